Context: an optimization exercise on an open-source flow, tuned for small area. The choices shown serve that exercise and are no tape-out recipe.
In this exercise RTL edits were held to simulation tests only and were not proved equivalent to the original.
Order is by start time. A run may have started before the one above it ended, and the first run may already hold edits.
Not every run is shown, and edits may drop behaviour that the tests do not exercise.
Power figures rest on the tool's default switching activity, not on a simulated workload.

==> flow/design.v <==
package fabric_pkg;
  localparam int LUT_K   = 4;
  localparam int SEL_W   = 3;
  localparam int TRUTH_W = 2 ** LUT_K;
  localparam int TRUTH_LSB = 0;
  localparam int SEL_LSB   = 16;
  localparam int REG_BIT   = 28;
  localparam int REGION_FIELD_LSB = 8;
  localparam int REGION_FIELD_W   = 4;
  typedef logic [31:0] wb_addr_t;
  typedef logic [31:0] wb_data_t;
  typedef logic [3:0]  wb_sel_t;
  typedef logic [31:0]        cfg_word_t;
  typedef logic [TRUTH_W-1:0] truth_t;
  typedef logic [15:0]        push_count_t;
  typedef logic [REGION_FIELD_LSB-1:0] reg_offset_t;
  typedef logic [REGION_FIELD_W-1:0]   region_id_t;
  localparam reg_offset_t CTRL_OFFSET     = 8'h00;
  localparam reg_offset_t COL_OFFSET_BASE = 8'h04;
  typedef enum logic {
    REG_IDLE,
    REG_ACK
  } region_state_t;
endpackage
`timescale 1ns/1ps
module logic_cell #(
  parameter int WS = 4
) (
  input  logic                  wb_clk_i,
  input  logic                  arst_n_i,
  input  logic                  cen_i,
  input  logic                  cfg_shift_i,
  input  fabric_pkg::cfg_word_t cfg_i,
  input  logic [WS-1:0]         west_i,
  input  logic [WS-1:0]         fb_i,
  output fabric_pkg::cfg_word_t cfg_o,
  output logic                  q_o,
  output logic                  out_o
);
  fabric_pkg::cfg_word_t          cfg_q;
  fabric_pkg::truth_t             truth;
  logic [fabric_pkg::LUT_K-1:0]   lut_in;
  logic                           lut_out;
  logic                           ff_q;
  always_ff @(posedge wb_clk_i or negedge arst_n_i) begin
    if (!arst_n_i) begin
      cfg_q <= '0;
    end else if (cfg_shift_i) begin
      cfg_q <= cfg_i;
    end
  end
  assign truth = cfg_q[fabric_pkg::TRUTH_LSB +: fabric_pkg::TRUTH_W];
  for (genvar k = 0; k < fabric_pkg::LUT_K; k++) begin : g_sel
    logic [fabric_pkg::SEL_W-1:0] sel;
    assign sel = cfg_q[fabric_pkg::SEL_LSB + k * fabric_pkg::SEL_W +: fabric_pkg::SEL_W];
    assign lut_in[k] = sel[fabric_pkg::SEL_W-1] ? fb_i[sel[fabric_pkg::SEL_W-2:0]]
                                                 : west_i[sel[fabric_pkg::SEL_W-2:0]];
  end
  assign lut_out = truth[lut_in];
  always_ff @(posedge wb_clk_i or negedge arst_n_i) begin
    if (!arst_n_i) begin
      ff_q <= 1'b0;
    end else if (cen_i) begin
      ff_q <= lut_out;
    end
  end
  assign out_o = cfg_q[fabric_pkg::REG_BIT] ? ff_q : lut_out;
  assign q_o   = ff_q;
  assign cfg_o = cfg_q;
endmodule
`timescale 1ns/1ps
module clb_tile_unidir #(
  parameter int WS = 4
) (
  input  logic                  wb_clk_i,
  input  logic                  arst_n_i,
  input  logic                  cen_i,
  input  logic                  cfg_shift_i,
  input  fabric_pkg::cfg_word_t cfg_i,
  input  logic [WS-1:0]         west_i,
  output fabric_pkg::cfg_word_t cfg_o,
  output logic [WS-1:0]         east_o
);
  fabric_pkg::cfg_word_t cfg_chain [WS+1];
  logic [WS-1:0] q_bus;
  logic [WS-1:0] cell_out;
  assign cfg_chain[0] = cfg_i;
  for (genvar i = 0; i < WS; i++) begin : g_cell
    logic_cell #(
      .WS(WS)
    ) logic_cell_i (
      .wb_clk_i   (wb_clk_i),
      .arst_n_i   (arst_n_i),
      .cen_i      (cen_i),
      .cfg_shift_i(cfg_shift_i),
      .cfg_i      (cfg_chain[i]),
      .west_i     (west_i),
      .fb_i       (q_bus),
      .cfg_o      (cfg_chain[i+1]),
      .q_o        (q_bus[i]),
      .out_o      (cell_out[i])
    );
  end
  assign cfg_o = cfg_chain[WS];
  assign east_o = cell_out;
endmodule
`timescale 1ns/1ps
module fabric_config_region #(
  parameter int COLS_PER_REGION = 2,
  parameter int REGION_ID       = 0
) (
  input  logic                       wb_clk_i,
  input  logic                       arst_n_i,
  input  logic                       wbs_cyc_i,
  input  logic                       wbs_stb_i,
  input  logic                       wbs_we_i,
  input  fabric_pkg::wb_sel_t        wbs_sel_i,
  input  fabric_pkg::wb_addr_t       wbs_addr_i,
  input  fabric_pkg::wb_data_t       wbs_data_i,
  output logic                       wbs_ack_o,
  output fabric_pkg::wb_data_t       wbs_data_o,
  output fabric_pkg::cfg_word_t      cfg_o,
  output logic [COLS_PER_REGION-1:0] col_shift_o,
  output logic                       cen_o
);
  fabric_pkg::region_state_t  state_q;
  fabric_pkg::reg_offset_t    offset;
  fabric_pkg::push_count_t    push_count_q [COLS_PER_REGION];
  fabric_pkg::wb_data_t       rdata;
  fabric_pkg::wb_data_t       rdata_q;
  fabric_pkg::cfg_word_t      cfg_q;
  logic [COLS_PER_REGION-1:0] col_sel;
  logic [COLS_PER_REGION-1:0] shift_q;
  logic                       region_hit;
  logic                       accept;
  logic                       is_ctrl;
  logic                       full_word;
  logic                       cen_q;
  assign region_hit = wbs_cyc_i && wbs_stb_i &&
                      (wbs_addr_i[fabric_pkg::REGION_FIELD_LSB +: fabric_pkg::REGION_FIELD_W] ==
                       fabric_pkg::region_id_t'(REGION_ID));
  assign accept = region_hit && (state_q == fabric_pkg::REG_IDLE);
  assign offset    = wbs_addr_i[fabric_pkg::REGION_FIELD_LSB-1:0];
  assign is_ctrl   = (offset == fabric_pkg::CTRL_OFFSET);
  assign full_word = &wbs_sel_i;
  always_comb begin
    col_sel = '0;
    for (int c = 0; c < COLS_PER_REGION; c++) begin
      col_sel[c] = (offset == fabric_pkg::reg_offset_t'(fabric_pkg::COL_OFFSET_BASE + 4 * c));
    end
  end
  always_comb begin
    rdata = '0;
    if (is_ctrl) begin
      rdata[0] = cen_q;
    end
    for (int c = 0; c < COLS_PER_REGION; c++) begin
      if (col_sel[c]) begin
        rdata = fabric_pkg::wb_data_t'(push_count_q[c]);
      end
    end
  end
  always_ff @(posedge wb_clk_i or negedge arst_n_i) begin
    if (!arst_n_i) begin
      state_q <= fabric_pkg::REG_IDLE;
      shift_q <= '0;
      cen_q   <= 1'b0;
      for (int c = 0; c < COLS_PER_REGION; c++) begin
        push_count_q[c] <= '0;
      end
    end else begin
      shift_q <= '0;
      case (state_q)
        fabric_pkg::REG_IDLE: begin
          if (accept) begin
            state_q <= fabric_pkg::REG_ACK;
            if (wbs_we_i && is_ctrl && wbs_sel_i[0]) begin
              cen_q <= wbs_data_i[0];
            end
            if (wbs_we_i && full_word) begin
              shift_q <= col_sel;
              for (int c = 0; c < COLS_PER_REGION; c++) begin
                if (col_sel[c] && (push_count_q[c] != '1)) begin
                  push_count_q[c] <= push_count_q[c] + 1'b1;
                end
              end
            end
          end
        end
        fabric_pkg::REG_ACK: begin
          state_q <= fabric_pkg::REG_IDLE;
        end
        default: begin
          state_q <= fabric_pkg::REG_IDLE;
        end
      endcase
    end
  end
  always_ff @(posedge wb_clk_i) begin
    if (accept) begin
      rdata_q <= wbs_we_i ? '0 : rdata;
      if (wbs_we_i && full_word) begin
        cfg_q <= wbs_data_i;
      end
    end
  end
  assign wbs_ack_o   = (state_q == fabric_pkg::REG_ACK);
  assign wbs_data_o  = wbs_ack_o ? rdata_q : '0;
  assign cfg_o       = cfg_q;
  assign col_shift_o = shift_q;
  assign cen_o       = cen_q;
endmodule
`timescale 1ns/1ps
module fpga_unidir #(
  parameter int MX                 = 4,
  parameter int MY                 = 2,
  parameter int WS                 = 4,
  parameter int NUM_CONFIG_REGIONS = 2
) (
  input  logic                  wb_clk_i,
  input  logic                  arst_n_i,
  input  logic                  wbs_cyc_i,
  input  logic                  wbs_stb_i,
  input  logic                  wbs_we_i,
  input  fabric_pkg::wb_sel_t   wbs_sel_i,
  input  fabric_pkg::wb_addr_t  wbs_addr_i,
  input  fabric_pkg::wb_data_t  wbs_data_i,
  output logic                  wbs_ack_o,
  output fabric_pkg::wb_data_t  wbs_data_o,
  input  logic [MY*WS-1:0]      fabric_in_i,
  output logic [MY*WS-1:0]      fabric_out_o
);
  localparam int COLS_PER_REGION = MX / NUM_CONFIG_REGIONS;
  logic [WS-1:0]         west_w [MY][MX+1];
  fabric_pkg::cfg_word_t cfg_w [MY+1][MX];
  logic [MX-1:0]         col_shift;
  logic [MX-1:0]         col_cen;
  fabric_pkg::cfg_word_t      region_cfg   [NUM_CONFIG_REGIONS];
  logic [COLS_PER_REGION-1:0] region_shift [NUM_CONFIG_REGIONS];
  fabric_pkg::wb_data_t       region_data  [NUM_CONFIG_REGIONS];
  logic [NUM_CONFIG_REGIONS-1:0] region_cen;
  logic [NUM_CONFIG_REGIONS-1:0] region_ack;
  for (genvar y = 0; y < MY; y++) begin : g_row
    assign west_w[y][0]              = fabric_in_i[y*WS +: WS];
    assign fabric_out_o[y*WS +: WS]  = west_w[y][MX];
    for (genvar x = 0; x < MX; x++) begin : g_col
      clb_tile_unidir #(
        .WS(WS)
      ) clb_tile_unidir_i (
        .wb_clk_i   (wb_clk_i),
        .arst_n_i   (arst_n_i),
        .cen_i      (col_cen[x]),
        .cfg_shift_i(col_shift[x]),
        .cfg_i      (cfg_w[y][x]),
        .west_i     (west_w[y][x]),
        .cfg_o      (cfg_w[y+1][x]),
        .east_o     (west_w[y][x+1])
      );
    end
  end
  for (genvar r = 0; r < NUM_CONFIG_REGIONS; r++) begin : g_region
    fabric_config_region #(
      .COLS_PER_REGION(COLS_PER_REGION),
      .REGION_ID      (r)
    ) fabric_config_region_i (
      .wb_clk_i   (wb_clk_i),
      .arst_n_i   (arst_n_i),
      .wbs_cyc_i  (wbs_cyc_i),
      .wbs_stb_i  (wbs_stb_i),
      .wbs_we_i   (wbs_we_i),
      .wbs_sel_i  (wbs_sel_i),
      .wbs_addr_i (wbs_addr_i),
      .wbs_data_i (wbs_data_i),
      .wbs_ack_o  (region_ack[r]),
      .wbs_data_o (region_data[r]),
      .cfg_o      (region_cfg[r]),
      .col_shift_o(region_shift[r]),
      .cen_o      (region_cen[r])
    );
    for (genvar c = 0; c < COLS_PER_REGION; c++) begin : g_fan
      assign cfg_w[0][r*COLS_PER_REGION + c] = region_cfg[r];
      assign col_shift[r*COLS_PER_REGION + c] = region_shift[r][c];
      assign col_cen[r*COLS_PER_REGION + c]   = region_cen[r];
    end
  end
  always_comb begin
    wbs_data_o = '0;
    for (int r = 0; r < NUM_CONFIG_REGIONS; r++) begin
      wbs_data_o = wbs_data_o | region_data[r];
    end
  end
  assign wbs_ack_o = |region_ack;
endmodule
==> flow/run.sh <==
#!/bin/bash
# synth_recipe.tcl (not shown) runs the flow's synth.tcl, then flattens the netlist and writes it again
# the make line also repeats each setting of config.mk as NAME=value (left out here)
make -C /OpenROAD-flow-scripts/flow DESIGN_CONFIG=/design/flow/config.mk WORK_HOME=/design/flow/orfs CLKGATE_MAP_FILE= SYNTH_SCRIPT=/design/flow/synth_recipe.tcl finish
==> flow/config.mk <==
export PLATFORM = sky130hd
export DESIGN_NAME = fpga_unidir
export DESIGN_NICKNAME = fpga_unidir
export VERILOG_FILES = /design/flow/design.v
export SDC_FILE = /design/flow/constraint.sdc
export NUM_CORES = 4
export LEC_CHECK = 0
export CAP_MARGIN = 20
export CORE_MARGIN = 2
export CORE_UTILIZATION = 40
export SETUP_SLACK_MARGIN = 0.3
export SLEW_MARGIN = 20
==> flow/constraint.sdc <==
create_clock -name core_clock -period 16.0 [get_ports {wb_clk_i}]
set_input_delay 3.2000 -clock core_clock [delete_from_list [all_inputs] [get_ports {wb_clk_i}]]
set_output_delay 3.2000 -clock core_clock [all_outputs]
set_load 0.01 [all_outputs]
==> flow_summary_export.csv, run 1 <==
group,metric,value,unit
outcome,status,"no timing/DRC/antenna violations",
power,p_clk_frac,0.474,
power,seqPwrFrac,0.470,
synth,synth-seq-cells,1122,
critical_path,cp_max_fo,16,
critical_path,critical_path_class,"primary input to output port",
synth,synth_top_area_share,0.442,
floorplan,ios,122,
detailed_routing,dr.pass1.iters,5,
power,p_comb_frac,0.056,
detailed_routing,drt-initial-drc-count,3024,
critical_path,crit_arrival,12.11,ns
power,p_leak,28.6,nW
sta,hold_violations,0,
critical_path,startpoint,"fabric_in_i[2]",
sta,clock_skew,0.0493,ns
synth,synth-main-ff-cell,"dfrtp_1",
synth,synth_cell_types,124,
synth,synthArstFlopShare,0.920,
critical_path,critPathRequiredTime,12.80,ns
place,pre_cts_ws,0.341,ns
floorplan,fp.coreArea,145000,um2
critical_path,crit_path_end_kind,"output port",
sta,fmax,65.3,MHz
clock_network,clock_latency,0.76,ns
synth,syn-instance-count,4819,
power,internal_power,4.73,mW
sta,slew_violations,0,
detailed_routing,wl_per_cell,21.8,um
floorplan,chipHeight,386,um
clock_network,clk_pin_slew,0.06,ns
power,p_total,6.15,mW
sta,rsz0062_at_grt,"no",
power,switching_share,0.232,
hold_path,hold_path_class,"flip-flop to flip-flop",
synth,synth-seq-area-share,0.488,
global_routing,grt_start_max_net_pins,198,
final_layout,layout-drive-gt1-share,0.299,
final_layout,fill_cells,13300,
clock_network,cts-htree-levels,3,
clock_network,cts_setup_buffers,0,
synth,yosys-top-cells-count,"dfrtp_1 (1032), mux2_2 (900), nand2_1 (359), mux2i_1 (275), clkbuf_1 (232)",
synth,syn_area_per_cell,12.1,um2
global_routing,grt_use_total,0.201,
detailed_routing,routed_wl,149000,um
global_routing,first_global_vias,39300,
detailed_routing,antenna_left,0,
sta,period_minus_slack,15.31,ns
global_routing,antenna_found_initial,0,
synth,synth_edf_count,90,
sta,worst_slew_pin_slew,1.19,ns
clock_network,cts_tree,"done",
sta,worst_slack,0.691,ns
floorplan,initial_core_util,0.402,
final_layout,num_antenna_cells,0,
sta,slew_headroom,0.204,
synth,synth_area,58400,um2
final_layout,area_growth,12.1,%
floorplan,die_w,386,um
place,portBuffers,82,
floorplan,std_cell_rows,140,
clock_network,cts_root_buf,"clkbuf_16",
clock_network,cts_buffer_depth,3,
place,gp_congestion,0.854,
synth,yosys_warnings,16,
synth,yosysTopAreaCell,"dfrtp_1",
critical_path,cp-start-kind,"primary input",
detailed_routing,drc,0,
power,p_per_area,93.9,nW/um2
global_routing,grt_pass1_wl,237000,um
floorplan,die_area,149000,um2
final_layout,fin_nets,4906,
global_routing,gr-total-overflow,0,
clock_network,numClockSinks,1122,
sta,fin_setup_tns,0,ns
flow_run,maxCapViolations,0,
power,ir_worst_vdd,0.0878,mV
place,hpwl,104000,um
synth,synthTopCellsByArea,"dfrtp_1 (44%), mux2_2 (17%), mux4_2 (6.2%), mux2i_1 (4.7%), edfxtp_1 (4.6%)",
sta,fin_crit_sh,0.957,
clock_network,postCtsHoldBufs,0,
power,power_switching,1.43,mW
detailed_routing,num_vias,39600,
sta,finalSetupViolations,0,
synth,yosys.cell_count.top_type,"dfrtp_1",
clock_network,cts_buffers,118,
detailed_routing,via_per_inst,5.78,
final timing paths:
check                                             end  slack [ns]  cells after the start
min in group asynchronous  asynchronous set/reset pin        2.54                      1
max in group asynchronous  asynchronous set/reset pin       10.43                      4
min reg2reg                                 flip-flop        0.48                      2
min                                         flip-flop        0.48                      2
max reg2reg                                 flip-flop        7.40                     25
max                                   fabric_out_o[2]        0.69                     27
cell type report:
cell class | instances | area [um2] | share of cell area
Clock buffer | 158 | 3340 | 0.0509
Clock inverter | 65 | 831 | 0.0127
Inverter | 169 | 634 | 0.00968
Multi-Input combinational cell | 3209 | 28000 | 0.427
Sequential cell | 1122 | 28500 | 0.436
Tap cell | 1917 | 2400 | 0.0366
Timing Repair Buffer | 201 | 1810 | 0.0277
power groups by stage:
| stage | registers [mW] | clock network (mW) | logic [mW] |
|---|---|---|---|
| floorplan | 2.93 | 0 | 0.207 |
| global placement | 2.94 | 0 | 0.339 |
| detailed placement | 2.94 | 0 | 0.343 |
| CTS | 2.89 | 2.98 | 0.345 |
| global route | 2.89 | 3.10 | 0.376 |
| finish | 2.89 | 2.92 | 0.345 |
per-layer routing:
metal | vias up | routed length, um | GRT usage
li1 | 18000 | - | -
met1 | 20400 | 70200 | 0.297
met2 | 1040 | 68600 | 0.313
met3 | 185 | 7050 | 0.0232
met4 | 0 | 3290 | 0.0556
met5 | - | 0 | 0
worst max-delay path, stage by stage:
cell and delay, ns:
dlygate4sd2_1 0.46, mux4_2 0.58, mux2i_4 0.36, mux4_2 0.57
o22ai_1 0.49, nand2b_1 0.34, a221o_1 0.42, a21o_1 0.30
a221oi_1 0.33, a211oi_1 0.11, o21a_1 0.27, nor3_1 0.16
buf_4 0.24, mux2i_1 0.09, mux4_2 0.60, mux4_2 0.45
mux2_2 0.30, nor3_1 0.23, buf_4 0.29, nor3_1 0.09
o211ai_2 0.48, mux2i_1 0.15, mux4_1 0.53, nor2_1 0.15
a31oi_2 0.06, mux2i_1 0.24, clkdlybuf4s50_1 0.60
logic make-up after synthesis:
logic type / share of synthesized area
muxes: 0.286
DFF: 0.488
and+or+nand+nor: 0.0742
AOI/OAI and AO/OA: 0.105
buffers and inverters: 0.0361
xor gates and xnor gates: 0.00899
adders and majority gates: 0.000856
other: 0.0000642
cell usage in the layout (no fill, tap or decap), types with 36 or more instances in the layout:
master              n
clkdlybuf4s50_1    73
dfrtp_1          1028
inv_1             169
mux2i_1           274
nor3_1             42
a22oi_1            54
clkbuf_16         120
mux2_2            900
o211ai_1           42
a21oi_1           105
mux4_2            160
nor2b_1            37
buf_4             112
o21ai_0           206
a211oi_1           36
edfxtp_1           90
nor2_1            215
nand3_1            72
a31oi_1            42
nand2_1           359
xnor2_1            40
registers in the layout, summed over array words and instances, names as in the netlist:
signal	flops
g_region.fabric_config_region_i.shift_q	4
g_region.fabric_config_region_i.state_q	2
g_region.fabric_config_region_i.cen_q	2
g_region.fabric_config_region_i.push_count_q	64
g_row.g_col.clb_tile_unidir_i.g_cell.logic_cell_i.ff_q	32
g_region.fabric_config_region_i.cfg_q	58
g_row.g_col.clb_tile_unidir_i.g_cell.logic_cell_i.cfg_q	928
g_region.fabric_config_region_i.rdata_q	32
timing repair:
item | 4_1_cts | 5_1_grt
resized for setup | 1 | 19
endpoints found under the setup margin | 1 | 8
cloned | 0 | 0
per-stage QoR:
step                       util  hold WS [ns]  area (um2)  instances
after floorplan               -         0.449       58500       4834
after global placement    0.421         0.462       61300       6618
after detailed placement  0.421         0.464       61300       6618
after CTS                 0.450         0.476       65400       6841
after global routing      0.451         0.508       65500       6841
final                     0.451         0.478       65500       6841
==> inputs of run 2 (changes only) <==
==> flow/design.v (replaced) <==
package fabric_pkg;
  localparam int LUT_K   = 4;
  localparam int SEL_W   = 3;
  localparam int TRUTH_W = 2 ** LUT_K;
  localparam int TRUTH_LSB = 0;
  localparam int SEL_LSB   = 16;
  localparam int REG_BIT   = 28;
  localparam int REGION_FIELD_LSB = 8;
  localparam int REGION_FIELD_W   = 4;
  typedef logic [31:0] wb_addr_t;
  typedef logic [31:0] wb_data_t;
  typedef logic [3:0]  wb_sel_t;
  typedef logic [31:0]        cfg_word_t;
  typedef logic [TRUTH_W-1:0] truth_t;
  typedef logic [15:0]        push_count_t;
  typedef logic [REGION_FIELD_LSB-1:0] reg_offset_t;
  typedef logic [REGION_FIELD_W-1:0]   region_id_t;
  localparam reg_offset_t CTRL_OFFSET     = 8'h00;
  localparam reg_offset_t COL_OFFSET_BASE = 8'h04;
  typedef enum logic {
    REG_IDLE,
    REG_ACK
  } region_state_t;
endpackage
`timescale 1ns/1ps
module logic_cell #(
  parameter int WS = 4
) (
  input  logic                  wb_clk_i,
  input  logic                  arst_n_i,
  input  logic                  cen_i,
  input  logic                  cfg_shift_i,
  input  logic                  valid_i,
  input  logic [28:0]           cfg_i,
  input  logic [WS-1:0]         west_i,
  input  logic [WS-1:0]         fb_i,
  output logic [28:0]           cfg_o,
  output logic                  q_o,
  output logic                  out_o
);
  logic [28:0]                    cfg_q;
  fabric_pkg::truth_t             truth;
  logic [fabric_pkg::LUT_K-1:0]   lut_in;
  logic                           lut_out;
  logic                           ff_q;
  always_ff @(posedge wb_clk_i) begin
    if (cfg_shift_i) begin
      cfg_q <= cfg_i;
    end
  end
  assign truth = cfg_q[fabric_pkg::TRUTH_LSB +: fabric_pkg::TRUTH_W];
  for (genvar k = 0; k < fabric_pkg::LUT_K; k++) begin : g_sel
    logic [fabric_pkg::SEL_W-1:0] sel;
    assign sel = cfg_q[fabric_pkg::SEL_LSB + k * fabric_pkg::SEL_W +: fabric_pkg::SEL_W];
    assign lut_in[k] = sel[fabric_pkg::SEL_W-1] ? fb_i[sel[fabric_pkg::SEL_W-2:0]]
                                                 : west_i[sel[fabric_pkg::SEL_W-2:0]];
  end
  assign lut_out = valid_i & truth[lut_in];
  always_ff @(posedge wb_clk_i or negedge arst_n_i) begin
    if (!arst_n_i) begin
      ff_q <= 1'b0;
    end else if (cen_i) begin
      ff_q <= lut_out;
    end
  end
  assign out_o = valid_i & (cfg_q[fabric_pkg::REG_BIT] ? ff_q : truth[lut_in]);
  assign q_o   = ff_q;
  assign cfg_o = cfg_q;
endmodule
`timescale 1ns/1ps
module clb_tile_unidir #(
  parameter int WS = 4
) (
  input  logic                  wb_clk_i,
  input  logic                  arst_n_i,
  input  logic                  cen_i,
  input  logic                  cfg_shift_i,
  input  logic [WS-1:0]         valid_i,
  input  logic [28:0]           cfg_i,
  input  logic [WS-1:0]         west_i,
  output logic [28:0]           cfg_o,
  output logic [WS-1:0]         east_o
);
  logic [28:0] cfg_chain [WS+1];
  logic [WS-1:0] q_bus;
  logic [WS-1:0] cell_out;
  assign cfg_chain[0] = cfg_i;
  for (genvar i = 0; i < WS; i++) begin : g_cell
    logic_cell #(
      .WS(WS)
    ) logic_cell_i (
      .wb_clk_i   (wb_clk_i),
      .arst_n_i   (arst_n_i),
      .cen_i      (cen_i),
      .cfg_shift_i(cfg_shift_i),
      .valid_i    (valid_i[i]),
      .cfg_i      (cfg_chain[i]),
      .west_i     (west_i),
      .fb_i       (q_bus),
      .cfg_o      (cfg_chain[i+1]),
      .q_o        (q_bus[i]),
      .out_o      (cell_out[i])
    );
  end
  assign cfg_o = cfg_chain[WS];
  assign east_o = cell_out;
endmodule
`timescale 1ns/1ps
module fabric_config_region #(
  parameter int COLS_PER_REGION    = 2,
  parameter int NUM_CONFIG_REGIONS = 2,
  parameter int CHAIN              = 8
) (
  input  logic                       wb_clk_i,
  input  logic                       arst_n_i,
  input  logic                       wbs_cyc_i,
  input  logic                       wbs_stb_i,
  input  logic                       wbs_we_i,
  input  fabric_pkg::wb_sel_t        wbs_sel_i,
  input  fabric_pkg::wb_addr_t       wbs_addr_i,
  input  fabric_pkg::wb_data_t       wbs_data_i,
  output logic                       wbs_ack_o,
  output fabric_pkg::wb_data_t       wbs_data_o,
  output logic [28:0]                cfg_o,
  output logic [NUM_CONFIG_REGIONS*COLS_PER_REGION-1:0] col_shift_o,
  output logic [NUM_CONFIG_REGIONS*COLS_PER_REGION*CHAIN-1:0] col_valid_o,
  output logic [NUM_CONFIG_REGIONS-1:0] cen_o
);
  localparam int NCOL = NUM_CONFIG_REGIONS * COLS_PER_REGION;
  fabric_pkg::reg_offset_t    offset;
  fabric_pkg::push_count_t    push_count_q [NCOL];
  logic [NUM_CONFIG_REGIONS-1:0] ack_q;
  logic [NUM_CONFIG_REGIONS-1:0] cen_q;
  logic [NUM_CONFIG_REGIONS-1:0] accept;
  logic [COLS_PER_REGION-1:0] col_sel;
  logic [COLS_PER_REGION-1:0] rd_col_q;
  logic [COLS_PER_REGION-1:0] wr_col_q;
  logic                       rd_ctrl_q;
  logic                       is_ctrl;
  logic                       full_word;
  logic [28:0]                cfg_q;
  assign offset    = wbs_addr_i[fabric_pkg::REGION_FIELD_LSB-1:0];
  assign is_ctrl   = (offset == fabric_pkg::CTRL_OFFSET);
  assign full_word = &wbs_sel_i;
  always_comb begin
    for (int c = 0; c < COLS_PER_REGION; c++) begin
      col_sel[c] = (offset == fabric_pkg::reg_offset_t'(fabric_pkg::COL_OFFSET_BASE + 4 * c));
    end
  end
  for (genvar r = 0; r < NUM_CONFIG_REGIONS; r++) begin : g_acc
    assign accept[r] = wbs_cyc_i && wbs_stb_i && !ack_q[r] &&
                       (wbs_addr_i[fabric_pkg::REGION_FIELD_LSB +: fabric_pkg::REGION_FIELD_W] ==
                        fabric_pkg::region_id_t'(r));
  end
  always_ff @(posedge wb_clk_i or negedge arst_n_i) begin
    if (!arst_n_i) begin
      ack_q <= '0;
      cen_q <= '0;
    end else begin
      ack_q <= accept;
      for (int r = 0; r < NUM_CONFIG_REGIONS; r++) begin
        if (accept[r] && wbs_we_i && is_ctrl && wbs_sel_i[0]) begin
          cen_q[r] <= wbs_data_i[0];
        end
      end
    end
  end
  always_ff @(posedge wb_clk_i) begin
    cfg_q     <= wbs_data_i[28:0];
    rd_ctrl_q <= !wbs_we_i && is_ctrl;
    rd_col_q  <= wbs_we_i ? '0 : col_sel;
    wr_col_q  <= (wbs_we_i && full_word) ? col_sel : '0;
  end
  for (genvar c = 0; c < NCOL; c++) begin : g_col
    assign col_shift_o[c] = ack_q[c / COLS_PER_REGION] && wr_col_q[c % COLS_PER_REGION];
    always_ff @(posedge wb_clk_i or negedge arst_n_i) begin
      if (!arst_n_i) begin
        push_count_q[c] <= '0;
      end else if (col_shift_o[c] && (push_count_q[c] != '1)) begin
        push_count_q[c] <= push_count_q[c] + 1'b1;
      end
    end
    for (genvar j = 0; j < CHAIN; j++) begin : g_valid
      assign col_valid_o[c * CHAIN + j] = (push_count_q[c] > fabric_pkg::push_count_t'(j));
    end
  end
  always_comb begin
    wbs_data_o = '0;
    for (int r = 0; r < NUM_CONFIG_REGIONS; r++) begin
      wbs_data_o[0] = wbs_data_o[0] | (ack_q[r] & rd_ctrl_q & cen_q[r]);
      for (int c = 0; c < COLS_PER_REGION; c++) begin
        if (ack_q[r] && rd_col_q[c]) begin
          wbs_data_o[15:0] = wbs_data_o[15:0] | push_count_q[r * COLS_PER_REGION + c];
        end
      end
    end
  end
  assign wbs_ack_o = |ack_q;
  assign cfg_o     = cfg_q;
  assign cen_o     = cen_q;
endmodule
`timescale 1ns/1ps
module fpga_unidir #(
  parameter int MX                 = 4,
  parameter int MY                 = 2,
  parameter int WS                 = 4,
  parameter int NUM_CONFIG_REGIONS = 2
) (
  input  logic                  wb_clk_i,
  input  logic                  arst_n_i,
  input  logic                  wbs_cyc_i,
  input  logic                  wbs_stb_i,
  input  logic                  wbs_we_i,
  input  fabric_pkg::wb_sel_t   wbs_sel_i,
  input  fabric_pkg::wb_addr_t  wbs_addr_i,
  input  fabric_pkg::wb_data_t  wbs_data_i,
  output logic                  wbs_ack_o,
  output fabric_pkg::wb_data_t  wbs_data_o,
  input  logic [MY*WS-1:0]      fabric_in_i,
  output logic [MY*WS-1:0]      fabric_out_o
);
  localparam int COLS_PER_REGION = MX / NUM_CONFIG_REGIONS;
  localparam int CHAIN           = MY * WS;
  logic [WS-1:0]         west_w [MY][MX+1];
  logic [28:0]           cfg_w [MY+1][MX];
  logic [28:0]           bus_cfg;
  logic [MX-1:0]         col_shift;
  logic [MX*CHAIN-1:0]   col_valid;
  logic [NUM_CONFIG_REGIONS-1:0] region_cen;
  for (genvar y = 0; y < MY; y++) begin : g_row
    assign west_w[y][0]              = fabric_in_i[y*WS +: WS];
    assign fabric_out_o[y*WS +: WS]  = west_w[y][MX];
    for (genvar x = 0; x < MX; x++) begin : g_col
      clb_tile_unidir #(
        .WS(WS)
      ) clb_tile_unidir_i (
        .wb_clk_i   (wb_clk_i),
        .arst_n_i   (arst_n_i),
        .cen_i      (region_cen[x / COLS_PER_REGION]),
        .cfg_shift_i(col_shift[x]),
        .valid_i    (col_valid[x*CHAIN + y*WS +: WS]),
        .cfg_i      (cfg_w[y][x]),
        .west_i     (west_w[y][x]),
        .cfg_o      (cfg_w[y+1][x]),
        .east_o     (west_w[y][x+1])
      );
    end
  end
  for (genvar x = 0; x < MX; x++) begin : g_fan
    assign cfg_w[0][x] = bus_cfg;
  end
  fabric_config_region #(
    .COLS_PER_REGION   (COLS_PER_REGION),
    .NUM_CONFIG_REGIONS(NUM_CONFIG_REGIONS),
    .CHAIN             (CHAIN)
  ) fabric_config_region_i (
    .wb_clk_i   (wb_clk_i),
    .arst_n_i   (arst_n_i),
    .wbs_cyc_i  (wbs_cyc_i),
    .wbs_stb_i  (wbs_stb_i),
    .wbs_we_i   (wbs_we_i),
    .wbs_sel_i  (wbs_sel_i),
    .wbs_addr_i (wbs_addr_i),
    .wbs_data_i (wbs_data_i),
    .wbs_ack_o  (wbs_ack_o),
    .wbs_data_o (wbs_data_o),
    .cfg_o      (bus_cfg),
    .col_shift_o(col_shift),
    .col_valid_o(col_valid),
    .cen_o      (region_cen)
  );
endmodule
==> flow_summary_export.csv, run 2 <==
group,metric,value,unit
outcome,status,"no timing/DRC/antenna violations",
floorplan,fp.coreArea,125000,um2
clock_network,cts_root_buf,"clkbuf_16",
critical_path,cp_slowest_cell,"mux4_1",
synth,synth-xor-area-share,0.00988,
power,p_clk_frac,0.468,
global_routing,antenna_found_initial,1,
detailed_routing,via_per_inst,5.75,
clock_network,clock_latency,0.73,ns
synth,synthTopCellsByArea,"edfxtp_1 (55%), mux4_2 (6.8%), mux2i_1 (5.8%), dfrtp_1 (5.0%), nand2_1 (2.1%)",
synth,yosys.cell_count.top_type,"edfxtp_1",
sta,worst_slew_pin_slew,1.09,ns
clock_network,cts_buffer_depth,3,
synth,yosysTopAreaCell,"edfxtp_1",
critical_path,critPathRequiredTime,12.80,ns
global_routing,grt_use_total,0.187,
detailed_routing,antenna_left,0,
sta,slew_violations,0,
floorplan,die_w,359,um
final_layout,fin_nets,3821,
critical_path,cp-start-kind,"primary input",
clock_network,numClockSinks,1062,
synth,synth_mux_area_frac,0.142,
sta,clock_skew,0.0323,ns
synth,synth_simple_gate_area_frac,0.0825,
sta,hold_violations,0,
synth,synth_cell_types,115,
critical_path,crit_path_end_kind,"output port",
final_layout,layout-drive-gt1-share,0.141,
power,seqPwrFrac,0.518,
global_routing,use_met2,0.289,
power,switching_share,0.201,
place,hpwl,86600,um
power,p_comb_frac,0.014,
critical_path,r2r_cells,25,
clock_network,cts-htree-levels,3,
detailed_routing,dr.pass1.iters,6,
power,p_per_area,101,nW/um2
power,internal_power,4.63,mW
global_routing,grt_busiest_layer,"met2",
critical_path,cp_max_fo,16,
place,portBuffers,82,
hold_path,hold_path_class,"flip-flop to flip-flop",
clock_network,cts_tree,"done",
sta,fin_crit_sh,0.950,
final_layout,design_area,57100,um2
floorplan,std_cell_rows,130,
final_layout,final_common_cell,"edfxtp_1",
sta,fmax,65.8,MHz
sta,fin_setup_tns,0,ns
synth,synth_edf_count,928,
detailed_routing,routed_wl,122000,um
flow_run,maxCapViolations,0,
clock_network,clk_pin_slew,0.06,ns
synth,synth-main-ff-cell,"edfxtp_1",
critical_path,critical_path_class,"primary input to output port",
synth,syn_area_per_cell,14.0,um2
synth,synth-adder-area-share,0.00421,
synth,syn-instance-count,3618,
critical_path,crit_arrival,12.00,ns
synth,yosys-top-cells-count,"edfxtp_1 (928), mux2i_1 (291), nand2_1 (279), nor2_1 (174), mux4_2 (152)",
floorplan,ios,122,
global_routing,grt_use_met1,0.274,
synth,synth_top_area_share,0.552,
sta,period_minus_slack,15.20,ns
power,ir_worst_vdd,0.0947,mV
synth,synthArstFlopShare,0.0942,
global_routing,first_global_vias,29900,
sta,finalSetupViolations,0,
synth,synth-seq-cells,1062,
synth,synth-seq-area-share,0.615,
synth,synth_compound_area_frac,0.122,
sta,slew_headroom,0.271,
critical_path,regToRegSetupSlack,7.35,ns
final_layout,mostFrequentLayoutCells,"edfxtp_1 (928), mux2i_1 (291), nand2_1 (279)",
synth,synth_comb_area_leader,"multiplexers",
floorplan,initial_core_util,0.403,
final_layout,top_register,"g_row.g_col.clb_tile_unidir_i.g_cell.logic_cell_i.cfg_q",
global_routing,gr-total-overflow,0,
detailed_routing,wl_per_cell,22.4,um
final_layout,top_regs,"g_row.g_col.clb_tile_unidir_i.g_cell.logic_cell_i.cfg_q: 928 flops, fabric_config_region_i.push_count_q: 64 flops, g_row.g_col.clb_tile_unidir_i.g_cell.logic_cell_i.ff_q: 32 flops",
floorplan,die_area,129000,um2
detailed_routing,num_vias,31500,
power,power_switching,1.16,mW
power,p_leak,19.8,nW
synth,yosys_warnings,11,
detailed_routing,drc,0,
global_routing,grt_start_max_net_pins,194,
place,dpl_cell_area,53200,um2
global_routing,grt_pass1_wl,187000,um
critical_path,critPathMaxStageDelay,0.61,ns
hold_path,worstHoldPathCells,0,
final_layout,area_growth,13.1,%
clock_network,cts_buffers,112,
sta,rsz0062_at_grt,"no",
sta,worst_hold_slack,0.444,ns
final_layout,fill_cells,11000,
final_layout,largest_reg_flops,928,
final_layout,num_antenna_cells,0,
global_routing,met3_usage,0.0265,
floorplan,chipHeight,359,um
place,gp_congestion,0.843,
detailed_routing,drt-initial-drc-count,3028,
synth,synth_area,50500,um2
==> run 2: changes by cell type after synthesis, moves of 80 or more <==
cell	change
dfrtp_1	-932
mux2_2	-846
edfxtp_1	+838
clkbuf_1	-125
o21ai_0	-85
nand2_1	-80
==> run 2: worst max path at each step <==
stage | start | endpoint | slack (ns)
after floorplan | fabric_in_i[1] | fabric_out_o[3] | 2.95
after global placement | fabric_in_i[1] | fabric_out_o[3] | 0.60
final | fabric_in_i[0] | fabric_out_o[3] | 0.80
after global routing | fabric_in_i[0] | fabric_out_o[3] | 0.36
after detailed placement | fabric_in_i[1] | fabric_out_o[3] | 0.53
after CTS | fabric_in_i[5] | fabric_out_o[5] | 0.52
==> run 2: what timing repair did <==
action,in CTS,in global routing
resized for setup,0,12
hold buffers,0,0
endpoints found under the setup margin,0,8
setup buffers,0,2
==> run 2: layer usage <==
| metal | share of wire | up-vias |
|---|---|---|
| li1 | - | 14600 |
| met1 | 0.46 | 15600 |
| met2 | 0.46 | 1092 |
| met3 | 0.061 | 169 |
| met4 | 0.021 | 0 |
| met5 | 0 | - |
==> run 2: cell families after synthesis <==
family | after synthesis
XOR/XNOR | 57
other | 1
multiplexers | 509
AO/OA/AOI/OAI | 821
adder cells (fa/ha/maj) | 17
AND/OR/NAND/NOR | 852
flip-flops | 1062
buffers and inverters | 299
==> run 2: stage by stage <==
step | setup WS (ns) | power (mW) | util | std cells
after floorplan | 2.95 | 3.09 | - | 3633
after global placement | 0.600 | 3.14 | 0.424 | 5257
after detailed placement | 0.531 | 3.14 | 0.424 | 5257
after CTS | 0.519 | 5.85 | 0.455 | 5467
after global routing | 0.360 | 5.95 | 0.456 | 5469
final | 0.803 | 5.79 | 0.456 | 5469
==> run 2: power by group through the flow <==
stage / Clock (mW) / Combinational, mW / Sequential, mW
floorplan: 0 / 0.0504 / 3.04
global placement: 0 / 0.0803 / 3.06
detailed placement: 0 / 0.0814 / 3.06
CTS: 2.76 / 0.0818 / 3.00
global route: 2.86 / 0.0884 / 3.00
finish: 2.71 / 0.0816 / 3.00
==> run 2: worst max-delay path, delay by kind of cell <==
family	cells	cell delay, ns
AND/OR/NAND/NOR	5	1.65
buffers and inverters	4	1.30
multiplexers	8	2.98
AO/OA/AOI/OAI	12	2.85
==> run 2: area by class of cell <==
class,instances,area (um2),share of cell area
clock buffers,132,2940,0.0515
clock inverters,78,933,0.0163
inverters,130,508,0.00889
multi-input cells,2272,18300,0.320
flip-flops and latches,1062,31000,0.544
well taps,1650,2060,0.0361
repair buffers,145,1330,0.0233
==> inputs of run 3 (changes only) <==
--- a/flow/design.v
+++ b/flow/design.v
@@ -40,7 +40,7 @@
 );
   logic [28:0]                    cfg_q;
   fabric_pkg::truth_t             truth;
-  logic [fabric_pkg::LUT_K-1:0]   lut_in;
+  logic [fabric_pkg::LUT_K-1:0]   lut_in_n;
   logic                           lut_out;
   logic                           ff_q;
   always_ff @(posedge wb_clk_i) begin
@@ -52,10 +52,23 @@
   for (genvar k = 0; k < fabric_pkg::LUT_K; k++) begin : g_sel
     logic [fabric_pkg::SEL_W-1:0] sel;
     assign sel = cfg_q[fabric_pkg::SEL_LSB + k * fabric_pkg::SEL_W +: fabric_pkg::SEL_W];
-    assign lut_in[k] = sel[fabric_pkg::SEL_W-1] ? fb_i[sel[fabric_pkg::SEL_W-2:0]]
-                                                 : west_i[sel[fabric_pkg::SEL_W-2:0]];
-  end
-  assign lut_out = valid_i & truth[lut_in];
+    logic west_sel;
+    logic fb_sel;
+    fabric_mux4 west_mux_i (.d_i(west_i), .s_i(sel[1:0]), .y_o(west_sel));
+    fabric_mux4 fb_mux_i   (.d_i(fb_i),   .s_i(sel[1:0]), .y_o(fb_sel));
+    fabric_mux2i in_mux_i (.d_i({fb_sel, west_sel}), .s_i(sel[2]), .y_no(lut_in_n[k]));
+  end
+  fabric_pkg::truth_t truth_rev;
+  logic [3:0] lut_lo;
+  logic       lut_raw;
+  for (genvar b = 0; b < fabric_pkg::TRUTH_W; b++) begin : g_rev
+    assign truth_rev[b] = truth[fabric_pkg::TRUTH_W-1-b];
+  end
+  for (genvar m = 0; m < 4; m++) begin : g_lut
+    fabric_mux4 lut_mux_i (.d_i(truth_rev[4*m +: 4]), .s_i(lut_in_n[1:0]), .y_o(lut_lo[m]));
+  end
+  fabric_mux4 lut_top_i (.d_i(lut_lo), .s_i(lut_in_n[3:2]), .y_o(lut_raw));
+  assign lut_out = valid_i & lut_raw;
   always_ff @(posedge wb_clk_i or negedge arst_n_i) begin
     if (!arst_n_i) begin
       ff_q <= 1'b0;
@@ -63,9 +76,23 @@
       ff_q <= lut_out;
     end
   end
-  assign out_o = valid_i & (cfg_q[fabric_pkg::REG_BIT] ? ff_q : truth[lut_in]);
+  assign out_o = valid_i & (cfg_q[fabric_pkg::REG_BIT] ? ff_q : lut_raw);
   assign q_o   = ff_q;
   assign cfg_o = cfg_q;
+endmodule
+module fabric_mux4 (
+  input  logic [3:0] d_i,
+  input  logic [1:0] s_i,
+  output logic       y_o
+);
+  assign y_o = d_i[s_i];
+endmodule
+module fabric_mux2i (
+  input  logic [1:0] d_i,
+  input  logic       s_i,
+  output logic       y_no
+);
+  assign y_no = ~d_i[s_i];
 endmodule
 `timescale 1ns/1ps
 module clb_tile_unidir #(
==> flow/flow/run.sh (new file) <==
#!/bin/bash
# Standard layout, logged here
cat standard.sh > standard_sh_copy.log
cat config.mk > config_mk_copy.log
bash standard.sh > standard.log 2>&1
==> flow/standard.sh (new file) <==
#!/bin/bash
# synth_recipe.tcl (not shown) runs the flow's synth.tcl, then flattens the netlist and writes it again
# the make line also repeats each setting of config.mk as NAME=value (left out here)
make -C /OpenROAD-flow-scripts/flow DESIGN_CONFIG=/design/flow/config.mk WORK_HOME=/design/flow/orfs CLKGATE_MAP_FILE= SYNTH_SCRIPT=/design/flow/synth_recipe.tcl "${@:-finish}"
--- a/flow/config.mk
+++ b/flow/config.mk
@@ -7,6 +7,7 @@
 export LEC_CHECK = 0
 export CAP_MARGIN = 20
 export CORE_MARGIN = 2
-export CORE_UTILIZATION = 40
-export SETUP_SLACK_MARGIN = 0.3
+export CORE_UTILIZATION = 55
+export CTS_BUF_LIST = sky130_fd_sc_hd__clkbuf_4 sky130_fd_sc_hd__clkbuf_8
 export SLEW_MARGIN = 20
+export SYNTH_HIERARCHICAL = 1
removed: flow/run.sh
==> flow_summary_export.csv, run 3 <==
group,metric,value,unit
outcome,status,"no timing/DRC/antenna violations",
synth,synth_edf_count,928,
detailed_routing,via_per_inst,6.11,
critical_path,critical_path_class,"primary input to output port",
synth,yosys_warnings,17,
critical_path,regToRegSetupSlack,5.89,ns
floorplan,initial_core_util,0.553,
final_layout,fill_cells,5634,
critical_path,crit_top_cell,"mux4_2",
place,hpwl,65900,um
final_layout,layout-drive-gt1-share,0.350,
hold_path,hold_path_class,"flip-flop to flip-flop",
place,pre_cts_ws,-0.922,ns
final_layout,final_common_cell,"edfxtp_1",
sta,fmax,63.7,MHz
synth,synth_top_area_share,0.616,
synth,synth-main-ff-cell,"edfxtp_1",
sta,finalSetupViolations,0,
detailed_routing,drt-initial-drc-count,1939,
clock_network,numClockSinks,1062,
clock_network,cts_buffers,172,
clock_network,cts_buffer_depth,3,
floorplan,chipHeight,291,um
synth,synthArstFlopShare,0.0942,
flow_run,maxCapViolations,0,
sta,clock_skew,0.0447,ns
detailed_routing,num_vias,23100,
critical_path,crit_arrival,12.49,ns
floorplan,die_area,84600,um2
clock_network,clk_pin_slew,0.06,ns
critical_path,cp_slowest_cell,"mux4_2",
sta,fin_setup_tns,0,ns
synth,synth-seq-cells,1062,
power,p_per_area,104,nW/um2
place,gp_congestion,0.830,
detailed_routing,antenna_left,0,
synth,syn-instance-count,2174,
detailed_routing,drc,0,
floorplan,die_w,291,um
synth,yosys-top-cells-count,"edfxtp_1 (928), mux4_2 (416), mux2i_1 (161), dfrtp_1 (100), nand2_1 (57)",
clock_network,clock_latency,0.82,ns
clock_network,cts_tree,"done",
synth,syn_area_per_cell,20.8,um2
sta,worst_slack,0.308,ns
sta,fin_crit_sh,0.981,
detailed_routing,routed_wl,99200,um
final_layout,fin_nets,2675,
sta,period_minus_slack,15.69,ns
final_layout,mostFrequentLayoutCells,"edfxtp_1 (928), mux4_2 (416), clkbuf_8 (195)",
power,p_total,5.45,mW
floorplan,std_cell_rows,105,
global_routing,first_global_vias,24400,
synth,yosysTopAreaCell,"edfxtp_1",
clock_network,cts_root_buf,"clkbuf_8",
floorplan,ios,122,
sta,slew_headroom,0.249,
sta,slew_violations,0,
detailed_routing,dr.pass1.iters,5,
critical_path,critPathRequiredTime,12.80,ns
power,p_leak,17.9,nW
global_routing,grt_start_max_net_pins,145,
synth,synthTopCellsByArea,"edfxtp_1 (62%), mux4_2 (21%), dfrtp_1 (5.5%), mux2i_1 (3.6%), dfxtp_1 (1.5%)",
place,portBuffers,82,
sta,rsz0062_at_grt,"no",
floorplan,fp.coreArea,81800,um2
critical_path,cp-start-kind,"primary input",
critical_path,cp_max_fo,8,
synth,synth_cell_types,53,
sta,worst_slew_pin_slew,1.13,ns
synth,yosys.cell_count.top_type,"edfxtp_1",
final_layout,area_growth,15.8,%
global_routing,grt_pass1_wl,152000,um
critical_path,crit_path_end_kind,"output port",
global_routing,antenna_found_initial,12,
clock_network,cts-htree-levels,4,
power,ir_worst_vdd,0.0995,mV
critical_path,startpoint,"fabric_in_i[7]",
final_layout,largest_reg_flops,928,
synth,synth-seq-area-share,0.686,
synth,synth_area,45300,um2
sta,hold_violations,0,
final_layout,top_regs,"g_row.g_col.clb_tile_unidir_i.g_cell.logic_cell_i.cfg_q: 928 flops, fabric_config_region_i.push_count_q: 64 flops, g_row.g_col.clb_tile_unidir_i.g_cell.logic_cell_i.ff_q: 32 flops",
global_routing,gr-total-overflow,0,
detailed_routing,wl_per_cell,26.2,um
critical_path,critPathMaxStageDelay,0.56,ns
global_routing,grt_use_total,0.240,
final_layout,top_register,"g_row.g_col.clb_tile_unidir_i.g_cell.logic_cell_i.cfg_q",
==> run 3: changes by cell type after synthesis, moves of 80 or more <==
| cell | previous run | this run |
|---|---|---|
| inv_1 | 128 | 47 |
| nor2_1 | 174 | 35 |
| a21oi_1 | 123 | 5 |
| mux4_2 | 152 | 416 |
| o21ai_0 | 122 | 42 |
| nand2_1 | 279 | 57 |
| clkbuf_1 | 107 | 13 |
| mux2i_1 | 291 | 161 |
==> run 3: area by class of cell <==
type / instances / area [um2] / area share
flip-flops and latches: 1062 / 31000 / 0.592
repair buffers: 249 / 2100 / 0.0401
clock buffers: 260 / 3170 / 0.0605
clock inverters: 51 / 368 / 0.00702
inverters: 48 / 203 / 0.00387
multi-input cells: 1041 / 14200 / 0.271
diodes: 3 / 7.51 / 0.000143
well taps: 1070 / 1340 / 0.0255
==> run 3: modules after synthesis, one instance, submodules excluded, excerpt <==
module	copies in the design	cells inside
fabric_mux2i	128	1
fabric_mux4	416	1
==> run 3: cells by family (layout without fill, tap and decap cells) <==
family / count (synthesis) / count (layout) / synth area share
fa+ha+maj: 20 / 20 / 0.00553
mux: 580 / 580 / 0.243
simple gates: 269 / 269 / 0.0317
buf+inv: 86 / 608 / 0.00871
other cells: 1 / 19 / 0.0000828
xor+xnor: 55 / 55 / 0.0106
compound gates: 101 / 101 / 0.0140
flops: 1062 / 1062 / 0.686
==> run 3: worst max-delay path, delay by kind of cell <==
family        cells  cell delay [ns]
buf+inv           8             1.45
simple gates      4             0.42
mux              20             7.39
==> run 3: repair_timing <==
item | CTS | global route
pin swaps | 0 | 0
gates resized for setup | 64 | 50
hold buffers | 0 | 0
setup buffers | 1 | 2
setup endpoints to repair | 8 | 8
==> run 3: metrics by stage <==
stage | hold slack, ns | area, um2 | cells | utilization
after floorplan | 0.421 | 45300 | 2189 | -
after global placement | 0.426 | 48500 | 3465 | 0.593
after detailed placement | 0.427 | 48500 | 3465 | 0.593
after CTS | 0.424 | 52200 | 3777 | 0.638
after global routing | 0.445 | 52400 | 3782 | 0.641
final | 0.434 | 52400 | 3784 | 0.641
==> run 3: worst paths after layout <==
kind,endpoint,cells past startpoint
min in group asynchronous,fabric_config_region_i.push_count_q[2][15],1
max in group asynchronous,asynchronous set/reset pin,2
min reg2reg,flip-flop,0
min,flip-flop,0
max,fabric_out_o[6],32
max reg2reg,flip-flop,34
==> run 3: power breakdown <==
part | switching (mW) | internal, mW
Sequential | 0.0253 | 2.98
Clock | 1.06 | 1.31
Combinational | 0.0331 | 0.0443
==> run 3: layer usage <==
layer  up-vias  wire length (um)  track usage
met3       124              6140       0.0457
met5         -                 0            0
met1     12100             41200        0.334
met4         0              2400       0.0785
li1      10100                 -            -
met2       821             49400        0.389
==> inputs of run 4 (changes only) <==
==> flow/flow/run.sh (replaced) <==
#!/bin/bash
# Standard synthesis, then the standard ORFS layout steps with a leaner clock
# tree (larger sink clusters, no dummy loads) and the smallest buffer on each
# port. Every tool's output goes to a log file in this folder.
set -euo pipefail
bash standard.sh synth > synth.log 2>&1
bash standard.sh \
  'CTS_ARGS=-sink_clustering_enable -repair_clock_nets -dont_use_dummy_load -sink_clustering_size 20 -sink_clustering_max_diameter 50 -buf_list {sky130_fd_sc_hd__clkbuf_8 sky130_fd_sc_hd__clkbuf_16}' \
  'BUFFER_PORTS_ARGS=-inputs -outputs -buffer_cell sky130_fd_sc_hd__buf_1' \
  finish > layout.log 2>&1
--- a/flow/config.mk
+++ b/flow/config.mk
@@ -8,6 +8,5 @@
 export CAP_MARGIN = 20
 export CORE_MARGIN = 2
 export CORE_UTILIZATION = 55
-export CTS_BUF_LIST = sky130_fd_sc_hd__clkbuf_4 sky130_fd_sc_hd__clkbuf_8
 export SLEW_MARGIN = 20
 export SYNTH_HIERARCHICAL = 1
==> flow_summary_export.csv, run 4 <==
group,metric,value,unit
outcome,status,"no timing/DRC/antenna violations",
detailed_routing,drc,0,
sta,fmax,63.6,MHz
clock_network,cts_buffer_depth,3,
place,gp_congestion,0.843,
detailed_routing,dr.pass1.iters,5,
synth,synth-main-ff-cell,"edfxtp_1",
synth,syn_area_per_cell,20.8,um2
critical_path,cp-start-kind,"primary input",
sta,fin_setup_tns,0,ns
critical_path,critical_path_class,"primary input to output port",
floorplan,initial_core_util,0.553,
sta,rsz0062_at_grt,"yes",
power,p_per_area,101,nW/um2
floorplan,die_w,291,um
final_layout,final_common_cell,"edfxtp_1",
floorplan,die_area,84600,um2
sta,worst_hold_slack,0.413,ns
floorplan,chipHeight,291,um
floorplan,std_cell_rows,105,
final_layout,layout-drive-gt1-share,0.281,
sta,hold_violations,0,
final_layout,top_register,"g_row.g_col.clb_tile_unidir_i.g_cell.logic_cell_i.cfg_q",
global_routing,antenna_found_initial,9,
synth,yosys-top-cells-count,"edfxtp_1 (928), mux4_2 (416), mux2i_1 (161), dfrtp_1 (100), nand2_1 (57)",
detailed_routing,num_vias,22400,
clock_network,cts_root_buf,"clkbuf_16",
detailed_routing,drt-initial-drc-count,2370,
clock_network,numClockSinks,1062,
sta,worst_slew_pin_slew,1.11,ns
power,p_leak,16.8,nW
synth,synth-seq-area-share,0.686,
sta,slew_violations,0,
synth,synth-seq-cells,1062,
place,pre_cts_ws,-0.247,ns
hold_path,worstHoldPathCells,0,
detailed_routing,wl_per_cell,27.5,um
global_routing,grt_start_max_net_pins,160,
critical_path,cp_slowest_cell,"mux4_2",
sta,fin_crit_sh,0.983,
critical_path,crit_top_cell,"mux4_2",
global_routing,grt_use_total,0.235,
place,hpwl,65200,um
critical_path,startpoint,"fabric_in_i[7]",
final_layout,top_regs,"g_row.g_col.clb_tile_unidir_i.g_cell.logic_cell_i.cfg_q: 928 flops, fabric_config_region_i.push_count_q: 64 flops, g_row.g_col.clb_tile_unidir_i.g_cell.logic_cell_i.ff_q: 32 flops",
global_routing,gr-total-overflow,0,
synth,yosysTopAreaCell,"edfxtp_1",
critical_path,r2r_cells,31,
synth,yosys.cell_count.top_type,"edfxtp_1",
sta,clock_skew,0.0782,ns
final_layout,area_growth,11.7,%
final_layout,utilization,0.618,
synth,yosys_warnings,17,
clock_network,clk_pin_slew,0.05,ns
detailed_routing,antenna_left,0,
detailed_routing,routed_wl,97300,um
global_routing,first_global_vias,23200,
power,ir_worst_vdd,0.0959,mV
flow_run,maxCapViolations,0,
global_routing,grt_pass1_wl,148000,um
synth,synth_top_area_share,0.616,
critical_path,crit_path_end_kind,"output port",
synth,synth_cell_types,53,
critical_path,regToRegSetupSlack,6.00,ns
synth,syn-instance-count,2174,
critical_path,cp_max_fo,13,
place,portBuffers,82,
synth,synthArstFlopShare,0.0942,
sta,period_minus_slack,15.72,ns
synth,synth_edf_count,928,
clock_network,clock_latency,0.67,ns
synth,synth_area,45300,um2
final_layout,fin_nets,2569,
final_layout,final_cells,3539,
critical_path,crit_arrival,12.52,ns
synth,synthTopCellsByArea,"edfxtp_1 (62%), mux4_2 (21%), dfrtp_1 (5.5%), mux2i_1 (3.6%), dfxtp_1 (1.5%)",
place,dp_cells,3432,
sta,slew_headroom,0.262,
critical_path,critPathRequiredTime,12.80,ns
floorplan,ios,122,
clock_network,cts-htree-levels,3,
sta,worst_slack,0.279,ns
final_layout,largest_reg_flops,928,
clock_network,cts_buffers,103,
critical_path,critPathMaxStageDelay,0.56,ns
clock_network,cts_tree,"done",
final_layout,mostFrequentLayoutCells,"edfxtp_1 (928), mux4_2 (416), mux2i_1 (150)",
hold_path,hold_path_class,"flip-flop to flip-flop",
sta,finalSetupViolations,0,
floorplan,fp.coreArea,81800,um2
detailed_routing,via_per_inst,6.33,
==> run 4: routing by layer <==
metal / up-vias / global-route usage / share of wire
met4: 0 / 0.0578 / 0.018
li1: 9763 / - / -
met2: 686 / 0.383 / 0.51
met3: 100 / 0.0460 / 0.063
met1: 11800 / 0.333 / 0.41
met5: - / 0 / 0
==> run 4: stage by stage <==
step | power [mW] | area (um2)
2_1_floorplan | 3.08 | 45300
3_5_place_dp | 3.13 | 47800
6_report | 5.11 | 50600
3_3_place_gp | 3.13 | 47800
4_1_cts | 5.15 | 50400
5_1_grt | 5.26 | 50600
==> run 4: worst max-delay path, delay by kind of cell <==
kind / cells / cell delay (ns)
muxes: 20 / 7.40
buffers and inverters: 7 / 1.28
and+or+nand+nor: 4 / 0.61
==> run 4: cells by family after synthesis <==
logic type,Yosys count,share of synthesized area
AOI/OAI and AO/OA,101,0.0140
xor gates and xnor gates,55,0.0106
adders and majority gates,20,0.00553
buffers and inverters,86,0.00871
DFF,1062,0.686
muxes,580,0.243
other,1,0.0000828
and+or+nand+nor,269,0.0317
==> run 4: worst max path at each step <==
stage                            endpoint  depth (start not counted)
after floorplan           fabric_out_o[4]                         24
after global placement    fabric_out_o[5]                         31
after detailed placement  fabric_out_o[5]                         31
after CTS                 fabric_out_o[5]                         31
after global routing      fabric_out_o[4]                         31
final                     fabric_out_o[5]                         31
==> run 4: what timing repair did <==
item | 4_1_cts | 5_1_grt
hold buffers | 0 | 0
resized for setup | 8 | 26
endpoints found under the hold margin | 0 | 0
endpoints found under the setup margin | 4 | 6
setup buffers | 0 | 0
==> run 4: modules after synthesis, one instance, submodules excluded, excerpt <==
module        cell area (um2)  cells
fabric_mux2i             10.0      1
fabric_mux4              22.5      1
==> run 4: layout make-up <==
cell class / instances / area [um2]
fillers: 5804 / 31300
flip-flops and latches: 1062 / 31000
multi-input cells: 1041 / 14000
clock buffers: 103 / 2580
repair buffers: 212 / 1370
well taps: 1070 / 1340
inverters: 48 / 203
diodes: 3 / 7.51
==> run 4: power by group <==
group	switching (mW)	internal, mW	total (mW)
clock	0.913	1.12	2.03
sequential	0.0258	2.98	3.01
combinational	0.0321	0.0343	0.0663
==> inputs of run 5 (changes only) <==
==> flow/flow/run.sh (replaced) <==
#!/bin/bash
# Standard synthesis, then the standard ORFS layout steps with a leaner clock
# tree (larger sink clusters, no dummy loads) and the smallest buffer on each
# port. Every tool's output goes to a log file in this folder.
set -euo pipefail
bash standard.sh synth > synth.log 2>&1
bash standard.sh \
  'CTS_ARGS=-sink_clustering_enable -repair_clock_nets -dont_use_dummy_load -sink_clustering_size 16 -sink_clustering_max_diameter 60 -buf_list {sky130_fd_sc_hd__clkbuf_4 sky130_fd_sc_hd__clkbuf_8}' \
  'BUFFER_PORTS_ARGS=-inputs -outputs -buffer_cell sky130_fd_sc_hd__buf_1' \
  finish > layout.log 2>&1
==> flow_summary_export.csv, run 5 <==
group,metric,value,unit
critical_path,critical_path_class,"primary input to output port",
detailed_routing,num_vias,22300,
sta,slew_violations,0,
clock_network,clock_latency,0.74,ns
global_routing,grt_pass1_wl,148000,um
critical_path,cp_slowest_cell,"mux4_2",
synth,yosys.cell_count.top_type,"edfxtp_1",
global_routing,grt_use_total,0.235,
clock_network,cts_tree,"done",
final_layout,top_regs,"g_row.g_col.clb_tile_unidir_i.g_cell.logic_cell_i.cfg_q: 928 flops, fabric_config_region_i.push_count_q: 64 flops, g_row.g_col.clb_tile_unidir_i.g_cell.logic_cell_i.ff_q: 32 flops",
floorplan,fp.coreArea,81800,um2
synth,yosysTopAreaCell,"edfxtp_1",
critical_path,regToRegSetupSlack,6.09,ns
sta,slew_headroom,0.259,
detailed_routing,dr_wl_met3,5490,um
critical_path,critPathMaxStageDelay,0.56,ns
power,p_per_area,89.0,nW/um2
power,p_leak,16.2,nW
critical_path,cp-start-kind,"primary input",
critical_path,crit_path_end_kind,"output port",
power,p_comb_frac,0.015,
hold_path,hold_path_class,"flip-flop to flip-flop",
synth,synth-main-ff-cell,"edfxtp_1",
sta,worst_slew_pin_slew,1.11,ns
power,ir_worst_vdd,0.0782,mV
critical_path,critPathRequiredTime,12.80,ns
floorplan,ios,122,
power,internal_power,3.50,mW
detailed_routing,routed_wl,97500,um
synth,syn_area_per_cell,20.8,um2
global_routing,antenna_found_initial,10,
detailed_routing,wl_per_cell,27.6,um
floorplan,chipHeight,291,um
critical_path,cp_max_fo,13,
detailed_routing,antenna_left,0,
critical_path,crit_arrival,12.49,ns
floorplan,die_w,291,um
place,gp_congestion,0.843,
final_layout,area_growth,8.73,%
synth,synth_top_area_share,0.616,
synth,yosys_warnings,17,
detailed_routing,wirelength_met1,41000,um
detailed_routing,drt-initial-drc-count,2278,
place,portBuffers,82,
synth,synth_cell_types,53,
critical_path,r2r_cells,30,
synth,synthArstFlopShare,0.0942,
final_layout,final_common_cell,"edfxtp_1",
clock_network,clk_pin_slew,0.09,ns
power,seqPwrFrac,0.685,
synth,yosys-top-cells-count,"edfxtp_1 (928), mux4_2 (416), mux2i_1 (161), dfrtp_1 (100), nand2_1 (57)",
detailed_routing,via_per_inst,6.31,
detailed_routing,topRoutingLayerUsed,"met4",
clock_network,cts_buffers,87,
synth,synth_area,45300,um2
detailed_routing,dr.pass1.iters,5,
synth,synthTopCellsByArea,"edfxtp_1 (62%), mux4_2 (21%), dfrtp_1 (5.5%), mux2i_1 (3.6%), dfxtp_1 (1.5%)",
synth,synth-seq-area-share,0.686,
clock_network,cts_buffer_depth,3,
sta,finalSetupViolations,0,
critical_path,setup.worst_path.end,"fabric_out_o[5]",
floorplan,std_cell_rows,105,
final_layout,fin_nets,2553,
clock_network,cts-htree-levels,3,
place,hpwl,65200,um
power,power_switching,0.885,mW
critical_path,crit_top_cell,"mux4_2",
flow_run,maxCapViolations,0,
clock_network,cts_setup_buffers,0,
sta,fmax,63.7,MHz
sta,clock_skew,0.128,ns
outcome,status,"no timing/DRC/antenna violations",
synth,synth_edf_count,928,
detailed_routing,drc,0,
critical_path,startpoint,"fabric_in_i[7]",
power,switching_share,0.202,
sta,period_minus_slack,15.69,ns
clock_network,cts.repair.resized,8,
final_layout,mostFrequentLayoutCells,"edfxtp_1 (928), mux4_2 (416), mux2i_1 (149)",
clock_network,postCtsHoldBufs,0,
global_routing,gr-total-overflow,0,
clock_network,cts_root_buf,"clkbuf_8",
sta,fin_crit_sh,0.981,
final_layout,layout-drive-gt1-share,0.277,
floorplan,die_area,84600,um2
global_routing,grt_start_max_net_pins,160,
sta,hold_violations,0,
final_layout,largest_reg_flops,928,
final_layout,top_register,"g_row.g_col.clb_tile_unidir_i.g_cell.logic_cell_i.cfg_q",
final_layout,utilization,0.601,
clock_network,numClockSinks,1062,
floorplan,initial_core_util,0.553,
synth,synth-seq-cells,1062,
power,p_total,4.38,mW
synth,syn-instance-count,2174,
power,p_clk_frac,0.300,
global_routing,first_global_vias,23000,
detailed_routing,wl_met2,48700,um
[run 5: cell types whose count changed in the layout (fill, tap and decap cells not counted)]
cell	before	now
clkbuf_16	103	0
clkbuf_8	0	87
diode_2	3	7
mux2i_1	150	149
mux2i_4	6	7
nor2b_1	22	21
nor2b_4	4	5
[run 5: modules after synthesis (local to each module, per instance), a selection]
module / cell area [um2] / copies in the design / flip-flops and latches
fabric_mux4: 22.5 / 416 / 0
fabric_mux2i: 10.0 / 128 / 0
[run 5: through the flow]
stage	hold WS [ns]	TNS (ns)	area (um2)	worst slack, ns	instances
finish	0.416	0	49200	0.311	3527
global route	0.424	-0.000442	49200	-0.000442	3523
CTS	0.394	0	49000	0.0169	3519
detailed placement	0.429	-0.822	47800	-0.247	3432
global placement	0.426	-0.655	47800	-0.182	3432
floorplan	0.421	0	45300	0.885	2189
[run 5: cell families after synthesis]
kind of cell / synth area share
AOI/OAI and AO/OA: 0.0140
other: 0.0000828
buffers and inverters: 0.00871
and+or+nand+nor: 0.0317
adders and majority gates: 0.00553
DFF: 0.686
muxes: 0.243
xor gates and xnor gates: 0.0106
[run 5: worst min-delay path by stage]
stage              start   endpoint  cells after the start
6_report       flip-flop  flip-flop                      0
5_1_grt        flip-flop  flip-flop                      0
4_1_cts        flip-flop  flip-flop                      0
3_5_place_dp   flip-flop  flip-flop                      0
3_3_place_gp   flip-flop  flip-flop                      0
2_1_floorplan  flip-flop  flip-flop                      0
[run 5: cell type report]
type / count / area, um2
sequential: 1062 / 31000
multi-input combinational: 1041 / 14000
fill: 5941 / 32600
timing repair buffer: 212 / 1370
tap: 1070 / 1340
clock buffer: 87 / 1200
antenna: 7 / 17.5
inverter: 48 / 203
[run 5: critical path, delay by kind of cell]
kind	cells	cell delay, ns
buffers and inverters	8	1.55
AND/OR/NAND/NOR	4	0.55
multiplexers	20	7.15
[run 5: per-layer routing]
layer	GRT usage	vias to the layer above
li1	-	9692
met1	0.334	11800
met2	0.383	667
met3	0.0438	121
met4	0.0571	0
met5	0	-
[run 5: power groups by stage]
stage | combinational [mW] | clock, mW | sequential (mW)
2_1_floorplan | 0.0386 | 0 | 3.04
3_3_place_gp | 0.0648 | 0 | 3.06
3_5_place_dp | 0.0661 | 0 | 3.06
4_1_cts | 0.0663 | 1.36 | 3.00
5_1_grt | 0.0721 | 1.45 | 3.00
6_report | 0.0665 | 1.31 | 3.00
==> inputs of run 6 (changes only) <==
--- a/flow/config.mk
+++ b/flow/config.mk
@@ -7,6 +7,7 @@
 export LEC_CHECK = 0
 export CAP_MARGIN = 20
 export CORE_MARGIN = 2
-export CORE_UTILIZATION = 55
+export CORE_UTILIZATION = 70
+export PLACE_DENSITY = 0.78
 export SLEW_MARGIN = 20
 export SYNTH_HIERARCHICAL = 1
==> flow_summary_export.csv, run 6 <==
group,metric,value,unit
outcome,status,"no timing/DRC/antenna violations",
final_layout,fin_nets,2540,
sta,finalSetupViolations,0,
critical_path,critPathMaxStageDelay,0.56,ns
final_layout,top_register,"g_row.g_col.clb_tile_unidir_i.g_cell.logic_cell_i.cfg_q",
critical_path,crit_arrival,12.52,ns
synth,synth_edf_count,928,
critical_path,critPathBufInv,6,
sta,worst_hold_slack,0.413,ns
place,portBuffers,82,
synth,yosys.cell_count.top_type,"edfxtp_1",
detailed_routing,drt-initial-drc-count,2505,
critical_path,path_delay_family,"multiplexers",
synth,yosysTopAreaCell,"edfxtp_1",
final_layout,layout-drive-gt1-share,0.281,
critical_path,cp_max_fo,12,
synth,syn-instance-count,2174,
power,p_leak,16.1,nW
critical_path,critical_path_class,"primary input to output port",
sta,period_minus_slack,15.72,ns
final_layout,design_area,48800,um2
sta,fmax,63.6,MHz
final_layout,area_growth,7.81,%
sta,rsz0062_at_grt,"yes",
critical_path,critPathRequiredTime,12.80,ns
synth,synthArstFlopShare,0.0942,
floorplan,die_w,258,um
synth,synth_cell_types,53,
detailed_routing,wl_per_cell,28.0,um
global_routing,gr-total-overflow,0,
floorplan,initial_core_util,0.705,
floorplan,std_cell_rows,93,
synth,synth_top_area_share,0.616,
detailed_routing,routed_wl,92700,um
clock_network,cts_tree,"done",
synth,synth_area,45300,um2
floorplan,fp.coreArea,64200,um2
sta,worst_slew_pin_slew,1.10,ns
clock_network,cts-htree-levels,3,
floorplan,ios,122,
synth,syn_area_per_cell,20.8,um2
sta,fin_crit_sh,0.983,
synth,synth-seq-cells,1062,
critical_path,cp_slowest_cell,"mux4_2",
clock_network,clk_pin_slew,0.09,ns
global_routing,antenna_found_initial,19,
synth,yosys-top-cells-count,"edfxtp_1 (928), mux4_2 (416), mux2i_1 (161), dfrtp_1 (100), nand2_1 (57)",
critical_path,crit_path_end_kind,"output port",
detailed_routing,antenna_left,0,
detailed_routing,num_vias,22500,
sta,slew_headroom,0.265,
clock_network,cts_buffer_depth,3,
synth,synthTopCellsByArea,"edfxtp_1 (62%), mux4_2 (21%), dfrtp_1 (5.5%), mux2i_1 (3.6%), dfxtp_1 (1.5%)",
floorplan,chipHeight,258,um
hold_path,hold_path_class,"flip-flop to flip-flop",
synth,synth-seq-area-share,0.686,
detailed_routing,drc,0,
clock_network,clock_latency,0.72,ns
clock_network,cts_buffers,79,
detailed_routing,via_per_inst,6.80,
global_routing,grt_use_total,0.285,
power,p_total,4.30,mW
synth,yosys_warnings,17,
power,p_per_area,88.0,nW/um2
final_layout,final_common_cell,"edfxtp_1",
final_layout,mostFrequentLayoutCells,"edfxtp_1 (928), mux4_2 (416), mux2i_1 (148)",
place,gp_congestion,0.907,
sta,fin_setup_tns,0,ns
global_routing,grt_start_max_net_pins,149,
global_routing,grt_pass1_wl,139000,um
detailed_routing,dr.pass1.iters,5,
place,dpl_cell_area,47400,um2
critical_path,crit_top_cell,"mux4_2",
final_layout,top_regs,"g_row.g_col.clb_tile_unidir_i.g_cell.logic_cell_i.cfg_q: 928 flops, fabric_config_region_i.push_count_q: 64 flops, g_row.g_col.clb_tile_unidir_i.g_cell.logic_cell_i.ff_q: 32 flops",
clock_network,cts_root_buf,"clkbuf_8",
sta,clock_skew,0.0878,ns
critical_path,startpoint,"fabric_in_i[7]",
final_layout,largest_reg_flops,928,
sta,hold_violations,0,
synth,synth-main-ff-cell,"edfxtp_1",
power,ir_worst_vdd,0.102,mV
global_routing,first_global_vias,22600,
flow_run,maxCapViolations,0,
sta,slew_violations,0,
clock_network,numClockSinks,1062,
place,hpwl,62200,um
critical_path,cp-start-kind,"primary input",
floorplan,die_area,66700,um2
==> run 6: cell counts after synthesis <==
Identical to the previous run, type by type.
==> run 6: worst paths after layout <==
path | to | slack, ns | cells after the start
worst max-delay path | fabric_out_o[6] | 0.28 | 30
worst min-delay path | flip-flop | 0.41 | 0
worst max register to register | flip-flop | 6.01 | 29
worst min register to register | flip-flop | 0.41 | 0
max in group asynchronous | fabric_config_region_i.push_count_q[3][7] | 12.07 | 2
min in group asynchronous | fabric_config_region_i.push_count_q[1][11] | 2.56 | 1
==> run 6: per-module statistics from Yosys (local to each module, per instance), excerpt <==
module	flops+latches	area [um2]	times used	cells inside
fabric_mux4	0	22.5	416	1
fabric_mux2i	0	10.0	128	1
==> run 6: logic make-up (layout without fill, tap and decap cells) <==
group	count (synthesis)	after routing	share of synthesized area
compound gates	101	101	0.0140
other cells	1	33	0.0000828
mux	580	580	0.243
flops	1062	1062	0.686
fa+ha+maj	20	20	0.00553
simple gates	269	269	0.0317
xor+xnor	55	55	0.0106
buf+inv	86	334	0.00871
==> run 6: cell type report <==
class | instances | area (um2)
Sequential cell | 1062 | 31100
Fill cell | 3554 | 15400
Multi-Input combinational cell | 1041 | 14100
Timing Repair Buffer | 207 | 1270
Clock buffer | 79 | 1090
Tap cell | 855 | 1070
Inverter | 48 | 203
Antenna cell | 17 | 42.5
==> run 6: power breakdown <==
part	total [mW]	switching [mW]	leakage [nW]	internal [mW]
combinational	0.0660	0.0315	5.69	0.0345
sequential	3.00	0.0284	9.85	2.98
clock	1.23	0.782	0.568	0.444
total	4.30	0.842	16.1	3.45
==> run 6: through the flow <==
step,setup WS [ns],cells,util
finish,0.278,3309,0.760
global route,-0.0266,3294,0.759
CTS,0.00125,3289,0.756
detailed placement,-0.444,3210,0.738
floorplan,0.885,2189,-
global placement,-0.350,3210,0.738
==> run 6: repair_timing <==
action                                  CTS  global route
setup buffers                             0             3
endpoints found under the setup margin    4             8
hold buffers                              0             0
resized for setup                        17            42
==> run 6: metal layers <==
metal / wire length, um / vias to the layer above / global-route usage
li1: - / 9669 / -
met1: 34800 / 11700 / 0.408
met2: 47400 / 1000 / 0.466
met3: 7860 / 130 / 0.0451
met4: 2610 / 0 / 0.0899
met5: 0 / - / 0
==> inputs of run 7 (changes only) <==
==> flow/config.mk (replaced) <==
export PLATFORM = sky130hd
export DESIGN_NAME = fpga_unidir
export DESIGN_NICKNAME = fpga_unidir
export VERILOG_FILES = /design/flow/design.v
export SDC_FILE = /design/flow/constraint.sdc
export NUM_CORES = 4
export LEC_CHECK = 0
export CAP_MARGIN = 5
export CORE_MARGIN = 2
export CORE_UTILIZATION = 55
export SLEW_MARGIN = 5
export SYNTH_HIERARCHICAL = 1
==> flow_summary_export.csv, run 7 <==
group,metric,value,unit
outcome,status,"no timing/DRC/antenna violations",
clock_network,clk_pin_slew,0.09,ns
clock_network,clock_latency,0.75,ns
flow_run,maxCapViolations,0,
final_layout,top_register,"g_row.g_col.clb_tile_unidir_i.g_cell.logic_cell_i.cfg_q",
final_layout,fill_cells,5941,
global_routing,grt_pass1_wl,147000,um
sta,period_minus_slack,15.74,ns
final_layout,area_growth,8.66,%
sta,clock_skew,0.102,ns
floorplan,die_w,291,um
sta,slew_violations,0,
critical_path,regToRegSetupSlack,6.00,ns
sta,slew_headroom,0.200,
synth,synth-seq-area-share,0.686,
floorplan,fp.coreArea,81800,um2
final_layout,mostFrequentLayoutCells,"edfxtp_1 (928), mux4_2 (416), mux2i_1 (151)",
synth,yosys.cell_count.top_type,"edfxtp_1",
final_layout,final_common_cell,"edfxtp_1",
synth,synth_top_area_share,0.616,
clock_network,cts_buffers,89,
critical_path,crit_path_end_kind,"output port",
global_routing,gr-total-overflow,0,
power,p_comb_frac,0.015,
critical_path,cp_slowest_cell,"mux4_2",
synth,synth-main-ff-cell,"edfxtp_1",
synth,synthTopCellsByArea,"edfxtp_1 (62%), mux4_2 (21%), dfrtp_1 (5.5%), mux2i_1 (3.6%), dfxtp_1 (1.5%)",
critical_path,cp-start-kind,"primary input",
clock_network,cts-htree-levels,3,
critical_path,startpoint,"fabric_in_i[7]",
global_routing,grt_use_total,0.235,
detailed_routing,num_vias,22300,
synth,yosysTopAreaCell,"edfxtp_1",
critical_path,crit_arrival,12.54,ns
hold_path,hold_path_class,"flip-flop to flip-flop",
place,dp_cells,3433,
sta,worst_slew_pin_slew,1.20,ns
sta,finalSetupViolations,0,
critical_path,r2r_cells,31,
sta,fin_setup_tns,0,ns
power,p_clk_frac,0.300,
power,p_per_area,89.1,nW/um2
floorplan,chipHeight,291,um
power,p_leak,16.2,nW
clock_network,cts_buffer_depth,3,
critical_path,critPathBufInv,7,
place,gp_congestion,0.843,
critical_path,cp_max_fo,13,
synth,synth_area,45300,um2
synth,yosys-top-cells-count,"edfxtp_1 (928), mux4_2 (416), mux2i_1 (161), dfrtp_1 (100), nand2_1 (57)",
clock_network,cts_tree,"done",
critical_path,critPathRequiredTime,12.80,ns
clock_network,numClockSinks,1062,
power,seqPwrFrac,0.685,
final_layout,utilization,0.601,
critical_path,critPathMaxStageDelay,0.55,ns
synth,synth-seq-cells,1062,
floorplan,die_area,84600,um2
detailed_routing,dr.pass1.iters,6,
place,hpwl,65300,um
synth,syn-instance-count,2174,
final_layout,multi_input_area,14000,um2
clock_network,postCtsHoldBufs,0,
synth,synthArstFlopShare,0.0942,
power,switching_share,0.200,
sta,hold_violations,0,
power,power_switching,0.876,mW
floorplan,initial_core_util,0.553,
synth,synth_edf_count,928,
power,internal_power,3.51,mW
final_layout,largest_reg_flops,928,
detailed_routing,drc,0,
final_layout,fin_nets,2556,
synth,yosys_warnings,17,
place,portBuffers,82,
critical_path,crit_cells,31,
detailed_routing,wl_per_cell,27.6,um
floorplan,ios,122,
critical_path,setup.worst_path.end,"fabric_out_o[5]",
detailed_routing,drt-initial-drc-count,2147,
clock_network,cts_root_buf,"clkbuf_8",
floorplan,std_cell_rows,105,
critical_path,path_delay_family,"multiplexers",
global_routing,first_global_vias,23000,
global_routing,grt_start_max_net_pins,160,
sta,fin_crit_sh,0.984,
final_layout,final_cells,3528,
power,ir_worst_vdd,0.0772,mV
critical_path,crit_top_cell,"mux4_2",
detailed_routing,antenna_left,0,
global_routing,antenna_found_initial,10,
synth,syn_area_per_cell,20.8,um2
synth,synth_cell_types,53,
final_layout,seq_area,31000,um2
detailed_routing,via_per_inst,6.33,
hold_path,worstHoldPathCells,0,
critical_path,critical_path_class,"primary input to output port",
final_layout,layout-drive-gt1-share,0.277,
final_layout,top_regs,"g_row.g_col.clb_tile_unidir_i.g_cell.logic_cell_i.cfg_q: 928 flops, fabric_config_region_i.push_count_q: 64 flops, g_row.g_col.clb_tile_unidir_i.g_cell.logic_cell_i.ff_q: 32 flops",
detailed_routing,routed_wl,97500,um
sta,fmax,63.5,MHz
run 7: cell families (layout without fill, tap and decap cells):
kind of cell / count (synthesis) / in the layout / share of synthesized area
xor+xnor: 55 / 55 / 0.0106
other cells: 1 / 21 / 0.0000828
flops: 1062 / 1062 / 0.686
simple gates: 269 / 269 / 0.0317
compound gates: 101 / 101 / 0.0140
fa+ha+maj: 20 / 20 / 0.00553
mux: 580 / 580 / 0.243
buf+inv: 86 / 350 / 0.00871
run 7: worst min path at each step:
stage / from / to / slack (ns)
2_1_floorplan: flip-flop / flip-flop / 0.42
3_3_place_gp: flip-flop / flip-flop / 0.43
3_5_place_dp: flip-flop / flip-flop / 0.43
4_1_cts: flip-flop / flip-flop / 0.42
5_1_grt: flip-flop / flip-flop / 0.43
6_report: flip-flop / flip-flop / 0.42
run 7: cell type report:
class,instances,share of cell area
Sequential cell,1062,0.631
Multi-Input combinational cell,1041,0.285
Timing Repair Buffer,213,0.0274
Tap cell,1070,0.0272
Clock buffer,89,0.0249
Inverter,48,0.00412
Antenna cell,5,0.000254
run 7: per-stage QoR:
| stage | total power, mW | hold slack [ns] | worst slack [ns] | instance area (um2) |
|---|---|---|---|---|
| CTS | 4.43 | 0.421 | 0.00548 | 49100 |
| detailed placement | 3.13 | 0.429 | -0.218 | 47800 |
| global placement | 3.13 | 0.426 | -0.182 | 47800 |
| floorplan | 3.08 | 0.421 | 0.885 | 45300 |
| finish | 4.38 | 0.424 | 0.258 | 49200 |
| global route | 4.53 | 0.428 | -0.0250 | 49200 |
run 7: routing by layer:
| layer | track usage | up-vias | routed length [um] | part of all wire |
|---|---|---|---|---|
| met4 | 0.0735 | 0 | 3230 | 0.033 |
| met3 | 0.0506 | 148 | 6060 | 0.062 |
| met1 | 0.328 | 11800 | 40200 | 0.41 |
| met5 | 0 | - | 0 | 0 |
| li1 | - | 9713 | - | - |
| met2 | 0.375 | 670 | 48000 | 0.49 |
run 7: worst reg2reg max path: cells and delay by family (launching register included):
| kind | cells | cell delay [ns] |
|---|---|---|
| compound gates | 1 | 0.08 |
| buf+inv | 7 | 1.33 |
| flops | 1 | 0.71 |
| mux | 19 | 7.19 |
| simple gates | 4 | 0.57 |
run 7: repair_timing:
action                                  CTS  global route
pin swaps                                 0             0
setup buffers                             0             1
endpoints found under the setup margin    4             7
resized for setup                         9            27
run 7: modules after synthesis (local to each module, per instance), excerpt:
module,cell area [um2],flops+latches
fabric_mux4,22.5,0
fabric_mux2i,10.0,0
run 7: power by group through the flow:
stage	Clock [mW]	Sequential, mW	Combinational, mW
finish	1.31	3.00	0.0661
global route	1.45	3.00	0.0716
CTS	1.37	3.00	0.0662
detailed placement	0	3.06	0.0658
global placement	0	3.06	0.0648
floorplan	0	3.04	0.0386
==> inputs of run 8 (changes only) <==
==> flow/flow/run.sh (replaced) <==
#!/bin/bash
# Standard synthesis, then the standard ORFS layout steps with a leaner clock
# tree (larger sink clusters, no dummy loads) and the smallest buffer on each
# port. Every tool's output goes to a log file in this folder.
set -euo pipefail
bash standard.sh synth > synth.log 2>&1
bash standard.sh \
  'CTS_ARGS=-sink_clustering_enable -repair_clock_nets -dont_use_dummy_load -sink_clustering_size 10 -sink_clustering_max_diameter 45 -sink_clustering_buffer sky130_fd_sc_hd__clkbuf_4 -buf_list {sky130_fd_sc_hd__clkbuf_4 sky130_fd_sc_hd__clkbuf_8}' \
  'BUFFER_PORTS_ARGS=-inputs -outputs -buffer_cell sky130_fd_sc_hd__buf_1' \
  finish > layout.log 2>&1
--- a/flow/config.mk
+++ b/flow/config.mk
@@ -5,8 +5,8 @@
 export SDC_FILE = /design/flow/constraint.sdc
 export NUM_CORES = 4
 export LEC_CHECK = 0
-export CAP_MARGIN = 5
+export CAP_MARGIN = 20
 export CORE_MARGIN = 2
 export CORE_UTILIZATION = 55
-export SLEW_MARGIN = 5
+export SLEW_MARGIN = 20
 export SYNTH_HIERARCHICAL = 1
==> flow_summary_export.csv, run 8 <==
group,metric,value,unit
sta,fin_crit_sh,0.981,
outcome,status,"no timing/DRC/antenna violations",
final_layout,design_area,49200,um2
synth,synthArstFlopShare,0.0942,
detailed_routing,wl_per_cell,27.3,um
synth,yosys.cell_count.top_type,"edfxtp_1",
clock_network,postCtsHoldBufs,0,
synth,synth-main-ff-cell,"edfxtp_1",
synth,syn-instance-count,2174,
synth,synth_top_area_share,0.616,
sta,period_minus_slack,15.70,ns
synth,synth_simple_gate_area_frac,0.0317,
final_layout,area_growth,8.68,%
critical_path,path_delay_family,"multiplexers",
synth,synth-seq-cells,1062,
sta,finalSetupViolations,0,
clock_network,cts_tree,"done",
sta,hold_violations,0,
synth,synth_edf_count,928,
place,gp_congestion,0.843,
clock_network,cts-htree-levels,4,
clock_network,clock_latency,0.79,ns
floorplan,fp.coreArea,81800,um2
critical_path,cp-start-kind,"primary input",
critical_path,critPathMaxStageDelay,0.56,ns
final_layout,fin_nets,2607,
sta,fmax,63.7,MHz
clock_network,numClockSinks,1062,
detailed_routing,routed_wl,97900,um
global_routing,first_global_vias,23500,
flow_run,maxCapViolations,0,
global_routing,grt_use_total,0.237,
final_layout,multi_input_area,14100,um2
place,hpwl,65200,um
final_layout,largest_reg_flops,928,
final_layout,top_register,"g_row.g_col.clb_tile_unidir_i.g_cell.logic_cell_i.cfg_q",
synth,synth-seq-area-share,0.686,
global_routing,grt_start_max_net_pins,160,
clock_network,cts_setup_buffers,0,
synth,yosysTopAreaCell,"edfxtp_1",
global_routing,met3_usage,0.0491,
critical_path,critical_path_class,"primary input to output port",
detailed_routing,drt-initial-drc-count,2292,
global_routing,grt_use_met1,0.333,
detailed_routing,dr.pass1.iters,7,
clock_network,cts_buffers,141,
floorplan,chipHeight,291,um
hold_path,hold_path_class,"flip-flop to flip-flop",
floorplan,initial_core_util,0.553,
sta,rsz0062_at_grt,"no",
critical_path,crit_arrival,12.50,ns
detailed_routing,num_vias,22700,
critical_path,cp_max_fo,13,
place,dpl_cell_area,47800,um2
synth,synth_compound_area_frac,0.0140,
synth,synth_area,45300,um2
synth,synth_mux_area_frac,0.243,
sta,worst_slew_pin_slew,1.11,ns
sta,clock_skew,0.0766,ns
final_layout,top_regs,"g_row.g_col.clb_tile_unidir_i.g_cell.logic_cell_i.cfg_q: 928 flops, fabric_config_region_i.push_count_q: 64 flops, g_row.g_col.clb_tile_unidir_i.g_cell.logic_cell_i.ff_q: 32 flops",
clock_network,cts_buffer_depth,3,
clock_network,clk_pin_slew,0.10,ns
global_routing,use_met2,0.383,
final_layout,layout-drive-gt1-share,0.293,
final_layout,seq_area,31000,um2
critical_path,critPathRequiredTime,12.80,ns
critical_path,crit_path_end_kind,"output port",
global_routing,grt_pass1_wl,149000,um
global_routing,gr-total-overflow,0,
power,ir_worst_vdd,0.0896,mV
clock_network,cts_root_buf,"clkbuf_8",
clock_network,cts.repair.resized,8,
floorplan,ios,122,
final_layout,mostFrequentLayoutCells,"edfxtp_1 (928), mux4_2 (416), mux2i_1 (148)",
place,portBuffers,82,
critical_path,critPathBufInv,8,
power,p_per_area,88.7,nW/um2
synth,synth-xor-area-share,0.0106,
critical_path,crit_top_cell,"mux4_2",
synth,synthTopCellsByArea,"edfxtp_1 (62%), mux4_2 (21%), dfrtp_1 (5.5%), mux2i_1 (3.6%), dfxtp_1 (1.5%)",
power,p_leak,16.3,nW
synth,synth_comb_area_leader,"multiplexers",
floorplan,std_cell_rows,105,
sta,fin_setup_tns,0,ns
synth,yosys_warnings,17,
floorplan,die_w,291,um
synth,synth_cell_types,53,
sta,slew_headroom,0.260,
synth,synth-adder-area-share,0.00553,
floorplan,die_area,84600,um2
detailed_routing,antenna_left,0,
detailed_routing,via_per_inst,6.33,
final_layout,final_common_cell,"edfxtp_1",
detailed_routing,drc,0,
final_layout,fill_cells,5993,
global_routing,grt_busiest_layer,"met2",
synth,syn_area_per_cell,20.8,um2
critical_path,cp_slowest_cell,"mux4_2",
sta,slew_violations,0,
synth,yosys-top-cells-count,"edfxtp_1 (928), mux4_2 (416), mux2i_1 (161), dfrtp_1 (100), nand2_1 (57)",
global_routing,antenna_found_initial,10,
-- run 8: cell counts after synthesis --
No cell type changed its count.
-- run 8: layer usage --
metal  up-vias  share of wire
met4         0          0.024
li1       9857              -
met1     11900           0.41
met5         -              0
met3       148          0.064
met2       788           0.50
-- run 8: per-module statistics from Yosys (local to each module, per instance), a selection --
module        cells  flops+latches
fabric_mux4       1              0
fabric_mux2i      1              0
-- run 8: path summary, 6_finish.rpt --
kind	to	slack, ns	start	depth (start not counted)
min in group asynchronous	asynchronous set/reset pin	2.51	arst_n_i	1
max	fabric_out_o[5]	0.30	fabric_in_i[7]	32
max in group asynchronous	fabric_config_region_i.push_count_q[0][8]	12.01	arst_n_i	2
min reg2reg	flip-flop	0.39	flip-flop	0
min	flip-flop	0.39	flip-flop	0
max reg2reg	flip-flop	6.01	flip-flop	31
-- run 8: report_power, final --
part,switching [mW],leakage (nW),total [mW],internal (mW)
registers,0.0257,9.85,3.00,2.98
logic,0.0322,5.72,0.0665,0.0343
clock network,0.839,0.693,1.29,0.455
total,0.897,16.3,4.36,3.47
-- run 8: logic make-up after synthesis --
logic type / Yosys count
other: 1
XOR/XNOR: 55
AO/OA/AOI/OAI: 101
adder cells (fa/ha/maj): 20
flip-flops: 1062
buffers and inverters: 86
multiplexers: 580
AND/OR/NAND/NOR: 269
-- run 8: final cells by class --
cell class | count | share of cell area
antenna | 6 | 0.000305
inverter | 48 | 0.00412
timing repair buffer | 212 | 0.0279
tap | 1070 | 0.0272
sequential | 1062 | 0.631
multi-input combinational | 1041 | 0.286
clock buffer | 141 | 0.0237
-- run 8: worst reg2reg max path: cells and delay by family (launching register included) --
family,cells,cell delay (ns)
muxes,19,7.18
buffers and inverters,7,1.31
DFF,1,0.71
and+or+nand+nor,4,0.60
AOI/OAI and AO/OA,1,0.08
-- run 8: metrics by stage --
step,power (mW),hold slack (ns),util,instances,setup WS (ns)
after detailed placement,3.13,0.429,0.584,3432,-0.247
after global placement,3.13,0.426,0.584,3432,-0.182
after floorplan,3.08,0.421,-,2189,0.885
final,4.36,0.394,0.601,3580,0.300
after global routing,4.52,0.420,0.601,3575,0.0121
after CTS,4.42,0.396,0.599,3573,0.000958
==> inputs of run 9 (changes only) <==
--- a/flow/design.v
+++ b/flow/design.v
@@ -200,11 +200,18 @@
   end
   for (genvar c = 0; c < NCOL; c++) begin : g_col
     assign col_shift_o[c] = ack_q[c / COLS_PER_REGION] && wr_col_q[c % COLS_PER_REGION];
+    fabric_pkg::push_count_t toggle;
+    always_comb begin
+      toggle[0] = col_shift_o[c] && (push_count_q[c] != '1);
+      for (int b = 1; b < 16; b++) begin
+        toggle[b] = toggle[b-1] && push_count_q[c][b-1];
+      end
+    end
     always_ff @(posedge wb_clk_i or negedge arst_n_i) begin
       if (!arst_n_i) begin
         push_count_q[c] <= '0;
-      end else if (col_shift_o[c] && (push_count_q[c] != '1)) begin
-        push_count_q[c] <= push_count_q[c] + 1'b1;
+      end else begin
+        push_count_q[c] <= push_count_q[c] ^ toggle;
       end
     end
     for (genvar j = 0; j < CHAIN; j++) begin : g_valid
==> flow/flow/run.sh (replaced) <==
#!/bin/bash
# Standard synthesis, then the standard ORFS layout steps with a leaner clock
# tree (larger sink clusters, no dummy loads) and the smallest buffer on each
# port. Every tool's output goes to a log file in this folder.
set -euo pipefail
bash standard.sh synth > synth.log 2>&1
bash standard.sh \
  'CTS_ARGS=-sink_clustering_enable -repair_clock_nets -dont_use_dummy_load -sink_clustering_size 16 -sink_clustering_max_diameter 60 -buf_list {sky130_fd_sc_hd__clkbuf_4 sky130_fd_sc_hd__clkbuf_8}' \
  'BUFFER_PORTS_ARGS=-inputs -outputs -buffer_cell sky130_fd_sc_hd__buf_1' \
  finish > layout.log 2>&1
==> flow/config.mk (replaced) <==
export PLATFORM = sky130hd
export DESIGN_NAME = fpga_unidir
export DESIGN_NICKNAME = fpga_unidir
export VERILOG_FILES = /design/flow/design.v
export SDC_FILE = /design/flow/constraint.sdc
export NUM_CORES = 4
export LEC_CHECK = 0
export CAP_MARGIN = 5
export CORE_MARGIN = 2
export CORE_UTILIZATION = 70
export PLACE_DENSITY = 0.78
export SLEW_MARGIN = 5
export SYNTH_HIERARCHICAL = 1
==> flow_summary_export.csv, run 9 <==
group,metric,value,unit
outcome,status,"no timing/DRC/antenna violations",
sta,hold_violations,0,
synth,synth_compound_area_frac,0.0111,
floorplan,die_w,256,um
final_layout,multi_input_area,13500,um2
clock_network,clk_pin_slew,0.10,ns
critical_path,crit_cells,32,
synth,yosys-top-cells-count,"edfxtp_1 (928), mux4_2 (416), mux2i_1 (160), dfrtp_1 (100), ha_1 (60)",
clock_network,cts_buffers,77,
sta,rsz0062_at_grt,"no",
critical_path,critPathMaxStageDelay,0.56,ns
synth,synth-main-ff-cell,"edfxtp_1",
critical_path,cp-start-kind,"primary input",
floorplan,chipHeight,256,um
clock_network,cts_root_buf,"clkbuf_8",
place,portBuffers,82,
clock_network,clock_latency,0.69,ns
synth,syn-instance-count,2029,
critical_path,critical_path_class,"primary input to output port",
detailed_routing,dr.pass1.iters,5,
detailed_routing,drt-initial-drc-count,2231,
detailed_routing,via_per_inst,6.88,
sta,fmax,63.4,MHz
synth,synth-seq-area-share,0.696,
synth,yosysTopAreaCell,"edfxtp_1",
critical_path,regToRegSetupSlack,5.93,ns
global_routing,grt_pass1_wl,136000,um
global_routing,gr-total-overflow,0,
clock_network,numClockSinks,1062,
place,gp_congestion,0.894,
synth,synthTopCellsByArea,"edfxtp_1 (62%), mux4_2 (21%), dfrtp_1 (5.6%), mux2i_1 (3.6%), ha_1 (1.7%)",
detailed_routing,num_vias,21700,
power,p_leak,16.3,nW
final_layout,fill_cells,3502,
critical_path,critPathBufInv,8,
sta,worst_slew_pin_slew,1.27,ns
sta,finalSetupViolations,0,
hold_path,worstHoldPathCells,0,
synth,synth_mux_area_frac,0.246,
floorplan,initial_core_util,0.707,
critical_path,path_delay_family,"multiplexers",
sta,clock_skew,0.0531,ns
critical_path,crit_arrival,12.57,ns
synth,yosys.cell_count.top_type,"edfxtp_1",
clock_network,cts-htree-levels,3,
clock_network,postCtsHoldBufs,0,
sta,period_minus_slack,15.77,ns
synth,synth_cell_types,31,
hold_path,hold_path_class,"flip-flop to flip-flop",
global_routing,antenna_found_initial,14,
detailed_routing,antenna_left,0,
detailed_routing,drc,0,
clock_network,cts_buffer_depth,3,
synth,synth_area,44600,um2
final_layout,area_growth,7.85,%
place,hpwl,61000,um
floorplan,ios,122,
critical_path,cp_max_fo,12,
sta,worst_hold_slack,0.428,ns
floorplan,std_cell_rows,92,
critical_path,cp_slowest_cell,"mux4_2",
sta,fin_setup_tns,0,ns
synth,synth-xor-area-share,0.000785,
synth,synth_comb_area_leader,"multiplexers",
sta,fin_crit_sh,0.986,
floorplan,fp.coreArea,63100,um2
critical_path,critPathRequiredTime,12.80,ns
power,ir_worst_vdd,0.0919,mV
floorplan,die_area,65800,um2
synth,synth_top_area_share,0.625,
flow_run,maxCapViolations,0,
detailed_routing,wl_per_cell,28.6,um
synth,syn_area_per_cell,22.0,um2
synth,synth-adder-area-share,0.0168,
final_layout,top_register,"g_row.g_col.clb_tile_unidir_i.g_cell.logic_cell_i.cfg_q",
global_routing,grt_start_max_net_pins,145,
final_layout,layout-drive-gt1-share,0.287,
final_layout,mostFrequentLayoutCells,"edfxtp_1 (928), mux4_2 (416), mux2i_1 (145)",
sta,slew_headroom,0.157,
synth,synth_simple_gate_area_frac,0.0215,
detailed_routing,routed_wl,89900,um
power,p_total,4.28,mW
final_layout,seq_area,31000,um2
sta,slew_violations,0,
critical_path,crit_top_cell,"mux4_2",
clock_network,cts_tree,"done",
final_layout,final_common_cell,"edfxtp_1",
critical_path,r2r_cells,29,
final_layout,top_regs,"g_row.g_col.clb_tile_unidir_i.g_cell.logic_cell_i.cfg_q: 928 flops, fabric_config_region_i.push_count_q: 64 flops, g_row.g_col.clb_tile_unidir_i.g_cell.logic_cell_i.ff_q: 32 flops",
critical_path,crit_path_end_kind,"output port",
synth,synth-seq-cells,1062,
final_layout,largest_reg_flops,928,
global_routing,first_global_vias,22500,
synth,yosys_warnings,17,
final_layout,fin_nets,2440,
synth,synthArstFlopShare,0.0942,
power,p_per_area,88.9,nW/um2
global_routing,grt_use_total,0.282,
synth,synth_edf_count,928,
run 9: cell count changes in the layout (fill, tap and decap cells not counted), sizes merged, moves of 16 or more:
cell	before	now
nand3	55	39
xor2	21	4
ha	20	60
clkbuf	145	82
nor2	36	14
nand2	58	38
xnor2	34	0
run 9: cell type report:
type                            instances  area share
Sequential cell                      1062       0.645
Multi-Input combinational cell        913       0.281
Inverter                               45     0.00413
Timing Repair Buffer                  200      0.0253
Clock buffer                           77      0.0220
Antenna cell                            5    0.000260
Tap cell                              846      0.0220
run 9: worst max path at each step:
| stage | slack [ns] | end | from |
|---|---|---|---|
| global placement | -0.44 | fabric_out_o[5] | fabric_in_i[7] |
| floorplan | 0.89 | fabric_out_o[4] | fabric_in_i[7] |
| finish | 0.23 | fabric_out_o[5] | fabric_in_i[7] |
| global route | 0.008 | fabric_out_o[3] | fabric_in_i[3] |
| CTS | 0.007 | fabric_out_o[3] | fabric_in_i[0] |
| detailed placement | -0.46 | fabric_out_o[5] | fabric_in_i[7] |
run 9: cell families after synthesis:
family	Yosys count
AOI/OAI and AO/OA	77
adders and majority gates	60
xor gates and xnor gates	4
DFF	1062
and+or+nand+nor	178
other	1
buffers and inverters	69
muxes	578
run 9: worst register-to-register path: cells and delay by family (launching register included):
family,cells,cell delay (ns)
buffers and inverters,5,0.96
AOI/OAI and AO/OA,1,0.12
muxes,19,7.54
and+or+nand+nor,4,0.58
DFF,1,0.70
run 9: through the flow:
step                std cells  cell area, um2  worst slack [ns]  utilization
global route             3144           48100           0.00826        0.763
detailed placement       3065           46800            -0.459        0.742
CTS                      3142           47900           0.00664        0.760
floorplan                2044           44700             0.885            -
global placement         3065           46800            -0.441        0.742
finish                   3148           48100             0.230        0.763
run 9: power by group:
group          switching [mW]  internal (mW)
clock                   0.772          0.433
sequential             0.0283           2.98
combinational          0.0321         0.0340
total                   0.832           3.44
run 9: repair_timing:
item	4_1_cts	5_1_grt
setup buffers	0	1
gates resized for setup	20	39
setup endpoints to repair	4	8
run 9: modules after synthesis, one instance, submodules excluded, a selection:
| module | times used | cells | flops+latches | area, um2 |
|---|---|---|---|---|
| fabric_mux4 | 416 | 1 | 0 | 22.5 |
| fabric_mux2i | 128 | 1 | 0 | 10.0 |
run 9: per-layer routing:
metal  vias to the layer above  track usage  share of wire
li1                       9235            -              -
met1                     11200        0.392           0.37
met2                      1018        0.456           0.50
met3                       167       0.0548          0.092
met4                         8        0.107          0.036
met5                         -            0        0.00066
==> inputs of run 10 (changes only) <==
==> flow/flow/run.sh (replaced) <==
#!/bin/bash
# Standard synthesis, then the standard ORFS layout steps with a leaner clock
# tree (larger sink clusters, no dummy loads) and the smallest buffer on each
# port. Every tool's output goes to a log file in this folder.
set -euo pipefail
bash standard.sh synth > synth.log 2>&1
bash standard.sh \
  'CTS_ARGS=-sink_clustering_enable -repair_clock_nets -dont_use_dummy_load -sink_clustering_size 20 -sink_clustering_max_diameter 60 -buf_list {sky130_fd_sc_hd__clkbuf_4 sky130_fd_sc_hd__clkbuf_8}' \
  'BUFFER_PORTS_ARGS=-inputs -outputs -buffer_cell sky130_fd_sc_hd__buf_1' \
  finish > layout.log 2>&1
==> flow_summary_export.csv, run 10 <==
group,metric,value,unit
critical_path,critPathMaxStageDelay,0.56,ns
floorplan,die_w,256,um
final_layout,final_cells,3143,
critical_path,crit_path_end_kind,"output port",
place,portBuffers,82,
clock_network,postCtsHoldBufs,0,
power,p_per_area,87.8,nW/um2
synth,synthTopCellsByArea,"edfxtp_1 (62%), mux4_2 (21%), dfrtp_1 (5.6%), mux2i_1 (3.6%), ha_1 (1.7%)",
clock_network,cts_buffers,68,
hold_path,hold_path_class,"flip-flop to flip-flop",
global_routing,grt_start_max_net_pins,145,
floorplan,std_cell_rows,92,
synth,syn-instance-count,2029,
sta,fmax,63.5,MHz
global_routing,grt_use_total,0.281,
sta,worst_slew_pin_slew,1.27,ns
place,dp_cells,3065,
synth,synth_top_area_share,0.625,
detailed_routing,drt-initial-drc-count,2019,
sta,fin_crit_sh,0.985,
final_layout,seq_area,31000,um2
detailed_routing,num_vias,21700,
detailed_routing,wl_per_cell,28.7,um
place,hpwl,61000,um
critical_path,cp_max_fo,12,
sta,rsz0062_at_grt,"no",
final_layout,fill_cells,3535,
global_routing,gr-total-overflow,0,
global_routing,grt_pass1_wl,135000,um
sta,worst_slack,0.246,ns
sta,clock_skew,0.0703,ns
flow_run,maxCapViolations,0,
clock_network,numClockSinks,1062,
synth,yosys-top-cells-count,"edfxtp_1 (928), mux4_2 (416), mux2i_1 (160), dfrtp_1 (100), ha_1 (60)",
final_layout,largest_reg_flops,928,
synth,synth_edf_count,928,
synth,synth_area,44600,um2
synth,syn_area_per_cell,22.0,um2
global_routing,antenna_found_initial,17,
sta,period_minus_slack,15.75,ns
place,gp_congestion,0.894,
floorplan,fp.coreArea,63100,um2
synth,yosysTopAreaCell,"edfxtp_1",
floorplan,chipHeight,256,um
critical_path,critPathRequiredTime,12.80,ns
final_layout,layout-drive-gt1-share,0.285,
synth,yosys_warnings,17,
final_layout,area_growth,7.60,%
floorplan,ios,122,
final_layout,top_register,"g_row.g_col.clb_tile_unidir_i.g_cell.logic_cell_i.cfg_q",
final_layout,mostFrequentLayoutCells,"edfxtp_1 (928), mux4_2 (416), mux2i_1 (145)",
critical_path,crit_arrival,12.55,ns
detailed_routing,routed_wl,90100,um
sta,hold_violations,0,
clock_network,clk_pin_slew,0.11,ns
final_layout,fin_nets,2431,
power,p_leak,16.2,nW
critical_path,critical_path_class,"primary input to output port",
detailed_routing,via_per_inst,6.90,
global_routing,first_global_vias,22300,
final_layout,final_common_cell,"edfxtp_1",
clock_network,cts_tree,"done",
power,p_total,4.22,mW
clock_network,cts_root_buf,"clkbuf_8",
place,pre_cts_ws,-0.459,ns
clock_network,clock_latency,0.71,ns
final_layout,utilization,0.761,
sta,finalSetupViolations,0,
clock_network,cts-htree-levels,3,
synth,synth-seq-area-share,0.696,
synth,synth-seq-cells,1062,
final_layout,top_regs,"g_row.g_col.clb_tile_unidir_i.g_cell.logic_cell_i.cfg_q: 928 flops, fabric_config_region_i.push_count_q: 64 flops, g_row.g_col.clb_tile_unidir_i.g_cell.logic_cell_i.ff_q: 32 flops",
final_layout,multi_input_area,13500,um2
synth,synthArstFlopShare,0.0942,
sta,slew_headroom,0.154,
synth,yosys.cell_count.top_type,"edfxtp_1",
outcome,status,"no timing/DRC/antenna violations",
detailed_routing,drc,0,
detailed_routing,dr.pass1.iters,5,
floorplan,initial_core_util,0.707,
synth,synth_cell_types,31,
critical_path,cp_slowest_cell,"mux4_2",
power,ir_worst_vdd,0.116,mV
sta,slew_violations,0,
floorplan,die_area,65800,um2
synth,synth-main-ff-cell,"edfxtp_1",
critical_path,crit_top_cell,"mux4_2",
detailed_routing,antenna_left,0,
clock_network,cts_buffer_depth,3,
critical_path,cp-start-kind,"primary input",
run 10: worst max-delay path, delay by kind of cell:
kind | cells | cell delay, ns
mux | 20 | 7.46
simple gates | 4 | 0.55
buf+inv | 8 | 1.32
run 10: layout make-up:
| cell class | instances | area share |
|---|---|---|
| diodes | 9 | 0.000469 |
| inverters | 45 | 0.00414 |
| well taps | 846 | 0.0221 |
| multi-input cells | 913 | 0.282 |
| clock buffers | 68 | 0.0195 |
| flip-flops and latches | 1062 | 0.647 |
| repair buffers | 200 | 0.0254 |
run 10: cell families (layout without fill, tap and decap cells):
| family | Yosys count | after routing | synth area share |
|---|---|---|---|
| other cells | 1 | 25 | 0.0000841 |
| flops | 1062 | 1062 | 0.696 |
| compound gates | 77 | 77 | 0.0111 |
| buf+inv | 69 | 313 | 0.00726 |
| simple gates | 178 | 178 | 0.0215 |
| fa+ha+maj | 60 | 60 | 0.0168 |
| xor+xnor | 4 | 4 | 0.000785 |
| mux | 578 | 578 | 0.246 |
run 10: repair_timing:
item                                    CTS  global route
hold endpoints to repair                  0             0
endpoints found under the setup margin    4             8
cloned                                    0             0
resized for setup                        20            40
setup buffers                             0             1
run 10: per-module statistics from Yosys, one instance, submodules excluded, a selection:
module | cells | area (um2) | flops+latches | times used
fabric_mux2i | 1 | 10.0 | 0 | 128
fabric_mux4 | 1 | 22.5 | 0 | 416
run 10: metrics by stage:
step                hold WS (ns)  setup TNS, ns  instance area, um2
global route               0.435              0               48000
CTS                        0.428              0               47800
global placement           0.425          -1.35               46800
finish                     0.427              0               48000
detailed placement         0.428          -1.35               46800
floorplan                  0.421              0               44700
run 10: power by group:
part	internal, mW	leakage [nW]	total [mW]	switching [mW]
Clock	0.385	0.489	1.15	0.761
Sequential	2.98	9.85	3.00	0.0284
Combinational	0.0340	5.85	0.0661	0.0321
Total	3.40	16.2	4.22	0.822
run 10: path summary, 6_finish.rpt:
check                      slack [ns]           start  depth (start not counted)                                         end
max                              0.25  fabric_in_i[7]                         32                             fabric_out_o[6]
min reg2reg                      0.43       flip-flop                          0                                   flip-flop
min                              0.43       flip-flop                          0                                   flip-flop
min in group asynchronous        2.58        arst_n_i                          1   fabric_config_region_i.push_count_q[1][9]
max reg2reg                      5.98       flip-flop                         30                                   flip-flop
max in group asynchronous       12.11        arst_n_i                          2  fabric_config_region_i.push_count_q[3][14]
run 10: metal layers:
layer | track usage | wire length (um)
met1 | 0.392 | 33700
met2 | 0.453 | 45400
met3 | 0.0602 | 7880
met4 | 0.101 | 3090
met5 | 0 | 17
==> inputs of run 11 (changes only) <==
==> flow/flow/run.sh (replaced) <==
#!/bin/bash
# Standard synthesis, then the standard ORFS layout steps with a leaner clock
# tree (larger sink clusters, no dummy loads) and the smallest buffer on each
# port. Every tool's output goes to a log file in this folder.
set -euo pipefail
bash standard.sh synth > synth.log 2>&1
bash standard.sh \
  'CTS_ARGS=-sink_clustering_enable -repair_clock_nets -dont_use_dummy_load -sink_clustering_size 16 -sink_clustering_max_diameter 60 -buf_list {sky130_fd_sc_hd__clkbuf_4 sky130_fd_sc_hd__clkbuf_8}' \
  'BUFFER_PORTS_ARGS=-inputs -outputs -buffer_cell sky130_fd_sc_hd__buf_1' \
  finish > layout.log 2>&1
--- a/flow/config.mk
+++ b/flow/config.mk
@@ -7,7 +7,7 @@
 export LEC_CHECK = 0
 export CAP_MARGIN = 5
 export CORE_MARGIN = 2
-export CORE_UTILIZATION = 70
-export PLACE_DENSITY = 0.78
+export CORE_UTILIZATION = 75
+export PLACE_DENSITY = 0.82
 export SLEW_MARGIN = 5
 export SYNTH_HIERARCHICAL = 1
==> flow_summary_export.csv, run 11 <==
group,metric,value,unit
clock_network,clk_pin_slew,0.09,ns
final_layout,area_growth,7.61,%
detailed_routing,drt-initial-drc-count,2718,
critical_path,r2r_cells,29,
synth,yosys_warnings,17,
sta,clock_skew,0.0496,ns
final_layout,fin_nets,2435,
detailed_routing,routed_wl,94600,um
floorplan,die_area,61400,um2
detailed_routing,dr.pass1.iters,6,
critical_path,critical_path_class,"primary input to output port",
sta,period_minus_slack,15.83,ns
detailed_routing,via_per_inst,7.24,
synth,synthTopCellsByArea,"edfxtp_1 (62%), mux4_2 (21%), dfrtp_1 (5.6%), mux2i_1 (3.6%), ha_1 (1.7%)",
final_layout,final_common_cell,"edfxtp_1",
sta,finalSetupViolations,0,
place,pre_cts_ws,-0.184,ns
synth,synth-seq-cells,1062,
flow_run,maxCapViolations,0,
sta,slew_violations,0,
sta,fin_crit_sh,0.989,
final_layout,seq_area,31000,um2
synth,yosysTopAreaCell,"edfxtp_1",
hold_path,worstHoldPathCells,0,
detailed_routing,num_vias,22200,
global_routing,gr-total-overflow,0,
global_routing,grt_pass1_wl,140000,um
synth,synth-main-ff-cell,"edfxtp_1",
final_layout,top_regs,"g_row.g_col.clb_tile_unidir_i.g_cell.logic_cell_i.cfg_q: 928 flops, fabric_config_region_i.push_count_q: 64 flops, g_row.g_col.clb_tile_unidir_i.g_cell.logic_cell_i.ff_q: 32 flops",
power,p_per_area,89.0,nW/um2
clock_network,cts-htree-levels,3,
global_routing,first_global_vias,22800,
critical_path,cp-start-kind,"primary input",
final_layout,largest_reg_flops,928,
synth,synth_cell_types,31,
critical_path,cp_slowest_cell,"mux4_2",
critical_path,regToRegSetupSlack,5.84,ns
global_routing,antenna_found_initial,17,
outcome,status,"no timing/DRC/antenna violations",
place,hpwl,65100,um
synth,synthArstFlopShare,0.0942,
final_layout,top_register,"g_row.g_col.clb_tile_unidir_i.g_cell.logic_cell_i.cfg_q",
clock_network,cts_buffer_depth,3,
clock_network,numClockSinks,1062,
clock_network,clock_latency,0.71,ns
place,portBuffers,82,
floorplan,chipHeight,248,um
synth,synth-seq-area-share,0.696,
power,p_leak,16.2,nW
sta,worst_slew_pin_slew,1.25,ns
critical_path,crit_arrival,12.63,ns
synth,syn_area_per_cell,22.0,um2
detailed_routing,antenna_left,0,
critical_path,cp_max_fo,12,
critical_path,crit_path_end_kind,"output port",
sta,slew_headroom,0.165,
clock_network,cts_tree,"done",
sta,fmax,63.2,MHz
floorplan,fp.coreArea,58900,um2
synth,synth_top_area_share,0.625,
power,ir_worst_vdd,0.108,mV
sta,hold_violations,0,
floorplan,ios,122,
global_routing,grt_use_total,0.320,
critical_path,critPathRequiredTime,12.80,ns
final_layout,final_cells,3072,
final_layout,mostFrequentLayoutCells,"edfxtp_1 (928), mux4_2 (416), mux2i_1 (143)",
detailed_routing,drc,0,
final_layout,multi_input_area,13500,um2
sta,fin_setup_tns,0,ns
clock_network,cts_buffers,76,
floorplan,std_cell_rows,89,
synth,yosys.cell_count.top_type,"edfxtp_1",
synth,yosys-top-cells-count,"edfxtp_1 (928), mux4_2 (416), mux2i_1 (160), dfrtp_1 (100), ha_1 (60)",
critical_path,critPathMaxStageDelay,0.57,ns
floorplan,die_w,248,um
floorplan,initial_core_util,0.757,
sta,worst_slack,0.171,ns
place,gp_congestion,0.947,
synth,syn-instance-count,2029,
clock_network,cts_root_buf,"clkbuf_8",
final_layout,utilization,0.815,
synth,synth_edf_count,928,
synth,synth_area,44600,um2
final_layout,fill_cells,2702,
global_routing,grt_start_max_net_pins,154,
critical_path,crit_top_cell,"mux4_2",
final_layout,layout-drive-gt1-share,0.289,
hold_path,hold_path_class,"flip-flop to flip-flop",
detailed_routing,wl_per_cell,30.8,um
place,dp_cells,2988,
## run 11: where the power goes
part | switching, mW | internal (mW)
sequential | 0.0279 | 2.98
clock | 0.774 | 0.428
combinational | 0.0325 | 0.0338
total | 0.834 | 3.44
## run 11: what timing repair did
action,CTS,global route
setup buffers,0,1
gates resized for setup,15,55
hold buffers,0,0
setup endpoints to repair,8,8
pin swaps,0,0
## run 11: critical path: cells and delay by family
kind / cells / cell delay, ns
multiplexers: 20 / 7.51
buffers and inverters: 7 / 1.31
AND/OR/NAND/NOR: 4 / 0.57
## run 11: cells by family after synthesis
kind of cell             count (synthesis)  share of synthesized area
flip-flops                            1062                      0.696
multiplexers                           578                      0.246
AND/OR/NAND/NOR                        178                     0.0215
AO/OA/AOI/OAI                           77                     0.0111
buffers and inverters                   69                    0.00726
adder cells (fa/ha/maj)                 60                     0.0168
XOR/XNOR                                 4                   0.000785
other                                    1                  0.0000841
## run 11: cell type report
cell class	count	share of cell area
flip-flops and latches	1062	0.647
multi-input cells	913	0.282
repair buffers	196	0.0247
clock buffers	76	0.0218
well taps	773	0.0201
inverters	45	0.00414
diodes	7	0.000365
## run 11: per-stage QoR
| step | power [mW] | area, um2 | hold slack [ns] |
|---|---|---|---|
| after floorplan | 3.08 | 44700 | 0.421 |
| after global routing | 4.38 | 48000 | 0.444 |
| final | 4.27 | 48000 | 0.436 |
| after global placement | 3.13 | 46700 | 0.424 |
| after CTS | 4.29 | 47800 | 0.439 |
| after detailed placement | 3.13 | 46700 | 0.429 |
## run 11: worst max-delay path by stage
stage,from,to,slack (ns),cells after the start
4_1_cts,fabric_in_i[0],fabric_out_o[0],0.007,30
2_1_floorplan,fabric_in_i[7],fabric_out_o[4],0.89,24
3_3_place_gp,fabric_in_i[7],fabric_out_o[7],-0.14,29
6_report,fabric_in_i[4],fabric_out_o[4],0.17,31
5_1_grt,fabric_in_i[7],fabric_out_o[4],-0.06,31
3_5_place_dp,fabric_in_i[7],fabric_out_o[4],-0.18,31
## run 11: per-layer routing
metal	routed length [um]	track usage	vias up
met4	4250	0.144	4
met3	8750	0.0536	219
met5	31	0	-
li1	-	-	9210
met2	48600	0.522	1279
met1	33000	0.439	11500
## run 11: modules after synthesis, one instance, submodules excluded, excerpt
module        times used  cell area, um2  cells  flops+latches
fabric_mux4          416            22.5      1              0
fabric_mux2i         128            10.0      1              0
==> inputs of run 12 (changes only) <==
--- a/flow/flow/run.sh
+++ b/flow/flow/run.sh
@@ -7,4 +7,5 @@
 bash standard.sh \
   'CTS_ARGS=-sink_clustering_enable -repair_clock_nets -dont_use_dummy_load -sink_clustering_size 16 -sink_clustering_max_diameter 60 -buf_list {sky130_fd_sc_hd__clkbuf_4 sky130_fd_sc_hd__clkbuf_8}' \
   'BUFFER_PORTS_ARGS=-inputs -outputs -buffer_cell sky130_fd_sc_hd__buf_1' \
+  'GPL_KEEP_OVERFLOW=0' \
   finish > layout.log 2>&1
--- a/flow/config.mk
+++ b/flow/config.mk
@@ -7,7 +7,7 @@
 export LEC_CHECK = 0
 export CAP_MARGIN = 5
 export CORE_MARGIN = 2
-export CORE_UTILIZATION = 75
-export PLACE_DENSITY = 0.82
+export CORE_UTILIZATION = 70
+export PLACE_DENSITY = 0.78
 export SLEW_MARGIN = 5
 export SYNTH_HIERARCHICAL = 1
==> flow_summary_export.csv, run 12 <==
group,metric,value,unit
floorplan,initial_core_util,0.707,
synth,syn_area_per_cell,22.0,um2
synth,synth-seq-cells,1062,
global_routing,grt_start_max_net_pins,152,
clock_network,cts_buffer_depth,3,
synth,synthTopCellsByArea,"edfxtp_1 (62%), mux4_2 (21%), dfrtp_1 (5.6%), mux2i_1 (3.6%), ha_1 (1.7%)",
clock_network,cts-htree-levels,3,
place,dpl_cell_area,46100,um2
global_routing,gr-total-overflow,0,
power,p_leak,16.1,nW
hold_path,hold_path_class,"flip-flop to flip-flop",
detailed_routing,dr.pass1.iters,5,
synth,yosys.cell_count.top_type,"edfxtp_1",
detailed_routing,antenna_left,0,
final_layout,fill_cells,3353,
final_layout,design_area,48700,um2
detailed_routing,routed_wl,91500,um
sta,period_minus_slack,15.85,ns
sta,finalSetupViolations,0,
clock_network,cts_root_buf,"clkbuf_8",
synth,yosys-top-cells-count,"edfxtp_1 (928), mux4_2 (416), mux2i_1 (160), dfrtp_1 (100), ha_1 (60)",
critical_path,critPathMaxStageDelay,0.59,ns
floorplan,die_area,65800,um2
floorplan,fp.coreArea,63100,um2
final_layout,layout-drive-gt1-share,0.297,
critical_path,critPathRequiredTime,12.80,ns
critical_path,crit_top_cell,"mux4_2",
critical_path,crit_arrival,12.65,ns
floorplan,die_w,256,um
synth,synth_cell_types,31,
detailed_routing,via_per_inst,6.96,
global_routing,grt_use_total,0.280,
synth,synthArstFlopShare,0.0942,
sta,clock_skew,0.0508,ns
synth,synth_edf_count,928,
clock_network,clock_latency,0.69,ns
global_routing,grt_pass1_wl,134000,um
sta,worst_hold_slack,0.425,ns
sta,worst_slew_pin_slew,1.29,ns
power,ir_worst_vdd,0.0942,mV
synth,synth_area,44600,um2
clock_network,clk_pin_slew,0.10,ns
sta,fin_setup_tns,0,ns
clock_network,numClockSinks,1062,
synth,synth-main-ff-cell,"edfxtp_1",
synth,yosys_warnings,17,
critical_path,critical_path_class,"primary input to output port",
flow_run,maxCapViolations,0,
final_layout,top_register,"g_row.g_col.clb_tile_unidir_i.g_cell.logic_cell_i.cfg_q",
clock_network,cts_buffers,77,
critical_path,cp_slowest_cell,"mux4_2",
synth,synth_top_area_share,0.625,
critical_path,path_delay_family,"multiplexers",
clock_network,cts_tree,"done",
power,p_per_area,88.1,nW/um2
floorplan,std_cell_rows,92,
final_layout,area_growth,9.20,%
sta,slew_violations,0,
final_layout,largest_reg_flops,928,
global_routing,antenna_found_initial,17,
detailed_routing,drt-initial-drc-count,2644,
detailed_routing,drc,0,
critical_path,cp-start-kind,"primary input",
sta,slew_headroom,0.138,
power,p_total,4.29,mW
detailed_routing,wl_per_cell,29.5,um
global_routing,first_global_vias,21800,
critical_path,crit_path_end_kind,"output port",
final_layout,top_regs,"g_row.g_col.clb_tile_unidir_i.g_cell.logic_cell_i.cfg_q: 928 flops, fabric_config_region_i.push_count_q: 64 flops, g_row.g_col.clb_tile_unidir_i.g_cell.logic_cell_i.ff_q: 32 flops",
critical_path,critPathBufInv,4,
final_layout,mostFrequentLayoutCells,"edfxtp_1 (928), mux4_2 (416), dfrtp_1 (100)",
sta,fin_crit_sh,0.991,
sta,hold_violations,0,
final_layout,fin_nets,2383,
detailed_routing,num_vias,21600,
place,hpwl,58600,um
sta,fmax,63.1,MHz
final_layout,final_common_cell,"edfxtp_1",
floorplan,ios,122,
place,portBuffers,82,
critical_path,cp_max_fo,16,
place,gp_congestion,0.897,
synth,yosysTopAreaCell,"edfxtp_1",
floorplan,chipHeight,256,um
synth,synth-seq-area-share,0.696,
outcome,status,"no timing/DRC/antenna violations",
clock_network,postCtsHoldBufs,0,
sta,worst_slack,0.147,ns
synth,syn-instance-count,2029,
place,pre_cts_ws,-1.99,ns
==> run 12: cell count changes in the layout (fill, tap and decap cells not counted), sizes merged <==
cell	delta
diode	+12
buf	-52
clkbuf	-4
nor2b	+4
==> run 12: per-stage QoR <==
| stage | instances | utilization |
|---|---|---|
| 2_1_floorplan | 2044 | - |
| 5_1_grt | 3087 | 0.772 |
| 3_3_place_gp | 2948 | 0.727 |
| 6_report | 3105 | 0.772 |
| 4_1_cts | 3044 | 0.760 |
| 3_5_place_dp | 2954 | 0.730 |
==> run 12: kinds of logic after synthesis <==
logic type	synth area share
flip-flops	0.696
multiplexers	0.246
AND/OR/NAND/NOR	0.0215
AO/OA/AOI/OAI	0.0111
buffers and inverters	0.00726
adder cells (fa/ha/maj)	0.0168
XOR/XNOR	0.000785
other	0.0000841
==> run 12: per-layer routing <==
metal | track usage | share of wire
met2 | 0.457 | 0.52
met4 | 0.0961 | 0.028
met1 | 0.399 | 0.37
met3 | 0.0418 | 0.087
met5 | 0 | 0
==> run 12: repair_timing <==
item	CTS	global route
cloned	0	4
setup buffers	13	38
resized for setup	113	66
endpoints found under the setup margin	8	8
==> run 12: modules after synthesis, one instance, submodules excluded, a selection <==
module        flip-flops and latches  area, um2  copies in the design
fabric_mux4                        0       22.5                   416
fabric_mux2i                       0       10.0                   128
==> run 12: worst paths after layout <==
check	from	to	slack (ns)	cells past startpoint
worst max-delay path	fabric_in_i[3]	fabric_out_o[2]	0.15	28
worst min-delay path	flip-flop	flip-flop	0.43	0
worst max register to register	flip-flop	flip-flop	5.88	26
worst min register to register	flip-flop	flip-flop	0.43	0
max in group asynchronous	arst_n_i	asynchronous set/reset pin	12.42	3
min in group asynchronous	arst_n_i	asynchronous set/reset pin	2.59	1
==> run 12: worst reg2reg max path: stages (launching register included) <==
cell     delay (ns)
dfrtp_1        0.70
mux4_2         0.63
mux2i_4        0.18
buf_12         0.15
mux4_2         0.52
mux4_2         0.58
mux2i_4        0.31
nor2b_4        0.13
mux4_2         0.51
mux2i_4        0.19
buf_12         0.15
mux4_2         0.52
mux4_2         0.55
mux2i_4        0.22
nor2b_4        0.12
mux4_2         0.51
mux2i_4        0.30
mux4_2         0.57
mux4_2         0.57
mux2i_4        0.25
nor2b_4        0.13
mux4_2         0.50
mux2i_4        0.31
mux4_2         0.59
mux4_2         0.54
nand3_1        0.10
o21ai_0        0.11
==> run 12: final cells by class <==
class                      count  area [um2]  area share
multi-input combinational    917       14200       0.291
sequential                  1062       31000       0.637
timing repair buffer         139        1100      0.0227
clock buffer                  77        1060      0.0218
inverter                      45         199     0.00408
antenna                       19        47.5    0.000976
tap                          846        1060      0.0217
==> run 12: power by group <==
part	switching (mW)	internal [mW]
logic	0.0352	0.0368
registers	0.0288	2.98
clock network	0.783	0.433
==> inputs of run 13 (changes only) <==
==> flow/flow/run.sh (replaced) <==
#!/bin/bash
# Standard synthesis, then the standard ORFS layout steps with a leaner clock
# tree (larger sink clusters, no dummy loads) and the smallest buffer on each
# port. Every tool's output goes to a log file in this folder.
set -euo pipefail
bash standard.sh synth > synth.log 2>&1
bash standard.sh \
  'CTS_ARGS=-sink_clustering_enable -repair_clock_nets -dont_use_dummy_load -sink_clustering_size 24 -sink_clustering_max_diameter 45 -buf_list {sky130_fd_sc_hd__clkbuf_4 sky130_fd_sc_hd__clkbuf_8}' \
  'BUFFER_PORTS_ARGS=-inputs -outputs -buffer_cell sky130_fd_sc_hd__buf_1' \
  finish > layout.log 2>&1
==> flow_summary_export.csv, run 13 <==
group,metric,value,unit
outcome,status,"no timing/DRC/antenna violations",
place,dpl_cell_area,46800,um2
synth,synth_top_area_share,0.625,
critical_path,critPathRequiredTime,12.80,ns
place,portBuffers,82,
final_layout,area_growth,8.65,%
sta,fin_setup_tns,0,ns
synth,yosys.cell_count.top_type,"edfxtp_1",
sta,worst_hold_slack,0.390,ns
clock_network,cts-htree-levels,3,
synth,yosys_warnings,17,
final_layout,final_common_cell,"edfxtp_1",
clock_network,cts_buffer_depth,3,
final_layout,fin_nets,2465,
power,p_per_area,91.6,nW/um2
clock_network,numClockSinks,1062,
clock_network,cts_root_buf,"clkbuf_8",
critical_path,cp_max_fo,11,
global_routing,antenna_found_initial,15,
clock_network,clk_pin_slew,0.11,ns
critical_path,crit_path_end_kind,"output port",
critical_path,crit_arrival,12.56,ns
power,p_leak,16.4,nW
place,gp_congestion,0.894,
synth,synth-seq-cells,1062,
final_layout,utilization,0.768,
final_layout,layout-drive-gt1-share,0.295,
global_routing,grt_pass1_wl,136000,um
synth,yosys-top-cells-count,"edfxtp_1 (928), mux4_2 (416), mux2i_1 (160), dfrtp_1 (100), ha_1 (60)",
detailed_routing,num_vias,21800,
final_layout,largest_reg_flops,928,
floorplan,ios,122,
final_layout,design_area,48500,um2
synth,synthTopCellsByArea,"edfxtp_1 (62%), mux4_2 (21%), dfrtp_1 (5.6%), mux2i_1 (3.6%), ha_1 (1.7%)",
sta,clock_skew,0.0925,ns
place,hpwl,61000,um
synth,synth-adder-area-share,0.0168,
critical_path,critical_path_class,"primary input to output port",
detailed_routing,routed_wl,90300,um
place,dp_cells,3065,
synth,yosysTopAreaCell,"edfxtp_1",
floorplan,die_w,256,um
floorplan,fp.coreArea,63100,um2
clock_network,clock_latency,0.73,ns
global_routing,grt_use_total,0.283,
synth,synth_simple_gate_area_frac,0.0215,
synth,synth_mux_area_frac,0.246,
synth,synth-main-ff-cell,"edfxtp_1",
critical_path,crit_top_cell,"mux4_2",
global_routing,grt_start_max_net_pins,145,
synth,syn_area_per_cell,22.0,um2
floorplan,chipHeight,256,um
synth,synth_area,44600,um2
sta,fin_crit_sh,0.985,
synth,synth-seq-area-share,0.696,
synth,synth_compound_area_frac,0.0111,
sta,worst_slew_pin_slew,1.30,ns
final_layout,final_cells,3179,
clock_network,postCtsHoldBufs,0,
sta,slew_headroom,0.130,
synth,synth_comb_area_leader,"multiplexers",
critical_path,cp-start-kind,"primary input",
global_routing,gr-total-overflow,0,
sta,rsz0062_at_grt,"no",
floorplan,initial_core_util,0.707,
final_layout,mostFrequentLayoutCells,"edfxtp_1 (928), mux4_2 (416), mux2i_1 (144)",
synth,synth_edf_count,928,
detailed_routing,drc,0,
synth,synth-xor-area-share,0.000785,
clock_network,cts_buffers,102,
detailed_routing,drt-initial-drc-count,2368,
power,ir_worst_vdd,0.0960,mV
flow_run,maxCapViolations,0,
critical_path,cp_slowest_cell,"mux4_2",
sta,slew_violations,0,
synth,synthArstFlopShare,0.0942,
detailed_routing,dr.pass1.iters,8,
detailed_routing,antenna_left,0,
final_layout,top_register,"g_row.g_col.clb_tile_unidir_i.g_cell.logic_cell_i.cfg_q",
global_routing,first_global_vias,22600,
synth,synth_cell_types,31,
final_layout,top_regs,"g_row.g_col.clb_tile_unidir_i.g_cell.logic_cell_i.cfg_q: 928 flops, fabric_config_region_i.push_count_q: 64 flops, g_row.g_col.clb_tile_unidir_i.g_cell.logic_cell_i.ff_q: 32 flops",
detailed_routing,via_per_inst,6.86,
clock_network,cts_tree,"done",
synth,syn-instance-count,2029,
sta,period_minus_slack,15.76,ns
sta,fmax,63.4,MHz
detailed_routing,wl_per_cell,28.4,um
hold_path,hold_path_class,"flip-flop to flip-flop",
floorplan,std_cell_rows,92,
sta,hold_violations,0,
critical_path,critPathMaxStageDelay,0.55,ns
sta,finalSetupViolations,0,
floorplan,die_area,65800,um2
run 13: report_power, final:
group	total (mW)	switching, mW	internal [mW]
clock network	1.37	0.801	0.565
registers	3.01	0.0284	2.98
logic	0.0661	0.0321	0.0340
run 13: worst paths after layout:
kind	to	from	depth (start not counted)	slack, ns
setup reg to reg	flip-flop	flip-flop	29	5.91
hold reg to reg	flip-flop	flip-flop	0	0.39
min in group asynchronous	asynchronous set/reset pin	arst_n_i	1	2.56
max in group asynchronous	fabric_config_region_i.push_count_q[3][14]	arst_n_i	2	12.14
setup / recovery	fabric_out_o[2]	fabric_in_i[2]	30	0.24
hold / removal	flip-flop	flip-flop	0	0.39
run 13: cell families after synthesis:
| logic type | Yosys count |
|---|---|
| AO/OA/AOI/OAI | 77 |
| XOR/XNOR | 4 |
| adder cells (fa/ha/maj) | 60 |
| buffers and inverters | 69 |
| flip-flops | 1062 |
| multiplexers | 578 |
| other | 1 |
| AND/OR/NAND/NOR | 178 |
run 13: metrics by stage:
| stage | setup WS, ns | total power [mW] |
|---|---|---|
| 5_1_grt | 0.0204 | 4.56 |
| 6_report | 0.238 | 4.44 |
| 4_1_cts | 0.0197 | 4.47 |
| 3_5_place_dp | -0.459 | 3.13 |
| 2_1_floorplan | 0.885 | 3.08 |
| 3_3_place_gp | -0.441 | 3.13 |
run 13: worst max-delay path, delay by kind of cell:
kind,cells,cell delay [ns]
and+or+nand+nor,4,0.69
buffers and inverters,6,1.12
muxes,20,7.50
run 13: per-module statistics from Yosys (local to each module, per instance), excerpt:
module | cell area (um2) | times used
fabric_mux2i | 10.0 | 128
fabric_mux4 | 22.5 | 416
run 13: routing by layer:
layer | track usage | routed length (um) | vias to the layer above
met5 | 0 | 27 | -
met4 | 0.108 | 3020 | 4
met3 | 0.0536 | 7210 | 155
met2 | 0.453 | 45500 | 966
met1 | 0.399 | 34600 | 11400
li1 | - | - | 9287
run 13: final cells by class:
cell class | instances | area [um2]
multi-input combinational | 913 | 13500
tap | 846 | 1060
clock buffer | 102 | 1400
inverter | 45 | 199
antenna | 11 | 27.5
sequential | 1062 | 31000
timing repair buffer | 200 | 1220
fill | 3471 | 14600
run 13: what timing repair did:
action / in CTS / in global routing
resized for setup: 21 / 38
pin swaps: 0 / 0
setup buffers: 0 / 1
setup endpoints to repair: 4 / 8
==> inputs of run 14 (changes only) <==
==> flow/flow/run.sh (replaced) <==
#!/bin/bash
# Standard synthesis, then the standard ORFS layout steps with a leaner clock
# tree (larger sink clusters, no dummy loads) and the smallest buffer on each
# port. Every tool's output goes to a log file in this folder.
set -euo pipefail
bash standard.sh synth > synth.log 2>&1
bash standard.sh \
  'CTS_ARGS=-sink_clustering_enable -repair_clock_nets -dont_use_dummy_load -sink_clustering_size 30 -sink_clustering_max_diameter 45 -sink_clustering_buffer sky130_fd_sc_hd__clkbuf_16 -buf_list {sky130_fd_sc_hd__clkbuf_4 sky130_fd_sc_hd__clkbuf_8 sky130_fd_sc_hd__clkbuf_16}' \
  'BUFFER_PORTS_ARGS=-inputs -outputs -buffer_cell sky130_fd_sc_hd__buf_1' \
  finish > layout.log 2>&1
==> flow_summary_export.csv, run 14 <==
group,metric,value,unit
place,gp_congestion,0.894,
global_routing,first_global_vias,23100,
synth,yosysTopAreaCell,"edfxtp_1",
synth,synth_cell_types,31,
floorplan,initial_core_util,0.707,
hold_path,worstHoldPathCells,0,
power,p_total,5.09,mW
synth,synthArstFlopShare,0.0942,
clock_network,cts_root_buf,"clkbuf_16",
global_routing,antenna_found_initial,18,
sta,period_minus_slack,15.84,ns
sta,slew_violations,0,
place,pre_cts_ws,-0.459,ns
power,p_clk_frac,0.395,
clock_network,postCtsHoldBufs,0,
clock_network,clock_latency,0.67,ns
floorplan,die_area,65800,um2
sta,fin_setup_tns,0,ns
power,p_leak,17.0,nW
synth,yosys-top-cells-count,"edfxtp_1 (928), mux4_2 (416), mux2i_1 (160), dfrtp_1 (100), ha_1 (60)",
global_routing,grt_start_max_net_pins,145,
synth,synth-seq-area-share,0.696,
global_routing,gr-total-overflow,0,
critical_path,critPathRequiredTime,12.80,ns
clock_network,cts_tree,"done",
detailed_routing,dr.pass1.iters,6,
hold_path,hold_path_class,"flip-flop to flip-flop",
floorplan,chipHeight,256,um
synth,synth_top_area_share,0.625,
detailed_routing,routed_wl,97400,um
sta,worst_slack,0.156,ns
synth,synthTopCellsByArea,"edfxtp_1 (62%), mux4_2 (21%), dfrtp_1 (5.6%), mux2i_1 (3.6%), ha_1 (1.7%)",
final_layout,utilization,0.788,
critical_path,crit_top_cell,"mux4_2",
flow_run,maxCapViolations,0,
critical_path,regToRegSetupSlack,5.85,ns
detailed_routing,wl_per_cell,30.6,um
critical_path,cp_max_fo,11,
detailed_routing,drt-initial-drc-count,2519,
clock_network,clk_pin_slew,0.07,ns
final_layout,fin_nets,2465,
final_layout,layout-drive-gt1-share,0.298,
critical_path,crit_arrival,12.64,ns
sta,fmax,63.1,MHz
synth,synth_edf_count,928,
detailed_routing,num_vias,22300,
synth,syn_area_per_cell,22.0,um2
outcome,status,"no timing/DRC/antenna violations",
detailed_routing,via_per_inst,7.03,
power,ir_worst_vdd,0.140,mV
place,hpwl,61000,um
detailed_routing,antenna_left,0,
detailed_routing,drc,0,
global_routing,grt_pass1_wl,145000,um
critical_path,critPathMaxStageDelay,0.55,ns
floorplan,fp.coreArea,63100,um2
synth,yosys.cell_count.top_type,"edfxtp_1",
power,p_comb_frac,0.013,
final_layout,final_cells,3179,
floorplan,die_w,256,um
clock_network,cts-htree-levels,3,
final_layout,mostFrequentLayoutCells,"edfxtp_1 (928), mux4_2 (416), mux2i_1 (140)",
power,p_per_area,102,nW/um2
critical_path,critical_path_class,"primary input to output port",
synth,yosys_warnings,17,
synth,synth-main-ff-cell,"edfxtp_1",
floorplan,std_cell_rows,92,
place,dpl_cell_area,46800,um2
clock_network,cts_buffer_depth,3,
place,dp_cells,3065,
clock_network,numClockSinks,1062,
sta,worst_hold_slack,0.412,ns
critical_path,cp-start-kind,"primary input",
sta,worst_slew_pin_slew,1.36,ns
power,power_switching,0.961,mW
synth,synth-seq-cells,1062,
sta,fin_crit_sh,0.990,
synth,syn-instance-count,2029,
sta,hold_violations,0,
power,internal_power,4.13,mW
critical_path,crit_path_end_kind,"output port",
sta,clock_skew,0.0605,ns
final_layout,top_register,"g_row.g_col.clb_tile_unidir_i.g_cell.logic_cell_i.cfg_q",
final_layout,top_regs,"g_row.g_col.clb_tile_unidir_i.g_cell.logic_cell_i.cfg_q: 928 flops, fabric_config_region_i.push_count_q: 64 flops, g_row.g_col.clb_tile_unidir_i.g_cell.logic_cell_i.ff_q: 32 flops",
global_routing,grt_use_total,0.303,
final_layout,design_area,49700,um2
sta,slew_headroom,0.0932,
power,switching_share,0.189,
place,portBuffers,82,
synth,synth_area,44600,um2
critical_path,cp_slowest_cell,"mux4_2",
clock_network,cts_buffers,102,
power,seqPwrFrac,0.592,
final_layout,final_common_cell,"edfxtp_1",
final_layout,largest_reg_flops,928,
sta,finalSetupViolations,0,
critical_path,r2r_cells,29,
final_layout,area_growth,11.4,%
floorplan,ios,122,
run 14: changes by cell type in the layout (fill, tap and decap cells not counted), sizes merged:
cell    before  now
buf        195  196
clkbuf     107  106
run 14: routing by layer:
layer,up-vias,track usage,wire length (um)
li1,9311,-,-
met1,11700,0.411,35300
met2,1129,0.499,49800
met3,197,0.0598,8320
met4,8,0.121,3880
met5,-,0,66
run 14: worst max path at each step:
stage	startpoint	to	depth (start not counted)
detailed placement	fabric_in_i[7]	fabric_out_o[5]	30
floorplan	fabric_in_i[7]	fabric_out_o[4]	24
global placement	fabric_in_i[7]	fabric_out_o[5]	30
finish	fabric_in_i[2]	fabric_out_o[3]	30
global route	fabric_in_i[3]	fabric_out_o[3]	31
CTS	fabric_in_i[7]	fabric_out_o[5]	32
run 14: final cells by class:
cell class,instances,area [um2]
Sequential cell,1062,31000
Multi-Input combinational cell,913,13600
Fill cell,3222,13400
Clock buffer,102,2550
Timing Repair Buffer,200,1220
Tap cell,846,1060
Inverter,45,199
Antenna cell,11,27.5
run 14: cells by family after synthesis:
group	after synthesis	share of synthesized area
AO/OA/AOI/OAI	77	0.0111
XOR/XNOR	4	0.000785
adder cells (fa/ha/maj)	60	0.0168
buffers and inverters	69	0.00726
flip-flops	1062	0.696
multiplexers	578	0.246
other	1	0.0000841
AND/OR/NAND/NOR	178	0.0215
run 14: worst max-delay path: cells and delay by family:
kind / cells / cell delay [ns]
multiplexers: 20 / 7.66
buffers and inverters: 6 / 1.13
AND/OR/NAND/NOR: 4 / 0.62
run 14: what timing repair did:
| item | 4_1_cts | 5_1_grt |
|---|---|---|
| cloned | 0 | 0 |
| endpoints found under the setup margin | 8 | 8 |
| setup buffers | 1 | 0 |
| pin swaps | 0 | 0 |
| resized for setup | 42 | 31 |
run 14: per-module statistics from Yosys (local to each module, per instance), excerpt:
module        cells  times used  flip-flops and latches
fabric_mux2i      1         128                       0
fabric_mux4       1         416                       0
run 14: power by group through the flow:
stage               Clock, mW  Combinational [mW]  Sequential, mW
CTS                      2.04              0.0668            3.01
detailed placement          0              0.0644            3.07
global placement            0              0.0628            3.07
global route             2.13              0.0719            3.01
floorplan                   0              0.0386            3.04
finish                   2.01              0.0682            3.01
==> inputs of run 15 (changes only) <==
--- a/flow/design.v
+++ b/flow/design.v
@@ -76,7 +76,7 @@
       ff_q <= lut_out;
     end
   end
-  assign out_o = valid_i & (cfg_q[fabric_pkg::REG_BIT] ? ff_q : lut_raw);
+  assign out_o = cfg_q[fabric_pkg::REG_BIT] ? ff_q : lut_out;
   assign q_o   = ff_q;
   assign cfg_o = cfg_q;
 endmodule
==> flow/flow/run.sh (replaced) <==
#!/bin/bash
# Standard synthesis, then the standard ORFS layout steps with a leaner clock
# tree (larger sink clusters, no dummy loads) and the smallest buffer on each
# port. Every tool's output goes to a log file in this folder.
set -euo pipefail
bash standard.sh synth > synth.log 2>&1
bash standard.sh \
  'CTS_ARGS=-sink_clustering_enable -repair_clock_nets -dont_use_dummy_load -sink_clustering_size 16 -sink_clustering_max_diameter 60 -buf_list {sky130_fd_sc_hd__clkbuf_4 sky130_fd_sc_hd__clkbuf_8}' \
  'BUFFER_PORTS_ARGS=-inputs -outputs -buffer_cell sky130_fd_sc_hd__buf_1' \
  finish > layout.log 2>&1
==> flow_summary_export.csv, run 15 <==
group,metric,value,unit
final_layout,largest_reg_flops,928,
power,power_switching,0.842,mW
critical_path,crit_top_cell,"mux4_2",
power,p_per_area,89.6,nW/um2
floorplan,ios,122,
global_routing,antenna_found_initial,5,
sta,fmax,63.3,MHz
synth,yosys-top-cells-count,"edfxtp_1 (928), mux4_2 (416), mux2i_1 (128), nand2_1 (102), dfrtp_1 (100)",
critical_path,crit_arrival,12.59,ns
synth,yosys_warnings,17,
synth,synth_cell_types,31,
power,internal_power,3.45,mW
detailed_routing,num_vias,21800,
floorplan,fp.coreArea,63000,um2
clock_network,postCtsHoldBufs,0,
detailed_routing,drc,0,
place,dpl_cell_area,46700,um2
clock_network,cts-htree-levels,3,
outcome,status,"no timing/DRC/antenna violations",
detailed_routing,antenna_left,0,
synth,synth_area,44500,um2
floorplan,initial_core_util,0.707,
final_layout,final_common_cell,"edfxtp_1",
sta,worst_slew_pin_slew,1.17,ns
sta,period_minus_slack,15.79,ns
critical_path,path_delay_family,"multiplexers",
synth,yosys.cell_count.top_type,"edfxtp_1",
final_layout,layout-drive-gt1-share,0.280,
critical_path,critPathRequiredTime,12.80,ns
final_layout,fill_cells,3536,
floorplan,die_w,256,um
power,p_total,4.29,mW
synth,synth_edf_count,928,
clock_network,cts_setup_buffers,0,
place,portBuffers,82,
critical_path,cp_slowest_cell,"mux4_2",
power,switching_share,0.196,
detailed_routing,routed_wl,89200,um
power,p_leak,16.1,nW
sta,clock_skew,0.0609,ns
final_layout,mostFrequentLayoutCells,"edfxtp_1 (928), mux4_2 (416), buf_4 (125)",
global_routing,gr-total-overflow,0,
sta,hold_violations,0,
final_layout,seq_area,31000,um2
clock_network,cts_tree,"done",
synth,yosysTopAreaCell,"edfxtp_1",
synth,syn-instance-count,2061,
place,pre_cts_ws,-0.142,ns
detailed_routing,via_per_inst,6.85,
clock_network,cts_buffer_depth,3,
synth,syn_area_per_cell,21.6,um2
clock_network,cts_buffers,77,
synth,synth-seq-area-share,0.698,
final_layout,multi_input_area,13300,um2
hold_path,worstHoldPathCells,0,
critical_path,critPathBufInv,7,
floorplan,chipHeight,256,um
final_layout,top_regs,"g_row.g_col.clb_tile_unidir_i.g_cell.logic_cell_i.cfg_q: 928 flops, fabric_config_region_i.push_count_q: 64 flops, g_row.g_col.clb_tile_unidir_i.g_cell.logic_cell_i.ff_q: 32 flops",
flow_run,maxCapViolations,0,
clock_network,clk_pin_slew,0.09,ns
power,ir_worst_vdd,0.0985,mV
floorplan,std_cell_rows,92,
power,p_comb_frac,0.018,
sta,fin_crit_sh,0.987,
synth,synth-main-ff-cell,"edfxtp_1",
power,seqPwrFrac,0.699,
critical_path,cp-start-kind,"primary input",
detailed_routing,drt-initial-drc-count,2458,
detailed_routing,wl_per_cell,28.0,um
critical_path,regToRegSetupSlack,6.26,ns
clock_network,numClockSinks,1062,
critical_path,critPathMaxStageDelay,0.56,ns
sta,slew_headroom,0.219,
clock_network,clock_latency,0.72,ns
detailed_routing,dr.pass1.iters,5,
critical_path,critical_path_class,"primary input to output port",
sta,finalSetupViolations,0,
final_layout,area_growth,7.65,%
critical_path,crit_path_end_kind,"output port",
global_routing,grt_use_total,0.281,
synth,synth-seq-cells,1062,
synth,synthTopCellsByArea,"edfxtp_1 (63%), mux4_2 (21%), dfrtp_1 (5.6%), mux2i_1 (2.9%), ha_1 (1.7%)",
global_routing,first_global_vias,22700,
place,hpwl,61200,um
global_routing,grt_pass1_wl,137000,um
clock_network,cts_root_buf,"clkbuf_8",
global_routing,grt_start_max_net_pins,151,
synth,synthArstFlopShare,0.0942,
power,p_clk_frac,0.283,
place,gp_congestion,0.918,
sta,slew_violations,0,
critical_path,cp_max_fo,11,
floorplan,die_area,65600,um2
final_layout,top_register,"g_row.g_col.clb_tile_unidir_i.g_cell.logic_cell_i.cfg_q",
sta,worst_slack,0.210,ns
final_layout,fin_nets,2479,
synth,synth_top_area_share,0.626,
final_layout,design_area,47900,um2
hold_path,hold_path_class,"flip-flop to flip-flop",
critical_path,r2r_cells,28,
[run 15: worst max path at each step]
stage	start	to	slack (ns)	depth (start not counted)
after floorplan	fabric_in_i[7]	fabric_out_o[7]	0.91	24
after global placement	fabric_in_i[7]	fabric_out_o[4]	-0.09	32
after detailed placement	fabric_in_i[7]	fabric_out_o[4]	-0.14	31
after CTS	fabric_in_i[7]	fabric_out_o[5]	0.02	31
after global routing	fabric_in_i[7]	fabric_out_o[5]	-0.006	32
final	fabric_in_i[0]	fabric_out_o[2]	0.21	31
[run 15: layout make-up]
type,instances,share of cell area
Antenna cell,5,0.000261
Clock buffer,77,0.0221
Inverter,45,0.00415
Multi-Input combinational cell,945,0.277
Sequential cell,1062,0.648
Tap cell,846,0.0221
Timing Repair Buffer,207,0.0263
[run 15: metal layers]
layer | vias up | part of all wire | track usage
li1 | 9339 | - | -
met1 | 11500 | 0.38 | 0.388
met2 | 862 | 0.51 | 0.466
met3 | 167 | 0.070 | 0.0535
met4 | 2 | 0.036 | 0.0924
met5 | - | 0.00012 | 0
[run 15: timing repair]
action	4_1_cts	5_1_grt
endpoints found under the hold margin	0	0
endpoints found under the setup margin	8	8
gates resized for setup	6	21
cloned	0	0
[run 15: cells by family (layout without fill, tap and decap cells)]
kind of cell | Yosys count | after routing | share of synthesized area
other cells | 1 | 21 | 0.0000843
xor+xnor | 4 | 4 | 0.000787
mux | 546 | 546 | 0.240
buf+inv | 69 | 329 | 0.00728
compound gates | 109 | 109 | 0.0148
flops | 1062 | 1062 | 0.698
simple gates | 210 | 210 | 0.0225
fa+ha+maj | 60 | 60 | 0.0169
[run 15: modules after synthesis (local to each module, per instance), excerpt]
module / cells inside / area (um2)
fabric_mux4: 1 / 22.5
fabric_mux2i: 1 / 10.0
[run 15: power groups by stage]
| stage | registers, mW | logic, mW | clock network, mW |
|---|---|---|---|
| finish | 3.00 | 0.0775 | 1.21 |
| global route | 3.00 | 0.0827 | 1.33 |
| CTS | 3.00 | 0.0777 | 1.24 |
| detailed placement | 3.06 | 0.0771 | 0 |
| global placement | 3.06 | 0.0754 | 0 |
| floorplan | 3.04 | 0.0464 | 0 |
[run 15: stage by stage]
stage          utilization  setup TNS, ns  hold slack [ns]  std cells
2_1_floorplan            -              0            0.421       2076
3_3_place_gp         0.742         -0.276            0.425       3105
3_5_place_dp         0.742         -0.670            0.427       3105
4_1_cts              0.759              0            0.443       3182
5_1_grt              0.761       -0.00600            0.452       3183
6_report             0.761              0            0.440       3187
==> inputs of run 16 (changes only) <==
--- a/flow/config.mk
+++ b/flow/config.mk
@@ -8,6 +8,7 @@
 export CAP_MARGIN = 5
 export CORE_MARGIN = 2
 export CORE_UTILIZATION = 70
+export GPL_ROUTABILITY_DRIVEN = 0
 export PLACE_DENSITY = 0.78
 export SLEW_MARGIN = 5
 export SYNTH_HIERARCHICAL = 1
==> flow_summary_export.csv, run 16 <==
group,metric,value,unit
synth,synth_cell_types,31,
power,p_clk_frac,0.283,
clock_network,cts_root_buf,"clkbuf_8",
final_layout,final_common_cell,"edfxtp_1",
clock_network,numClockSinks,1062,
global_routing,met3_usage,0.0522,
critical_path,critical_path_class,"primary input to output port",
critical_path,path_delay_family,"multiplexers",
final_layout,seq_area,31000,um2
place,dp_cells,3100,
clock_network,cts_setup_buffers,0,
sta,finalSetupViolations,0,
sta,hold_violations,0,
sta,period_minus_slack,15.78,ns
floorplan,die_area,65600,um2
final_layout,final_cells,3181,
clock_network,cts_buffers,77,
power,seqPwrFrac,0.699,
final_layout,top_regs,"g_row.g_col.clb_tile_unidir_i.g_cell.logic_cell_i.cfg_q: 928 flops, fabric_config_region_i.push_count_q: 64 flops, g_row.g_col.clb_tile_unidir_i.g_cell.logic_cell_i.ff_q: 32 flops",
final_layout,largest_reg_flops,928,
clock_network,cts-htree-levels,3,
global_routing,grt_use_met1,0.397,
global_routing,antenna_found_initial,13,
final_layout,mostFrequentLayoutCells,"edfxtp_1 (928), mux4_2 (416), mux2i_1 (124)",
detailed_routing,wl_per_cell,28.4,um
final_layout,top_register,"g_row.g_col.clb_tile_unidir_i.g_cell.logic_cell_i.cfg_q",
synth,yosys-top-cells-count,"edfxtp_1 (928), mux4_2 (416), mux2i_1 (128), nand2_1 (102), dfrtp_1 (100)",
global_routing,gr-total-overflow,0,
critical_path,critPathMaxStageDelay,0.57,ns
outcome,status,"no timing/DRC/antenna violations",
critical_path,crit_top_cell,"mux4_2",
global_routing,use_met2,0.472,
detailed_routing,routed_wl,90300,um
final_layout,layout-drive-gt1-share,0.274,
sta,worst_slew_pin_slew,1.22,ns
clock_network,cts_buffer_depth,3,
global_routing,first_global_vias,22300,
sta,slew_headroom,0.189,
clock_network,cts_tree,"done",
final_layout,multi_input_area,13300,um2
floorplan,std_cell_rows,92,
sta,rsz0062_at_grt,"no",
final_layout,fin_nets,2474,
synth,yosys_warnings,17,
detailed_routing,num_vias,21900,
synth,synth_edf_count,928,
power,internal_power,3.45,mW
detailed_routing,via_per_inst,6.89,
synth,synthTopCellsByArea,"edfxtp_1 (63%), mux4_2 (21%), dfrtp_1 (5.6%), mux2i_1 (2.9%), ha_1 (1.7%)",
synth,yosysTopAreaCell,"edfxtp_1",
global_routing,grt_busiest_layer,"met2",
global_routing,grt_pass1_wl,137000,um
critical_path,cp_max_fo,12,
place,pre_cts_ws,-0.158,ns
sta,slew_violations,0,
critical_path,crit_path_end_kind,"output port",
synth,synth-main-ff-cell,"edfxtp_1",
power,p_per_area,89.7,nW/um2
floorplan,chipHeight,256,um
hold_path,hold_path_class,"flip-flop to flip-flop",
synth,synth_top_area_share,0.626,
critical_path,cp_slowest_cell,"mux4_2",
critical_path,critPathBufInv,7,
sta,clock_skew,0.0430,ns
final_layout,area_growth,7.61,%
detailed_routing,drt-initial-drc-count,2559,
clock_network,clk_pin_slew,0.10,ns
global_routing,grt_use_total,0.284,
critical_path,critPathRequiredTime,12.80,ns
synth,syn_area_per_cell,21.6,um2
power,p_leak,16.1,nW
power,p_comb_frac,0.018,
sta,fin_crit_sh,0.986,
place,portBuffers,82,
power,switching_share,0.197,
place,hpwl,61300,um
detailed_routing,dr.pass1.iters,5,
synth,synth_area,44500,um2
power,ir_worst_vdd,0.113,mV
synth,yosys.cell_count.top_type,"edfxtp_1",
flow_run,maxCapViolations,0,
synth,synth-seq-area-share,0.698,
detailed_routing,antenna_left,0,
clock_network,postCtsHoldBufs,0,
critical_path,cp-start-kind,"primary input",
floorplan,ios,122,
synth,synth-seq-cells,1062,
detailed_routing,drc,0,
floorplan,fp.coreArea,63000,um2
final_layout,fill_cells,3446,
synth,synthArstFlopShare,0.0942,
critical_path,crit_arrival,12.58,ns
global_routing,grt_start_max_net_pins,159,
clock_network,clock_latency,0.69,ns
synth,syn-instance-count,2061,
floorplan,initial_core_util,0.707,
floorplan,die_w,256,um
power,power_switching,0.847,mW
sta,fmax,63.4,MHz
sta,worst_slack,0.217,ns
-- run 16: cell counts after synthesis --
Identical to the previous run, type by type.
-- run 16: worst register-to-register path: cells and delay by family (launching register included) --
| kind | cells | cell delay [ns] |
|---|---|---|
| and+or+nand+nor | 4 | 0.34 |
| AOI/OAI and AO/OA | 4 | 0.75 |
| buffers and inverters | 5 | 0.95 |
| DFF | 1 | 0.69 |
| muxes | 16 | 7.01 |
-- run 16: cell families after synthesis --
family,after synthesis,synth area share
AO/OA/AOI/OAI,109,0.0148
XOR/XNOR,4,0.000787
adder cells (fa/ha/maj),60,0.0169
buffers and inverters,69,0.00728
flip-flops,1062,0.698
multiplexers,546,0.240
other,1,0.0000843
AND/OR/NAND/NOR,210,0.0225
-- run 16: layout make-up --
type,count,share of cell area
Tap cell,846,0.0221
Multi-Input combinational cell,945,0.277
Clock buffer,77,0.0221
Timing Repair Buffer,202,0.0260
Antenna cell,4,0.000209
Sequential cell,1062,0.648
Inverter,45,0.00416
-- run 16: per-module statistics from Yosys, one instance, submodules excluded, excerpt --
module / cell area (um2) / cells inside / flip-flops and latches / copies in the design
fabric_mux4: 22.5 / 1 / 0 / 416
fabric_mux2i: 10.0 / 1 / 0 / 128
-- run 16: worst paths after layout --
path / from / endpoint / slack (ns) / depth (start not counted)
setup reg to reg: flip-flop / flip-flop / 6.14 / 29
hold reg to reg: flip-flop / flip-flop / 0.45 / 0
max in group asynchronous: arst_n_i / fabric_config_region_i.cen_q[1] / 12.11 / 2
hold / removal: flip-flop / flip-flop / 0.45 / 0
min in group asynchronous: arst_n_i / asynchronous set/reset pin / 2.46 / 1
setup / recovery: fabric_in_i[3] / fabric_out_o[0] / 0.22 / 31
-- run 16: power by group through the flow --
stage               clock, mW  combinational [mW]  sequential, mW
finish                   1.22              0.0777            3.00
global route             1.33              0.0829            3.00
CTS                      1.25              0.0777            3.00
detailed placement          0              0.0773            3.06
global placement            0              0.0755            3.06
floorplan                   0              0.0464            3.04
-- run 16: repair_timing --
action / in CTS / in global routing
setup endpoints to repair: 4 / 8
cloned: 0 / 0
resized for setup: 4 / 18
-- run 16: layer usage --
layer	vias to the layer above	wire length [um]
met5	-	22
met4	4	2780
met3	151	6580
met2	948	46700
met1	11500	34300
li1	9340	-
-- run 16: per-stage QoR --
step | hold WS [ns] | total power [mW] | util | setup TNS, ns | cell area [um2]
after floorplan | 0.421 | 3.09 | - | 0 | 44500
final | 0.446 | 4.30 | 0.760 | 0 | 47900
after detailed placement | 0.427 | 3.14 | 0.742 | -0.493 | 46700
after global routing | 0.458 | 4.41 | 0.760 | 0 | 47900
after CTS | 0.449 | 4.33 | 0.759 | 0 | 47800
after global placement | 0.425 | 3.14 | 0.742 | 0 | 46700
==> inputs of run 17 (changes only) <==
--- a/flow/config.mk
+++ b/flow/config.mk
@@ -7,8 +7,7 @@
 export LEC_CHECK = 0
 export CAP_MARGIN = 5
 export CORE_MARGIN = 2
-export CORE_UTILIZATION = 70
-export GPL_ROUTABILITY_DRIVEN = 0
-export PLACE_DENSITY = 0.78
+export CORE_UTILIZATION = 65
+export PLACE_DENSITY = 0.72
 export SLEW_MARGIN = 5
 export SYNTH_HIERARCHICAL = 1
==> flow_summary_export.csv, run 17 <==
group,metric,value,unit
synth,synth-main-ff-cell,"edfxtp_1",
detailed_routing,dr.pass1.iters,5,
global_routing,gr-total-overflow,0,
global_routing,grt_pass1_wl,136000,um
detailed_routing,wl_per_cell,28.5,um
sta,slew_violations,0,
synth,yosysTopAreaCell,"edfxtp_1",
global_routing,antenna_found_initial,16,
critical_path,setup.worst_path.end,"fabric_out_o[7]",
clock_network,cts.repair.resized,9,
synth,synth_mux_area_frac,0.240,
power,p_total,4.31,mW
global_routing,grt_use_met1,0.385,
clock_network,clock_latency,0.73,ns
floorplan,fp.coreArea,67500,um2
synth,synth-xor-area-share,0.000787,
outcome,status,"no timing/DRC/antenna violations",
final_layout,top_register,"g_row.g_col.clb_tile_unidir_i.g_cell.logic_cell_i.cfg_q",
sta,worst_slack,0.163,ns
clock_network,cts_buffers,78,
final_layout,area_growth,7.80,%
critical_path,cp_max_fo,16,
power,p_leak,16.1,nW
synth,syn-instance-count,2061,
sta,slew_headroom,0.225,
place,portBuffers,82,
floorplan,std_cell_rows,95,
critical_path,crit_top_cell,"mux4_2",
place,dpl_cell_area,46800,um2
global_routing,grt_start_max_net_pins,157,
synth,synth_edf_count,928,
critical_path,crit_path_end_kind,"output port",
clock_network,clk_pin_slew,0.09,ns
critical_path,critPathRequiredTime,12.80,ns
hold_path,hold_path_class,"flip-flop to flip-flop",
synth,synth-adder-area-share,0.0169,
floorplan,die_area,70600,um2
detailed_routing,via_per_inst,6.75,
detailed_routing,antenna_left,0,
place,hpwl,61500,um
sta,finalSetupViolations,0,
critical_path,cp_slowest_cell,"mux4_2",
critical_path,regToRegSetupSlack,6.19,ns
synth,yosys_warnings,17,
clock_network,postCtsHoldBufs,0,
floorplan,initial_core_util,0.659,
global_routing,grt_use_total,0.267,
detailed_routing,drt-initial-drc-count,2458,
final_layout,design_area,48000,um2
power,p_per_area,89.9,nW/um2
final_layout,final_cells,3215,
synth,synth-seq-cells,1062,
final_layout,final_common_cell,"edfxtp_1",
sta,period_minus_slack,15.84,ns
floorplan,chipHeight,266,um
synth,yosys-top-cells-count,"edfxtp_1 (928), mux4_2 (416), mux2i_1 (128), nand2_1 (102), dfrtp_1 (100)",
clock_network,cts-htree-levels,3,
sta,clock_skew,0.0779,ns
synth,synth_simple_gate_area_frac,0.0225,
detailed_routing,drc,0,
critical_path,crit_arrival,12.64,ns
floorplan,die_w,266,um
detailed_routing,num_vias,21700,
critical_path,r2r_cells,30,
synth,synthArstFlopShare,0.0942,
clock_network,cts_setup_buffers,0,
place,pre_cts_ws,-0.200,ns
synth,synthTopCellsByArea,"edfxtp_1 (63%), mux4_2 (21%), dfrtp_1 (5.6%), mux2i_1 (2.9%), ha_1 (1.7%)",
synth,yosys.cell_count.top_type,"edfxtp_1",
clock_network,numClockSinks,1062,
synth,synth_compound_area_frac,0.0148,
sta,fin_crit_sh,0.990,
sta,worst_slew_pin_slew,1.16,ns
final_layout,largest_reg_flops,928,
global_routing,first_global_vias,21900,
global_routing,use_met2,0.432,
global_routing,grt_busiest_layer,"met2",
final_layout,layout-drive-gt1-share,0.275,
critical_path,critical_path_class,"primary input to output port",
detailed_routing,routed_wl,91700,um
synth,synth_area,44500,um2
sta,hold_violations,0,
floorplan,ios,122,
clock_network,cts_buffer_depth,3,
critical_path,cp-start-kind,"primary input",
synth,synth-seq-area-share,0.698,
power,ir_worst_vdd,0.0827,mV
final_layout,mostFrequentLayoutCells,"edfxtp_1 (928), mux4_2 (416), mux2i_1 (127)",
final_layout,top_regs,"g_row.g_col.clb_tile_unidir_i.g_cell.logic_cell_i.cfg_q: 928 flops, fabric_config_region_i.push_count_q: 64 flops, g_row.g_col.clb_tile_unidir_i.g_cell.logic_cell_i.ff_q: 32 flops",
final_layout,utilization,0.710,
synth,synth_comb_area_leader,"multiplexers",
clock_network,cts_root_buf,"clkbuf_8",
place,gp_congestion,0.884,
synth,synth_cell_types,31,
synth,syn_area_per_cell,21.6,um2
clock_network,cts_tree,"done",
final_layout,fin_nets,2477,
place,dp_cells,3129,
flow_run,maxCapViolations,0,
critical_path,critPathMaxStageDelay,0.54,ns
synth,synth_top_area_share,0.626,
critical_path,startpoint,"fabric_in_i[7]",
global_routing,met3_usage,0.0411,
sta,fmax,63.1,MHz
==> run 17: routing by layer <==
metal | share of wire | up-vias
met3 | 0.075 | 156
li1 | - | 9327
met5 | 0.00025 | -
met1 | 0.39 | 11400
met4 | 0.031 | 4
met2 | 0.51 | 831
==> run 17: worst max-delay path, delay by kind of cell <==
| family | cells | cell delay [ns] |
|---|---|---|
| buf+inv | 8 | 1.57 |
| mux | 16 | 6.76 |
| compound gates | 4 | 0.64 |
| simple gates | 4 | 0.42 |
==> run 17: cell families after synthesis <==
family / Yosys count
DFF: 1062
muxes: 546
and+or+nand+nor: 210
AOI/OAI and AO/OA: 109
buffers and inverters: 69
adders and majority gates: 60
xor gates and xnor gates: 4
other: 1
==> run 17: final cells by class <==
cell class,count,area [um2]
Timing Repair Buffer,204,1280
Inverter,45,199
Clock buffer,78,1070
Antenna cell,8,20.0
Sequential cell,1062,31000
Multi-Input combinational cell,945,13200
Fill cell,4104,19600
Tap cell,873,1090
==> run 17: through the flow <==
stage                     hold slack (ns)  setup TNS (ns)
after global placement              0.425          -0.478
final                               0.431               0
after floorplan                     0.421               0
after global routing                0.449         -0.0320
after detailed placement            0.427          -0.764
after CTS                           0.428               0
==> run 17: where the power goes <==
| group | internal (mW) | switching [mW] | total, mW | leakage, nW |
|---|---|---|---|---|
| clock network | 0.438 | 0.793 | 1.23 | 0.561 |
| logic | 0.0397 | 0.0377 | 0.0774 | 5.68 |
| registers | 2.98 | 0.0279 | 3.00 | 9.85 |
| total | 3.45 | 0.859 | 4.31 | 16.1 |
==> run 17: worst min path at each step <==
stage,start,endpoint,slack [ns],cells past startpoint
2_1_floorplan,flip-flop,flip-flop,0.42,0
3_3_place_gp,flip-flop,flip-flop,0.42,0
3_5_place_dp,flip-flop,flip-flop,0.43,0
4_1_cts,flip-flop,flip-flop,0.43,0
5_1_grt,flip-flop,flip-flop,0.45,0
6_report,flip-flop,flip-flop,0.43,0
==> run 17: per-module statistics from Yosys, one instance, submodules excluded, excerpt <==
module	area [um2]	cells inside	times used	flops+latches
fabric_mux4	22.5	1	416	0
fabric_mux2i	10.0	1	128	0

port drivers added, routing unchanged:
No port has a modelled driver above. Below, the same layouts with a new extraction and two added sets of constraints. Step 1 sets driving cells, clkbuf_16 on the clock port and buf_2 on the other inputs (assumed; they add their load-dependent delay and slew). Step 2 moves the port delays by t, midway between the first and last clock arrival at a register: inputs arrive t later, outputs are due t later. That takes back most of the time a late clock gives input paths. Slacks: ideal ports / drivers / drivers and shift; pairs: ideal ports / drivers.
| run | t, ns | slack for setup (ns) | worst setup path at the end | slew at the worst register clock pin (ns) | worst slew at a driven data input, ns |
|---|---|---|---|---|---|
| run 1 | 0.798 | 0.691 / 0.670 / 0.670 | input to output | 0.07 / 0.07 | 0.06 |
| run 2 | 0.780 | 0.803 / 0.779 / 0.779 | input to output | 0.07 / 0.07 | 0.04 |
| run 3 | 0.863 | 0.308 / 0.287 / 0.287 | input to output | 0.07 / 0.07 | 0.04 |
| run 4 | 0.703 | 0.279 / 0.257 / 0.257 | input to output | 0.08 / 0.08 | 0.04 |
| run 5 | 0.748 | 0.311 / 0.289 / 0.289 | input to output | 0.11 / 0.11 | 0.04 |
| run 6 | 0.739 | 0.278 / 0.256 / 0.256 | input to output | 0.10 / 0.10 | 0.04 |
| run 7 | 0.758 | 0.258 / 0.237 / 0.237 | input to output | 0.11 / 0.11 | 0.04 |
| run 8 | 0.814 | 0.300 / 0.279 / 0.279 | input to output | 0.11 / 0.11 | 0.04 |
| run 9 | 0.726 | 0.230 / 0.208 / 0.208 | input to output | 0.10 / 0.10 | 0.04 |
| run 10 | 0.734 | 0.246 / 0.224 / 0.224 | input to output | 0.12 / 0.12 | 0.04 |
| run 11 | 0.744 | 0.171 / 0.147 / 0.147 | input to output | 0.10 / 0.10 | 0.04 |
| run 12 | 0.726 | 0.147 / 0.113 / 0.113 | input to output | 0.10 / 0.10 | 0.05 |
| run 13 | 0.751 | 0.238 / 0.215 / 0.215 | input to output | 0.11 / 0.11 | 0.04 |
| run 14 | 0.706 | 0.156 / 0.133 / 0.133 | input to output | 0.07 / 0.07 | 0.04 |
| run 15 | 0.750 | 0.210 / 0.186 / 0.186 | input to output | 0.11 / 0.11 | 0.05 |
| run 16 | 0.730 | 0.217 / 0.194 / 0.194 | input to output | 0.11 / 0.11 | 0.06 |
| run 17 | 0.751 | 0.163 / 0.142 / 0.142 | input to output | 0.10 / 0.10 | 0.04 |
After both steps every run listed still meets setup and hold. The setup slack of run 12, which loses most, moves by -0.034 ns with the drivers and by -0.034 ns with both steps.
